Source: an optimization exercise on an open RTL-to-GDS flow (aim: small area and few clock cycles per item). Production flows keep margins and buffers that such runs may drop.
RTL that was checked went through simulation tests only; none was proved equivalent to the original.
Order is by start time. A run may have started before the one above it ended, and the first run may already hold edits.
Some runs may be left out. An edit can pass the tests and still lose a function that they never use.
For runs 1, 11 and 14, only the layout was checked, not whether the RTL still works.
No activity file was given, so power comes from the tool's default toggle rates.

$ cat design.v
`timescale 1ns / 1ps
package rnab_pkg;
    localparam int MAX_RANKS  = 64;
    localparam int RANK_W     = 7;
    localparam int SRC_W      = 8;
    localparam int ROUND_W    = 32;
    localparam int MAP_W      = MAX_RANKS;
    localparam int BIT_IDX_W  = $clog2(MAX_RANKS);
    localparam int PADDR_W    = 3;
    localparam int PDATA_W    = 32;
    localparam int FIFO_DEPTH = 4;
    localparam int FIFO_PTR_W = $clog2(FIFO_DEPTH);
    localparam int FIFO_CNT_W = FIFO_PTR_W + 1;
    localparam int RESULT_W   = 3 + 3 + ROUND_W + 2 + 2 + 1;
    localparam logic [RANK_W-1:0] RESP_SAT       = {RANK_W{1'b1}};
    localparam logic [RANK_W-1:0] RANK_TOTAL_RST = RANK_W'(1);
    localparam logic [RANK_W-1:0] MAX_RANKS_V    = RANK_W'(MAX_RANKS);
    localparam logic REG_RANK_TOTAL = 1'b0;
    localparam logic [1:0] ACT_INITIATE = 2'd0;
    localparam logic [1:0] ACT_PIVOT    = 2'd1;
    localparam logic [1:0] ACT_ACK      = 2'd2;
    localparam logic [1:0] ACT_EPOCH    = 2'd3;
    localparam logic [2:0] KIND_PIVOTS  = 3'd0;
    localparam logic [2:0] KIND_ACKS    = 3'd1;
    localparam logic [2:0] KIND_RELEASE = 3'd2;
    localparam logic [2:0] KIND_NONE    = 3'd3;
    localparam logic [2:0] KIND_ERROR   = 3'd4;
    localparam logic [2:0] ERR_NONE        = 3'd0;
    localparam logic [2:0] ERR_PIVOT_ROUND = 3'd1;
    localparam logic [2:0] ERR_ACK_ROUND   = 3'd2;
    localparam logic [2:0] ERR_BAD_SENDER  = 3'd3;
    localparam logic [2:0] ERR_DUP_ACK     = 3'd4;
    localparam logic [2:0] ERR_BAD_STATE   = 3'd5;
    localparam logic [2:0] ERR_RESET_RENEG = 3'd6;
    localparam logic [1:0] PCODE_INIT   = 2'd0;
    localparam logic [1:0] PCODE_READY  = 2'd1;
    localparam logic [1:0] PCODE_RENEGO = 2'd2;
    localparam logic [1:0] PCODE_ACK    = 2'd3;
    typedef enum logic [3:0] {
        PH_INIT   = 4'b0001,
        PH_READY  = 4'b0010,
        PH_RENEGO = 4'b0100,
        PH_ACK    = 4'b1000
    } phase_t;
    typedef struct packed {
        logic [2:0]         kind;
        logic [2:0]         error_code;
        logic [ROUND_W-1:0] round;
        logic [1:0]         phase;
        logic [1:0]         prev_phase;
        logic               last;
    } result_t;
    function automatic logic [1:0] phase_code(input logic [3:0] ph);
        logic [1:0] code;
        case (ph)
            4'b0001: code = 2'd0;
            4'b0010: code = 2'd1;
            4'b0100: code = 2'd2;
            4'b1000: code = 2'd3;
            default: code = 2'd0;
        endcase
        phase_code = code;
    endfunction
endpackage
`timescale 1ns / 1ps
module rnab_cfg (
    input  logic                          clk,
    input  logic                          rst_n,
    input  logic                          psel,
    input  logic                          penable,
    input  logic                          pwrite,
    input  logic [rnab_pkg::PADDR_W-1:0]  paddr,
    input  logic [rnab_pkg::PDATA_W-1:0]  pwdata,
    output logic [rnab_pkg::PDATA_W-1:0]  prdata,
    output logic                          pready,
    output logic [rnab_pkg::RANK_W-1:0]   rank_total
);
    logic [rnab_pkg::RANK_W-1:0] rank_total_reg;
    logic                        sel_rank_total;
    assign sel_rank_total = (paddr[2] == rnab_pkg::REG_RANK_TOTAL);
    assign pready         = 1'b1;
    assign rank_total     = rank_total_reg;
    always_ff @(posedge clk or negedge rst_n)
    begin
        if (!rst_n)
        begin
            rank_total_reg <= rnab_pkg::RANK_TOTAL_RST;
        end
        else if (psel && penable && pwrite && sel_rank_total)
        begin
            rank_total_reg <= pwdata[rnab_pkg::RANK_W-1:0];
        end
    end
    always_comb
    begin
        prdata = '0;
        if (sel_rank_total)
        begin
            prdata = rnab_pkg::PDATA_W'(rank_total_reg);
        end
    end
endmodule
`timescale 1ns / 1ps
module rnab_core (
    input  logic                          clk,
    input  logic                          rst_n,
    input  logic                          step,
    input  logic [1:0]                    action,
    input  logic [rnab_pkg::SRC_W-1:0]    sender,
    input  logic [rnab_pkg::ROUND_W-1:0]  msg_round,
    input  logic [rnab_pkg::RANK_W-1:0]   rank_total,
    output rnab_pkg::result_t             res0,
    output rnab_pkg::result_t             res1,
    output logic                          two
);
    rnab_pkg::phase_t                cur_phase_reg,        cur_phase_next;
    rnab_pkg::phase_t                earlier_phase_reg,    earlier_phase_next;
    logic [rnab_pkg::ROUND_W-1:0]    pivot_round_reg,      pivot_round_next;
    logic [rnab_pkg::ROUND_W-1:0]    ack_round_reg,        ack_round_next;
    logic [rnab_pkg::RANK_W-1:0]     responders_reg,       responders_next;
    logic [rnab_pkg::MAP_W-1:0]      acked_now_reg,        acked_now_next;
    logic [rnab_pkg::MAP_W-1:0]      acked_next_reg,       acked_next_next;
    logic [rnab_pkg::RANK_W-1:0]     acked_now_count_reg,  acked_now_count_next;
    logic [rnab_pkg::RANK_W-1:0]     acked_next_count_reg, acked_next_count_next;
    logic [rnab_pkg::RANK_W-1:0]     n_eff;
    logic                            bad_sender;
    logic                            pivot_begin;
    logic [rnab_pkg::RANK_W-1:0]     resp_base;
    logic [rnab_pkg::RANK_W-1:0]     resp_inc;
    logic                            pivot_done;
    logic                            ack_is_next;
    logic                            ack_is_now;
    logic [rnab_pkg::MAP_W-1:0]      ack_bit;
    logic [rnab_pkg::RANK_W:0]       now_cnt;
    logic                            ack_complete;
    logic [rnab_pkg::MAP_W-1:0]      next_map_upd;
    logic [rnab_pkg::RANK_W-1:0]     next_cnt_upd;
    logic                            is_error;
    logic [2:0]                      err;
    logic                            two_c;
    assign n_eff = (rank_total > rnab_pkg::MAX_RANKS_V) ? rnab_pkg::MAX_RANKS_V : rank_total;
    assign bad_sender = (sender >= rnab_pkg::SRC_W'(n_eff));
    assign pivot_begin = (cur_phase_reg != rnab_pkg::PH_RENEGO);
    assign resp_base   = pivot_begin ? '0 : responders_reg;
    assign resp_inc    = (resp_base == rnab_pkg::RESP_SAT) ? resp_base
                                                           : resp_base + 1'b1;
    assign pivot_done  = (resp_inc >= n_eff);
    assign ack_is_next  = (msg_round == ack_round_reg + 1'b1);
    assign ack_is_now   = (msg_round == ack_round_reg);
    assign ack_bit      = rnab_pkg::MAP_W'(1) << sender[rnab_pkg::BIT_IDX_W-1:0];
    assign now_cnt      = ack_is_next ? {1'b0, acked_now_count_reg}
                                      : {1'b0, acked_now_count_reg} + 1'b1;
    assign ack_complete = (now_cnt >= {1'b0, n_eff});
    assign next_map_upd = ack_is_next ? (acked_next_reg | ack_bit) : acked_next_reg;
    assign next_cnt_upd = ack_is_next ? acked_next_count_reg + 1'b1
                                      : acked_next_count_reg;
    always_comb
    begin
        cur_phase_next        = cur_phase_reg;
        earlier_phase_next    = earlier_phase_reg;
        pivot_round_next      = pivot_round_reg;
        ack_round_next        = ack_round_reg;
        responders_next       = responders_reg;
        acked_now_next        = acked_now_reg;
        acked_next_next       = acked_next_reg;
        acked_now_count_next  = acked_now_count_reg;
        acked_next_count_next = acked_next_count_reg;
        is_error              = 1'b0;
        err                   = rnab_pkg::ERR_NONE;
        two_c                 = 1'b0;
        res0                  = '0;
        res1                  = '0;
        res0.kind             = rnab_pkg::KIND_NONE;
        res1.kind             = rnab_pkg::KIND_NONE;
        case (action)
            rnab_pkg::ACT_INITIATE:
            begin
                if (cur_phase_reg == rnab_pkg::PH_INIT || cur_phase_reg == rnab_pkg::PH_READY)
                begin
                    earlier_phase_next = cur_phase_reg;
                    cur_phase_next     = rnab_pkg::PH_RENEGO;
                    responders_next    = '0;
                    res0.kind          = rnab_pkg::KIND_PIVOTS;
                    res0.round         = pivot_round_reg;
                end
            end
            rnab_pkg::ACT_PIVOT:
            begin
                if (msg_round != pivot_round_reg)
                begin
                    is_error = 1'b1;
                    err      = rnab_pkg::ERR_PIVOT_ROUND;
                end
                else if (bad_sender)
                begin
                    is_error = 1'b1;
                    err      = rnab_pkg::ERR_BAD_SENDER;
                end
                else
                begin
                    responders_next = resp_inc;
                    if (pivot_begin)
                    begin
                        earlier_phase_next = cur_phase_reg;
                        cur_phase_next     = rnab_pkg::PH_RENEGO;
                        res0.kind          = rnab_pkg::KIND_PIVOTS;
                        res0.round         = pivot_round_reg;
                    end
                    if (pivot_done)
                    begin
                        pivot_round_next   = pivot_round_reg + 1'b1;
                        earlier_phase_next = rnab_pkg::PH_RENEGO;
                        cur_phase_next     = rnab_pkg::PH_ACK;
                        if (pivot_begin)
                        begin
                            two_c      = 1'b1;
                            res1.kind  = rnab_pkg::KIND_ACKS;
                            res1.round = ack_round_reg;
                        end
                        else
                        begin
                            res0.kind  = rnab_pkg::KIND_ACKS;
                            res0.round = ack_round_reg;
                        end
                    end
                end
            end
            rnab_pkg::ACT_ACK:
            begin
                if (!ack_is_now && !ack_is_next)
                begin
                    is_error = 1'b1;
                    err      = rnab_pkg::ERR_ACK_ROUND;
                end
                else if (bad_sender)
                begin
                    is_error = 1'b1;
                    err      = rnab_pkg::ERR_BAD_SENDER;
                end
                else if (ack_is_next ? |(acked_next_reg & ack_bit)
                                     : |(acked_now_reg & ack_bit))
                begin
                    is_error = 1'b1;
                    err      = rnab_pkg::ERR_DUP_ACK;
                end
                else if (ack_complete && cur_phase_reg != rnab_pkg::PH_ACK
                         && cur_phase_reg != rnab_pkg::PH_RENEGO)
                begin
                    is_error = 1'b1;
                    err      = rnab_pkg::ERR_BAD_STATE;
                end
                else if (ack_complete)
                begin
                    acked_now_next        = next_map_upd;
                    acked_now_count_next  = next_cnt_upd;
                    acked_next_next       = '0;
                    acked_next_count_next = '0;
                    ack_round_next        = ack_round_reg + 1'b1;
                    if (cur_phase_reg == rnab_pkg::PH_ACK)
                    begin
                        earlier_phase_next = cur_phase_reg;
                        cur_phase_next     = rnab_pkg::PH_READY;
                        res0.kind          = rnab_pkg::KIND_RELEASE;
                    end
                end
                else if (ack_is_next)
                begin
                    acked_next_next       = next_map_upd;
                    acked_next_count_next = next_cnt_upd;
                end
                else
                begin
                    acked_now_next       = acked_now_reg | ack_bit;
                    acked_now_count_next = now_cnt[rnab_pkg::RANK_W-1:0];
                end
            end
            rnab_pkg::ACT_EPOCH:
            begin
                if (cur_phase_reg == rnab_pkg::PH_RENEGO)
                begin
                    is_error = 1'b1;
                    err      = rnab_pkg::ERR_RESET_RENEG;
                end
                else
                begin
                    cur_phase_next = rnab_pkg::PH_INIT;
                end
            end
            default:
            begin
                is_error = 1'b0;
            end
        endcase
        if (is_error)
        begin
            cur_phase_next        = cur_phase_reg;
            earlier_phase_next    = earlier_phase_reg;
            pivot_round_next      = pivot_round_reg;
            ack_round_next        = ack_round_reg;
            responders_next       = responders_reg;
            acked_now_next        = acked_now_reg;
            acked_next_next       = acked_next_reg;
            acked_now_count_next  = acked_now_count_reg;
            acked_next_count_next = acked_next_count_reg;
            two_c                 = 1'b0;
            res0.kind             = rnab_pkg::KIND_ERROR;
            res0.error_code       = err;
            res0.round            = '0;
        end
        res0.phase      = rnab_pkg::phase_code(cur_phase_next);
        res0.prev_phase = rnab_pkg::phase_code(earlier_phase_next);
        res0.last       = !two_c;
        res1.phase      = res0.phase;
        res1.prev_phase = res0.prev_phase;
        res1.last       = 1'b1;
    end
    assign two = two_c;
    always_ff @(posedge clk or negedge rst_n)
    begin
        if (!rst_n)
        begin
            cur_phase_reg        <= rnab_pkg::PH_INIT;
            earlier_phase_reg    <= rnab_pkg::PH_INIT;
            pivot_round_reg      <= '0;
            ack_round_reg        <= '0;
            responders_reg       <= '0;
            acked_now_reg        <= '0;
            acked_next_reg       <= '0;
            acked_now_count_reg  <= '0;
            acked_next_count_reg <= '0;
        end
        else if (step)
        begin
            cur_phase_reg        <= cur_phase_next;
            earlier_phase_reg    <= earlier_phase_next;
            pivot_round_reg      <= pivot_round_next;
            ack_round_reg        <= ack_round_next;
            responders_reg       <= responders_next;
            acked_now_reg        <= acked_now_next;
            acked_next_reg       <= acked_next_next;
            acked_now_count_reg  <= acked_now_count_next;
            acked_next_count_reg <= acked_next_count_next;
        end
    end
endmodule
`timescale 1ns / 1ps
module rnab_fifo (
    input  logic                clk,
    input  logic                rst_n,
    input  logic                push,
    input  logic                push_two,
    input  rnab_pkg::result_t   din0,
    input  rnab_pkg::result_t   din1,
    input  logic                pop,
    output rnab_pkg::result_t   dout,
    output logic                out_valid,
    output logic                room
);
    logic [rnab_pkg::RESULT_W-1:0]     mem [rnab_pkg::FIFO_DEPTH];
    logic [rnab_pkg::FIFO_PTR_W-1:0]   wr_ptr_reg, wr_ptr_next;
    logic [rnab_pkg::FIFO_PTR_W-1:0]   rd_ptr_reg, rd_ptr_next;
    logic [rnab_pkg::FIFO_CNT_W-1:0]   count_reg,  count_next;
    logic [rnab_pkg::FIFO_CNT_W-1:0]   push_cnt;
    logic                              do_pop;
    assign do_pop    = pop && (count_reg != '0);
    assign push_cnt  = push ? (push_two ? rnab_pkg::FIFO_CNT_W'(2) : rnab_pkg::FIFO_CNT_W'(1))
                            : '0;
    assign out_valid = (count_reg != '0);
    assign dout      = mem[rd_ptr_reg];
    assign room      = (count_reg <= rnab_pkg::FIFO_CNT_W'(rnab_pkg::FIFO_DEPTH - 2));
    assign wr_ptr_next = wr_ptr_reg + push_cnt[rnab_pkg::FIFO_PTR_W-1:0];
    assign rd_ptr_next = rd_ptr_reg + rnab_pkg::FIFO_PTR_W'(do_pop);
    assign count_next  = count_reg + push_cnt - rnab_pkg::FIFO_CNT_W'(do_pop);
    always_ff @(posedge clk or negedge rst_n)
    begin
        if (!rst_n)
        begin
            wr_ptr_reg <= '0;
            rd_ptr_reg <= '0;
            count_reg  <= '0;
        end
        else
        begin
            wr_ptr_reg <= wr_ptr_next;
            rd_ptr_reg <= rd_ptr_next;
            count_reg  <= count_next;
        end
    end
    always_ff @(posedge clk)
    begin
        if (push)
        begin
            mem[wr_ptr_reg] <= din0;
            if (push_two)
            begin
                mem[wr_ptr_reg + 1'b1] <= din1;
            end
        end
    end
endmodule
`timescale 1ns / 1ps
module range_negotiation_ack_barrier_unit (
    input  logic                          clk,
    input  logic                          rst_n,
    input  logic                          in_valid,
    output logic                          in_ready,
    input  logic [1:0]                    action,
    input  logic [rnab_pkg::SRC_W-1:0]    sender,
    input  logic [rnab_pkg::ROUND_W-1:0]  msg_round,
    output logic                          out_valid,
    input  logic                          out_ready,
    output logic [2:0]                    kind,
    output logic [2:0]                    error_code,
    output logic [rnab_pkg::ROUND_W-1:0]  round,
    output logic [1:0]                    phase,
    output logic [1:0]                    prev_phase,
    output logic                          last,
    input  logic                          psel,
    input  logic                          penable,
    input  logic                          pwrite,
    input  logic [rnab_pkg::PADDR_W-1:0]  paddr,
    input  logic [rnab_pkg::PDATA_W-1:0]  pwdata,
    output logic [rnab_pkg::PDATA_W-1:0]  prdata,
    output logic                          pready
);
    logic                          in_valid_reg;
    logic [1:0]                    action_reg;
    logic [rnab_pkg::SRC_W-1:0]    sender_reg;
    logic [rnab_pkg::ROUND_W-1:0]  msg_round_reg;
    logic [rnab_pkg::RANK_W-1:0]   rank_total;
    logic                          step;
    logic                          room;
    logic                          two;
    rnab_pkg::result_t             res0;
    rnab_pkg::result_t             res1;
    rnab_pkg::result_t             head;
    assign step     = in_valid_reg && room;
    assign in_ready = !in_valid_reg || step;
    always_ff @(posedge clk or negedge rst_n)
    begin
        if (!rst_n)
        begin
            in_valid_reg <= 1'b0;
        end
        else if (in_ready)
        begin
            in_valid_reg <= in_valid;
        end
    end
    always_ff @(posedge clk)
    begin
        if (in_ready && in_valid)
        begin
            action_reg    <= action;
            sender_reg    <= sender;
            msg_round_reg <= msg_round;
        end
    end
    rnab_cfg u_cfg (
        .clk        (clk),
        .rst_n      (rst_n),
        .psel       (psel),
        .penable    (penable),
        .pwrite     (pwrite),
        .paddr      (paddr),
        .pwdata     (pwdata),
        .prdata     (prdata),
        .pready     (pready),
        .rank_total (rank_total)
    );
    rnab_core u_core (
        .clk        (clk),
        .rst_n      (rst_n),
        .step       (step),
        .action     (action_reg),
        .sender     (sender_reg),
        .msg_round  (msg_round_reg),
        .rank_total (rank_total),
        .res0       (res0),
        .res1       (res1),
        .two        (two)
    );
    rnab_fifo u_fifo (
        .clk       (clk),
        .rst_n     (rst_n),
        .push      (step),
        .push_two  (two),
        .din0      (res0),
        .din1      (res1),
        .pop       (out_ready),
        .dout      (head),
        .out_valid (out_valid),
        .room      (room)
    );
    assign kind       = head.kind;
    assign error_code = head.error_code;
    assign round      = head.round;
    assign phase      = head.phase;
    assign prev_phase = head.prev_phase;
    assign last       = head.last;
endmodule
$ cat run.sh
#!/bin/bash
# synth_recipe.tcl (not shown) runs the flow's synth.tcl, then flattens the netlist and writes it again
# the make line also repeats each setting of config.mk as NAME=value (left out here)
make -C /OpenROAD-flow-scripts/flow DESIGN_CONFIG=/design/flow/config.mk WORK_HOME=/design/flow/orfs CLKGATE_MAP_FILE= SYNTH_SCRIPT=/design/flow/synth_recipe.tcl finish
$ cat config.mk
export PLATFORM = sky130hd
export DESIGN_NAME = range_negotiation_ack_barrier_unit
export DESIGN_NICKNAME = range_negotiation_ack_barrier_unit
export VERILOG_FILES = /design/flow/design.v
export SDC_FILE = /design/flow/constraint.sdc
export NUM_CORES = 4
export LEC_CHECK = 0
export CAP_MARGIN = 20
export CORE_MARGIN = 2
export CORE_UTILIZATION = 40
export SLEW_MARGIN = 20
$ cat constraint.sdc
create_clock -name core_clock -period 6.5 [get_ports {clk}]
set_input_delay 1.3000 -clock core_clock [delete_from_list [all_inputs] [get_ports {clk}]]
set_output_delay 1.3000 -clock core_clock [all_outputs]
set_load 0.01 [all_outputs]
==> flow_metrics.py, run 1 <==
metrics = {
    "synth": {
        "synth_top_area_frac": 0.237,
        "ys_seq_area_frac": 0.492,
        "synthSimpleGateAreaFrac": 0.161,
        "synth-compound-area-share": 0.163,
        "synth_comb_area_leader": "compound AO/OA/AOI/OAI gates",
        "async_flop_share": 0.524,
        "synth_area_per_cell_um2": 10.5,
        "yosys.area_share.adder": 0.0166,
        "muxShareOfSynthArea": 0.0574,
        "synth_largest_area_cell": "dfrtp_1",
        "ys_warn_count": 4,
        "synth-seq-cells": 450,
        "synth_area_um2": 24600,
        "netlist_instances": 2337,
        "synthXorXnorAreaFrac": 0.0600,
        "synthFlopType": "dfrtp_1",
        "synth.distinct_cells": 92,
        "synthTopCellsByArea": "dfrtp_1 24%, edfxtp_1 23%, a22o_1 4.7%",
        "synth_edf_count": 190,
    },
    "clock_network": {
        "tritoncts": "done",
        "htreeDepth": 2,
        "clockRootBuffer": "clkbuf_16",
        "cts-buffers-inserted": 51,
        "clock_latency_ps": 620,
        "cts.sink_count": 450,
        "cts_buffer_depth": 3,
        "cts_hold_buf": 0,
        "clk_pin_slew_ps": 60,
    },
    "sta": {
        "min_period_ps": 5990,
        "worstMarginPinSlew_ps": 1190,
        "finalHoldViolations": 0,
        "max_clock_freq_ghz": 0.167,
        "period_share": 0.921,
        "setup-tns-final_ps": 0,
        "slew-limit-headroom": 0.203,
        "setup_violations": 0,
        "drv_slew": 0,
        "holdWs_ps": 451,
        "worst_clock_skew_ps": 56.6,
        "rsz0062_at_grt": "no",
    },
    "routing": {
        "post_drt_via_cell_ratio": 5.94,
        "wirelength_um": 73400,
        "drt-initial-drc-count": 1891,
        "first_pass_iters": 6,
        "wl_per_cell_um": 22.9,
        "drc": 0,
        "vias": 19000,
        "ant_nets": 0,
    },
    "finish": {
        "fin_area_um2": 28200,
        "final_layout_size_suffix_gt1_frac": 0.121,
        "multi_input_area_um2": 11500,
        "regArea_um2": 12100,
        "syn_to_final_growth_pct": 14.6,
        "mostFrequentLayoutCell": "dfrtp_1",
        "largest_register_ffs": 172,
        "utilization": 0.465,
        "nFillCells": 5627,
        "nets": 2488,
        "final_cell_mix": "230 x dfrtp_1, 227 x nor2_1, 206 x nand2_1",
    },
    "global_routing": {
        "antenna_found_initial": 2,
        "grt_pass1_vias": 18700,
        "grt_pass1_wl_um": 113000,
        "grt_overflow": 0,
        "grt_start_max_net_pins": 130,
        "grt_use_total": 0.229,
    },
    "worst_setup_path": {
        "cp_max_fo": 11,
        "crit_type": "reg2reg",
        "reg2reg_depth": 24,
        "cp_slowest_cell": "or4_1",
        "cp.arrival_ps": 6470,
        "cp_cell_sequence": "nand4_4, or4_1, buf_4, nor4_1, nor3_1, nor4_2, nand4_1, buf_4, xnor2_1, ha_1, nand2b_1, a21o_1, a21oi_1, o21ai_0, a21o_1, a21oi_1, o31a_2, o221a_4, and2_4, nand2_1, ha_1, inv_1, fa_1, xnor2_1",
        "start_kind": "flip-flop",
        "cp.required_ps": 6980,
        "crit_path_end_kind": "flip-flop",
        "critPathMaxStageDelay_ps": 610,
    },
    "power": {
        "irDropWorstVdd_mv": 0.219,
        "p_per_area_nw_per_um2": 349,
        "p_total_mw": 9.82,
        "leakage_nw": 10.8,
    },
    "floorplan": {
        "die_area_um2": 63500,
        "start_util": 0.406,
        "io_pins": 162,
        "die_w_um": 252,
        "die_h_um": 252,
        "num_rows": 90,
        "core_um2": 60600,
    },
    "place": {
        "dp_hpwl_um": 48400,
        "io_buffer_count": 108,
        "post_dp_cell_area_um2": 26400,
        "place.gp.congestion": 0.905,
    },
    "flow_run": {
        "cap_violations": 0,
    },
    "run_status": {
        "status": "complete, no violations",
    },
    "min_path": {
        "hp-class": "reg2reg",
        "min_delay_path_depth": 2,
    },
}
-- cell families (layout without fill, tap and decap cells) --
logic type | after synthesis | after routing
DFF | 450 | 450
other | 2 | 28
buffers and inverters | 269 | 322
adders and majority gates | 32 | 32
AOI/OAI and AO/OA | 533 | 533
xor gates and xnor gates | 165 | 165
and+or+nand+nor | 803 | 803
muxes | 83 | 83
-- synthesized netlist by cell type (all sizes together) (28+ instances only) --
cell type	number
o21ai	45
buf	92
dfrtp	233
nand3	105
ha	31
xnor2	70
o32a	59
inv	28
a22o	133
nand2	207
and3	31
nor2	234
a21oi	120
nand4	43
mux4	43
xor2	93
nor4	32
o21a	53
clkbuf	149
edfxtp	190
-- power breakdown --
group	switching (mW)	internal [mW]	total, mW
clock	1.24	1.67	2.91
sequential	0.355	3.52	3.88
combinational	1.69	1.35	3.03
-- final timing paths --
| path | from | endpoint | slack (ps) |
|---|---|---|---|
| max reg2reg | u_core.ack_round_reg[5] | u_fifo.count_reg[2] | 510 |
| min in group asynchronous | rst_n | u_core.ack_round_reg[16] | 760 |
| max | u_core.ack_round_reg[5] | u_fifo.count_reg[2] | 510 |
| min reg2reg | u_fifo.mem[0][39] | u_fifo.mem[0][39] | 450 |
| min | u_fifo.mem[0][39] | u_fifo.mem[0][39] | 450 |
| max in group asynchronous | rst_n | u_core.acked_now_reg[54] | 4580 |
-- stage by stage --
stage | cells | worst slack (ps)
after floorplan | 2361 | 350
after global placement | 3093 | 447
after detailed placement | 3093 | 384
after CTS | 3188 | 327
after global routing | 3196 | 93.9
final | 3198 | 511
-- layout make-up --
| type | count | share of cell area |
|---|---|---|
| Antenna cell | 2 | 0.000178 |
| Tap cell | 782 | 0.0347 |
| Multi-Input combinational cell | 1642 | 0.407 |
| Timing Repair Buffer | 199 | 0.0654 |
| Clock buffer | 65 | 0.0487 |
| Inverter | 28 | 0.00386 |
| Sequential cell | 450 | 0.429 |
| Clock inverter | 30 | 0.0111 |
-- metal layers --
metal / track usage / routed length, um
met1: 0.313 / 31900
met2: 0.376 / 34700
met3: 0.0387 / 4980
met4: 0.0636 / 1730
met5: 0 / 19
-- worst max-delay path, delay by kind of cell (launching register included) --
kind / cells / cell delay [ps]
compound gates: 7 / 1400
xor+xnor: 2 / 270
fa+ha+maj: 3 / 1000
buf+inv: 3 / 420
flops: 1 / 580
simple gates: 9 / 2180
-- repair_timing --
action / 4_1_cts / 5_1_grt
hold endpoints to repair: 0 / 0
endpoints found under the setup margin: 0 / 100
resized for setup: 0 / 3
setup buffers: 0 / 8
==> run 2: changes to the inputs <==
==> design.v (replaced) <==
`timescale 1ns / 1ps
package rnab_pkg;
    localparam int SRC_W   = 8;
    localparam int ROUND_W = 32;
    localparam int PADDR_W = 3;
    localparam int PDATA_W = 32;
    localparam int RANK_W  = 7;
endpackage
`timescale 1ns / 1ps
module rnab_cfg (
    input  logic                          clk,
    input  logic                          rst_n,
    input  logic                          psel,
    input  logic                          penable,
    input  logic                          pwrite,
    input  logic [rnab_pkg::PADDR_W-1:0]  paddr,
    input  logic [rnab_pkg::PDATA_W-1:0]  pwdata,
    output logic [rnab_pkg::PDATA_W-1:0]  prdata,
    output logic                          pready,
    output logic [rnab_pkg::RANK_W-1:0]   rank_total
);
    assign pready = 1'b1;
    assign prdata = paddr[2] ? '0 : rnab_pkg::PDATA_W'(rank_total);
    always_ff @(posedge clk or negedge rst_n)
    begin
        if (!rst_n)
            rank_total <= rnab_pkg::RANK_W'(1);
        else if (psel && penable && pwrite && !paddr[2])
            rank_total <= pwdata[rnab_pkg::RANK_W-1:0];
    end
endmodule
`timescale 1ns / 1ps
module rnab_core (
    input  logic                          clk,
    input  logic                          rst_n,
    input  logic                          clean,
    input  logic                          take,
    input  logic                          bump,
    input  logic [1:0]                    action,
    input  logic [rnab_pkg::SRC_W-1:0]    sender,
    input  logic [rnab_pkg::ROUND_W-1:0]  msg_round,
    input  logic [rnab_pkg::RANK_W-1:0]   rank_total,
    output logic [2:0]                    kind,
    output logic [2:0]                    err,
    output logic                          two,
    output logic [1:0]                    phase,
    output logic [1:0]                    prev_phase,
    output logic [rnab_pkg::ROUND_W-1:0]  pivot_round,
    output logic [rnab_pkg::ROUND_W-1:0]  ack_round
);
    localparam logic [1:0] P_INIT   = 2'd0;
    localparam logic [1:0] P_READY  = 2'd1;
    localparam logic [1:0] P_RENEGO = 2'd2;
    localparam logic [1:0] P_ACK    = 2'd3;
    localparam logic [2:0] K_PIVOTS  = 3'd0;
    localparam logic [2:0] K_ACKS    = 3'd1;
    localparam logic [2:0] K_RELEASE = 3'd2;
    localparam logic [2:0] K_NONE    = 3'd3;
    localparam logic [2:0] K_ERROR   = 3'd4;
    logic [5:0]                    resp;
    logic                          sel;
    logic [6:0]                    n_eff;
    logic                          bad;
    logic                          renego;
    logic [6:0]                    resp_inc;
    logic                          pivot_done;
    logic [rnab_pkg::ROUND_W-1:0]  ack_round_inc;
    logic                          to_next;
    logic                          is_now;
    logic                          marked;
    logic [6:0]                    cnt_now;
    logic                          complete;
    logic [1:0]  phase_d;
    logic [1:0]  prev_d;
    logic        resp_ld;
    logic        pr_inc;
    logic        ar_inc;
    logic        set_en;
    logic        swap;
    assign n_eff      = rank_total[6] ? 7'd64 : rank_total;
    assign bad        = (sender >= {1'b0, n_eff});
    assign renego     = (phase == P_RENEGO);
    assign resp_inc   = renego ? {1'b0, resp} + 7'd1 : 7'd1;
    assign pivot_done = (resp_inc >= n_eff);
    assign ack_round_inc = ack_round + 1'b1;
    assign to_next       = (msg_round == ack_round_inc);
    assign is_now        = (msg_round == ack_round);
    assign complete      = to_next ? (cnt_now >= n_eff) : ({1'b0, cnt_now} + 8'd1 >= {1'b0, n_eff});
    rnab_fifo u_maps (
        .clk     (clk),
        .rst_n   (rst_n),
        .clean   (clean),
        .sel     (sel),
        .to_next (to_next),
        .idx     (sender[5:0]),
        .set_en  (set_en),
        .swap    (swap),
        .marked  (marked),
        .cnt_now (cnt_now)
    );
    always_comb
    begin
        kind    = K_NONE;
        err     = 3'd0;
        two     = 1'b0;
        phase_d = phase;
        prev_d  = prev_phase;
        resp_ld = 1'b0;
        pr_inc  = 1'b0;
        ar_inc  = 1'b0;
        set_en  = 1'b0;
        swap    = 1'b0;
        case (action)
            2'd0:
            begin
                if (!phase[1])
                begin
                    prev_d  = phase;
                    phase_d = P_RENEGO;
                    resp_ld = 1'b1;
                    kind    = K_PIVOTS;
                end
            end
            2'd1:
            begin
                if (msg_round != pivot_round)
                begin
                    kind = K_ERROR;
                    err  = 3'd1;
                end
                else if (bad)
                begin
                    kind = K_ERROR;
                    err  = 3'd3;
                end
                else
                begin
                    resp_ld = 1'b1;
                    if (!renego)
                    begin
                        prev_d  = phase;
                        phase_d = P_RENEGO;
                        kind    = K_PIVOTS;
                    end
                    if (pivot_done)
                    begin
                        prev_d  = P_RENEGO;
                        phase_d = P_ACK;
                        if (!renego)
                            two = 1'b1;
                        else
                        begin
                            kind   = K_ACKS;
                            pr_inc = 1'b1;
                        end
                    end
                end
            end
            2'd2:
            begin
                if (!to_next && !is_now)
                begin
                    kind = K_ERROR;
                    err  = 3'd2;
                end
                else if (bad)
                begin
                    kind = K_ERROR;
                    err  = 3'd3;
                end
                else if (marked)
                begin
                    kind = K_ERROR;
                    err  = 3'd4;
                end
                else if (complete && !phase[1])
                begin
                    kind = K_ERROR;
                    err  = 3'd5;
                end
                else if (complete)
                begin
                    swap   = 1'b1;
                    set_en = to_next;
                    ar_inc = 1'b1;
                    if (phase == P_ACK)
                    begin
                        prev_d  = P_ACK;
                        phase_d = P_READY;
                        kind    = K_RELEASE;
                    end
                end
                else
                    set_en = 1'b1;
            end
            default:
            begin
                if (renego)
                begin
                    kind = K_ERROR;
                    err  = 3'd6;
                end
                else
                    phase_d = P_INIT;
            end
        endcase
        if (!take)
        begin
            resp_ld = 1'b0;
            pr_inc  = 1'b0;
            ar_inc  = 1'b0;
            set_en  = 1'b0;
            swap    = 1'b0;
        end
    end
    always_ff @(posedge clk or negedge rst_n)
    begin
        if (!rst_n)
        begin
            phase       <= P_INIT;
            prev_phase  <= P_INIT;
            resp        <= '0;
            pivot_round <= '0;
            ack_round   <= '0;
            sel         <= 1'b0;
        end
        else
        begin
            if (take)
            begin
                phase      <= phase_d;
                prev_phase <= prev_d;
            end
            if (resp_ld)
                resp <= (action == 2'd0) ? 6'd0 : resp_inc[5:0];
            if (pr_inc || bump)
                pivot_round <= pivot_round + 1'b1;
            if (ar_inc)
                ack_round <= ack_round_inc;
            if (swap)
                sel <= !sel;
        end
    end
endmodule
`timescale 1ns / 1ps
module rnab_fifo (
    input  logic        clk,
    input  logic        rst_n,
    input  logic        clean,
    input  logic        sel,
    input  logic        to_next,
    input  logic [5:0]  idx,
    input  logic        set_en,
    input  logic        swap,
    output logic        marked,
    output logic [6:0]  cnt_now
);
    logic [63:0] bank_a;
    logic [63:0] bank_b;
    logic [6:0]  cnt_a;
    logic [6:0]  cnt_b;
    logic [63:0] onehot;
    logic        tgt_b;
    logic        keep_a;
    logic        keep_b;
    logic        set_a;
    logic        set_b;
    assign tgt_b   = sel ^ to_next;
    assign onehot  = 64'd1 << idx;
    assign marked  = tgt_b ? bank_b[idx] : bank_a[idx];
    assign cnt_now = sel ? cnt_b : cnt_a;
    assign keep_a = clean && !(swap && !sel);
    assign keep_b = clean && !(swap && sel);
    assign set_a  = set_en && !tgt_b;
    assign set_b  = set_en && tgt_b;
    always_ff @(posedge clk)
    begin
        bank_a <= (bank_a & {64{keep_a}}) | (onehot & {64{set_a}});
        bank_b <= (bank_b & {64{keep_b}}) | (onehot & {64{set_b}});
    end
    always_ff @(posedge clk or negedge rst_n)
    begin
        if (!rst_n)
        begin
            cnt_a <= '0;
            cnt_b <= '0;
        end
        else
        begin
            if (swap && !sel)
                cnt_a <= '0;
            else if (set_a)
                cnt_a <= cnt_a + 1'b1;
            if (swap && sel)
                cnt_b <= '0;
            else if (set_b)
                cnt_b <= cnt_b + 1'b1;
        end
    end
endmodule
`timescale 1ns / 1ps
module range_negotiation_ack_barrier_unit (
    input  logic                          clk,
    input  logic                          rst_n,
    input  logic                          in_valid,
    output logic                          in_ready,
    input  logic [1:0]                    action,
    input  logic [rnab_pkg::SRC_W-1:0]    sender,
    input  logic [rnab_pkg::ROUND_W-1:0]  msg_round,
    output logic                          out_valid,
    input  logic                          out_ready,
    output logic [2:0]                    kind,
    output logic [2:0]                    error_code,
    output logic [rnab_pkg::ROUND_W-1:0]  round,
    output logic [1:0]                    phase,
    output logic [1:0]                    prev_phase,
    output logic                          last,
    input  logic                          psel,
    input  logic                          penable,
    input  logic                          pwrite,
    input  logic [rnab_pkg::PADDR_W-1:0]  paddr,
    input  logic [rnab_pkg::PDATA_W-1:0]  pwdata,
    output logic [rnab_pkg::PDATA_W-1:0]  prdata,
    output logic                          pready
);
    logic [rnab_pkg::RANK_W-1:0]   rank_total;
    logic                          clean;
    logic                          pend2;
    logic                          take;
    logic                          bump;
    logic [2:0]                    kind_c;
    logic [2:0]                    err_c;
    logic                          two_c;
    logic [rnab_pkg::ROUND_W-1:0]  pivot_round;
    logic [rnab_pkg::ROUND_W-1:0]  ack_round;
    assign in_ready = clean && !pend2 && (!out_valid || out_ready);
    assign take     = in_valid && in_ready;
    assign bump     = pend2 && out_ready;
    rnab_cfg u_cfg (
        .clk        (clk),
        .rst_n      (rst_n),
        .psel       (psel),
        .penable    (penable),
        .pwrite     (pwrite),
        .paddr      (paddr),
        .pwdata     (pwdata),
        .prdata     (prdata),
        .pready     (pready),
        .rank_total (rank_total)
    );
    rnab_core u_core (
        .clk         (clk),
        .rst_n       (rst_n),
        .clean       (clean),
        .take        (take),
        .bump        (bump),
        .action      (action),
        .sender      (sender),
        .msg_round   (msg_round),
        .rank_total  (rank_total),
        .kind        (kind_c),
        .err         (err_c),
        .two         (two_c),
        .phase       (phase),
        .prev_phase  (prev_phase),
        .pivot_round (pivot_round),
        .ack_round   (ack_round)
    );
    always_ff @(posedge clk or negedge rst_n)
    begin
        if (!rst_n)
        begin
            clean     <= 1'b0;
            out_valid <= 1'b0;
            pend2     <= 1'b0;
        end
        else
        begin
            clean <= 1'b1;
            if (take)
            begin
                out_valid <= 1'b1;
                pend2     <= two_c;
            end
            else if (out_ready)
            begin
                out_valid <= pend2;
                pend2     <= 1'b0;
            end
        end
    end
    always_ff @(posedge clk)
    begin
        if (take)
        begin
            kind       <= kind_c;
            error_code <= err_c;
        end
        else if (bump)
            kind <= 3'd1;
    end
    assign last  = !pend2;
    assign round = (kind == 3'd0) ? pivot_round :
                   (kind == 3'd1) ? ack_round : '0;
endmodule
==> run 2 against run 1 <==
Routed wire length shrank 51%. Clock power decreased by 49%. Count of clock-buffer cells in the layout shrank 30. Combinational power is 86% lower. Via count shrank 43%. Cell count is 38% lower. Clock skew is 45 ps lower. Non-clock buffer count fell by 66. Power decreased by 65%. Synthesized area decreased by 45%. Global-route usage is 2.6 points lower.
==> flow_metrics.py, run 2 <==
metrics = {
    "place": {
        "io_buffer_count": 108,
        "place.gp.congestion": 0.891,
        "dp_hpwl_um": 25600,
        "dpl.cell_count": 1947,
        "post_dp_cell_area_um2": 14800,
        "dp_slack_ps": 293,
    },
    "finish": {
        "fin_area_um2": 15700,
        "syn_to_final_growth_pct": 15.7,
        "final_layout_size_suffix_gt1_frac": 0.101,
        "final_cell_mix": "205 x nand2_1, 128 x dfxtp_1, 106 x o21ai_1",
        "regArea_um2": 5220,
        "layout.cells.non_filler": 1997,
        "nets": 1650,
        "n_antenna_cell": 0,
        "nFillCells": 3161,
        "multi_input_area_um2": 7640,
        "mostFrequentLayoutCell": "nand2_1",
    },
    "global_routing": {
        "grt_use_total": 0.203,
        "grt_start_max_net_pins": 72,
        "grt_pass1_wl_um": 58400,
        "antenna_found_initial": 0,
        "grt_overflow": 0,
        "grt_pass1_vias": 10600,
    },
    "power": {
        "p_per_area_nw_per_um2": 219,
        "leakage_nw": 6.29,
        "netSwitchingFraction": 0.263,
        "p_int_mw": 2.53,
        "seq_power_share": 0.437,
        "p_sw_mw": 0.900,
        "clkPwrFrac": 0.435,
        "irDropWorstVdd_mv": 0.187,
        "p_comb_frac": 0.128,
    },
    "worst_setup_path": {
        "cp.required_ps": 6980,
        "start_kind": "primary input",
        "crit_type": "in2reg",
        "ff2ff_setup_slack_ps": 840,
        "cp.arrival_ps": 6210,
        "crit_path_end_kind": "flip-flop",
        "cp_max_fo": 26,
    },
    "clock_network": {
        "cts-buffers-inserted": 27,
        "clockRootBuffer": "clkbuf_16",
        "clk_pin_slew_ps": 60,
        "htreeDepth": 1,
        "post_cts_resized": 0,
        "cts_hold_buf": 0,
        "tritoncts": "done",
        "cts_setup_buffers": 0,
        "cts.sink_count": 233,
        "cts_buffer_depth": 3,
        "clock_latency_ps": 540,
    },
    "run_status": {
        "status": "complete, no violations",
    },
    "routing": {
        "first_pass_iters": 5,
        "post_drt_via_cell_ratio": 5.46,
        "wl_per_cell_um": 18.1,
        "ant_nets": 0,
        "drc": 0,
        "drt-initial-drc-count": 743,
        "vias": 10900,
        "wirelength_um": 36100,
    },
    "floorplan": {
        "core_um2": 33400,
        "num_rows": 67,
        "die_h_um": 188,
        "die_area_um2": 35400,
        "start_util": 0.405,
        "io_pins": 162,
        "die_w_um": 188,
    },
    "synth": {
        "synth_area_um2": 13500,
        "synthFlopType": "dfxtp_1",
        "ys_seq_area_frac": 0.385,
        "synthTopCellsByCount": "205 x nand2_1, 128 x dfxtp_1, 106 x o21ai_1",
        "synth.distinct_cells": 85,
        "synth_area_per_cell_um2": 9.32,
        "synth-seq-cells": 233,
        "synth_edf_count": 6,
        "synthTopCellsByArea": "dfxtp_1 19%, dfrtp_1 18%, xor2_1 6.2%",
        "synth_largest_area_cell": "dfxtp_1",
        "synth_top_area_frac": 0.189,
        "netlist_instances": 1454,
        "async_flop_share": 0.425,
        "synth_most_common_cell": "nand2_1",
        "ys_warn_count": 4,
    },
    "sta": {
        "fin_ws_ps": 768,
        "period_share": 0.882,
        "slew-limit-headroom": 0.370,
        "worst_clock_skew_ps": 11.5,
        "finalHoldViolations": 0,
        "holdWs_ps": 445,
        "setup_violations": 0,
        "drv_slew": 0,
        "min_period_ps": 5730,
        "rsz0062_at_grt": "no",
        "max_clock_freq_ghz": 0.174,
        "setup-tns-final_ps": 0,
        "worstMarginPinSlew_ps": 944,
    },
    "min_path": {
        "hp-class": "reg2reg",
    },
    "flow_run": {
        "cap_violations": 0,
    },
}
run 2: final cells by class:
type	instances	area share
clock buffers	35	0.0490
multi-input cells	1112	0.488
flip-flops and latches	233	0.333
well taps	448	0.0358
repair buffers	133	0.0826
clock inverters	15	0.00647
inverters	21	0.00503
run 2: final timing paths:
kind,endpoint,depth (start not counted),start
max,u_core.ack_round[20],16,msg_round[9]
min,u_core.u_maps.bank_b[50],2,u_core.u_maps.bank_b[50]
max reg2reg,u_core.ack_round[20],16,u_core.ack_round[0]
min reg2reg,u_core.u_maps.bank_b[50],2,u_core.u_maps.bank_b[50]
max in group asynchronous,u_cfg.rank_total[5],2,rst_n
min in group asynchronous,u_core.pivot_round[26],1,rst_n
run 2: logic make-up after synthesis:
group                      count (synthesis)  synth area share
and+or+nand+nor                          530             0.198
AOI/OAI and AO/OA                        287             0.136
DFF                                      233             0.385
xor gates and xnor gates                 158             0.102
buffers and inverters                    134            0.0582
muxes                                     72            0.0850
adders and majority gates                 38            0.0351
other                                      2          0.000554
run 2: per-stage QoR:
step,total power [mW],utilization
after global placement,1.96,0.442
after floorplan,1.80,-
after global routing,3.57,0.468
final,3.42,0.468
after CTS,3.45,0.468
after detailed placement,1.96,0.442
run 2: routing by layer:
layer | vias up | global-route usage | routed length [um]
met5 | - | 0 | 0
met4 | 0 | 0.0766 | 1330
met1 | 5242 | 0.283 | 16500
li1 | 5272 | - | -
met2 | 319 | 0.324 | 16400
met3 | 79 | 0.0251 | 1860
run 2: power by group through the flow:
stage | clock network, mW | registers, mW | logic (mW)
after floorplan | 0 | 1.52 | 0.276
after global placement | 0 | 1.52 | 0.437
final | 1.49 | 1.50 | 0.439
after global routing | 1.58 | 1.50 | 0.485
after CTS | 1.52 | 1.50 | 0.441
after detailed placement | 0 | 1.52 | 0.438
run 2: worst max-delay path: stages:
cell             delay, ps
clkdlybuf4s50_1        550
xor2_1                 370
o2111a_1               250
nor2_1                  50
a2111o_1               280
or4_4                  550
or4_4                  560
nor3_2                 330
o311a_1                230
a22oi_1                 80
a311oi_1               310
a22o_1                 340
nand3_1                320
buf_12                 270
or3_1                  340
nand2_1                 70
Testbench counts for the RTL of run 2, summed over its fixed seeds: cycles 64,320, items 64,000.
==> run 3: changes to the inputs <==
--- a/config.mk
+++ b/config.mk
@@ -8,4 +8,6 @@
 export CAP_MARGIN = 20
 export CORE_MARGIN = 2
 export CORE_UTILIZATION = 40
+export CTS_BUF_LIST = sky130_fd_sc_hd__clkbuf_4
+export CTS_CLUSTER_SIZE = 40
 export SLEW_MARGIN = 20
==> run 3 against run 2 <==
Still clean. Design area grew 0.21%. Cell count grew 3.7%. Combinational power is essentially flat. Maximum frequency grew 2.4%. Core utilization grew 0.097 points. Clock skew grew 48 ps. Via count grew 3.0%. Routed wire length grew 1.5%. Critical path depth is the same. Sequential power is essentially flat. Worst hold slack gained 0.59 ps. Synthesized area is the same. Highest routed layer unchanged.
==> flow_metrics.py, run 3 <==
metrics = {
    "run_status": {
        "status": "complete, no violations",
    },
    "routing": {
        "wirelength_um": 36700,
        "drc": 0,
        "vias": 11200,
        "ant_nets": 0,
        "post_drt_via_cell_ratio": 5.43,
        "drt-initial-drc-count": 742,
        "first_pass_iters": 5,
        "wl_per_cell_um": 17.7,
    },
    "min_path": {
        "hp-start": "u_core.u_maps.bank_a[9]",
        "hp-class": "reg2reg",
    },
    "power": {
        "p_per_area_nw_per_um2": 216,
        "p_total_mw": 3.38,
        "irDropWorstVdd_mv": 0.163,
        "leakage_nw": 6.39,
    },
    "floorplan": {
        "io_pins": 162,
        "die_h_um": 188,
        "die_w_um": 188,
        "start_util": 0.405,
        "num_rows": 67,
        "die_area_um2": 35400,
        "core_um2": 33400,
    },
    "synth": {
        "synth_largest_area_cell": "dfxtp_1",
        "synth_edf_count": 6,
        "synth_area_per_cell_um2": 9.32,
        "synth.distinct_cells": 85,
        "synth_area_um2": 13500,
        "synth_top_area_frac": 0.189,
        "ys_warn_count": 4,
        "async_flop_share": 0.425,
        "synth-seq-cells": 233,
        "synth_most_common_cell": "nand2_1",
        "ys_seq_area_frac": 0.385,
        "synthTopCellsByArea": "dfxtp_1 19%, dfrtp_1 18%, xor2_1 6.2%",
        "synthFlopType": "dfxtp_1",
        "synthTopCellsByCount": "205 x nand2_1, 128 x dfxtp_1, 106 x o21ai_1",
        "netlist_instances": 1454,
    },
    "worst_setup_path": {
        "crit_path_end_kind": "flip-flop",
        "crit_type": "reg2reg",
        "cp_max_fo": 26,
        "cp.arrival_ps": 6220,
        "rr_startpoint": "u_core.ack_round[0]",
        "cp.required_ps": 7120,
        "start_kind": "flip-flop",
        "crit_start": "u_core.ack_round[0]",
    },
    "global_routing": {
        "antenna_found_initial": 1,
        "grt_use_total": 0.208,
        "grt_pass1_vias": 11000,
        "grt_pass1_wl_um": 59100,
        "grt_start_max_net_pins": 72,
        "grt_overflow": 0,
    },
    "sta": {
        "setup_violations": 0,
        "worstMarginPinSlew_ps": 952,
        "min_period_ps": 5600,
        "rsz0062_at_grt": "no",
        "fin_ws_ps": 902,
        "slew-limit-headroom": 0.365,
        "setup-tns-final_ps": 0,
        "drv_slew": 0,
        "worst_clock_skew_ps": 59.4,
        "period_share": 0.861,
        "max_clock_freq_ghz": 0.179,
        "finalHoldViolations": 0,
    },
    "finish": {
        "regArea_um2": 5220,
        "multi_input_area_um2": 7640,
        "mostFrequentLayoutCell": "nand2_1",
        "final_layout_size_suffix_gt1_frac": 0.141,
        "final_cell_mix": "205 x nand2_1, 128 x dfxtp_1, 107 x clkbuf_4",
        "nFillCells": 3206,
        "nets": 1691,
        "syn_to_final_growth_pct": 15.9,
    },
    "clock_network": {
        "cts-buffers-inserted": 68,
        "cts_buffer_depth": 3,
        "post_cts_resized": 0,
        "clock_latency_ps": 730,
        "cts.sink_count": 233,
        "clockRootBuffer": "clkbuf_4",
        "tritoncts": "done",
        "cts_setup_buffers": 0,
        "htreeDepth": 3,
        "clk_pin_slew_ps": 60,
        "cts_hold_buf": 0,
    },
    "place": {
        "io_buffer_count": 108,
        "dp_slack_ps": 293,
        "dp_hpwl_um": 25600,
        "place.gp.congestion": 0.891,
    },
    "flow_run": {
        "cap_violations": 0,
    },
}
==> run 3: cell types whose count changed in the layout (fill, tap and decap cells not counted), moves of 2 or more <==
cell	delta
clkbuf_4	+107
clkbuf_8	-4
inv_6	-2
clkinvlp_4	+3
clkinv_2	-6
clkinv_1	+2
clkbuf_1	-3
inv_2	+3
clkbuf_16	-28
==> run 3: worst paths after layout <==
kind | endpoint | slack (ps) | cells past startpoint
min in group asynchronous | u_core.ack_round[20] | 500 | 1
max | u_core.ack_round[22] | 900 | 16
max in group asynchronous | u_core.resp[2] | 4690 | 2
min reg2reg | u_core.u_maps.bank_a[9] | 450 | 2
max reg2reg | u_core.ack_round[22] | 900 | 16
min | u_core.u_maps.bank_a[9] | 450 | 2
==> run 3: per-layer routing <==
layer  track usage  wire [um]
met3        0.0415       2310
met4        0.0875       1130
met5             0          0
met1         0.278      16400
met2         0.330      16800
==> run 3: area by class of cell <==
cell class,instances,share of cell area
Multi-Input combinational cell,1112,0.487
Antenna cell,1,0.000159
Timing Repair Buffer,133,0.0824
Clock buffer,107,0.0512
Clock inverter,15,0.00606
Sequential cell,233,0.333
Inverter,21,0.00502
Tap cell,448,0.0357
==> run 3: logic make-up (layout without fill, tap and decap cells) <==
family,count (synthesis),count (layout),synth area share
other cells,2,28,0.000554
xor+xnor,158,158,0.102
fa+ha+maj,38,38,0.0351
buf+inv,134,276,0.0582
compound gates,287,287,0.136
simple gates,530,530,0.198
mux,72,72,0.0850
flops,233,233,0.385
==> run 3: worst max-delay path, stage by stage, from the launching register on <==
cell       delay, ps
dfrtp_1          480
ha_1             290
nand3_1          260
or4_1            760
nor2_1           260
xnor2_1           90
o2111ai_1        350
nor4_2            80
a21oi_1          700
o21ai_0          240
or2_2            340
a311oi_1         330
a22o_1           340
nand3_1          310
buf_12           270
nor3_1           230
xor2_1           160
==> run 3: where the power goes <==
| part | internal (mW) | switching (mW) |
|---|---|---|
| clock | 0.787 | 0.664 |
| sequential | 1.47 | 0.0240 |
| combinational | 0.185 | 0.253 |
| total | 2.44 | 0.941 |
==> run 3: through the flow <==
stage	instance area (um^2)	std cells	utilization	hold slack, ps
floorplan	13600	1479	-	419
global placement	14800	1947	0.442	430
detailed placement	14800	1947	0.442	440
CTS	15700	2069	0.469	449
global route	15700	2070	0.469	459
finish	15700	2070	0.469	445
==> run 4: changes to the inputs <==
==> flow/run.sh (new file) <==
#!/bin/bash
# Standard layout, with two changes: port buffers use the smallest buffer
# (buf_1) and clock tree synthesis uses small clock buffers without dummy loads.
set -euo pipefail
export BUFFER_PORTS_ARGS="-buffer_cell sky130_fd_sc_hd__buf_1"
export CTS_ARGS="-sink_clustering_enable -repair_clock_nets -dont_use_dummy_load -buf_list sky130_fd_sc_hd__clkbuf_4"
bash standard.sh > standard_make.log 2>&1
==> standard.sh (new file) <==
#!/bin/bash
# synth_recipe.tcl (not shown) runs the flow's synth.tcl, then flattens the netlist and writes it again
# the make line also repeats each setting of config.mk as NAME=value (left out here)
make -C /OpenROAD-flow-scripts/flow DESIGN_CONFIG=/design/flow/config.mk WORK_HOME=/design/flow/orfs CLKGATE_MAP_FILE= SYNTH_SCRIPT=/design/flow/synth_recipe.tcl "${@:-finish}"
--- a/config.mk
+++ b/config.mk
@@ -5,9 +5,8 @@
 export SDC_FILE = /design/flow/constraint.sdc
 export NUM_CORES = 4
 export LEC_CHECK = 0
-export CAP_MARGIN = 20
+export CAP_MARGIN = 0
 export CORE_MARGIN = 2
 export CORE_UTILIZATION = 40
-export CTS_BUF_LIST = sky130_fd_sc_hd__clkbuf_4
-export CTS_CLUSTER_SIZE = 40
-export SLEW_MARGIN = 20
+export GPL_TIMING_DRIVEN = 0
+export SLEW_MARGIN = 0
removed: run.sh
==> run 4 against run 3 <==
Sequential share of layout area is 1.2 points higher. Design area down 3.4%. First-iteration DRC count is 12% higher. Critical path type is now in2reg. Critical endpoint is now u_core.u_maps.bank_a[31]. Largest power group unchanged.
==> flow_metrics.py, run 4 <==
metrics = {
    "run_status": {
        "status": "complete, no violations",
    },
    "worst_setup_path": {
        "ff2ff_setup_slack_ps": 550,
        "cp.required_ps": 7080,
        "reg2reg_depth": 18,
        "start_kind": "primary input",
        "rr_startpoint": "u_core.ack_round[0]",
        "crit_start": "sender[0]",
        "crit_path_end_kind": "flip-flop",
        "cp_max_fo": 10,
        "crit_type": "in2reg",
        "cp.arrival_ps": 6600,
        "r2r-end": "u_core.u_maps.bank_a[31]",
    },
    "synth": {
        "ys_warn_count": 4,
        "synthTopCellsByArea": "dfxtp_1 19%, dfrtp_1 18%, xor2_1 6.2%",
        "synthFlopType": "dfxtp_1",
        "synth_most_common_cell": "nand2_1",
        "synth_top_area_frac": 0.189,
        "netlist_instances": 1454,
        "synth-seq-cells": 233,
        "async_flop_share": 0.425,
        "ys_seq_area_frac": 0.385,
        "synth_area_per_cell_um2": 9.32,
        "synth.distinct_cells": 85,
        "synth_area_um2": 13500,
        "synth_edf_count": 6,
        "synthTopCellsByCount": "205 x nand2_1, 128 x dfxtp_1, 106 x o21ai_1",
        "synth_largest_area_cell": "dfxtp_1",
    },
    "clock_network": {
        "clockRootBuffer": "clkbuf_4",
        "cts.sink_count": 233,
        "cts_buffer_depth": 3,
        "cts-buffers-inserted": 67,
        "tritoncts": "done",
        "clk_pin_slew_ps": 50,
        "cts_setup_buffers": 0,
        "clock_latency_ps": 690,
        "cts_hold_buf": 0,
        "htreeDepth": 3,
    },
    "sta": {
        "worstMarginPinSlew_ps": 1060,
        "finalHoldViolations": 0,
        "setup_violations": 0,
        "min_period_ps": 6020,
        "rsz0062_at_grt": "no",
        "slew-limit-headroom": 0.291,
        "drv_slew": 0,
        "setup-tns-final_ps": 0,
        "worst_clock_skew_ps": 43.1,
        "period_share": 0.926,
        "max_clock_freq_ghz": 0.166,
    },
    "min_path": {
        "hp-class": "reg2reg",
        "min_delay_path_depth": 2,
        "hold_path_end": "u_core.u_maps.bank_b[36]",
        "hp-start": "u_core.u_maps.bank_b[36]",
    },
    "finish": {
        "syn_to_final_growth_pct": 12.0,
        "nets": 1778,
        "final_cell_mix": "205 x nand2_1, 128 x dfxtp_1, 110 x buf_1",
        "final_layout_size_suffix_gt1_frac": 0.138,
        "mostFrequentLayoutCell": "nand2_1",
        "layout.cells.non_filler": 2103,
    },
    "routing": {
        "post_drt_via_cell_ratio": 5.39,
        "drc": 0,
        "wl_per_cell_um": 18.0,
        "ant_nets": 0,
        "drt-initial-drc-count": 833,
        "vias": 11300,
        "wirelength_um": 37800,
        "first_pass_iters": 5,
    },
    "global_routing": {
        "grt_pass1_wl_um": 60700,
        "antenna_found_initial": 1,
        "grt_start_max_net_pins": 38,
        "grt_use_total": 0.215,
        "grt_pass1_vias": 11100,
        "grt_overflow": 0,
    },
    "place": {
        "dpl.cell_count": 2035,
        "io_buffer_count": 105,
        "dp_hpwl_um": 28400,
        "place.gp.congestion": 0.892,
    },
    "floorplan": {
        "die_w_um": 188,
        "num_rows": 67,
        "die_h_um": 188,
        "start_util": 0.405,
        "core_um2": 33400,
        "die_area_um2": 35400,
        "io_pins": 162,
    },
    "flow_run": {
        "cap_violations": 0,
    },
    "power": {
        "p_per_area_nw_per_um2": 194,
        "irDropWorstVdd_mv": 0.145,
        "leakage_nw": 6.20,
    },
}
==> run 4: cell count changes in the layout (fill, tap and decap cells not counted), sizes merged <==
cell,previous run,this run
inv,24,21
buf,28,182
clkdlybuf4s50,105,0
clkbuf,107,106
clkinvlp,3,0
clkinv,8,0
bufinv,1,0
==> run 4: final cells by class <==
cell class	count	area (um^2)
inverter	21	78.8
tap	448	561
clock buffer	67	503
timing repair buffer	108	455
multi-input combinational	1112	7630
antenna	1	2.50
fill	3326	18300
sequential	233	5220
buffer	113	711
==> run 4: power by group <==
group	switching [mW]	total, mW	internal (mW)
clock	0.554	1.02	0.467
combinational	0.261	0.421	0.160
sequential	0.0245	1.50	1.47
==> run 4: repair_timing <==
action | CTS | global route
gates resized for setup | 0 | 4
setup endpoints to repair | 0 | 132
endpoints found under the hold margin | 0 | 0
==> run 4: cells by family after synthesis <==
family | synth area share
AOI/OAI and AO/OA | 0.136
buffers and inverters | 0.0582
xor gates and xnor gates | 0.102
other | 0.000554
DFF | 0.385
and+or+nand+nor | 0.198
muxes | 0.0850
adders and majority gates | 0.0351
==> run 4: how the worst max path moves through the flow <==
stage                                    end  slack, ps  cells after the start
floorplan             u_core.pivot_round[19]        780                     20
global placement    u_core.u_maps.bank_b[29]       -630                     19
detailed placement    u_core.pivot_round[30]       -660                     19
CTS                   u_core.pivot_round[24]         20                     19
global route        u_core.u_maps.bank_a[31]         80                     18
finish              u_core.u_maps.bank_a[31]        480                     20
==> run 4: per-stage QoR <==
stage                      util  total power, mW  area [um^2]  hold slack [ps]  setup slack [ps]
after floorplan               -             1.80        13600              419               779
final                     0.453             2.94        15200              445               482
after global routing      0.453             3.10        15200              463              76.1
after CTS                 0.453             2.98        15200              447              18.6
after global placement    0.436             1.94        14600              428              -629
after detailed placement  0.438             1.94        14700              438              -655
==> run 4: metal layers <==
metal	routed length, um	part of all wire	vias up	track usage
met5	0	0	-	0
met4	1440	0.038	0	0.0930
met3	1980	0.052	92	0.0436
met2	17200	0.45	326	0.341
met1	17200	0.46	5398	0.285
li1	-	-	5516	-
==> run 4: worst max-delay path: stages <==
cell and delay, ps:
clkbuf_2 370, buf_2 430, inv_1 110, ha_1 300, nand2b_1 140, a21o_1 170, a21o_1 170, a21o_1 180
a21o_1 170, a21o_1 210, a211oi_1 510, o21ai_0 410, nor3_1 490, clkbuf_1 510, nand2_1 180, and3b_1 260
buf_6 190, nand3_4 160, buf_6 230, o21ai_1 110
==> run 5: changes to the inputs <==
--- a/design.v
+++ b/design.v
@@ -33,7 +33,6 @@
 module rnab_core (
     input  logic                          clk,
     input  logic                          rst_n,
-    input  logic                          clean,
     input  logic                          take,
     input  logic                          bump,
     input  logic [1:0]                    action,
@@ -89,7 +88,6 @@
     rnab_fifo u_maps (
         .clk     (clk),
         .rst_n   (rst_n),
-        .clean   (clean),
         .sel     (sel),
         .to_next (to_next),
         .idx     (sender[5:0]),
@@ -246,7 +244,6 @@
 module rnab_fifo (
     input  logic        clk,
     input  logic        rst_n,
-    input  logic        clean,
     input  logic        sel,
     input  logic        to_next,
     input  logic [5:0]  idx,
@@ -260,23 +257,23 @@
     logic [6:0]  cnt_a;
     logic [6:0]  cnt_b;
     logic [63:0] onehot;
+    logic [63:0] onehot_s;
     logic        tgt_b;
-    logic        keep_a;
-    logic        keep_b;
+    logic        clr_a;
+    logic        clr_b;
     logic        set_a;
     logic        set_b;
     assign tgt_b   = sel ^ to_next;
     assign onehot  = 64'd1 << idx;
-    assign marked  = tgt_b ? bank_b[idx] : bank_a[idx];
+    assign onehot_s = {64{set_en}} & onehot;
+    assign marked  = tgt_b ? (bank_b[idx] && !clr_b) : (bank_a[idx] && !clr_a);
     assign cnt_now = sel ? cnt_b : cnt_a;
-    assign keep_a = clean && !(swap && !sel);
-    assign keep_b = clean && !(swap && sel);
     assign set_a  = set_en && !tgt_b;
     assign set_b  = set_en && tgt_b;
     always_ff @(posedge clk)
     begin
-        bank_a <= (bank_a & {64{keep_a}}) | (onehot & {64{set_a}});
-        bank_b <= (bank_b & {64{keep_b}}) | (onehot & {64{set_b}});
+        bank_a <= (bank_a & {64{!clr_a}}) | (onehot_s & {64{!tgt_b}});
+        bank_b <= (bank_b & {64{!clr_b}}) | (onehot_s & {64{tgt_b}});
     end
     always_ff @(posedge clk or negedge rst_n)
     begin
@@ -284,9 +281,13 @@
         begin
             cnt_a <= '0;
             cnt_b <= '0;
+            clr_a <= 1'b1;
+            clr_b <= 1'b1;
         end
         else
         begin
+            clr_a <= swap && !sel;
+            clr_b <= swap && sel;
             if (swap && !sel)
                 cnt_a <= '0;
             else if (set_a)
@@ -324,7 +325,6 @@
     output logic                          pready
 );
     logic [rnab_pkg::RANK_W-1:0]   rank_total;
-    logic                          clean;
     logic                          pend2;
     logic                          take;
     logic                          bump;
@@ -333,7 +333,7 @@
     logic                          two_c;
     logic [rnab_pkg::ROUND_W-1:0]  pivot_round;
     logic [rnab_pkg::ROUND_W-1:0]  ack_round;
-    assign in_ready = clean && !pend2 && (!out_valid || out_ready);
+    assign in_ready = !pend2 && (!out_valid || out_ready);
     assign take     = in_valid && in_ready;
     assign bump     = pend2 && out_ready;
     rnab_cfg u_cfg (
@@ -351,7 +351,6 @@
     rnab_core u_core (
         .clk         (clk),
         .rst_n       (rst_n),
-        .clean       (clean),
         .take        (take),
         .bump        (bump),
         .action      (action),
@@ -370,13 +369,11 @@
     begin
         if (!rst_n)
         begin
-            clean     <= 1'b0;
             out_valid <= 1'b0;
             pend2     <= 1'b0;
         end
         else
         begin
-            clean <= 1'b1;
             if (take)
             begin
                 out_valid <= 1'b1;
==> flow/run.sh (replaced) <==
#!/bin/bash
# Standard layout with area-oriented changes: port buffers use buf_1, clock
# tree synthesis uses small clock buffers without dummy loads, and
# non-critical cells are downsized after global routing (power recovery).
set -euo pipefail
export RECOVER_POWER=100
export BUFFER_PORTS_ARGS="-buffer_cell sky130_fd_sc_hd__buf_1"
export CTS_ARGS="-sink_clustering_enable -repair_clock_nets -dont_use_dummy_load -buf_list sky130_fd_sc_hd__clkbuf_4"
bash standard.sh > standard_make.log 2>&1
==> run 5 against run 4 <==
The layout now fails its checks (max-capacitance violations, max-slew violations). Via count up 1.1%. Count of clock-buffer cells in the layout increased by 3. Die area decreased by 0.80%. Cell count shrank 0.67%. Synthesized area shrank 0.82%. Non-clock buffer count shrank 1. Critical path depth is 4 lower. Global-route usage grew 0.19 points. Largest cell class unchanged. Highest routed layer unchanged.
==> flow_metrics.py, run 5 <==
metrics = {
    "run_status": {
        "status": "finished with violations",
        "violations": "max-capacitance violations, max-slew violations",
    },
    "synth": {
        "synthFlopType": "dfxtp_1",
        "synth-seq-cells": 234,
        "ys_seq_area_frac": 0.391,
        "synth_most_common_cell": "inv_1",
        "netlist_instances": 1437,
        "synth.distinct_cells": 79,
        "synthTopCellsByArea": "dfxtp_1 19%, dfrtp_1 18%, o22ai_1 6.1%",
        "synth_top_area_frac": 0.191,
        "synth_largest_area_cell": "dfxtp_1",
        "synth_area_per_cell_um2": 9.35,
        "synth_edf_count": 6,
        "synthTopCellsByCount": "153 x inv_1, 131 x o22ai_1, 128 x dfxtp_1",
        "async_flop_share": 0.427,
        "ys_warn_count": 4,
        "synth_area_um2": 13400,
    },
    "power": {
        "p_per_area_nw_per_um2": 202,
        "seq_power_share": 0.499,
        "p_int_mw": 2.14,
        "irDropWorstVdd_mv": 0.126,
        "clkPwrFrac": 0.350,
        "p_sw_mw": 0.890,
        "p_total_mw": 3.03,
        "netSwitchingFraction": 0.293,
        "p_comb_frac": 0.151,
        "leakage_nw": 7.01,
    },
    "routing": {
        "ant_nets": 0,
        "wirelength_um": 38000,
        "vias": 11500,
        "drt-initial-drc-count": 854,
        "post_drt_via_cell_ratio": 5.48,
        "first_pass_iters": 7,
        "drc": 0,
        "wl_per_cell_um": 18.2,
    },
    "finish": {
        "final_layout_size_suffix_gt1_frac": 0.112,
        "final_cell_mix": "153 x inv_1, 131 x o22ai_1, 128 x dfxtp_1",
        "utilization": 0.451,
        "nets": 1764,
        "fin_area_um2": 15000,
        "layout.cells.non_filler": 2089,
        "syn_to_final_growth_pct": 11.7,
        "mostFrequentLayoutCell": "inv_1",
    },
    "sta": {
        "holdWs_ps": 469,
        "setup_violations": 0,
        "slew-limit-headroom": -0.432,
        "rsz0062_at_grt": "no",
        "min_period_ps": 5980,
        "finalHoldViolations": 0,
        "max_clock_freq_ghz": 0.167,
        "worstMarginPinSlew_ps": 2150,
        "fin_ws_ps": 520,
        "setup-tns-final_ps": 0,
        "worst_clock_skew_ps": 122,
        "period_share": 0.920,
        "drv_slew": 105,
    },
    "floorplan": {
        "core_um2": 33300,
        "start_util": 0.404,
        "num_rows": 67,
        "die_area_um2": 35100,
        "die_w_um": 187,
        "io_pins": 162,
        "die_h_um": 187,
    },
    "clock_network": {
        "clock_latency_ps": 750,
        "htreeDepth": 3,
        "cts_hold_buf": 0,
        "cts_buffer_depth": 3,
        "tritoncts": "done",
        "clk_pin_slew_ps": 50,
        "cts.sink_count": 234,
        "cts_setup_buffers": 0,
        "cts-buffers-inserted": 70,
        "clockRootBuffer": "clkbuf_4",
    },
    "place": {
        "dp_slack_ps": -770,
        "post_dp_cell_area_um2": 14500,
        "io_buffer_count": 107,
        "place.gp.congestion": 0.920,
        "dpl.cell_count": 2018,
        "dp_hpwl_um": 28000,
    },
    "worst_setup_path": {
        "reg2reg_depth": 14,
        "crit_path_end_kind": "flip-flop",
        "cp.required_ps": 7120,
        "cp_max_fo": 10,
        "cp.arrival_ps": 6600,
        "start_kind": "primary input",
        "crit_type": "in2reg",
    },
    "flow_run": {
        "cap_violations": 3,
    },
    "min_path": {
        "hp-class": "reg2reg",
        "min_delay_path_depth": 2,
    },
    "global_routing": {
        "grt_use_total": 0.217,
        "grt_start_max_net_pins": 38,
        "antenna_found_initial": 1,
        "grt_overflow": 0,
        "grt_pass1_vias": 11000,
        "grt_pass1_wl_um": 60700,
    },
}
==> run 5: kinds of logic after synthesis <==
family | synth area share
compound gates | 0.149
buf+inv | 0.0861
flops | 0.391
xor+xnor | 0.0958
mux | 0.0837
other cells | 0.000559
fa+ha+maj | 0.0354
simple gates | 0.159
==> run 5: timing repair <==
item / in CTS / in global routing
hold endpoints to repair: 0 / 0
endpoints found under the setup margin: 4 / 15
pin swaps: 0 / 0
resized for setup: 3 / 1
==> run 5: power groups by stage <==
stage          Sequential [mW]  Combinational [mW]  Clock, mW
2_1_floorplan             1.54               0.301          0
3_3_place_gp              1.54               0.449          0
3_5_place_dp              1.54               0.456          0
4_1_cts                   1.51               0.461       1.10
5_1_grt                   1.52               0.512       1.17
6_report                  1.51               0.457       1.06
==> run 5: layout make-up <==
class / count / area [um^2]
buffer: 111 / 567
inverter: 153 / 574
tap: 448 / 561
timing repair buffer: 109 / 409
sequential: 234 / 5250
antenna: 1 / 2.50
clock buffer: 70 / 526
multi-input combinational: 963 / 7110
fill: 3335 / 18300
==> run 5: worst paths after layout <==
kind,startpoint,to,slack (ps)
min in group asynchronous,rst_n,u_core.ack_round[3],1140
max reg2reg,u_core.ack_round[1],u_core.u_maps.bank_b[53],1140
max in group asynchronous,rst_n,u_core.pivot_round[31],2490
min reg2reg,u_core.u_maps.bank_a[10],u_core.u_maps.bank_a[10],470
max,sender[0],u_core.u_maps.bank_b[53],520
min,u_core.u_maps.bank_a[10],u_core.u_maps.bank_a[10],470
==> run 5: metal layers <==
| layer | routed length, um | vias up | global-route usage |
|---|---|---|---|
| li1 | - | 5498 | - |
| met3 | 2710 | 92 | 0.0462 |
| met2 | 17200 | 457 | 0.339 |
| met4 | 1160 | 0 | 0.0879 |
| met1 | 16800 | 5407 | 0.293 |
| met5 | 0 | - | 0 |
==> run 5: critical path: stages <==
cell	delay (ps)
buf_1	120
clkbuf_1	720
clkbuf_2	540
inv_1	250
ha_1	330
nand2b_1	140
a21o_1	180
a21o_1	190
a21o_1	180
a21oi_1	330
o21ai_0	390
a2111oi_4	560
clkbuf_1	510
nand3_2	340
clkbuf_2	320
o22ai_1	170
Testbench counts for the RTL of run 5, summed over its fixed seeds: cycles 64,320, items 64,000.
==> run 6: changes to the inputs <==
==> flow/run.sh (replaced) <==
#!/bin/bash
# Standard layout with area-oriented changes: port buffers use buf_1 and
# clock tree synthesis uses clusters of sinks under single small clock
# buffers, without dummy loads.
set -euo pipefail
export BUFFER_PORTS_ARGS="-buffer_cell sky130_fd_sc_hd__buf_1"
export CTS_ARGS="-sink_clustering_enable -repair_clock_nets -dont_use_dummy_load -buf_list sky130_fd_sc_hd__clkbuf_8 -sink_clustering_size 20 -sink_clustering_max_diameter 60"
bash standard.sh > standard_make.log 2>&1
==> run 6 against run 5 <==
Now clean on timing, DRC and antenna. Power fell by 8.4%. Core utilization shrank 0.40 points. Via count shrank 3.0%. Clock skew down 31 ps. Combinational power increased by 0.9%.
==> flow_metrics.py, run 6 <==
metrics = {
    "floorplan": {
        "num_rows": 67,
        "core_um2": 33300,
        "die_h_um": 187,
        "die_w_um": 187,
        "start_util": 0.404,
        "io_pins": 162,
        "die_area_um2": 35100,
    },
    "finish": {
        "nFillCells": 3323,
        "utilization": 0.447,
        "mostFrequentLayoutCell": "inv_1",
        "n_antenna_cell": 0,
        "syn_to_final_growth_pct": 10.7,
        "nets": 1717,
        "final_cell_mix": "153 x inv_1, 131 x o22ai_1, 128 x dfxtp_1",
        "final_layout_size_suffix_gt1_frac": 0.0992,
    },
    "clock_network": {
        "clock_latency_ps": 590,
        "cts-buffers-inserted": 23,
        "cts_buffer_depth": 3,
        "htreeDepth": 1,
        "cts.sink_count": 234,
        "clockRootBuffer": "clkbuf_8",
        "cts_hold_buf": 0,
        "tritoncts": "done",
        "clk_pin_slew_ps": 70,
    },
    "synth": {
        "synth_edf_count": 6,
        "synthTopCellsByCount": "153 x inv_1, 131 x o22ai_1, 128 x dfxtp_1",
        "ys_seq_area_frac": 0.391,
        "synth.distinct_cells": 79,
        "synthFlopType": "dfxtp_1",
        "netlist_instances": 1437,
        "synth_top_area_frac": 0.191,
        "synth-seq-cells": 234,
        "synth_area_per_cell_um2": 9.35,
        "ys_warn_count": 4,
        "synth_area_um2": 13400,
        "synth_most_common_cell": "inv_1",
        "synth_largest_area_cell": "dfxtp_1",
        "synthTopCellsByArea": "dfxtp_1 19%, dfrtp_1 18%, o22ai_1 6.1%",
        "async_flop_share": 0.427,
    },
    "worst_setup_path": {
        "crit_start": "sender[0]",
        "cp.arrival_ps": 6390,
        "start_kind": "primary input",
        "crit_path_end_kind": "flip-flop",
        "r2r-end": "u_core.u_maps.bank_b[47]",
        "reg2reg_depth": 13,
        "cp.required_ps": 6880,
        "rr_startpoint": "u_core.ack_round[1]",
        "crit_end": "u_core.pivot_round[13]",
        "ff2ff_setup_slack_ps": 1340,
        "cp_max_fo": 10,
        "crit_type": "in2reg",
    },
    "flow_run": {
        "cap_violations": 0,
    },
    "routing": {
        "vias": 11100,
        "first_pass_iters": 5,
        "ant_nets": 0,
        "post_drt_via_cell_ratio": 5.44,
        "drt-initial-drc-count": 737,
        "wirelength_um": 37500,
        "wl_per_cell_um": 18.3,
        "drc": 0,
    },
    "sta": {
        "finalHoldViolations": 0,
        "worst_clock_skew_ps": 91.0,
        "drv_slew": 0,
        "setup_violations": 0,
        "rsz0062_at_grt": "no",
        "worstMarginPinSlew_ps": 1180,
        "slew-limit-headroom": 0.207,
        "period_share": 0.924,
        "min_period_ps": 6010,
        "max_clock_freq_ghz": 0.167,
    },
    "global_routing": {
        "grt_pass1_wl_um": 59700,
        "grt_start_max_net_pins": 38,
        "grt_overflow": 0,
        "grt_use_total": 0.211,
        "antenna_found_initial": 0,
        "grt_pass1_vias": 10700,
    },
    "power": {
        "p_total_mw": 2.78,
        "irDropWorstVdd_mv": 0.140,
        "p_per_area_nw_per_um2": 187,
        "leakage_nw": 6.90,
    },
    "place": {
        "place.gp.congestion": 0.920,
        "io_buffer_count": 107,
        "dp_hpwl_um": 28000,
    },
    "run_status": {
        "status": "complete, no violations",
    },
    "min_path": {
        "hp-class": "reg2reg",
    },
}
run 6: how the worst min path moves through the flow:
stage / from / endpoint / slack [ps] / cells past startpoint
floorplan: u_core.u_maps.bank_a[10] / u_core.u_maps.bank_a[10] / 450 / 2
global placement: u_core.u_maps.bank_b[44] / u_core.u_maps.bank_b[44] / 450 / 2
detailed placement: u_core.u_maps.bank_b[10] / u_core.u_maps.bank_b[10] / 460 / 2
CTS: u_core.u_maps.bank_a[45] / u_core.u_maps.bank_a[45] / 470 / 2
global route: u_core.u_maps.bank_b[37] / u_core.u_maps.bank_b[37] / 490 / 2
finish: u_core.u_maps.bank_a[45] / u_core.u_maps.bank_a[45] / 470 / 2
run 6: worst max-delay path, cell delays in order:
cell and delay [ps]:
buf_1 120, clkdlybuf4s15_1 710, clkbuf_2 520, inv_1 250, ha_1 330, nand2b_1 140, a21o_1 180, a21o_1 190
a21o_1 180, a21oi_1 320, o2111ai_1 260, o31ai_4 560, and4_1 460, clkbuf_1 490, nand3_1 180, xnor2_1 160
run 6: metrics by stage:
step                hold slack, ps  area [um^2]  setup TNS, ps  std cells  worst slack (ps)
floorplan                      449        13500              0       1461              1110
global placement               455        14500         -86340       2016             -1220
detailed placement             461        14500         -38520       2018              -770
CTS                            475        14900              0       2041              67.4
global route                   491        14900              0       2041               139
finish                         471        14900              0       2041               495
run 6: report_power, final:
part | switching, mW | internal, mW | total (mW)
Combinational | 0.289 | 0.172 | 0.461
Clock | 0.490 | 0.315 | 0.805
Sequential | 0.0275 | 1.48 | 1.51
Total | 0.807 | 1.97 | 2.78
run 6: cell families (layout without fill, tap and decap cells):
family,count (synthesis),in the layout,synth area share
other,2,26,0.000559
AOI/OAI and AO/OA,287,287,0.149
and+or+nand+nor,395,395,0.159
muxes,70,70,0.0837
DFF,234,234,0.391
buffers and inverters,264,396,0.0861
adders and majority gates,38,38,0.0354
xor gates and xnor gates,147,147,0.0958
run 6: layer usage:
metal | part of all wire | global-route usage
met1 | 0.46 | 0.296
met2 | 0.45 | 0.335
met3 | 0.065 | 0.0313
met4 | 0.030 | 0.0662
met5 | 0 | 0
run 6: cell type report:
| cell class | count | area, um^2 | share of cell area |
|---|---|---|---|
| Buffer | 111 | 589 | 0.0396 |
| Clock buffer | 23 | 317 | 0.0213 |
| Inverter | 153 | 574 | 0.0386 |
| Multi-Input combinational cell | 963 | 7130 | 0.480 |
| Sequential cell | 234 | 5250 | 0.353 |
| Tap cell | 448 | 561 | 0.0377 |
| Timing Repair Buffer | 109 | 443 | 0.0298 |
run 6: timing repair:
item	in CTS	in global routing
hold endpoints to repair	0	0
setup buffers	0	0
endpoints found under the setup margin	10	22
gates resized for setup	3	1
==> run 7: changes to the inputs <==
==> flow/run.sh (replaced) <==
#!/bin/bash
# Standard layout with area-oriented changes: port buffers use buf_1 and
# clock tree synthesis uses clusters of sinks under single small clock
# buffers, without dummy loads.
set -euo pipefail
export BUFFER_PORTS_ARGS="-buffer_cell sky130_fd_sc_hd__buf_1"
export CTS_ARGS="-sink_clustering_enable -repair_clock_nets -dont_use_dummy_load -buf_list sky130_fd_sc_hd__clkbuf_4 -sink_clustering_size 12 -sink_clustering_max_diameter 50"
bash standard.sh > standard_make.log 2>&1
==> run 7 against run 6 <==
Via count is 0.84% higher. Design area is 0.40% lower. Highest routed layer unchanged. Largest cell class unchanged. Count of clock-buffer cells in the layout increased by 11. Clock skew up 33 ps. Power decreased by 2.0%. Sequential power barely moved. Register-to-register slack barely moved. Die area did not move. Still clean on timing, DRC and antenna. Critical endpoint is now u_core.pivot_round[9]. Maximum frequency up 1.9%.
==> flow_metrics.py, run 7 <==
metrics = {
    "run_status": {
        "status": "complete, no violations",
    },
    "floorplan": {
        "num_rows": 67,
        "die_w_um": 187,
        "core_um2": 33300,
        "start_util": 0.404,
        "die_area_um2": 35100,
        "io_pins": 162,
        "die_h_um": 187,
    },
    "sta": {
        "period_share": 0.907,
        "worst_clock_skew_ps": 124,
        "worstMarginPinSlew_ps": 1240,
        "drv_slew": 0,
        "holdWs_ps": 473,
        "min_period_ps": 5890,
        "setup_violations": 0,
        "slew-limit-headroom": 0.165,
        "rsz0062_at_grt": "no",
        "finalHoldViolations": 0,
        "max_clock_freq_ghz": 0.170,
        "setup-tns-final_ps": 0,
    },
    "synth": {
        "ys_seq_area_frac": 0.391,
        "ys_warn_count": 4,
        "synthFlopType": "dfxtp_1",
        "synth-seq-cells": 234,
        "synth_edf_count": 6,
        "synthTopCellsByArea": "dfxtp_1 19%, dfrtp_1 18%, o22ai_1 6.1%",
        "synth_top_area_frac": 0.191,
        "synth_area_um2": 13400,
        "synth_most_common_cell": "inv_1",
        "synth.distinct_cells": 79,
        "netlist_instances": 1437,
        "async_flop_share": 0.427,
        "synthTopCellsByCount": "153 x inv_1, 131 x o22ai_1, 128 x dfxtp_1",
        "synth_largest_area_cell": "dfxtp_1",
        "synth_area_per_cell_um2": 9.35,
    },
    "power": {
        "p_per_area_nw_per_um2": 184,
        "p_comb_frac": 0.170,
        "clkPwrFrac": 0.275,
        "p_sw_mw": 0.824,
        "netSwitchingFraction": 0.303,
        "p_int_mw": 1.90,
        "irDropWorstVdd_mv": 0.109,
        "leakage_nw": 6.89,
        "seq_power_share": 0.555,
    },
    "routing": {
        "first_pass_iters": 6,
        "drt-initial-drc-count": 844,
        "wirelength_um": 37600,
        "ant_nets": 0,
        "wl_per_cell_um": 18.3,
        "vias": 11200,
        "drc": 0,
        "post_drt_via_cell_ratio": 5.45,
    },
    "clock_network": {
        "htreeDepth": 2,
        "cts_setup_buffers": 0,
        "clockRootBuffer": "clkbuf_4",
        "tritoncts": "done",
        "clk_pin_slew_ps": 60,
        "cts.sink_count": 234,
        "cts_buffer_depth": 3,
        "cts-buffers-inserted": 34,
        "clock_latency_ps": 720,
    },
    "worst_setup_path": {
        "crit_path_end_kind": "flip-flop",
        "cp.arrival_ps": 6360,
        "rr_startpoint": "u_core.ack_round[1]",
        "start_kind": "primary input",
        "reg2reg_depth": 13,
        "cp_max_fo": 10,
        "r2r-end": "u_core.u_maps.bank_b[59]",
        "cp.required_ps": 6970,
        "crit_type": "in2reg",
        "ff2ff_setup_slack_ps": 1340,
    },
    "finish": {
        "nets": 1728,
        "mostFrequentLayoutCell": "inv_1",
        "fin_area_um2": 14800,
        "final_layout_size_suffix_gt1_frac": 0.105,
        "utilization": 0.445,
        "layout.cells.non_filler": 2053,
        "final_cell_mix": "153 x inv_1, 131 x o22ai_1, 128 x dfxtp_1",
        "syn_to_final_growth_pct": 10.2,
    },
    "global_routing": {
        "grtUsageMet2": 0.338,
        "grt_use_total": 0.214,
        "grt_pass1_vias": 10800,
        "antenna_found_initial": 1,
        "met1_usage": 0.297,
        "met3_usage": 0.0381,
        "top_usage_layer": "met2",
        "grt_pass1_wl_um": 60200,
        "grt_overflow": 0,
        "grt_start_max_net_pins": 38,
    },
    "place": {
        "dp_hpwl_um": 28000,
        "place.gp.congestion": 0.920,
        "post_dp_cell_area_um2": 14500,
        "dpl.cell_count": 2018,
        "io_buffer_count": 107,
    },
    "min_path": {
        "min_delay_path_depth": 2,
        "hp-start": "u_core.u_maps.bank_a[8]",
        "hp-class": "reg2reg",
        "hold_path_end": "u_core.u_maps.bank_a[8]",
    },
    "flow_run": {
        "cap_violations": 0,
    },
}
-- run 7: changes by cell type in the layout (fill, tap and decap cells not counted), sizes merged --
| cell | before | now |
|---|---|---|
| clkbuf | 71 | 82 |
| diode | 0 | 1 |
-- run 7: stage by stage --
| step | setup slack (ps) | power [mW] |
|---|---|---|
| after detailed placement | -770 | 2.00 |
| after global routing | 243 | 2.87 |
| after global placement | -1220 | 1.99 |
| after floorplan | 1110 | 1.84 |
| after CTS | 158 | 2.75 |
| final | 606 | 2.72 |
-- run 7: timing repair --
item	CTS	global route
resized for setup	3	1
endpoints found under the setup margin	6	16
hold buffers	0	0
pin swaps	0	0
-- run 7: final cells by class --
class | count | area (um^2)
diodes | 1 | 2.50
plain buffers | 111 | 589
clock buffers | 34 | 255
fillers | 3336 | 18500
inverters | 153 | 574
multi-input cells | 963 | 7130
flip-flops and latches | 234 | 5250
well taps | 448 | 561
repair buffers | 109 | 443
-- run 7: layer usage --
layer,up-vias,wire length [um],part of all wire
li1,5423,-,-
met1,5321,17000,0.45
met2,387,17000,0.45
met3,67,2570,0.068
met4,0,1100,0.029
met5,-,0,0
-- run 7: cell families after synthesis --
| family | after synthesis | synth area share |
|---|---|---|
| and+or+nand+nor | 395 | 0.159 |
| AOI/OAI and AO/OA | 287 | 0.149 |
| buffers and inverters | 264 | 0.0861 |
| DFF | 234 | 0.391 |
| xor gates and xnor gates | 147 | 0.0958 |
| muxes | 70 | 0.0837 |
| adders and majority gates | 38 | 0.0354 |
| other | 2 | 0.000559 |
-- run 7: critical path, cell delays in order --
cell and delay [ps]:
buf_1 120, clkdlybuf4s15_1 720, clkbuf_2 520, inv_1 250, ha_1 330, nand2b_1 140, a21o_1 180, a21o_1 190
a21o_1 180, a21oi_1 330, o2111ai_1 260, o31ai_4 540, and4_1 460, clkbuf_1 470, nand4_1 180, xnor2_1 150
-- run 7: how the worst max path moves through the flow --
stage	from	to	slack [ps]
after floorplan	sender[0]	u_core.pivot_round[9]	1110
after detailed placement	sender[0]	u_core.pivot_round[9]	-770
final	sender[0]	u_core.pivot_round[9]	610
after CTS	sender[0]	u_core.pivot_round[9]	160
after global placement	sender[0]	u_core.pivot_round[9]	-1220
after global routing	sender[0]	u_core.pivot_round[11]	240
-- run 7: power by group through the flow --
stage	registers, mW	logic (mW)	clock network (mW)
after CTS	1.51	0.461	0.778
after global placement	1.54	0.449	0
final	1.51	0.462	0.748
after global routing	1.52	0.516	0.834
after detailed placement	1.54	0.456	0
after floorplan	1.54	0.301	0
==> run 8: changes to the inputs <==
==> flow/run.sh (replaced) <==
#!/bin/bash
# Standard layout with area-oriented changes: port buffers use buf_1 and
# clock tree synthesis uses clusters of sinks under single small clock
# buffers, without dummy loads. Buffers added by ABC are removed at floorplan.
set -euo pipefail
export REMOVE_ABC_BUFFERS=1
export BUFFER_PORTS_ARGS="-buffer_cell sky130_fd_sc_hd__buf_1"
export CTS_ARGS="-sink_clustering_enable -repair_clock_nets -dont_use_dummy_load -buf_list sky130_fd_sc_hd__clkbuf_8 -sink_clustering_size 20 -sink_clustering_max_diameter 60"
bash standard.sh > standard_make.log 2>&1
==> run 8 against run 7 <==
Count of clock-buffer cells in the layout decreased by 11. Synthesized cell count unchanged. Routed wire length decreased by 6.0%. Clock power increased by 5.1%. Global-route usage decreased by 1.4 points. Core utilization decreased by 1.3 points. First-iteration DRC count increased by 3.3%. Worst hold slack about the same. Power increased by 0.74%. Synthesized area unchanged.
==> flow_metrics.py, run 8 <==
metrics = {
    "run_status": {
        "status": "complete, no violations",
    },
    "synth": {
        "ys_warn_count": 4,
        "async_flop_share": 0.427,
        "synth_top_area_frac": 0.191,
        "synth_largest_area_cell": "dfxtp_1",
        "muxShareOfSynthArea": 0.0837,
        "synth_area_per_cell_um2": 9.35,
        "ys_seq_area_frac": 0.391,
        "synthFlopType": "dfxtp_1",
        "synth.distinct_cells": 79,
        "synth_most_common_cell": "inv_1",
        "synth-compound-area-share": 0.149,
        "synth_edf_count": 6,
        "synthTopCellsByCount": "153 x inv_1, 131 x o22ai_1, 128 x dfxtp_1",
        "yosys.area_share.adder": 0.0354,
        "synth_area_um2": 13400,
        "synthTopCellsByArea": "dfxtp_1 19%, dfrtp_1 18%, o22ai_1 6.1%",
        "synth-seq-cells": 234,
        "synth_comb_area_leader": "simple AND/OR/NAND/NOR gates",
        "synthSimpleGateAreaFrac": 0.159,
        "synthXorXnorAreaFrac": 0.0958,
        "netlist_instances": 1437,
    },
    "routing": {
        "vias": 10700,
        "wirelength_um": 35400,
        "first_pass_iters": 5,
        "ant_nets": 0,
        "post_drt_via_cell_ratio": 5.53,
        "drt-initial-drc-count": 872,
        "drc": 0,
        "wl_per_cell_um": 18.3,
    },
    "place": {
        "io_buffer_count": 108,
        "dp_hpwl_um": 25700,
        "dp_slack_ps": -254,
        "place.gp.congestion": 0.897,
    },
    "floorplan": {
        "die_area_um2": 35100,
        "num_rows": 67,
        "io_pins": 162,
        "core_um2": 33300,
        "die_h_um": 187,
        "die_w_um": 187,
        "start_util": 0.404,
    },
    "min_path": {
        "hp-class": "reg2reg",
    },
    "finish": {
        "multi_input_area_um2": 7150,
        "mostFrequentLayoutCell": "inv_1",
        "nets": 1614,
        "final_layout_size_suffix_gt1_frac": 0.0752,
        "regArea_um2": 5250,
        "syn_to_final_growth_pct": 7.01,
        "n_antenna_cell": 0,
        "utilization": 0.432,
        "nFillCells": 3328,
        "final_cell_mix": "153 x inv_1, 131 x o22ai_1, 128 x dfxtp_1",
    },
    "flow_run": {
        "cap_violations": 0,
    },
    "sta": {
        "fin_ws_ps": 502,
        "setup_violations": 0,
        "drv_slew": 0,
        "setup-tns-final_ps": 0,
        "slew-limit-headroom": 0.155,
        "rsz0062_at_grt": "no",
        "max_clock_freq_ghz": 0.167,
        "min_period_ps": 6000,
        "worstMarginPinSlew_ps": 1270,
        "period_share": 0.923,
        "finalHoldViolations": 0,
        "worst_clock_skew_ps": 113,
    },
    "clock_network": {
        "clk_pin_slew_ps": 80,
        "cts_setup_buffers": 0,
        "cts_hold_buf": 0,
        "tritoncts": "done",
        "cts-buffers-inserted": 23,
        "clock_latency_ps": 600,
        "cts.sink_count": 234,
        "clockRootBuffer": "clkbuf_8",
        "htreeDepth": 1,
        "cts_buffer_depth": 3,
    },
    "global_routing": {
        "grt_use_total": 0.200,
        "grt_overflow": 0,
        "grt_pass1_vias": 10400,
        "antenna_found_initial": 0,
        "grt_start_max_net_pins": 68,
        "grt_pass1_wl_um": 57200,
    },
    "power": {
        "p_total_mw": 2.74,
        "seq_power_share": 0.554,
        "p_int_mw": 1.96,
        "p_sw_mw": 0.781,
        "clkPwrFrac": 0.287,
        "leakage_nw": 6.59,
        "p_per_area_nw_per_um2": 191,
        "p_comb_frac": 0.160,
        "netSwitchingFraction": 0.285,
        "irDropWorstVdd_mv": 0.173,
    },
    "worst_setup_path": {
        "cp.arrival_ps": 6440,
        "cp.required_ps": 6940,
        "crit_type": "in2reg",
        "crit_path_end_kind": "flip-flop",
        "cp_max_fo": 29,
        "ff2ff_setup_slack_ps": 690,
        "start_kind": "primary input",
    },
}
==> run 8: logic make-up (layout without fill, tap and decap cells) <==
logic type | after synthesis | count (layout)
flip-flops | 234 | 234
AND/OR/NAND/NOR | 395 | 395
adder cells (fa/ha/maj) | 38 | 38
AO/OA/AOI/OAI | 287 | 287
other | 2 | 26
XOR/XNOR | 147 | 147
multiplexers | 70 | 70
buffers and inverters | 264 | 293
==> run 8: worst paths after layout <==
| path | startpoint | end | depth (start not counted) |
|---|---|---|---|
| worst max-delay path | sender[0] | u_core.u_maps.bank_b[39] | 12 |
| worst min-delay path | u_core.u_maps.bank_b[11] | u_core.u_maps.bank_b[11] | 2 |
| worst max register to register | u_core.ack_round[0] | u_core.u_maps.bank_b[39] | 10 |
| worst min register to register | u_core.u_maps.bank_b[11] | u_core.u_maps.bank_b[11] | 2 |
| max in group asynchronous | rst_n | u_core.u_maps.clr_b | 2 |
| min in group asynchronous | rst_n | u_core.pivot_round[2] | 1 |
==> run 8: cell type report <==
| class | instances | area share |
|---|---|---|
| multi-input combinational | 963 | 0.497 |
| sequential | 234 | 0.365 |
| inverter | 153 | 0.0399 |
| tap | 448 | 0.0390 |
| timing repair buffer | 117 | 0.0368 |
| clock buffer | 23 | 0.0220 |
==> run 8: timing repair <==
item | in CTS | in global routing
hold endpoints to repair | 0 | 0
resized for setup | 0 | 2
setup endpoints to repair | 0 | 42
==> run 8: worst max-delay path: stages <==
cell,delay (ps)
buf_2,680
inv_1,360
ha_1,370
nand2b_1,140
a21o_1,170
a21o_1,170
a21o_1,180
a21oi_1,390
o21ai_0,400
a2111oi_4,890
nand4_1,990
o22ai_1,380
==> run 8: metal layers <==
layer,wire length (um),GRT usage,vias to the layer above,part of all wire
li1,-,-,5188,-
met1,16000,0.272,5152,0.45
met2,16400,0.330,314,0.46
met3,1820,0.0265,66,0.051
met4,1150,0.0632,0,0.033
met5,0,0,-,0
==> run 8: power by group through the flow <==
stage / Sequential (mW) / Combinational [mW] / Clock [mW]
after global routing: 1.52 / 0.491 / 0.875
after detailed placement: 1.55 / 0.434 / 0
after floorplan: 1.55 / 0.270 / 0
final: 1.52 / 0.438 / 0.786
after global placement: 1.55 / 0.424 / 0
after CTS: 1.52 / 0.437 / 0.821
==> run 8: metrics by stage <==
| step | hold slack (ps) | instances | area, um^2 |
|---|---|---|---|
| floorplan | 449 | 1350 | 12900 |
| global placement | 455 | 1906 | 13900 |
| detailed placement | 461 | 1915 | 14100 |
| CTS | 474 | 1938 | 14400 |
| global route | 488 | 1938 | 14400 |
| finish | 473 | 1938 | 14400 |
==> run 9: changes to the inputs <==
==> flow/run.sh (replaced) <==
#!/bin/bash
# Standard layout with area-oriented changes: port buffers use buf_1 and
# clock tree synthesis uses clusters of sinks under single small clock
# buffers, without dummy loads. Non-critical cells are downsized after global routing.
set -euo pipefail
export RECOVER_POWER=100
export BUFFER_PORTS_ARGS="-buffer_cell sky130_fd_sc_hd__buf_1"
export CTS_ARGS="-sink_clustering_enable -repair_clock_nets -dont_use_dummy_load -buf_list sky130_fd_sc_hd__clkbuf_8 -sink_clustering_size 20 -sink_clustering_max_diameter 60"
bash standard.sh > standard_make.log 2>&1
--- a/config.mk
+++ b/config.mk
@@ -5,8 +5,7 @@
 export SDC_FILE = /design/flow/constraint.sdc
 export NUM_CORES = 4
 export LEC_CHECK = 0
-export CAP_MARGIN = 0
+export CAP_MARGIN = 20
 export CORE_MARGIN = 2
 export CORE_UTILIZATION = 40
-export GPL_TIMING_DRIVEN = 0
-export SLEW_MARGIN = 0
+export SLEW_MARGIN = 20
==> run 9 against run 8 <==
The layout now fails its checks (max-capacitance violations, max-slew violations). Core utilization shrank 0.21 points. Sequential share of layout area grew 0.18 points. Largest cell class unchanged. Critical endpoint is now u_core.pivot_round[16]. Count of clock-buffer cells in the layout is the same. Highest routed layer unchanged. Worst hold slack lost 2.1 ps. Global-route usage grew 0.31 points. Register-to-register slack gained 750 ps. Power grew 0.29%.
==> flow_metrics.py, run 9 <==
metrics = {
    "run_status": {
        "status": "finished with violations",
        "violations": "max-capacitance violations, max-slew violations",
    },
    "place": {
        "dp_hpwl_um": 25500,
        "place.gp.congestion": 0.910,
        "dpl.cell_count": 1921,
        "dp_slack_ps": 1160,
        "io_buffer_count": 108,
    },
    "sta": {
        "holdWs_ps": 471,
        "drv_slew": 108,
        "setup-tns-final_ps": 0,
        "finalHoldViolations": 0,
        "setup_violations": 0,
        "slew-limit-headroom": -0.888,
        "max_clock_freq_ghz": 0.185,
        "worst_clock_skew_ps": 127,
        "min_period_ps": 5400,
        "worstMarginPinSlew_ps": 2830,
        "period_share": 0.830,
        "rsz0062_at_grt": "no",
        "fin_ws_ps": 1100,
    },
    "power": {
        "leakage_nw": 6.58,
        "p_per_area_nw_per_um2": 192,
        "irDropWorstVdd_mv": 0.154,
    },
    "synth": {
        "synth_top_area_frac": 0.191,
        "synth_most_common_cell": "inv_1",
        "ys_seq_area_frac": 0.391,
        "async_flop_share": 0.427,
        "synth-seq-cells": 234,
        "ys_warn_count": 4,
        "synthTopCellsByCount": "153 x inv_1, 131 x o22ai_1, 128 x dfxtp_1",
        "synth_edf_count": 6,
        "synth_area_per_cell_um2": 9.35,
        "synth.distinct_cells": 79,
        "synth_area_um2": 13400,
        "synthTopCellsByArea": "dfxtp_1 19%, dfrtp_1 18%, o22ai_1 6.1%",
        "synthFlopType": "dfxtp_1",
        "synth_largest_area_cell": "dfxtp_1",
        "netlist_instances": 1437,
    },
    "clock_network": {
        "tritoncts": "done",
        "cts-buffers-inserted": 23,
        "cts_hold_buf": 0,
        "post_cts_resized": 0,
        "cts.sink_count": 234,
        "clock_latency_ps": 600,
        "cts_buffer_depth": 3,
        "clk_pin_slew_ps": 70,
        "htreeDepth": 1,
        "clockRootBuffer": "clkbuf_8",
        "cts_setup_buffers": 0,
    },
    "worst_setup_path": {
        "reg2reg_depth": 12,
        "crit_path_end_kind": "flip-flop",
        "ff2ff_setup_slack_ps": 1440,
        "cp.required_ps": 6850,
        "crit_type": "in2reg",
        "start_kind": "primary input",
        "r2r-end": "u_core.u_maps.bank_a[12]",
        "cp_max_fo": 23,
        "cp.arrival_ps": 5750,
        "rr_startpoint": "u_core.ack_round[0]",
    },
    "routing": {
        "post_drt_via_cell_ratio": 5.55,
        "wl_per_cell_um": 18.5,
        "vias": 10800,
        "first_pass_iters": 5,
        "drt-initial-drc-count": 922,
        "ant_nets": 0,
        "wirelength_um": 36000,
        "drc": 0,
    },
    "global_routing": {
        "grtUsageMet2": 0.332,
        "grt_pass1_wl_um": 57900,
        "grt_pass1_vias": 10500,
        "top_usage_layer": "met2",
        "met1_usage": 0.278,
        "grt_use_total": 0.203,
        "grt_start_max_net_pins": 68,
        "grt_overflow": 0,
        "antenna_found_initial": 0,
        "met3_usage": 0.0278,
    },
    "floorplan": {
        "die_w_um": 187,
        "start_util": 0.404,
        "core_um2": 33300,
        "die_h_um": 187,
        "num_rows": 67,
        "io_pins": 162,
        "die_area_um2": 35100,
    },
    "finish": {
        "syn_to_final_growth_pct": 6.48,
        "nets": 1620,
        "final_layout_size_suffix_gt1_frac": 0.0655,
        "final_cell_mix": "153 x inv_1, 131 x o22ai_1, 128 x dfxtp_1",
        "mostFrequentLayoutCell": "inv_1",
        "n_antenna_cell": 0,
        "layout.cells.non_filler": 1944,
    },
    "min_path": {
        "hold_path_end": "u_core.u_maps.bank_a[19]",
        "hp-start": "u_core.u_maps.bank_a[19]",
        "hp-class": "reg2reg",
        "min_delay_path_depth": 2,
    },
    "flow_run": {
        "cap_violations": 3,
    },
}
## run 9: cell counts after synthesis
Identical to the previous run, type by type.
## run 9: critical path: stages
cell	delay [ps]
clkbuf_1	1130
ha_1	420
a21o_1	170
a21o_1	170
a21o_1	170
a21oi_1	350
o2111ai_1	200
o31ai_1	280
clkbuf_1	370
and2_0	790
nand3_1	190
xnor2_1	170
## run 9: power by group
part	internal [mW]	total (mW)	switching (mW)
logic	0.157	0.431	0.275
registers	1.48	1.52	0.0352
clock network	0.314	0.799	0.485
total	1.96	2.75	0.794
## run 9: final cells by class
cell class	count	area, um^2
Multi-Input combinational cell	963	7100
Timing Repair Buffer	123	505
Sequential cell	234	5250
Tap cell	448	561
Clock buffer	23	317
Inverter	153	574
Fill cell	3342	19000
## run 9: cell families after synthesis
kind of cell    count (synthesis)  share of synthesized area
compound gates                287                      0.149
xor+xnor                      147                     0.0958
fa+ha+maj                      38                     0.0354
buf+inv                       264                     0.0861
flops                         234                      0.391
mux                            70                     0.0837
other cells                     2                   0.000559
simple gates                  395                      0.159
## run 9: per-layer routing
layer / share of wire / routed length (um) / vias to the layer above
li1: - / - / 5192
met5: 0 / 0 / -
met1: 0.45 / 16100 / 5149
met2: 0.46 / 16600 / 369
met4: 0.031 / 1100 / 0
met3: 0.061 / 2200 / 70
## run 9: worst max-delay path by stage
| stage | start | end | cells after the start |
|---|---|---|---|
| after floorplan | sender[0] | u_core.pivot_round[9] | 15 |
| after global placement | sender[1] | u_core.ack_round[1] | 12 |
| after detailed placement | sender[1] | u_core.ack_round[1] | 12 |
| after CTS | u_core.ack_round[0] | u_core.ack_round[1] | 11 |
| after global routing | sender[1] | u_core.u_maps.bank_b[51] | 12 |
| final | sender[1] | u_core.pivot_round[16] | 12 |
## run 9: through the flow
stage | utilization | area (um^2) | power [mW]
global route | 0.430 | 14300 | 2.89
global placement | 0.422 | 14000 | 1.97
finish | 0.430 | 14300 | 2.75
detailed placement | 0.422 | 14000 | 1.98
CTS | 0.431 | 14400 | 2.78
floorplan | - | 13500 | 1.84
==> run 10: changes to the inputs <==
==> flow/run.sh (replaced) <==
#!/bin/bash
# Standard layout with area-oriented changes: port buffers use buf_1 and
# clock tree synthesis uses clusters of sinks under single small clock
# buffers, without dummy loads.
set -euo pipefail
export BUFFER_PORTS_ARGS="-buffer_cell sky130_fd_sc_hd__buf_1"
export CTS_ARGS="-sink_clustering_enable -repair_clock_nets -dont_use_dummy_load -buf_list sky130_fd_sc_hd__clkbuf_8 -sink_clustering_size 20 -sink_clustering_max_diameter 60"
bash standard.sh > standard_make.log 2>&1
==> run 10 against run 9 <==
The run now finishes clean. Combinational power about the same. Clock skew increased by 0.61 ps. Die area unchanged. Power about the same. Global-route usage unchanged. Sequential share of layout area decreased by 0.14 points. Cell count unchanged. Worst hold slack about the same. Sequential cell count unchanged. Core utilization increased by 0.17 points. Largest cell class unchanged.
==> flow_metrics.py, run 10 <==
metrics = {
    "run_status": {
        "status": "complete, no violations",
    },
    "floorplan": {
        "core_um2": 33300,
        "die_area_um2": 35100,
        "die_w_um": 187,
        "io_pins": 162,
        "start_util": 0.404,
        "num_rows": 67,
        "die_h_um": 187,
    },
    "clock_network": {
        "htreeDepth": 1,
        "cts.sink_count": 234,
        "clock_latency_ps": 600,
        "cts_hold_buf": 0,
        "tritoncts": "done",
        "cts-buffers-inserted": 23,
        "cts_setup_buffers": 0,
        "clk_pin_slew_ps": 80,
        "cts_buffer_depth": 3,
        "post_cts_resized": 0,
        "clockRootBuffer": "clkbuf_8",
    },
    "power": {
        "clkPwrFrac": 0.289,
        "netSwitchingFraction": 0.288,
        "p_total_mw": 2.75,
        "p_per_area_nw_per_um2": 191,
        "p_sw_mw": 0.792,
        "p_comb_frac": 0.158,
        "leakage_nw": 6.60,
        "p_int_mw": 1.96,
        "irDropWorstVdd_mv": 0.153,
        "seq_power_share": 0.553,
    },
    "sta": {
        "rsz0062_at_grt": "no",
        "period_share": 0.766,
        "setup_violations": 0,
        "holdWs_ps": 471,
        "setup-tns-final_ps": 0,
        "worst_clock_skew_ps": 128,
        "drv_slew": 0,
        "finalHoldViolations": 0,
        "max_clock_freq_ghz": 0.201,
        "min_period_ps": 4980,
        "slew-limit-headroom": 0.299,
        "worstMarginPinSlew_ps": 1050,
    },
    "worst_setup_path": {
        "cp_max_fo": 16,
        "crit_path_end_kind": "flip-flop",
        "cp.arrival_ps": 5380,
        "start_kind": "flip-flop",
        "cp.required_ps": 6900,
        "crit_type": "reg2reg",
    },
    "routing": {
        "wl_per_cell_um": 18.5,
        "post_drt_via_cell_ratio": 5.53,
        "drc": 0,
        "ant_nets": 0,
        "wirelength_um": 36100,
        "vias": 10800,
        "drt-initial-drc-count": 858,
        "first_pass_iters": 5,
    },
    "synth": {
        "synth_edf_count": 6,
        "synthFlopType": "dfxtp_1",
        "ys_warn_count": 4,
        "synth.distinct_cells": 79,
        "async_flop_share": 0.427,
        "synthTopCellsByArea": "dfxtp_1 19%, dfrtp_1 18%, o22ai_1 6.1%",
        "synth_top_area_frac": 0.191,
        "synth_largest_area_cell": "dfxtp_1",
        "synth_area_um2": 13400,
        "synth-seq-cells": 234,
        "synth_area_per_cell_um2": 9.35,
        "synthTopCellsByCount": "153 x inv_1, 131 x o22ai_1, 128 x dfxtp_1",
        "ys_seq_area_frac": 0.391,
        "netlist_instances": 1437,
        "synth_most_common_cell": "inv_1",
    },
    "finish": {
        "nFillCells": 3326,
        "mostFrequentLayoutCell": "inv_1",
        "regArea_um2": 5250,
        "utilization": 0.431,
        "multi_input_area_um2": 7140,
        "n_antenna_cell": 0,
        "nets": 1620,
        "final_layout_size_suffix_gt1_frac": 0.0769,
        "syn_to_final_growth_pct": 6.89,
        "final_cell_mix": "153 x inv_1, 131 x o22ai_1, 128 x dfxtp_1",
    },
    "global_routing": {
        "grt_start_max_net_pins": 68,
        "antenna_found_initial": 0,
        "grt_pass1_wl_um": 57900,
        "grt_use_total": 0.203,
        "grt_pass1_vias": 10500,
        "grt_overflow": 0,
    },
    "place": {
        "dp_hpwl_um": 25500,
        "io_buffer_count": 108,
        "place.gp.congestion": 0.910,
    },
    "min_path": {
        "hp-class": "reg2reg",
    },
    "flow_run": {
        "cap_violations": 0,
    },
}
run 10: changes by cell type in the layout (fill, tap and decap cells not counted), moves of 3 or more:
cell | before | now
and2_0 | 4 | 1
and2_1 | 13 | 16
buf_4 | 11 | 15
clkbuf_1 | 6 | 0
nand2_1 | 110 | 107
nand2_2 | 0 | 3
nand3_1 | 51 | 48
nand3_2 | 1 | 4
run 10: power groups by stage:
| stage | combinational (mW) | clock, mW | sequential (mW) |
|---|---|---|---|
| CTS | 0.434 | 0.831 | 1.52 |
| detailed placement | 0.432 | 0 | 1.55 |
| floorplan | 0.301 | 0 | 1.54 |
| finish | 0.434 | 0.795 | 1.52 |
| global route | 0.486 | 0.880 | 1.52 |
| global placement | 0.425 | 0 | 1.55 |
run 10: final cells by class:
class,instances,area share
clock buffer,23,0.0220
inverter,153,0.0400
tap,448,0.0390
timing repair buffer,123,0.0365
multi-input combinational,963,0.497
sequential,234,0.366
run 10: metal layers:
layer  share of wire  vias to the layer above  wire length (um)  track usage
met5               0                        -                 0            0
met4           0.031                        0              1110       0.0644
met3           0.057                       70              2060       0.0278
met2            0.46                      341             16700        0.332
met1            0.45                     5161             16200        0.278
li1                -                     5183                 -            -
run 10: logic make-up after synthesis:
family	after synthesis	synth area share
buffers and inverters	264	0.0861
DFF	234	0.391
muxes	70	0.0837
AOI/OAI and AO/OA	287	0.149
other	2	0.000559
xor gates and xnor gates	147	0.0958
adders and majority gates	38	0.0354
and+or+nand+nor	395	0.159
run 10: worst max-delay path, stage by stage, from the launching register on:
cell and delay (ps):
dfrtp_1 620, nand4_4 240, or4_1 640, or4_1 520
a211oi_1 290, nand4b_1 190, or4b_1 720, a2111oi_4 430
and3_1 510, buf_4 330, mux2_2 360
run 10: worst paths after layout:
path | start | cells past startpoint | slack [ps] | endpoint
setup / recovery | u_core.ack_round[13] | 10 | 1520 | u_core.ack_round[1]
hold / removal | u_core.u_maps.bank_a[19] | 2 | 470 | u_core.u_maps.bank_a[19]
setup reg to reg | u_core.ack_round[13] | 10 | 1520 | u_core.ack_round[1]
hold reg to reg | u_core.u_maps.bank_a[19] | 2 | 470 | u_core.u_maps.bank_a[19]
max in group asynchronous | rst_n | 2 | 4460 | u_core.pivot_round[2]
min in group asynchronous | rst_n | 1 | 850 | u_core.prev_phase[0]
run 10: metrics by stage:
step | setup WS (ps) | instances | instance area [um^2]
floorplan | 1110 | 1461 | 13500
global placement | 1200 | 1921 | 14000
detailed placement | 1160 | 1921 | 14000
CTS | 1510 | 1944 | 14400
global route | 1250 | 1944 | 14400
finish | 1520 | 1944 | 14400
==> run 11: changes to the inputs <==
--- a/design.v
+++ b/design.v
@@ -252,8 +252,8 @@
     output logic        marked,
     output logic [6:0]  cnt_now
 );
-    logic [63:0] bank_a;
-    logic [63:0] bank_b;
+    logic [63:0] bank_a_n;
+    logic [63:0] bank_b_n;
     logic [6:0]  cnt_a;
     logic [6:0]  cnt_b;
     logic [63:0] onehot;
@@ -266,14 +266,14 @@
     assign tgt_b   = sel ^ to_next;
     assign onehot  = 64'd1 << idx;
     assign onehot_s = {64{set_en}} & onehot;
-    assign marked  = tgt_b ? (bank_b[idx] && !clr_b) : (bank_a[idx] && !clr_a);
+    assign marked  = tgt_b ? (!bank_b_n[idx] && !clr_b) : (!bank_a_n[idx] && !clr_a);
     assign cnt_now = sel ? cnt_b : cnt_a;
     assign set_a  = set_en && !tgt_b;
     assign set_b  = set_en && tgt_b;
     always_ff @(posedge clk)
     begin
-        bank_a <= (bank_a & {64{!clr_a}}) | (onehot_s & {64{!tgt_b}});
-        bank_b <= (bank_b & {64{!clr_b}}) | (onehot_s & {64{tgt_b}});
+        bank_a_n <= (bank_a_n | {64{clr_a}}) & ~(onehot_s & {64{!tgt_b}});
+        bank_b_n <= (bank_b_n | {64{clr_b}}) & ~(onehot_s & {64{tgt_b}});
     end
     always_ff @(posedge clk or negedge rst_n)
     begin
==> run 11 against run 10 <==
First-iteration DRC count rose by 8.3%. Sequential share of layout area is 0.80 points lower. Via count up 7.1%. Cell count increased by 5.0%. Worst hold slack improved by 14 ps. Maximum frequency decreased by 1.3%. Still clean on timing, DRC and antenna. Sequential cell count did not move.
==> flow_metrics.py, run 11 <==
metrics = {
    "run_status": {
        "status": "complete, no violations",
    },
    "worst_setup_path": {
        "critPathMaxStageDelay_ps": 810,
        "cp_slowest_cell": "a211oi_2",
        "start_kind": "primary input",
        "reg2reg_depth": 15,
        "cp_cell_sequence": "buf_1, nor4b_1, buf_4, a22oi_1, nand4_1, nor3_1, a211oi_1, buf_4, mux2i_1, nand3b_1, a211oi_2, buf_4, nor4b_2, xor2_1",
        "cp.required_ps": 6960,
        "r2r-end": "u_core.u_maps.bank_b_n[60]",
        "rr_startpoint": "u_core.sel",
        "cp.arrival_ps": 5500,
        "ff2ff_setup_slack_ps": 1530,
        "crit_start": "sender[2]",
        "crit_type": "in2reg",
        "crit_path_end_kind": "flip-flop",
        "cp_max_fo": 18,
        "crit_end": "u_core.ack_round[29]",
        "crit_top_cell": "buf_4",
    },
    "floorplan": {
        "core_um2": 33400,
        "num_rows": 67,
        "die_w_um": 188,
        "die_area_um2": 35400,
        "die_h_um": 188,
        "start_util": 0.405,
        "io_pins": 162,
    },
    "finish": {
        "multi_input_area_um2": 7800,
        "fin_area_um2": 14700,
        "syn_to_final_growth_pct": 8.29,
        "nFillCells": 3315,
        "regArea_um2": 5250,
        "nets": 1718,
        "n_antenna_cell": 0,
        "layout.cells.non_filler": 2042,
        "final_layout_size_suffix_gt1_frac": 0.0765,
        "final_cell_mix": "190 x nor2_1, 163 x a21oi_1, 128 x dfxtp_1",
        "mostFrequentLayoutCell": "nor2_1",
    },
    "clock_network": {
        "clk_pin_slew_ps": 60,
        "clock_latency_ps": 620,
        "clockRootBuffer": "clkbuf_8",
        "post_cts_resized": 0,
        "cts_buffer_depth": 3,
        "cts_setup_buffers": 0,
        "cts-buffers-inserted": 25,
        "htreeDepth": 1,
        "cts.sink_count": 234,
        "cts_hold_buf": 0,
        "tritoncts": "done",
    },
    "power": {
        "irDropWorstVdd_mv": 0.112,
        "p_per_area_nw_per_um2": 187,
        "leakage_nw": 6.10,
        "p_total_mw": 2.74,
    },
    "global_routing": {
        "grt_pass1_wl_um": 58400,
        "grt_pass1_vias": 10600,
        "grtUsageMet2": 0.314,
        "met3_usage": 0.0249,
        "antenna_found_initial": 1,
        "top_usage_layer": "met2",
        "met1_usage": 0.295,
        "grt_overflow": 0,
        "grt_start_max_net_pins": 66,
        "grt_use_total": 0.204,
    },
    "routing": {
        "wirelength_um": 37000,
        "ant_nets": 0,
        "wl_per_cell_um": 18.1,
        "vias": 11500,
        "drt-initial-drc-count": 929,
        "first_pass_iters": 5,
        "post_drt_via_cell_ratio": 5.64,
        "drc": 0,
    },
    "synth": {
        "netlist_instances": 1524,
        "synth-seq-cells": 234,
        "ys_seq_area_frac": 0.387,
        "synth.distinct_cells": 79,
        "synthFlopType": "dfxtp_1",
        "async_flop_share": 0.427,
        "synth_area_per_cell_um2": 8.90,
        "synth_most_common_cell": "nor2_1",
        "synth_top_area_frac": 0.189,
        "synth_largest_area_cell": "dfxtp_1",
        "synthTopCellsByCount": "190 x nor2_1, 163 x a21oi_1, 128 x dfxtp_1",
        "synth_area_um2": 13600,
        "ys_warn_count": 4,
        "synthTopCellsByArea": "dfxtp_1 19%, dfrtp_1 18%, a21oi_1 6.0%",
        "synth_edf_count": 6,
    },
    "sta": {
        "min_period_ps": 5050,
        "slew-limit-headroom": 0.243,
        "worstMarginPinSlew_ps": 1120,
        "max_clock_freq_ghz": 0.198,
        "finalHoldViolations": 0,
        "drv_slew": 0,
        "worst_clock_skew_ps": 87.8,
        "setup-tns-final_ps": 0,
        "period_share": 0.777,
        "setup_violations": 0,
        "rsz0062_at_grt": "no",
    },
    "place": {
        "place.gp.congestion": 0.925,
        "post_dp_cell_area_um2": 14300,
        "dp_hpwl_um": 26500,
        "io_buffer_count": 108,
        "dpl.cell_count": 2017,
    },
    "flow_run": {
        "cap_violations": 0,
    },
    "min_path": {
        "hp-class": "reg2reg",
    },
}
-- run 11: power breakdown --
part	switching, mW	internal, mW
Clock	0.491	0.341
Sequential	0.0310	1.48
Combinational	0.263	0.141
-- run 11: logic make-up (layout without fill, tap and decap cells) --
family | count (synthesis) | in the layout | share of synthesized area
muxes | 97 | 97 | 0.0743
and+or+nand+nor | 540 | 540 | 0.208
AOI/OAI and AO/OA | 322 | 322 | 0.148
DFF | 234 | 234 | 0.387
buffers and inverters | 140 | 186 | 0.0490
xor gates and xnor gates | 151 | 151 | 0.0975
adders and majority gates | 38 | 38 | 0.0351
other | 2 | 26 | 0.000554
-- run 11: through the flow --
| stage | util | setup slack, ps | hold WS, ps |
|---|---|---|---|
| 2_1_floorplan | - | 1830 | 465 |
| 3_3_place_gp | 0.428 | 1050 | 472 |
| 3_5_place_dp | 0.428 | 1020 | 476 |
| 4_1_cts | 0.439 | 1580 | 490 |
| 5_1_grt | 0.439 | 1280 | 508 |
| 6_report | 0.439 | 1450 | 485 |
-- run 11: final cells by class --
| class | count | share of cell area |
|---|---|---|
| Sequential cell | 234 | 0.357 |
| Tap cell | 448 | 0.0382 |
| Inverter | 24 | 0.00614 |
| Clock buffer | 25 | 0.0234 |
| Multi-Input combinational cell | 1174 | 0.531 |
| Timing Repair Buffer | 137 | 0.0438 |
-- run 11: how the worst min path moves through the flow --
stage	from	to	slack [ps]	cells past startpoint
6_report	u_core.u_maps.bank_a_n[11]	u_core.u_maps.bank_a_n[11]	490	2
5_1_grt	u_core.u_maps.bank_a_n[3]	u_core.u_maps.bank_a_n[3]	510	2
4_1_cts	u_core.u_maps.bank_a_n[11]	u_core.u_maps.bank_a_n[11]	490	2
3_5_place_dp	u_core.u_maps.bank_a_n[52]	u_core.u_maps.bank_a_n[52]	480	2
3_3_place_gp	u_core.u_maps.bank_a_n[30]	u_core.u_maps.bank_a_n[30]	470	2
2_1_floorplan	u_core.u_maps.bank_a_n[0]	u_core.u_maps.bank_a_n[0]	460	2
-- run 11: critical path: cells and delay by family --
kind            cells  cell delay [ps]
buf+inv             4             1290
xor+xnor            1              170
simple gates        5             1110
compound gates      3             1140
mux                 1              480
-- run 11: per-layer routing --
metal	share of wire	vias up
met4	0.030	0
met2	0.45	401
met3	0.059	73
li1	-	5511
met5	0	-
met1	0.47	5530
==> run 12: changes to the inputs <==
--- a/design.v
+++ b/design.v
@@ -81,7 +81,31 @@
     assign renego     = (phase == P_RENEGO);
     assign resp_inc   = renego ? {1'b0, resp} + 7'd1 : 7'd1;
     assign pivot_done = (resp_inc >= n_eff);
-    assign ack_round_inc = ack_round + 1'b1;
+    logic [rnab_pkg::ROUND_W-1:0]  ack_carry;
+    logic [rnab_pkg::ROUND_W-1:0]  piv_tog;
+    logic [3:0]                    ack_blk;
+    logic [3:0]                    piv_blk;
+    assign ack_blk[0] = 1'b1;
+    assign piv_blk[0] = pr_inc || bump;
+    for (genvar b = 1; b < 4; b++)
+    begin : g_blk
+        assign ack_blk[b] = ack_blk[b-1] && (&ack_round[8*b-1:8*b-8]);
+        assign piv_blk[b] = piv_blk[b-1] && (&pivot_round[8*b-1:8*b-8]);
+    end
+    for (genvar i = 0; i < rnab_pkg::ROUND_W; i++)
+    begin : g_carry
+        if (i % 8 == 0)
+        begin : g_first
+            assign ack_carry[i] = ack_blk[i/8];
+            assign piv_tog[i]   = piv_blk[i/8];
+        end
+        else
+        begin : g_next
+            assign ack_carry[i] = ack_carry[i-1] && ack_round[i-1];
+            assign piv_tog[i]   = piv_tog[i-1] && pivot_round[i-1];
+        end
+    end
+    assign ack_round_inc = ack_round ^ ack_carry;
     assign to_next       = (msg_round == ack_round_inc);
     assign is_now        = (msg_round == ack_round);
     assign complete      = to_next ? (cnt_now >= n_eff) : ({1'b0, cnt_now} + 8'd1 >= {1'b0, n_eff});
@@ -231,10 +255,8 @@
             end
             if (resp_ld)
                 resp <= (action == 2'd0) ? 6'd0 : resp_inc[5:0];
-            if (pr_inc || bump)
-                pivot_round <= pivot_round + 1'b1;
-            if (ar_inc)
-                ack_round <= ack_round_inc;
+            pivot_round <= pivot_round ^ piv_tog;
+            ack_round   <= ack_round ^ (ack_carry & {rnab_pkg::ROUND_W{ar_inc}});
             if (swap)
                 sel <= !sel;
         end
@@ -252,8 +274,8 @@
     output logic        marked,
     output logic [6:0]  cnt_now
 );
-    logic [63:0] bank_a_n;
-    logic [63:0] bank_b_n;
+    logic [63:0] bank_a;
+    logic [63:0] bank_b;
     logic [6:0]  cnt_a;
     logic [6:0]  cnt_b;
     logic [63:0] onehot;
@@ -266,14 +288,14 @@
     assign tgt_b   = sel ^ to_next;
     assign onehot  = 64'd1 << idx;
     assign onehot_s = {64{set_en}} & onehot;
-    assign marked  = tgt_b ? (!bank_b_n[idx] && !clr_b) : (!bank_a_n[idx] && !clr_a);
+    assign marked  = tgt_b ? (bank_b[idx] && !clr_b) : (bank_a[idx] && !clr_a);
     assign cnt_now = sel ? cnt_b : cnt_a;
     assign set_a  = set_en && !tgt_b;
     assign set_b  = set_en && tgt_b;
     always_ff @(posedge clk)
     begin
-        bank_a_n <= (bank_a_n | {64{clr_a}}) & ~(onehot_s & {64{!tgt_b}});
-        bank_b_n <= (bank_b_n | {64{clr_b}}) & ~(onehot_s & {64{tgt_b}});
+        bank_a <= (bank_a & {64{!clr_a}}) | (onehot_s & {64{!tgt_b}});
+        bank_b <= (bank_b & {64{!clr_b}}) | (onehot_s & {64{tgt_b}});
     end
     always_ff @(posedge clk or negedge rst_n)
     begin
@@ -397,6 +419,6 @@
             kind <= 3'd1;
     end
     assign last  = !pend2;
-    assign round = (kind == 3'd0) ? pivot_round :
-                   (kind == 3'd1) ? ack_round : '0;
+    assign round = (pivot_round & {rnab_pkg::ROUND_W{kind == 3'd0}})
+                 | (ack_round & {rnab_pkg::ROUND_W{kind == 3'd1}});
 endmodule
==> run 12 against run 11 <==
Sequential power is essentially flat. Setup slack lost 910 ps. First-iteration DRC count shrank 24%. Clock skew shrank 15 ps. Largest cell class unchanged. Sequential cell count is the same. Critical endpoint is now u_core.u_maps.cnt_b[5]. Largest power group unchanged. Core utilization shrank 0.14 points.
==> flow_metrics.py, run 12 <==
metrics = {
    "synth": {
        "ys_seq_area_frac": 0.404,
        "synthTopCellsByArea": "dfxtp_1 20%, dfrtp_1 19%, ha_1 8.9%",
        "synth_area_per_cell_um2": 9.82,
        "synth_most_common_cell": "inv_1",
        "synth_area_um2": 13000,
        "synth_top_area_frac": 0.197,
        "synthFlopType": "dfxtp_1",
        "synth.distinct_cells": 69,
        "synth_largest_area_cell": "dfxtp_1",
        "ys_warn_count": 4,
        "synth-seq-cells": 234,
        "async_flop_share": 0.427,
        "netlist_instances": 1324,
        "synth_edf_count": 6,
        "synthTopCellsByCount": "152 x inv_1, 129 x o22ai_1, 128 x dfxtp_1",
    },
    "clock_network": {
        "cts.sink_count": 234,
        "clk_pin_slew_ps": 90,
        "tritoncts": "done",
        "clock_latency_ps": 560,
        "clockRootBuffer": "clkbuf_8",
        "htreeDepth": 1,
        "cts_buffer_depth": 3,
        "post_cts_resized": 0,
        "cts_setup_buffers": 0,
        "cts_hold_buf": 0,
        "cts-buffers-inserted": 22,
    },
    "global_routing": {
        "grt_overflow": 0,
        "antenna_found_initial": 0,
        "grt_pass1_vias": 9610,
        "grt_pass1_wl_um": 52600,
        "grt_start_max_net_pins": 67,
        "grt_use_total": 0.195,
    },
    "worst_setup_path": {
        "crit_top_cell": "ha_1",
        "cp_max_fo": 8,
        "cp.required_ps": 6980,
        "cp_top_family": "simple AND/OR/NAND/NOR gates",
        "critPathMaxStageDelay_ps": 610,
        "start_kind": "flip-flop",
        "cp.arrival_ps": 6440,
        "path_buf_inv": 1,
        "crit_path_end_kind": "flip-flop",
        "cp_slowest_cell": "or4_1",
        "crit_type": "reg2reg",
        "cp_cell_sequence": "ha_1, and4_1, nand4_1, nor3_1, inv_1, nor3_1, ha_1, ha_1, ha_1, ha_1, ha_1, ha_1, ha_1, xor2_1, nor4_1, nand4b_1, or4_1, o2bb2ai_2, or3_1, or4_1, a21oi_1",
    },
    "routing": {
        "drc": 0,
        "vias": 10100,
        "first_pass_iters": 5,
        "ant_nets": 0,
        "drt-initial-drc-count": 704,
        "post_drt_via_cell_ratio": 5.43,
        "wl_per_cell_um": 17.9,
        "wirelength_um": 33400,
    },
    "min_path": {
        "hp-class": "reg2reg",
    },
    "sta": {
        "finalHoldViolations": 0,
        "max_clock_freq_ghz": 0.168,
        "worstMarginPinSlew_ps": 836,
        "worst_clock_skew_ps": 72.8,
        "setup_violations": 0,
        "slew-limit-headroom": 0.441,
        "holdWs_ps": 470,
        "min_period_ps": 5960,
        "fin_ws_ps": 539,
        "setup-tns-final_ps": 0,
        "period_share": 0.917,
        "drv_slew": 0,
        "rsz0062_at_grt": "no",
    },
    "finish": {
        "mostFrequentLayoutCell": "inv_1",
        "layout.cells.non_filler": 1865,
        "nets": 1601,
        "final_cell_mix": "152 x inv_1, 129 x o22ai_1, 128 x dfxtp_1",
        "n_antenna_cell": 0,
        "nFillCells": 3158,
        "fin_area_um2": 14100,
        "utilization": 0.438,
        "syn_to_final_growth_pct": 8.71,
        "final_layout_size_suffix_gt1_frac": 0.0710,
    },
    "place": {
        "place.gp.congestion": 0.921,
        "dpl.cell_count": 1843,
        "dp_hpwl_um": 24200,
        "post_dp_cell_area_um2": 13800,
        "dp_slack_ps": 563,
        "io_buffer_count": 108,
    },
    "floorplan": {
        "die_area_um2": 34000,
        "core_um2": 32300,
        "die_h_um": 184,
        "io_pins": 162,
        "num_rows": 66,
        "die_w_um": 184,
        "start_util": 0.403,
    },
    "power": {
        "p_total_mw": 2.68,
        "irDropWorstVdd_mv": 0.102,
        "leakage_nw": 7.17,
        "p_per_area_nw_per_um2": 190,
    },
    "run_status": {
        "status": "complete, no violations",
    },
    "flow_run": {
        "cap_violations": 0,
    },
}
## run 12: cells by family after synthesis
logic type / after synthesis / share of synthesized area
and+or+nand+nor: 288 / 0.119
muxes: 65 / 0.0738
AOI/OAI and AO/OA: 261 / 0.137
other: 2 / 0.000578
DFF: 234 / 0.404
xor gates and xnor gates: 149 / 0.100
buffers and inverters: 233 / 0.0763
adders and majority gates: 92 / 0.0886
## run 12: cell type report
cell class	instances	area [um^2]	share of cell area
multi-input combinational	881	6860	0.485
sequential	234	5250	0.371
timing repair buffer	132	591	0.0418
inverter	154	578	0.0409
tap	442	553	0.0391
clock buffer	22	303	0.0214
## run 12: worst paths after layout
check / from / end / slack, ps / cells after the start
max in group asynchronous: rst_n / u_cfg.rank_total[4] / 4530 / 2
hold reg to reg: u_core.u_maps.bank_b[3] / u_core.u_maps.bank_b[3] / 470 / 2
setup reg to reg: u_core.ack_round[1] / u_core.u_maps.cnt_b[5] / 540 / 21
hold / removal: u_core.u_maps.bank_b[3] / u_core.u_maps.bank_b[3] / 470 / 2
setup / recovery: u_core.ack_round[1] / u_core.u_maps.cnt_b[5] / 540 / 21
min in group asynchronous: rst_n / u_core.pivot_round[19] / 730 / 1
## run 12: worst min-delay path, stage by stage (launching register included)
cell	delay (ps)
dfxtp_1	300
inv_1	40
o22ai_1	70
## run 12: report_power, final
group          internal [mW]  switching [mW]
Clock                  0.302           0.466
Combinational          0.146           0.259
Sequential              1.48          0.0282
## run 12: layer usage
layer / share of wire / up-vias / global-route usage / wire length, um
met5: 0 / - / 0 / 0
met1: 0.46 / 4899 / 0.271 / 15300
met2: 0.47 / 272 / 0.322 / 15600
met4: 0.020 / 0 / 0.0506 / 675
met3: 0.054 / 50 / 0.0267 / 1800
li1: - / 4898 / - / -
Testbench counts for the RTL of run 12, summed over its fixed seeds: cycles 64,320, items 64,000.
==> run 13: changes to the inputs <==
==> flow/run.sh (replaced) <==
#!/bin/bash
# Standard layout with area-oriented changes: port buffers use buf_1 and
# clock tree synthesis uses clusters of sinks under single small clock
# buffers, without dummy loads. Constant outputs share one tie cell.
set -euo pipefail
export SKIP_REPAIR_TIE_FANOUT=1
export BUFFER_PORTS_ARGS="-buffer_cell sky130_fd_sc_hd__buf_1"
export CTS_ARGS="-sink_clustering_enable -repair_clock_nets -dont_use_dummy_load -buf_list sky130_fd_sc_hd__clkbuf_8 -sink_clustering_size 20 -sink_clustering_max_diameter 60"
bash standard.sh > standard_make.log 2>&1
==> run 13 against run 12 <==
Register-to-register slack worse by 30 ps. Global-route usage up 0.14 points. Setup slack worse by 26 ps. Cell count down 1.3%. Combinational power about the same. Worst hold slack about the same. Synthesized area unchanged. First-iteration DRC count up 17%. Critical path depth unchanged. Non-clock buffer count up 1. Power down 0.53%.
==> flow_metrics.py, run 13 <==
metrics = {
    "global_routing": {
        "grt_overflow": 0,
        "grt_pass1_vias": 9590,
        "grtUsageMet2": 0.315,
        "grt_use_total": 0.197,
        "met3_usage": 0.0287,
        "grt_start_max_net_pins": 67,
        "antenna_found_initial": 0,
        "met1_usage": 0.277,
        "grt_pass1_wl_um": 53200,
        "top_usage_layer": "met2",
    },
    "routing": {
        "first_pass_iters": 5,
        "drc": 0,
        "wirelength_um": 33700,
        "vias": 10100,
        "post_drt_via_cell_ratio": 5.47,
        "wl_per_cell_um": 18.3,
        "drt-initial-drc-count": 824,
        "ant_nets": 0,
    },
    "power": {
        "irDropWorstVdd_mv": 0.112,
        "leakage_nw": 7.09,
        "p_per_area_nw_per_um2": 190,
    },
    "sta": {
        "slew-limit-headroom": 0.409,
        "rsz0062_at_grt": "no",
        "finalHoldViolations": 0,
        "max_clock_freq_ghz": 0.167,
        "drv_slew": 0,
        "min_period_ps": 5990,
        "period_share": 0.921,
        "setup_violations": 0,
        "setup-tns-final_ps": 0,
        "worstMarginPinSlew_ps": 884,
        "worst_clock_skew_ps": 80.7,
    },
    "finish": {
        "regArea_um2": 5250,
        "final_cell_mix": "152 x inv_1, 129 x o22ai_1, 128 x dfxtp_1",
        "nFillCells": 3239,
        "multi_input_area_um2": 6770,
        "nets": 1577,
        "fin_area_um2": 14000,
        "n_antenna_cell": 0,
        "syn_to_final_growth_pct": 7.98,
        "final_layout_size_suffix_gt1_frac": 0.0729,
        "mostFrequentLayoutCell": "inv_1",
    },
    "floorplan": {
        "num_rows": 66,
        "die_h_um": 184,
        "io_pins": 162,
        "die_w_um": 184,
        "start_util": 0.403,
        "core_um2": 32300,
        "die_area_um2": 34000,
    },
    "synth": {
        "synthTopCellsByArea": "dfxtp_1 20%, dfrtp_1 19%, ha_1 8.9%",
        "synth_most_common_cell": "inv_1",
        "synth_largest_area_cell": "dfxtp_1",
        "synth_edf_count": 6,
        "synth-seq-cells": 234,
        "ys_warn_count": 4,
        "netlist_instances": 1324,
        "synth_top_area_frac": 0.197,
        "synthFlopType": "dfxtp_1",
        "synth_area_per_cell_um2": 9.82,
        "async_flop_share": 0.427,
        "synth.distinct_cells": 69,
        "ys_seq_area_frac": 0.404,
        "synth_area_um2": 13000,
        "synthTopCellsByCount": "152 x inv_1, 129 x o22ai_1, 128 x dfxtp_1",
    },
    "clock_network": {
        "htreeDepth": 1,
        "cts-buffers-inserted": 21,
        "cts_buffer_depth": 3,
        "clk_pin_slew_ps": 80,
        "clock_latency_ps": 570,
        "clockRootBuffer": "clkbuf_8",
        "cts.sink_count": 234,
        "cts_setup_buffers": 0,
        "tritoncts": "done",
        "post_cts_resized": 0,
        "cts_hold_buf": 0,
    },
    "place": {
        "io_buffer_count": 108,
        "place.gp.congestion": 0.924,
        "dp_hpwl_um": 24400,
        "post_dp_cell_area_um2": 13700,
    },
    "min_path": {
        "hp-class": "reg2reg",
    },
    "run_status": {
        "status": "complete, no violations",
    },
    "worst_setup_path": {
        "ff2ff_setup_slack_ps": 510,
        "crit_type": "reg2reg",
        "cp_top_family": "simple AND/OR/NAND/NOR gates",
        "critPathMaxStageDelay_ps": 590,
        "path_buf_inv": 1,
        "cp_max_fo": 8,
        "crit_top_cell": "ha_1",
        "crit_path_end_kind": "flip-flop",
        "cp_cell_sequence": "ha_1, and4_1, nand4_1, nor3_1, inv_1, nor3_1, ha_1, ha_1, ha_1, ha_1, ha_1, ha_1, ha_1, xor2_1, nor4_1, nand4b_1, or4_1, o2bb2ai_2, or3_1, or4_1, a21oi_1",
        "cp_slowest_cell": "or4_1",
        "start_kind": "flip-flop",
        "cp.required_ps": 6960,
        "cp.arrival_ps": 6450,
    },
    "flow_run": {
        "cap_violations": 0,
    },
}
run 13: kinds of logic (layout without fill, tap and decap cells):
group                      after synthesis  after routing  synth area share
and+or+nand+nor                        288            288             0.119
adders and majority gates               92             92            0.0886
xor gates and xnor gates               149            149             0.100
buffers and inverters                  233            308            0.0763
other                                    2              2          0.000578
muxes                                   65             65            0.0738
DFF                                    234            234             0.404
AOI/OAI and AO/OA                      261            261             0.137
run 13: through the flow:
stage	setup WS, ps	utilization	hold slack [ps]	std cells	total power, mW
5_1_grt	27.9	0.435	488	1841	2.81
3_5_place_dp	579	0.426	461	1820	1.95
2_1_floorplan	1500	-	449	1324	1.81
3_3_place_gp	663	0.426	455	1820	1.94
6_report	513	0.435	470	1841	2.67
4_1_cts	530	0.435	470	1841	2.71
run 13: worst min-delay path: stages (launching register included):
cell and delay [ps]:
dfxtp_1 300, inv_1 50, o22ai_1 70
run 13: per-layer routing:
| metal | share of wire | vias to the layer above |
|---|---|---|
| met5 | 0 | - |
| met4 | 0.023 | 0 |
| met3 | 0.053 | 60 |
| met2 | 0.46 | 235 |
| met1 | 0.47 | 4911 |
| li1 | - | 4866 |
run 13: area by class of cell:
type / instances / share of cell area
flip-flops and latches: 234 / 0.374
repair buffers: 133 / 0.0427
well taps: 442 / 0.0394
inverters: 154 / 0.0412
clock buffers: 21 / 0.0206
multi-input cells: 857 / 0.482
run 13: power breakdown:
group	leakage [nW]	internal (mW)	switching, mW	total [mW]
Combinational	4.49	0.147	0.261	0.408
Clock	0.151	0.289	0.463	0.751
Sequential	2.45	1.48	0.0285	1.51
run 13: path summary, 6_finish.rpt:
path | start | end | depth (start not counted)
hold reg to reg | u_core.u_maps.bank_b[37] | u_core.u_maps.bank_b[37] | 2
max in group asynchronous | rst_n | u_cfg.rank_total[2] | 2
hold / removal | u_core.u_maps.bank_b[37] | u_core.u_maps.bank_b[37] | 2
setup / recovery | u_core.ack_round[1] | u_core.u_maps.cnt_b[5] | 21
setup reg to reg | u_core.ack_round[1] | u_core.u_maps.cnt_b[5] | 21
min in group asynchronous | rst_n | u_core.pivot_round[19] | 1
==> run 14: changes to the inputs <==
--- a/design.v
+++ b/design.v
@@ -279,7 +279,6 @@
     logic [6:0]  cnt_a;
     logic [6:0]  cnt_b;
     logic [63:0] onehot;
-    logic [63:0] onehot_s;
     logic        tgt_b;
     logic        clr_a;
     logic        clr_b;
@@ -287,15 +286,14 @@
     logic        set_b;
     assign tgt_b   = sel ^ to_next;
     assign onehot  = 64'd1 << idx;
-    assign onehot_s = {64{set_en}} & onehot;
     assign marked  = tgt_b ? (bank_b[idx] && !clr_b) : (bank_a[idx] && !clr_a);
     assign cnt_now = sel ? cnt_b : cnt_a;
     assign set_a  = set_en && !tgt_b;
     assign set_b  = set_en && tgt_b;
     always_ff @(posedge clk)
     begin
-        bank_a <= (bank_a & {64{!clr_a}}) | (onehot_s & {64{!tgt_b}});
-        bank_b <= (bank_b & {64{!clr_b}}) | (onehot_s & {64{tgt_b}});
+        bank_a <= (bank_a & {64{!clr_a}}) | (onehot & {64{set_a}});
+        bank_b <= (bank_b & {64{!clr_b}}) | (onehot & {64{set_b}});
     end
     always_ff @(posedge clk or negedge rst_n)
     begin
==> run 14 against run 13 <==
Count of clock-buffer cells in the layout rose by 3. Global-route usage rose by 0.42 points. Die area fell by 0.34%. Core utilization rose by 0.84 points. Setup slack improved by 31 ps. Sequential cell count did not move. Largest cell class unchanged.
==> flow_metrics.py, run 14 <==
metrics = {
    "clock_network": {
        "tritoncts": "done",
        "cts.sink_count": 234,
        "cts_buffer_depth": 3,
        "cts-buffers-inserted": 24,
        "clk_pin_slew_ps": 120,
        "clockRootBuffer": "clkbuf_8",
        "clock_latency_ps": 600,
        "cts_hold_buf": 0,
        "htreeDepth": 1,
    },
    "power": {
        "netSwitchingFraction": 0.282,
        "p_comb_frac": 0.146,
        "seq_power_share": 0.555,
        "p_per_area_nw_per_um2": 193,
        "clkPwrFrac": 0.299,
        "leakage_nw": 7.00,
        "irDropWorstVdd_mv": 0.155,
        "p_total_mw": 2.72,
        "p_sw_mw": 0.767,
        "p_int_mw": 1.95,
    },
    "finish": {
        "nets": 1556,
        "fin_area_um2": 14100,
        "final_cell_mix": "144 x inv_1, 128 x dfxtp_1, 119 x o22ai_1",
        "utilization": 0.443,
        "layout.cells.non_filler": 1780,
        "mostFrequentLayoutCell": "inv_1",
        "syn_to_final_growth_pct": 8.49,
        "n_antenna_cell": 0,
        "final_layout_size_suffix_gt1_frac": 0.0980,
    },
    "floorplan": {
        "start_util": 0.408,
        "core_um2": 31700,
        "num_rows": 65,
        "die_area_um2": 33800,
        "io_pins": 162,
        "die_h_um": 184,
        "die_w_um": 184,
    },
    "sta": {
        "holdWs_ps": 471,
        "setup_violations": 0,
        "worst_clock_skew_ps": 122,
        "finalHoldViolations": 0,
        "max_clock_freq_ghz": 0.168,
        "drv_slew": 0,
        "setup-tns-final_ps": 0,
        "min_period_ps": 5960,
        "period_share": 0.916,
        "rsz0062_at_grt": "no",
        "worstMarginPinSlew_ps": 858,
        "slew-limit-headroom": 0.423,
        "fin_ws_ps": 544,
    },
    "routing": {
        "drt-initial-drc-count": 502,
        "post_drt_via_cell_ratio": 5.54,
        "drc": 0,
        "ant_nets": 0,
        "wl_per_cell_um": 19.1,
        "vias": 9862,
        "first_pass_iters": 5,
        "wirelength_um": 34100,
    },
    "worst_setup_path": {
        "cp_max_fo": 9,
        "cp.required_ps": 6950,
        "crit_path_end_kind": "flip-flop",
        "cp.arrival_ps": 6410,
        "reg2reg_depth": 21,
        "r2r-end": "u_core.prev_phase[0]",
        "ff2ff_setup_slack_ps": 540,
        "start_kind": "flip-flop",
        "rr_startpoint": "u_core.ack_round[1]",
        "crit_type": "reg2reg",
    },
    "global_routing": {
        "grt_start_max_net_pins": 69,
        "grtUsageMet2": 0.332,
        "antenna_found_initial": 1,
        "met1_usage": 0.278,
        "grt_overflow": 0,
        "grt_pass1_vias": 9839,
        "top_usage_layer": "met2",
        "grt_pass1_wl_um": 53800,
        "grt_use_total": 0.201,
        "met3_usage": 0.0240,
    },
    "synth": {
        "synthTopCellsByArea": "dfxtp_1 20%, dfrtp_1 19%, ha_1 8.9%",
        "synth_largest_area_cell": "dfxtp_1",
        "ys_seq_area_frac": 0.405,
        "async_flop_share": 0.427,
        "ys_warn_count": 4,
        "synth_most_common_cell": "inv_1",
        "synth_top_area_frac": 0.198,
        "netlist_instances": 1294,
        "synth_edf_count": 6,
        "synth-seq-cells": 234,
        "synth_area_per_cell_um2": 10.0,
        "synthFlopType": "dfxtp_1",
        "synth.distinct_cells": 75,
        "synthTopCellsByCount": "144 x inv_1, 128 x dfxtp_1, 119 x o22ai_1",
        "synth_area_um2": 13000,
    },
    "place": {
        "dp_slack_ps": 480,
        "dp_hpwl_um": 24400,
        "dpl.cell_count": 1755,
        "io_buffer_count": 108,
        "place.gp.congestion": 0.966,
        "post_dp_cell_area_um2": 13700,
    },
    "min_path": {
        "hold_path_end": "u_core.u_maps.bank_a[2]",
        "hp-start": "u_core.u_maps.bank_a[2]",
        "hp-class": "reg2reg",
        "min_delay_path_depth": 2,
    },
    "flow_run": {
        "cap_violations": 0,
    },
    "run_status": {
        "status": "complete, no violations",
    },
}
-- run 14: logic make-up (layout without fill, tap and decap cells) --
group                      after synthesis  in the layout  share of synthesized area
xor gates and xnor gates               147            147                     0.0994
buffers and inverters                  229            313                     0.0769
muxes                                   62             62                     0.0778
DFF                                    234            234                      0.405
AOI/OAI and AO/OA                      253            253                      0.142
other                                    2              2                   0.000580
adders and majority gates               92             92                     0.0889
and+or+nand+nor                        275            275                      0.109
-- run 14: critical path: stages, from the launching register on --
cell and delay, ps:
dfrtp_1 470, ha_1 250, nand4_1 140, nor4_1 310, buf_4 190, inv_1 40
nor3_1 310, ha_1 250, ha_1 180, ha_1 180, ha_1 180, ha_1 200
ha_1 190, ha_1 240, xnor2_1 170, nand4_1 90, or4_4 570, o31ai_1 500
and4_2 460, nor2_2 130, o41ai_4 420, mux2_2 370
-- run 14: worst max-delay path by stage --
stage	from	endpoint
2_1_floorplan	u_core.ack_round[1]	u_core.prev_phase[0]
3_3_place_gp	u_core.ack_round[1]	u_core.prev_phase[0]
3_5_place_dp	u_core.ack_round[1]	u_core.prev_phase[0]
4_1_cts	u_core.ack_round[1]	u_core.u_maps.bank_a[39]
5_1_grt	u_core.ack_round[1]	u_core.ack_round[23]
6_report	u_core.ack_round[1]	u_core.prev_phase[0]
-- run 14: layout make-up --
| class | count | area (um^2) |
|---|---|---|
| sequential | 234 | 5250 |
| tap | 402 | 503 |
| multi-input combinational | 831 | 6720 |
| clock buffer | 24 | 330 |
| timing repair buffer | 142 | 699 |
| inverter | 147 | 552 |
| fill | 3078 | 17700 |
-- run 14: power groups by stage --
stage               Clock (mW)  Sequential, mW  Combinational (mW)
global placement             0            1.54               0.392
global route             0.896            1.51               0.438
floorplan                    0            1.53               0.262
finish                   0.813            1.51               0.397
CTS                      0.845            1.51               0.398
detailed placement           0            1.54               0.396
-- run 14: timing repair --
action	4_1_cts	5_1_grt
setup endpoints to repair	0	11
gates resized for setup	0	1
setup buffers	0	0
-- run 14: layer usage --
metal  share of wire  up-vias
li1                -     4745
met1            0.47     4828
met2            0.47      231
met3           0.041       56
met4           0.024        2
met5         0.00038        -
==> run 15: changes to the inputs <==
--- a/design.v
+++ b/design.v
@@ -279,6 +279,7 @@
     logic [6:0]  cnt_a;
     logic [6:0]  cnt_b;
     logic [63:0] onehot;
+    logic [63:0] onehot_s;
     logic        tgt_b;
     logic        clr_a;
     logic        clr_b;
@@ -286,14 +287,15 @@
     logic        set_b;
     assign tgt_b   = sel ^ to_next;
     assign onehot  = 64'd1 << idx;
+    assign onehot_s = {64{set_en}} & onehot;
     assign marked  = tgt_b ? (bank_b[idx] && !clr_b) : (bank_a[idx] && !clr_a);
     assign cnt_now = sel ? cnt_b : cnt_a;
     assign set_a  = set_en && !tgt_b;
     assign set_b  = set_en && tgt_b;
     always_ff @(posedge clk)
     begin
-        bank_a <= (bank_a & {64{!clr_a}}) | (onehot & {64{set_a}});
-        bank_b <= (bank_b & {64{!clr_b}}) | (onehot & {64{set_b}});
+        bank_a <= (bank_a & {64{!clr_a}}) | (onehot_s & {64{!tgt_b}});
+        bank_b <= (bank_b & {64{!clr_b}}) | (onehot_s & {64{tgt_b}});
     end
     always_ff @(posedge clk or negedge rst_n)
     begin
--- a/config.mk
+++ b/config.mk
@@ -7,5 +7,5 @@
 export LEC_CHECK = 0
 export CAP_MARGIN = 20
 export CORE_MARGIN = 2
-export CORE_UTILIZATION = 40
+export CORE_UTILIZATION = 60
 export SLEW_MARGIN = 20
==> run 15 against run 14 <==
Global-route usage grew 8.7 points. Sequential share of layout area rose by 0.76 points. Combinational power up 2%. Still clean on timing, DRC and antenna. Non-clock buffer count is 14 lower. Synthesized area rose by 0.35%. Critical path type unchanged. Core utilization grew 21 points.
==> flow_metrics.py, run 15 <==
metrics = {
    "run_status": {
        "status": "complete, no violations",
    },
    "clock_network": {
        "clockRootBuffer": "clkbuf_8",
        "cts_buffer_depth": 3,
        "clock_latency_ps": 560,
        "tritoncts": "done",
        "cts_hold_buf": 0,
        "cts.sink_count": 234,
        "post_cts_resized": 0,
        "htreeDepth": 1,
        "cts_setup_buffers": 0,
        "clk_pin_slew_ps": 100,
        "cts-buffers-inserted": 20,
    },
    "synth": {
        "synthTopCellsByCount": "152 x inv_1, 129 x o22ai_1, 128 x dfxtp_1",
        "synthTopCellsByArea": "dfxtp_1 20%, dfrtp_1 19%, ha_1 8.9%",
        "synth_top_area_frac": 0.197,
        "synth_largest_area_cell": "dfxtp_1",
        "synth-seq-cells": 234,
        "synth_edf_count": 6,
        "synth_most_common_cell": "inv_1",
        "netlist_instances": 1324,
        "synth_area_per_cell_um2": 9.82,
        "synth_area_um2": 13000,
        "async_flop_share": 0.427,
        "synthFlopType": "dfxtp_1",
        "synth.distinct_cells": 69,
        "ys_warn_count": 4,
        "ys_seq_area_frac": 0.404,
    },
    "finish": {
        "final_cell_mix": "152 x inv_1, 129 x o22ai_1, 128 x dfxtp_1",
        "syn_to_final_growth_pct": 5.97,
        "n_antenna_cell": 0,
        "utilization": 0.651,
        "final_layout_size_suffix_gt1_frac": 0.0682,
        "mostFrequentLayoutCell": "inv_1",
        "fin_area_um2": 13800,
        "nFillCells": 1857,
        "layout.cells.non_filler": 1668,
        "nets": 1571,
    },
    "sta": {
        "worst_clock_skew_ps": 71.1,
        "setup-tns-final_ps": 0,
        "slew-limit-headroom": 0.434,
        "drv_slew": 0,
        "finalHoldViolations": 0,
        "setup_violations": 0,
        "worstMarginPinSlew_ps": 847,
        "min_period_ps": 5940,
        "rsz0062_at_grt": "no",
        "max_clock_freq_ghz": 0.168,
        "period_share": 0.913,
    },
    "power": {
        "leakage_nw": 7.05,
        "p_per_area_nw_per_um2": 193,
        "irDropWorstVdd_mv": 0.220,
    },
    "global_routing": {
        "grt_pass1_wl_um": 51600,
        "met3_usage": 0.0416,
        "grt_use_total": 0.288,
        "met1_usage": 0.415,
        "grt_start_max_net_pins": 67,
        "grt_pass1_vias": 9703,
        "antenna_found_initial": 0,
        "top_usage_layer": "met2",
        "grtUsageMet2": 0.458,
        "grt_overflow": 0,
    },
    "floorplan": {
        "die_w_um": 151,
        "start_util": 0.614,
        "die_h_um": 151,
        "num_rows": 53,
        "io_pins": 162,
        "die_area_um2": 22900,
        "core_um2": 21200,
    },
    "routing": {
        "post_drt_via_cell_ratio": 6.05,
        "ant_nets": 0,
        "drc": 0,
        "drt-initial-drc-count": 826,
        "first_pass_iters": 5,
        "wirelength_um": 32800,
        "vias": 10100,
        "wl_per_cell_um": 19.7,
    },
    "place": {
        "dp_hpwl_um": 23400,
        "place.gp.congestion": 0.923,
        "io_buffer_count": 108,
        "post_dp_cell_area_um2": 13500,
        "dpl.cell_count": 1648,
    },
    "worst_setup_path": {
        "cp.arrival_ps": 6380,
        "cp.required_ps": 6940,
        "crit_path_end_kind": "flip-flop",
        "reg2reg_depth": 21,
        "start_kind": "flip-flop",
        "crit_type": "reg2reg",
        "cp_max_fo": 8,
        "ff2ff_setup_slack_ps": 560,
    },
    "min_path": {
        "min_delay_path_depth": 2,
        "hp-class": "reg2reg",
    },
    "flow_run": {
        "cap_violations": 0,
    },
}
==> run 15: cell count changes after synthesis, moves of 8 or more <==
cell / before / now
xor2_1: 73 / 62
nand3_1: 22 / 30
and3_1: 10 / 26
mux2i_1: 14 / 25
nand4_1: 33 / 42
o22ai_2: 10 / 0
nor4_1: 21 / 11
xnor2_1: 74 / 87
buf_2: 18 / 10
inv_1: 144 / 152
o22ai_1: 119 / 129
nand2_1: 78 / 59
==> run 15: path summary, 6_finish.rpt <==
path | to | startpoint
max | u_core.u_maps.cnt_b[5] | u_core.ack_round[0]
min | u_core.u_maps.bank_a[63] | u_core.u_maps.bank_a[63]
max reg2reg | u_core.u_maps.cnt_b[5] | u_core.ack_round[0]
min reg2reg | u_core.u_maps.bank_a[63] | u_core.u_maps.bank_a[63]
max in group asynchronous | u_core.ack_round[22] | rst_n
min in group asynchronous | u_cfg.rank_total[3] | rst_n
==> run 15: layout make-up <==
| type | instances | area, um^2 | share of cell area |
|---|---|---|---|
| clock buffers | 20 | 275 | 0.0200 |
| repair buffers | 128 | 561 | 0.0407 |
| multi-input cells | 857 | 6770 | 0.491 |
| well taps | 275 | 344 | 0.0250 |
| inverters | 154 | 578 | 0.0420 |
| flip-flops and latches | 234 | 5250 | 0.381 |
==> run 15: cell families (layout without fill, tap and decap cells) <==
logic type / after synthesis / count (layout) / synth area share
compound gates: 261 / 261 / 0.137
xor+xnor: 149 / 149 / 0.100
fa+ha+maj: 92 / 92 / 0.0886
buf+inv: 233 / 302 / 0.0763
flops: 234 / 234 / 0.404
mux: 65 / 65 / 0.0738
other cells: 2 / 2 / 0.000578
simple gates: 288 / 288 / 0.119
==> run 15: critical path, cell delays in order (launching register included) <==
cell	delay [ps]
dfrtp_1	460
ha_1	220
and4_1	200
nand4_1	200
nor3_1	340
inv_1	100
nor3_1	290
ha_1	250
ha_1	180
ha_1	160
ha_1	160
ha_1	180
ha_1	170
ha_1	240
xor2_1	190
nor4_1	270
nand4b_1	190
or4_1	590
o2bb2ai_2	260
or3_1	540
or4_1	500
a21oi_1	150
==> run 15: report_power, final <==
group	internal [mW]	switching [mW]	leakage [nW]	total [mW]
registers	1.48	0.0288	2.45	1.51
clock network	0.276	0.469	0.144	0.745
logic	0.147	0.259	4.46	0.406
==> run 15: routing by layer <==
metal  share of wire  vias up
met5               0        -
met4           0.024        0
met3           0.065       54
met1            0.46     4851
met2            0.45      330
li1                -     4854
==> run 15: metrics by stage <==
step	hold WS, ps	total power, mW	setup WS [ps]
CTS	475	2.68	612
finish	474	2.66	563
global route	490	2.79	90.6
global placement	456	1.94	754
floorplan	449	1.81	1500
detailed placement	461	1.95	686
Testbench counts for the RTL of run 15, summed over its fixed seeds: cycles 64,320, items 64,000.
==> run 16: changes to the inputs <==
==> flow/run.sh (replaced) <==
#!/bin/bash
# Standard layout with area-oriented changes: port buffers use buf_1 and
# clock tree synthesis uses clusters of sinks under single small clock
# buffers, without dummy loads. Constant outputs share one tie cell.
set -euo pipefail
export SKIP_REPAIR_TIE_FANOUT=1
export BUFFER_PORTS_ARGS="-buffer_cell sky130_fd_sc_hd__buf_1"
export CTS_ARGS="-sink_clustering_enable -repair_clock_nets -dont_use_dummy_load -buf_list sky130_fd_sc_hd__clkbuf_8 -sink_clustering_size 30 -sink_clustering_max_diameter 45"
bash standard.sh > standard_make.log 2>&1
==> run 16 against run 15 <==
Sequential share of layout area down 0.41 points. Global-route usage increased by 0.16 points. Core utilization up 0.72 points. Cell count grew 0.66%. Non-clock buffer count unchanged. First-iteration DRC count shrank 4.6%. Sequential power about the same. Maximum frequency up 0.45%. Synthesized cell count is the same. Routed wire length rose by 0.74%. Critical endpoint unchanged. Highest routed layer unchanged.
==> flow_metrics.py, run 16 <==
metrics = {
    "finish": {
        "nFillCells": 1843,
        "final_cell_mix": "152 x inv_1, 129 x o22ai_1, 128 x dfxtp_1",
        "syn_to_final_growth_pct": 7.13,
        "multi_input_area_um2": 6770,
        "nets": 1582,
        "final_layout_size_suffix_gt1_frac": 0.0755,
        "utilization": 0.658,
        "n_antenna_cell": 0,
        "layout.cells.non_filler": 1679,
        "mostFrequentLayoutCell": "inv_1",
        "regArea_um2": 5250,
    },
    "routing": {
        "first_pass_iters": 5,
        "ant_nets": 0,
        "drt-initial-drc-count": 788,
        "wl_per_cell_um": 19.7,
        "drc": 0,
        "post_drt_via_cell_ratio": 6.05,
        "vias": 10200,
        "wirelength_um": 33000,
    },
    "synth": {
        "synth_area_um2": 13000,
        "synth-compound-area-share": 0.137,
        "synth_most_common_cell": "inv_1",
        "synthTopCellsByArea": "dfxtp_1 20%, dfrtp_1 19%, ha_1 8.9%",
        "synth.distinct_cells": 69,
        "ys_seq_area_frac": 0.404,
        "synth_edf_count": 6,
        "synth_area_per_cell_um2": 9.82,
        "synth_top_area_frac": 0.197,
        "ys_warn_count": 4,
        "async_flop_share": 0.427,
        "synthTopCellsByCount": "152 x inv_1, 129 x o22ai_1, 128 x dfxtp_1",
        "synth_comb_area_leader": "compound AO/OA/AOI/OAI gates",
        "netlist_instances": 1324,
        "yosys.area_share.adder": 0.0886,
        "synthXorXnorAreaFrac": 0.100,
        "synth_largest_area_cell": "dfxtp_1",
        "synthFlopType": "dfxtp_1",
        "muxShareOfSynthArea": 0.0738,
        "synth-seq-cells": 234,
        "synthSimpleGateAreaFrac": 0.119,
    },
    "sta": {
        "rsz0062_at_grt": "no",
        "fin_ws_ps": 590,
        "min_period_ps": 5910,
        "slew-limit-headroom": 0.448,
        "drv_slew": 0,
        "worst_clock_skew_ps": 98.1,
        "period_share": 0.909,
        "setup-tns-final_ps": 0,
        "setup_violations": 0,
        "finalHoldViolations": 0,
        "max_clock_freq_ghz": 0.169,
        "worstMarginPinSlew_ps": 826,
    },
    "place": {
        "place.gp.congestion": 0.923,
        "dp_slack_ps": 686,
        "io_buffer_count": 108,
        "dpl.cell_count": 1648,
        "dp_hpwl_um": 23400,
    },
    "floorplan": {
        "start_util": 0.614,
        "die_h_um": 151,
        "core_um2": 21200,
        "io_pins": 162,
        "num_rows": 53,
        "die_w_um": 151,
        "die_area_um2": 22900,
    },
    "clock_network": {
        "tritoncts": "done",
        "cts_hold_buf": 0,
        "htreeDepth": 1,
        "cts_buffer_depth": 3,
        "post_cts_resized": 0,
        "clock_latency_ps": 620,
        "clockRootBuffer": "clkbuf_8",
        "clk_pin_slew_ps": 80,
        "cts-buffers-inserted": 31,
        "cts.sink_count": 234,
        "cts_setup_buffers": 0,
    },
    "flow_run": {
        "cap_violations": 0,
    },
    "power": {
        "p_total_mw": 2.84,
        "p_per_area_nw_per_um2": 204,
        "leakage_nw": 7.13,
        "irDropWorstVdd_mv": 0.164,
    },
    "global_routing": {
        "grt_start_max_net_pins": 67,
        "grt_pass1_wl_um": 51900,
        "grt_use_total": 0.290,
        "grt_overflow": 0,
        "antenna_found_initial": 0,
        "grt_pass1_vias": 9840,
    },
    "worst_setup_path": {
        "cp_max_fo": 8,
        "cp.arrival_ps": 6380,
        "cp.required_ps": 6970,
        "reg2reg_depth": 21,
        "crit_type": "reg2reg",
        "crit_path_end_kind": "flip-flop",
        "start_kind": "flip-flop",
    },
    "run_status": {
        "status": "complete, no violations",
    },
    "min_path": {
        "hp-class": "reg2reg",
        "min_delay_path_depth": 2,
    },
}
-- run 16: cell counts after synthesis --
Identical to the previous run, type by type.
-- run 16: cells by family after synthesis --
| logic type | after synthesis |
|---|---|
| AOI/OAI and AO/OA | 261 |
| buffers and inverters | 233 |
| muxes | 65 |
| adders and majority gates | 92 |
| and+or+nand+nor | 288 |
| xor gates and xnor gates | 149 |
| DFF | 234 |
| other | 2 |
-- run 16: area by class of cell --
class | count | area share
Sequential cell | 234 | 0.377
Clock buffer | 31 | 0.0306
Multi-Input combinational cell | 857 | 0.486
Timing Repair Buffer | 128 | 0.0403
Tap cell | 275 | 0.0247
Inverter | 154 | 0.0415
-- run 16: worst max-delay path, cell delays in order, from the launching register on --
cell	delay, ps
dfrtp_1	440
ha_1	230
and4_1	200
nand4_1	200
nor3_1	330
inv_1	100
nor3_1	290
ha_1	250
ha_1	180
ha_1	160
ha_1	160
ha_1	180
ha_1	170
ha_1	240
xor2_1	190
nor4_1	280
nand4b_1	190
or4_1	590
o2bb2ai_2	250
or3_1	550
or4_1	500
a21oi_1	150
-- run 16: through the flow --
step	cell area, um^2	hold WS (ps)
final	13900	471
after global routing	13900	486
after CTS	13900	472
after detailed placement	13500	461
after global placement	13500	456
after floorplan	13000	449
-- run 16: path summary, 6_finish.rpt --
kind / slack [ps] / from / to
hold reg to reg: 470 / u_core.u_maps.bank_a[63] / u_core.u_maps.bank_a[63]
setup / recovery: 590 / u_core.ack_round[1] / u_core.u_maps.cnt_b[5]
min in group asynchronous: 780 / rst_n / u_cfg.rank_total[3]
setup reg to reg: 590 / u_core.ack_round[1] / u_core.u_maps.cnt_b[5]
hold / removal: 470 / u_core.u_maps.bank_a[63] / u_core.u_maps.bank_a[63]
max in group asynchronous: 4500 / rst_n / u_core.ack_round[27]
-- run 16: power by group --
group	switching, mW	total, mW	internal (mW)
clock network	0.505	0.921	0.417
logic	0.259	0.406	0.147
registers	0.0287	1.51	1.48
-- run 16: metal layers --
metal,part of all wire,vias up,track usage
li1,-,4879,-
met1,0.45,4873,0.413
met2,0.45,351,0.460
met3,0.075,62,0.0434
met4,0.026,0,0.0855
met5,0,-,0
==> run 17: changes to the inputs <==
==> flow/run.sh (replaced) <==
#!/bin/bash
# Standard layout with area-oriented changes: port buffers use buf_1 and
# clock tree synthesis uses clusters of sinks under single small clock
# buffers, without dummy loads. Constant outputs share one tie cell.
set -euo pipefail
export SKIP_REPAIR_TIE_FANOUT=1
export BUFFER_PORTS_ARGS="-buffer_cell sky130_fd_sc_hd__buf_1"
export CTS_ARGS="-sink_clustering_enable -repair_clock_nets -dont_use_dummy_load -buf_list sky130_fd_sc_hd__clkbuf_8 -sink_clustering_size 20 -sink_clustering_max_diameter 60"
bash standard.sh > standard_make.log 2>&1
--- a/config.mk
+++ b/config.mk
@@ -7,5 +7,5 @@
 export LEC_CHECK = 0
 export CAP_MARGIN = 20
 export CORE_MARGIN = 2
-export CORE_UTILIZATION = 60
+export CORE_UTILIZATION = 70
 export SLEW_MARGIN = 20
==> run 17 against run 16 <==
Still clean. Sequential cell count stayed put. Worst hold slack improved by 4.7 ps. Global-route usage grew 3.5 points. Synthesized area unchanged. Critical endpoint is now u_core.u_maps.cnt_b[6]. Largest cell class unchanged. Highest routed layer unchanged.
==> flow_metrics.py, run 17 <==
metrics = {
    "run_status": {
        "status": "complete, no violations",
    },
    "synth": {
        "yosys.area_share.adder": 0.0886,
        "synth.distinct_cells": 69,
        "muxShareOfSynthArea": 0.0738,
        "synthFlopType": "dfxtp_1",
        "synth_top_area_frac": 0.197,
        "synthXorXnorAreaFrac": 0.100,
        "synth_area_per_cell_um2": 9.82,
        "ys_seq_area_frac": 0.404,
        "synth_comb_area_leader": "compound AO/OA/AOI/OAI gates",
        "synthTopCellsByArea": "dfxtp_1 20%, dfrtp_1 19%, ha_1 8.9%",
        "synth_most_common_cell": "inv_1",
        "synthTopCellsByCount": "152 x inv_1, 129 x o22ai_1, 128 x dfxtp_1",
        "synth-compound-area-share": 0.137,
        "ys_warn_count": 4,
        "synth_area_um2": 13000,
        "synth-seq-cells": 234,
        "synth_largest_area_cell": "dfxtp_1",
        "netlist_instances": 1324,
        "synthSimpleGateAreaFrac": 0.119,
        "synth_edf_count": 6,
        "async_flop_share": 0.427,
    },
    "finish": {
        "nets": 1562,
        "utilization": 0.754,
        "syn_to_final_growth_pct": 4.91,
        "mostFrequentLayoutCell": "inv_1",
        "fin_area_um2": 13600,
        "n_antenna_cell": 0,
        "final_layout_size_suffix_gt1_frac": 0.0621,
        "final_cell_mix": "152 x inv_1, 129 x o22ai_1, 128 x dfxtp_1",
        "layout.cells.non_filler": 1613,
    },
    "floorplan": {
        "io_pins": 162,
        "die_w_um": 140,
        "die_h_um": 140,
        "core_um2": 18100,
        "start_util": 0.719,
        "num_rows": 49,
        "die_area_um2": 19700,
    },
    "clock_network": {
        "cts_setup_buffers": 0,
        "htreeDepth": 1,
        "tritoncts": "done",
        "cts.sink_count": 234,
        "clock_latency_ps": 550,
        "post_cts_resized": 0,
        "cts_hold_buf": 0,
        "cts_buffer_depth": 3,
        "clk_pin_slew_ps": 120,
        "cts-buffers-inserted": 18,
        "clockRootBuffer": "clkbuf_8",
    },
    "worst_setup_path": {
        "crit_type": "reg2reg",
        "cp_cell_sequence": "ha_1, and4_1, nand4_1, nor3_1, inv_1, nor3_1, ha_1, ha_1, ha_1, ha_1, ha_1, ha_1, xor2_1, or4_1, nor4_1, a41o_1, nand4_1, a211o_1, nor3_2, a21oi_1",
        "critPathMaxStageDelay_ps": 560,
        "crit_path_end_kind": "flip-flop",
        "path_buf_inv": 1,
        "reg2reg_depth": 20,
        "cp.depth": 20,
        "cp.required_ps": 6800,
        "start_kind": "flip-flop",
        "crit_top_cell": "ha_1",
        "cp_slowest_cell": "a211o_1",
        "cp_top_family": "simple AND/OR/NAND/NOR gates",
        "cp_max_fo": 8,
        "cp.arrival_ps": 6430,
    },
    "power": {
        "irDropWorstVdd_mv": 0.201,
        "p_total_mw": 2.61,
        "p_per_area_nw_per_um2": 191,
        "leakage_nw": 7.01,
    },
    "routing": {
        "wirelength_um": 31800,
        "drc": 0,
        "routed.top_layer": "met4",
        "wl_per_cell_um": 19.7,
        "ant_nets": 0,
        "first_pass_iters": 5,
        "met1Wirelength_um": 14300,
        "post_drt_via_cell_ratio": 6.34,
        "wl_met2_um": 14500,
        "vias": 10200,
        "drt-initial-drc-count": 905,
        "wl_met3_um": 2130,
    },
    "sta": {
        "finalHoldViolations": 0,
        "setup-tns-final_ps": 0,
        "period_share": 0.942,
        "worstMarginPinSlew_ps": 931,
        "slew-limit-headroom": 0.373,
        "drv_slew": 0,
        "worst_clock_skew_ps": 111,
        "setup_violations": 0,
        "min_period_ps": 6120,
        "max_clock_freq_ghz": 0.163,
        "rsz0062_at_grt": "no",
    },
    "flow_run": {
        "cap_violations": 0,
    },
    "global_routing": {
        "grt_pass1_wl_um": 51200,
        "grt_use_total": 0.324,
        "grt_pass1_vias": 9911,
        "grt_start_max_net_pins": 70,
        "antenna_found_initial": 0,
        "grt_overflow": 0,
    },
    "place": {
        "place.gp.congestion": 1.00,
        "io_buffer_count": 108,
        "dp_hpwl_um": 22500,
        "dpl.cell_count": 1595,
        "post_dp_cell_area_um2": 13400,
    },
    "min_path": {
        "hp-class": "reg2reg",
        "min_delay_path_depth": 2,
    },
}
## run 17: changes by cell type in the layout (fill, tap and decap cells not counted), sizes merged
cell,delta
buf,-6
clkbuf,-14
## run 17: power by group
part	switching (mW)	internal, mW	leakage, nW	total [mW]
registers	0.0288	1.48	2.45	1.51
clock network	0.444	0.250	0.129	0.694
logic	0.256	0.145	4.43	0.401
total	0.728	1.88	7.01	2.61
## run 17: cell type report
cell class,count,area (um^2)
Clock buffer,18,248
Fill cell,1375,4450
Inverter,154,578
Multi-Input combinational cell,857,6770
Sequential cell,234,5250
Tap cell,229,287
Timing Repair Buffer,121,508
## run 17: logic make-up (layout without fill, tap and decap cells)
logic type | after synthesis | after routing
multiplexers | 65 | 65
flip-flops | 234 | 234
AO/OA/AOI/OAI | 261 | 261
adder cells (fa/ha/maj) | 92 | 92
buffers and inverters | 233 | 293
other | 2 | 2
AND/OR/NAND/NOR | 288 | 288
XOR/XNOR | 149 | 149
## run 17: worst min-delay path, stage by stage (launching register included)
cell and delay (ps):
dfxtp_1 320, inv_1 40, o22ai_1 70
## run 17: worst paths after layout
check	startpoint	to	slack, ps
setup / recovery	u_core.ack_round[1]	u_core.u_maps.cnt_b[6]	380
hold / removal	u_core.u_maps.bank_a[63]	u_core.u_maps.bank_a[63]	480
setup reg to reg	u_core.ack_round[1]	u_core.u_maps.cnt_b[6]	380
hold reg to reg	u_core.u_maps.bank_a[63]	u_core.u_maps.bank_a[63]	480
max in group asynchronous	rst_n	u_core.resp[4]	4560
min in group asynchronous	rst_n	u_core.ack_round[2]	880
## run 17: through the flow
stage | setup WS [ps] | hold WS (ps)
CTS | 509 | 477
global placement | 768 | 455
global route | 37.7 | 495
floorplan | 1500 | 449
detailed placement | 650 | 460
finish | 378 | 476
## run 17: routing by layer
metal / up-vias / track usage
met5: - / 0
met4: 0 / 0.100
met3: 68 / 0.0496
met2: 386 / 0.516
met1: 4949 / 0.463
li1: 4825 / -
==> run 18: changes to the inputs <==
--- a/design.v
+++ b/design.v
@@ -350,6 +350,7 @@
     logic                          pend2;
     logic                          take;
     logic                          bump;
+    logic [3:0]                    code;
     logic [2:0]                    kind_c;
     logic [2:0]                    err_c;
     logic                          two_c;
@@ -411,14 +412,13 @@
     always_ff @(posedge clk)
     begin
         if (take)
-        begin
-            kind       <= kind_c;
-            error_code <= err_c;
-        end
+            code <= (err_c != 3'd0) ? {1'b1, err_c} : {2'b00, kind_c[1:0]};
         else if (bump)
-            kind <= 3'd1;
+            code <= 4'd1;
     end
-    assign last  = !pend2;
-    assign round = (pivot_round & {rnab_pkg::ROUND_W{kind == 3'd0}})
-                 | (ack_round & {rnab_pkg::ROUND_W{kind == 3'd1}});
+    assign kind       = {code[3], code[1:0] & {2{!code[3]}}};
+    assign error_code = {code[2], code[1:0] & {2{code[3]}}};
+    assign last       = !pend2;
+    assign round      = (pivot_round & {rnab_pkg::ROUND_W{code == 4'd0}})
+                      | (ack_round & {rnab_pkg::ROUND_W{code == 4'd1}});
 endmodule
==> run 18 against run 17 <==
Via count is 6.0% lower. Critical path type unchanged. Clock power hardly changed. Still clean. Setup slack better by 150 ps. Power is 2.9% lower. Largest power group unchanged. Maximum frequency is 2.5% higher. Worst hold slack worse by 12 ps. Design area is 1.3% lower. Non-clock buffer count is 12 higher. Global-route usage is 1.4 points lower. Synthesized cell count is 5.9% lower.
==> flow_metrics.py, run 18 <==
metrics = {
    "run_status": {
        "status": "complete, no violations",
    },
    "worst_setup_path": {
        "cp.arrival_ps": 6420,
        "critPathMaxStageDelay_ps": 610,
        "path_buf_inv": 3,
        "cp_max_fo": 16,
        "cp_cell_sequence": "ha_1, nand3_1, nor4_1, inv_1, nor3_1, ha_1, ha_1, ha_1, ha_1, ha_1, ha_1, ha_1, xnor2_1, nand4_1, or4_1, or3_1, a21oi_1, and4_1, buf_4, and3_1, nand3_1, buf_4, o2bb2ai_1",
        "cp_top_family": "simple AND/OR/NAND/NOR gates",
        "cp.required_ps": 6950,
        "crit_top_cell": "ha_1",
        "cp_slowest_cell": "nor4_1",
        "cp.depth": 23,
        "crit_type": "reg2reg",
        "crit_path_end_kind": "flip-flop",
        "reg2reg_depth": 23,
        "start_kind": "flip-flop",
    },
    "sta": {
        "setup-tns-final_ps": 0,
        "fin_ws_ps": 528,
        "drv_slew": 0,
        "worst_clock_skew_ps": 61.1,
        "period_share": 0.919,
        "worstMarginPinSlew_ps": 1080,
        "finalHoldViolations": 0,
        "max_clock_freq_ghz": 0.167,
        "min_period_ps": 5970,
        "rsz0062_at_grt": "no",
        "slew-limit-headroom": 0.277,
        "setup_violations": 0,
        "holdWs_ps": 464,
    },
    "synth": {
        "synth_most_common_cell": "dfxtp_1",
        "netlist_instances": 1246,
        "synth.distinct_cells": 66,
        "synth_area_um2": 12800,
        "ys_warn_count": 4,
        "synth-seq-cells": 232,
        "async_flop_share": 0.431,
        "synthFlopType": "dfxtp_1",
        "synth_area_per_cell_um2": 10.2,
        "synthTopCellsByCount": "128 x dfxtp_1, 97 x dfrtp_1, 92 x ha_1",
        "synthTopCellsByArea": "dfxtp_1 20%, dfrtp_1 19%, ha_1 9.0%",
        "synth_edf_count": 4,
        "synth_largest_area_cell": "dfxtp_1",
        "ys_seq_area_frac": 0.406,
        "synth_top_area_frac": 0.201,
    },
    "routing": {
        "post_drt_via_cell_ratio": 6.25,
        "vias": 9619,
        "wl_per_cell_um": 19.5,
        "drt-initial-drc-count": 727,
        "drc": 0,
        "wirelength_um": 30000,
        "ant_nets": 0,
        "first_pass_iters": 5,
    },
    "place": {
        "io_buffer_count": 108,
        "dp_slack_ps": 648,
        "place.gp.congestion": 0.950,
        "post_dp_cell_area_um2": 13200,
        "dp_hpwl_um": 21400,
        "dpl.cell_count": 1521,
    },
    "clock_network": {
        "clock_latency_ps": 540,
        "cts_hold_buf": 0,
        "tritoncts": "done",
        "clockRootBuffer": "clkbuf_8",
        "cts.sink_count": 232,
        "clk_pin_slew_ps": 80,
        "cts_buffer_depth": 3,
        "htreeDepth": 1,
        "post_cts_resized": 0,
        "cts-buffers-inserted": 18,
        "cts_setup_buffers": 0,
    },
    "global_routing": {
        "grt_overflow": 0,
        "grt_pass1_vias": 9549,
        "antenna_found_initial": 0,
        "grt_start_max_net_pins": 66,
        "grt_pass1_wl_um": 49000,
        "grt_use_total": 0.310,
    },
    "finish": {
        "final_cell_mix": "128 x dfxtp_1, 105 x buf_1, 97 x dfrtp_1",
        "final_layout_size_suffix_gt1_frac": 0.0763,
        "utilization": 0.752,
        "syn_to_final_growth_pct": 5.46,
        "nFillCells": 1332,
        "fin_area_um2": 13500,
        "mostFrequentLayoutCell": "dfxtp_1",
        "n_antenna_cell": 0,
        "nets": 1488,
        "layout.cells.non_filler": 1539,
    },
    "power": {
        "leakage_nw": 6.26,
        "irDropWorstVdd_mv": 0.199,
        "p_total_mw": 2.53,
        "p_per_area_nw_per_um2": 188,
    },
    "min_path": {
        "hp-class": "reg2reg",
        "min_delay_path_depth": 1,
    },
    "flow_run": {
        "cap_violations": 0,
    },
    "floorplan": {
        "die_w_um": 139,
        "io_pins": 162,
        "num_rows": 49,
        "start_util": 0.713,
        "die_h_um": 139,
        "die_area_um2": 19300,
        "core_um2": 17900,
    },
}
-- run 18: cell count changes after synthesis, sizes merged, moves of 12 or more --
cell	delta
xnor2	-12
a21oi	+14
xor2	+15
inv	-68
o22ai	-65
nand2	+31
and3	-20
o2bb2ai	+62
-- run 18: where the power goes --
group / total, mW / internal [mW] / switching [mW]
clock: 0.694 / 0.250 / 0.444
combinational: 0.349 / 0.129 / 0.220
sequential: 1.49 / 1.46 / 0.0257
-- run 18: layout make-up --
| class | count | area, um^2 | share of cell area |
|---|---|---|---|
| timing repair buffer | 133 | 624 | 0.0464 |
| multi-input combinational | 843 | 6800 | 0.505 |
| sequential | 232 | 5190 | 0.385 |
| clock buffer | 18 | 248 | 0.0184 |
| tap | 229 | 287 | 0.0213 |
| inverter | 84 | 315 | 0.0234 |
-- run 18: logic make-up after synthesis --
kind of cell,Yosys count,share of synthesized area
other,2,0.000588
xor gates and xnor gates,152,0.104
AOI/OAI and AO/OA,264,0.153
muxes,62,0.0756
DFF,232,0.406
buffers and inverters,171,0.0625
adders and majority gates,92,0.0902
and+or+nand+nor,271,0.107
-- run 18: worst paths after layout --
path | slack [ps] | from | end
max | 530 | u_core.ack_round[1] | u_core.u_maps.bank_b[15]
min | 460 | u_core.u_maps.bank_b[19] | u_core.u_maps.bank_b[19]
max reg2reg | 530 | u_core.ack_round[1] | u_core.u_maps.bank_b[15]
min reg2reg | 460 | u_core.u_maps.bank_b[19] | u_core.u_maps.bank_b[19]
max in group asynchronous | 4500 | rst_n | u_core.resp[2]
min in group asynchronous | 780 | rst_n | u_core.pivot_round[19]
-- run 18: worst reg2reg max path, delay by kind of cell (launching register included) --
| kind | cells | cell delay (ps) |
|---|---|---|
| adders and majority gates | 8 | 1610 |
| DFF | 1 | 440 |
| and+or+nand+nor | 9 | 2740 |
| xor gates and xnor gates | 1 | 140 |
| AOI/OAI and AO/OA | 2 | 450 |
| buffers and inverters | 3 | 550 |
-- run 18: per-layer routing --
metal / up-vias / part of all wire / track usage
li1: 4594 / - / -
met1: 4645 / 0.45 / 0.441
met2: 326 / 0.46 / 0.504
met3: 54 / 0.063 / 0.0459
met4: 0 / 0.025 / 0.0797
met5: - / 0 / 0
Testbench counts for the RTL of run 18, summed over its fixed seeds: cycles 64,320, items 64,000.
==> run 19: changes to the inputs <==
==> flow/run.sh (replaced) <==
#!/bin/bash
# Standard layout with area-oriented changes: port buffers use buf_1 and
# clock tree synthesis uses clusters of sinks under single small clock
# buffers, without dummy loads. Constant outputs share one tie cell.
set -euo pipefail
export SKIP_REPAIR_TIE_FANOUT=1
export BUFFER_PORTS_ARGS="-buffer_cell sky130_fd_sc_hd__buf_1"
export CTS_ARGS="-sink_clustering_enable -repair_clock_nets -dont_use_dummy_load -buf_list sky130_fd_sc_hd__clkbuf_16 -sink_clustering_size 30 -sink_clustering_max_diameter 50"
bash standard.sh > standard_make.log 2>&1
==> run 19 against run 18 <==
Core utilization is 2.1 points higher. Sequential cell count did not move. Still clean on timing, DRC and antenna. Setup slack improved by 3.4 ps. Global-route usage grew 0.94 points. Largest cell class unchanged. Synthesized area did not move.
==> flow_metrics.py, run 19 <==
metrics = {
    "worst_setup_path": {
        "cp_slowest_cell": "nor4_1",
        "cp_max_fo": 16,
        "cp.required_ps": 6930,
        "crit_path_end_kind": "flip-flop",
        "critPathMaxStageDelay_ps": 610,
        "crit_type": "reg2reg",
        "cp_cell_sequence": "ha_1, nand3_1, nor4_1, inv_1, nor3_1, ha_1, ha_1, ha_1, ha_1, ha_1, ha_1, ha_1, xnor2_1, nand4_1, or4_1, or3_1, a21oi_1, and4_1, buf_4, and3_1, nand3_1, buf_4, o2bb2ai_1",
        "cp.arrival_ps": 6400,
        "crit_top_cell": "ha_1",
        "start_kind": "flip-flop",
    },
    "min_path": {
        "hp-class": "reg2reg",
    },
    "synth": {
        "synth_largest_area_cell": "dfxtp_1",
        "synth_top_area_frac": 0.201,
        "synth_edf_count": 4,
        "synth-seq-cells": 232,
        "ys_seq_area_frac": 0.406,
        "synthTopCellsByArea": "dfxtp_1 20%, dfrtp_1 19%, ha_1 9.0%",
        "synth_area_um2": 12800,
        "synthTopCellsByCount": "128 x dfxtp_1, 97 x dfrtp_1, 92 x ha_1",
        "netlist_instances": 1246,
        "synth_most_common_cell": "dfxtp_1",
        "synthFlopType": "dfxtp_1",
        "synth_area_per_cell_um2": 10.2,
        "ys_warn_count": 4,
        "synth.distinct_cells": 66,
        "async_flop_share": 0.431,
    },
    "finish": {
        "nets": 1495,
        "final_layout_size_suffix_gt1_frac": 0.0812,
        "utilization": 0.773,
        "nFillCells": 1255,
        "mostFrequentLayoutCell": "dfxtp_1",
        "n_antenna_cell": 0,
        "syn_to_final_growth_pct": 8.42,
        "final_cell_mix": "128 x dfxtp_1, 105 x buf_1, 97 x dfrtp_1",
    },
    "sta": {
        "rsz0062_at_grt": "no",
        "period_share": 0.918,
        "worst_clock_skew_ps": 47.8,
        "setup_violations": 0,
        "drv_slew": 0,
        "setup-tns-final_ps": 0,
        "min_period_ps": 5970,
        "finalHoldViolations": 0,
        "worstMarginPinSlew_ps": 1080,
        "max_clock_freq_ghz": 0.168,
        "slew-limit-headroom": 0.281,
    },
    "clock_network": {
        "clock_latency_ps": 540,
        "tritoncts": "done",
        "cts-buffers-inserted": 25,
        "cts_hold_buf": 0,
        "clockRootBuffer": "clkbuf_16",
        "clk_pin_slew_ps": 60,
        "cts_setup_buffers": 0,
        "post_cts_resized": 0,
        "cts_buffer_depth": 3,
        "htreeDepth": 1,
        "cts.sink_count": 232,
    },
    "power": {
        "irDropWorstVdd_mv": 0.263,
        "p_comb_frac": 0.116,
        "p_int_mw": 2.26,
        "seq_power_share": 0.491,
        "netSwitchingFraction": 0.254,
        "p_sw_mw": 0.770,
        "clkPwrFrac": 0.393,
        "leakage_nw": 6.43,
        "p_per_area_nw_per_um2": 219,
    },
    "global_routing": {
        "grt_start_max_net_pins": 66,
        "grt_use_total": 0.319,
        "antenna_found_initial": 0,
        "grt_pass1_wl_um": 50400,
        "grt_pass1_vias": 9795,
        "grt_overflow": 0,
    },
    "routing": {
        "drc": 0,
        "first_pass_iters": 7,
        "wirelength_um": 30900,
        "ant_nets": 0,
        "vias": 9764,
        "drt-initial-drc-count": 777,
        "post_drt_via_cell_ratio": 6.32,
        "wl_per_cell_um": 20.0,
    },
    "floorplan": {
        "start_util": 0.713,
        "die_area_um2": 19300,
        "num_rows": 49,
        "io_pins": 162,
        "die_w_um": 139,
        "core_um2": 17900,
        "die_h_um": 139,
    },
    "run_status": {
        "status": "complete, no violations",
    },
    "flow_run": {
        "cap_violations": 0,
    },
    "place": {
        "io_buffer_count": 108,
        "place.gp.congestion": 0.950,
        "dp_hpwl_um": 21400,
    },
}
-- run 19: worst paths after layout --
kind	from	endpoint	slack, ps	depth (start not counted)
max	u_core.ack_round[1]	u_core.u_maps.bank_b[7]	530	23
min	u_core.u_maps.bank_b[22]	u_core.u_maps.bank_b[22]	450	1
max reg2reg	u_core.ack_round[1]	u_core.u_maps.bank_b[7]	530	23
min reg2reg	u_core.u_maps.bank_b[22]	u_core.u_maps.bank_b[22]	450	1
max in group asynchronous	rst_n	u_cfg.rank_total[1]	4460	2
min in group asynchronous	rst_n	u_core.pivot_round[19]	770	1
-- run 19: per-stage QoR --
step	hold WS [ps]	worst slack [ps]	cell area [um^2]	power, mW	cells
after CTS	455	552	13800	3.04	1546
after global routing	468	63.9	13800	3.14	1546
after detailed placement	442	648	13200	1.86	1521
final	452	531	13800	3.03	1546
after floorplan	427	1350	12800	1.75	1246
after global placement	440	695	13200	1.86	1521
-- run 19: worst max-delay path, delay by kind of cell (launching register included) --
family | cells | cell delay, ps
AND/OR/NAND/NOR | 9 | 2720
AO/OA/AOI/OAI | 2 | 430
flip-flops | 1 | 430
adder cells (fa/ha/maj) | 8 | 1590
buffers and inverters | 3 | 570
XOR/XNOR | 1 | 140
-- run 19: power by group through the flow --
stage / clock network, mW / registers (mW) / logic, mW
CTS: 1.21 / 1.49 / 0.349
detailed placement: 0 / 1.52 / 0.346
finish: 1.19 / 1.49 / 0.350
floorplan: 0 / 1.51 / 0.243
global route: 1.25 / 1.49 / 0.392
global placement: 0 / 1.52 / 0.340
-- run 19: layout make-up --
type,instances,area (um^2),area share
Multi-Input combinational cell,843,6800,0.491
Timing Repair Buffer,133,624,0.0451
Inverter,84,315,0.0228
Clock buffer,25,626,0.0452
Sequential cell,232,5190,0.375
Tap cell,229,287,0.0207
-- run 19: cell families after synthesis --
| kind of cell | synth area share |
|---|---|
| AND/OR/NAND/NOR | 0.107 |
| AO/OA/AOI/OAI | 0.153 |
| flip-flops | 0.406 |
| buffers and inverters | 0.0625 |
| XOR/XNOR | 0.104 |
| adder cells (fa/ha/maj) | 0.0902 |
| multiplexers | 0.0756 |
| other | 0.000588 |
-- run 19: metal layers --
metal	global-route usage	vias up	part of all wire
met5	0	-	0
met4	0.110	0	0.032
met3	0.0559	79	0.073
met2	0.513	367	0.46
met1	0.442	4708	0.43
li1	-	4610	-
==> run 20: changes to the inputs <==
==> flow/run.sh (replaced) <==
#!/bin/bash
# Standard layout with area-oriented changes: port buffers use buf_1 and
# clock tree synthesis uses clusters of sinks under single small clock
# buffers, without dummy loads. Constant outputs share one tie cell.
set -euo pipefail
export SKIP_REPAIR_TIE_FANOUT=1
export BUFFER_PORTS_ARGS="-buffer_cell sky130_fd_sc_hd__buf_1"
export CTS_ARGS="-sink_clustering_enable -repair_clock_nets -dont_use_dummy_load -buf_list sky130_fd_sc_hd__clkbuf_8 -sink_clustering_size 20 -sink_clustering_max_diameter 60"
bash standard.sh > standard_make.log 2>&1
--- a/config.mk
+++ b/config.mk
@@ -5,7 +5,7 @@
 export SDC_FILE = /design/flow/constraint.sdc
 export NUM_CORES = 4
 export LEC_CHECK = 0
-export CAP_MARGIN = 20
+export CAP_MARGIN = 0
 export CORE_MARGIN = 2
 export CORE_UTILIZATION = 70
-export SLEW_MARGIN = 20
+export SLEW_MARGIN = 0
==> run 20 against run 19 <==
Non-clock buffer count stayed put. Synthesized area stayed put. Count of clock-buffer cells in the layout is 7 lower. Clock power is 42% lower.
==> flow_metrics.py, run 20 <==
metrics = {
    "sta": {
        "rsz0062_at_grt": "no",
        "setup_violations": 0,
        "worst_clock_skew_ps": 61.3,
        "min_period_ps": 5980,
        "fin_ws_ps": 519,
        "finalHoldViolations": 0,
        "drv_slew": 0,
        "worstMarginPinSlew_ps": 1080,
        "slew-limit-headroom": 0.278,
        "period_share": 0.920,
        "max_clock_freq_ghz": 0.167,
        "setup-tns-final_ps": 0,
    },
    "floorplan": {
        "core_um2": 17900,
        "num_rows": 49,
        "die_area_um2": 19300,
        "die_w_um": 139,
        "die_h_um": 139,
        "start_util": 0.713,
        "io_pins": 162,
    },
    "global_routing": {
        "grt_pass1_wl_um": 49000,
        "grt_use_total": 0.310,
        "grt_overflow": 0,
        "antenna_found_initial": 0,
        "grt_pass1_vias": 9549,
        "grt_start_max_net_pins": 66,
    },
    "run_status": {
        "status": "complete, no violations",
    },
    "finish": {
        "final_layout_size_suffix_gt1_frac": 0.0763,
        "regArea_um2": 5190,
        "nets": 1488,
        "mostFrequentLayoutCell": "dfxtp_1",
        "final_cell_mix": "128 x dfxtp_1, 105 x buf_1, 97 x dfrtp_1",
        "syn_to_final_growth_pct": 5.46,
        "n_antenna_cell": 0,
        "nFillCells": 1332,
        "multi_input_area_um2": 6800,
    },
    "routing": {
        "drc": 0,
        "wl_met3_um": 1960,
        "met1Wirelength_um": 13400,
        "post_drt_via_cell_ratio": 6.26,
        "vias": 9630,
        "wirelength_um": 30000,
        "wl_met2_um": 13900,
        "first_pass_iters": 5,
        "routed.top_layer": "met4",
        "drt-initial-drc-count": 727,
        "wl_per_cell_um": 19.5,
        "ant_nets": 0,
    },
    "clock_network": {
        "htreeDepth": 1,
        "clock_latency_ps": 540,
        "clk_pin_slew_ps": 80,
        "clockRootBuffer": "clkbuf_8",
        "cts_hold_buf": 0,
        "cts_buffer_depth": 3,
        "cts_setup_buffers": 0,
        "cts-buffers-inserted": 18,
        "post_cts_resized": 0,
        "tritoncts": "done",
        "cts.sink_count": 232,
    },
    "place": {
        "place.gp.congestion": 0.950,
        "dp_hpwl_um": 21400,
        "dp_slack_ps": 648,
        "io_buffer_count": 108,
    },
    "synth": {
        "synth_area_per_cell_um2": 10.2,
        "ys_seq_area_frac": 0.406,
        "synth-seq-cells": 232,
        "synthTopCellsByArea": "dfxtp_1 20%, dfrtp_1 19%, ha_1 9.0%",
        "ys_warn_count": 4,
        "netlist_instances": 1246,
        "synth_edf_count": 4,
        "synthTopCellsByCount": "128 x dfxtp_1, 97 x dfrtp_1, 92 x ha_1",
        "synth_largest_area_cell": "dfxtp_1",
        "async_flop_share": 0.431,
        "synth_most_common_cell": "dfxtp_1",
        "synth.distinct_cells": 66,
        "synth_area_um2": 12800,
        "synthFlopType": "dfxtp_1",
        "synth_top_area_frac": 0.201,
    },
    "power": {
        "irDropWorstVdd_mv": 0.199,
        "seq_power_share": 0.588,
        "p_comb_frac": 0.138,
        "netSwitchingFraction": 0.273,
        "p_sw_mw": 0.690,
        "p_int_mw": 1.84,
        "p_per_area_nw_per_um2": 188,
        "leakage_nw": 6.26,
        "clkPwrFrac": 0.274,
    },
    "worst_setup_path": {
        "cp_slowest_cell": "nor4_1",
        "start_kind": "flip-flop",
        "critPathMaxStageDelay_ps": 610,
        "cp_cell_sequence": "ha_1, nand3_1, nor4_1, inv_1, nor3_1, ha_1, ha_1, ha_1, ha_1, ha_1, ha_1, ha_1, xnor2_1, nand4_1, or4_1, or3_1, a21oi_1, and4_1, buf_4, and3_1, nand3_1, buf_4, o2bb2ai_1",
        "cp_max_fo": 16,
        "crit_path_end_kind": "flip-flop",
        "cp.arrival_ps": 6430,
        "crit_top_cell": "ha_1",
        "crit_type": "reg2reg",
        "cp.required_ps": 6950,
    },
    "min_path": {
        "hp-class": "reg2reg",
    },
    "flow_run": {
        "cap_violations": 0,
    },
}
[run 20: final cells by class]
| class | instances | area share |
|---|---|---|
| clock buffers | 18 | 0.0184 |
| inverters | 84 | 0.0234 |
| multi-input cells | 843 | 0.505 |
| flip-flops and latches | 232 | 0.385 |
| well taps | 229 | 0.0213 |
| repair buffers | 133 | 0.0464 |
[run 20: cells by family (layout without fill, tap and decap cells)]
family,Yosys count,in the layout,synth area share
buf+inv,171,235,0.0625
flops,232,232,0.406
fa+ha+maj,92,92,0.0902
compound gates,264,264,0.153
simple gates,271,271,0.107
other cells,2,2,0.000588
xor+xnor,152,152,0.104
mux,62,62,0.0756
[run 20: worst paths after layout]
| check | start | end | slack, ps | depth (start not counted) |
|---|---|---|---|---|
| max | u_core.ack_round[1] | u_core.u_maps.bank_b[15] | 520 | 23 |
| min | u_core.u_maps.bank_b[19] | u_core.u_maps.bank_b[19] | 460 | 1 |
| max reg2reg | u_core.ack_round[1] | u_core.u_maps.bank_b[15] | 520 | 23 |
| min reg2reg | u_core.u_maps.bank_b[19] | u_core.u_maps.bank_b[19] | 460 | 1 |
| max in group asynchronous | rst_n | u_core.resp[2] | 4500 | 2 |
| min in group asynchronous | rst_n | u_core.pivot_round[19] | 780 | 1 |
[run 20: worst max-delay path, delay by kind of cell, from the launching register on]
kind / cells / cell delay [ps]
simple gates: 9 / 2740
fa+ha+maj: 8 / 1610
buf+inv: 3 / 550
compound gates: 2 / 450
flops: 1 / 440
xor+xnor: 1 / 140
[run 20: stage by stage]
stage	instance area [um^2]	hold WS [ps]	utilization	power, mW	instances
finish	13500	464	0.752	2.53	1539
global route	13500	482	0.752	2.63	1539
CTS	13500	467	0.752	2.55	1539
detailed placement	13200	442	0.738	1.86	1521
global placement	13200	440	0.738	1.86	1521
floorplan	12800	427	-	1.75	1246
[run 20: power groups by stage]
stage | Combinational, mW | Clock (mW) | Sequential, mW
floorplan | 0.243 | 0 | 1.51
global placement | 0.340 | 0 | 1.52
detailed placement | 0.346 | 0 | 1.52
CTS | 0.349 | 0.711 | 1.49
global route | 0.390 | 0.751 | 1.49
finish | 0.349 | 0.694 | 1.49
[run 20: per-layer routing]
| metal | GRT usage | vias up |
|---|---|---|
| li1 | - | 4594 |
| met5 | 0 | - |
| met3 | 0.0459 | 52 |
| met4 | 0.0797 | 0 |
| met2 | 0.504 | 329 |
| met1 | 0.441 | 4655 |

[static timing again, ports no longer ideal]
The results above use ideal ports. As a check the final layouts listed here were re-extracted and re-timed, cells and wires unchanged. Step 1 sets driving cells, clkbuf_16 on the clock port and buf_2 on the other inputs (assumed; they add their load-dependent delay and slew). Step 2 adds t to the input delays and takes it off the output delays; t is the mean of the earliest and latest rising clock arrival at the registers after step 1. Input paths then give back, and output paths get back, about the clock's delay inside the block. Slacks: ideal / step 1 / step 2; pairs: ideal / step 1.
| run | shift t [ns] | slack for setup (ns) | latest minus earliest clock arrival (ns) | worst data-port slew with drivers (ns) |
|---|---|---|---|---|
| run 1 | 0.653 | 0.511 / 0.511 / 0.511 | 0.057 / 0.057 | 0.06 |
| run 2 | 0.591 | 0.768 / 0.789 / 0.198 | 0.012 / 0.012 | 0.06 |
| run 3 | 0.742 | 0.902 / 0.902 / 0.232 | 0.059 / 0.059 | 0.06 |
| run 4 | 0.720 | 0.482 / 0.507 / -0.213 | 0.045 / 0.045 | 0.04 |
| run 5 | 0.732 | 0.520 / 0.540 / -0.191 | 0.122 / 0.121 | 0.03 |
| run 6 | 0.587 | 0.495 / 0.517 / -0.069 | 0.091 / 0.091 | 0.04 |
| run 7 | 0.691 | 0.606 / 0.626 / -0.065 | 0.134 / 0.134 | 0.03 |
| run 8 | 0.592 | 0.502 / 0.519 / -0.073 | 0.114 / 0.114 | 0.05 |
| run 9 | 0.584 | 1.103 / 1.116 / 0.532 | 0.127 / 0.128 | 0.07 |
| run 10 | 0.583 | 1.520 / 1.520 / 1.151 | 0.128 / 0.128 | 0.08 |
| run 11 | 0.615 | 1.452 / 1.456 / 0.841 | 0.093 / 0.093 | 0.05 |
| run 12 | 0.576 | 0.539 / 0.539 / 0.539 | 0.078 / 0.078 | 0.03 |
| run 13 | 0.577 | 0.513 / 0.513 / 0.513 | 0.086 / 0.086 | 0.04 |
| run 14 | 0.588 | 0.544 / 0.544 / 0.544 | 0.122 / 0.122 | 0.07 |
| run 15 | 0.569 | 0.563 / 0.563 / 0.563 | 0.071 / 0.071 | 0.06 |
| run 16 | 0.611 | 0.590 / 0.590 / 0.590 | 0.098 / 0.098 | 0.07 |
| run 17 | 0.543 | 0.378 / 0.378 / 0.378 | 0.111 / 0.111 | 0.06 |
| run 18 | 0.555 | 0.528 / 0.528 / 0.528 | 0.061 / 0.061 | 0.07 |
| run 19 | 0.558 | 0.531 / 0.531 / 0.531 | 0.048 / 0.047 | 0.07 |
| run 20 | 0.555 | 0.519 / 0.519 / 0.519 | 0.062 / 0.061 | 0.07 |
For run 5, which loses most, drivers alone change the setup slack by +0.020 ns; drivers and shift together by -0.711 ns.
